This design comes from an exercise in tuning for small area and a short achievable clock period on the open sky130 flow, not from production work.
RTL that was checked went through simulation tests only; none was proved equivalent to the original.
The runs stand in the order in which they began. Some may have run side by side, so a run need not build on the results above it, and the first need not be the original design.
Some runs may be left out. An edit can pass the tests and still lose a function that they never use.
Function not checked in run 1: the RTL went through the layout flow alone.
Power figures rest on the tool's default switching activity, not on a simulated workload.

**flow/config.mk**
```make
export PLATFORM = sky130hd
export DESIGN_NAME = cam_to_ram_fifo
export DESIGN_NICKNAME = cam_to_ram_fifo
export VERILOG_FILES = /design/flow/design.v
export SDC_FILE = /design/flow/constraint.sdc
export NUM_CORES = 4
export LEC_CHECK = 0
export CAP_MARGIN = 20
export CORE_MARGIN = 2
export CORE_UTILIZATION = 50
export SETUP_SLACK_MARGIN = 1.5
export SLEW_MARGIN = 20
```
**flow/run.sh**
```bash
#!/bin/bash
# synth_recipe.tcl (not shown) runs the flow's synth.tcl, then flattens the netlist and writes it again
# the make line also repeats each setting of config.mk as NAME=value (left out here)
make -C /OpenROAD-flow-scripts/flow DESIGN_CONFIG=/design/flow/config.mk WORK_HOME=/design/flow/orfs CLKGATE_MAP_FILE= SYNTH_SCRIPT=/design/flow/synth_recipe.tcl finish
```
**flow/constraint.sdc**
```tcl
create_clock -name core_clock -period 5.0 [get_ports {clk}]
set_input_delay 1.0000 -clock core_clock [delete_from_list [all_inputs] [get_ports {clk}]]
set_output_delay 1.0000 -clock core_clock [all_outputs]
set_load 0.01 [all_outputs]
```
**flow/design.v**
```verilog
module cam_to_ram_fifo #(
    parameter int DATA_WIDTH = 10,
    parameter int ADDR_WIDTH = 8
) (
    input  logic                  clk,
    input  logic                  reset_n,
    input  logic [DATA_WIDTH-1:0] data,
    input  logic                  wrreq,
    input  logic                  rdreq,
    output logic [DATA_WIDTH-1:0] q,
    output logic                  rdempty,
    output logic                  wrfull,
    output logic [ADDR_WIDTH:0]   usedw
);
    localparam logic [ADDR_WIDTH:0] FULL_COUNT = {1'b1, {ADDR_WIDTH{1'b0}}};
    logic [DATA_WIDTH-1:0] mem [2**ADDR_WIDTH];
    logic [ADDR_WIDTH-1:0] wp;
    logic [ADDR_WIDTH-1:0] rp;
    logic [ADDR_WIDTH:0]   count;
    logic                  wr_ok;
    logic                  rd_ok;
    assign rdempty = (count == '0);
    assign wrfull  = (count == FULL_COUNT);
    assign usedw   = count;
    assign wr_ok = wrreq & ~wrfull;
    assign rd_ok = rdreq & ~rdempty;
    always_ff @(posedge clk) begin
        if (wr_ok) begin
            mem[wp] <= data;
        end
    end
    always_ff @(posedge clk or negedge reset_n) begin
        if (!reset_n) begin
            wp    <= '0;
            rp    <= '0;
            count <= '0;
        end else begin
            if (wr_ok) begin
                wp <= wp + 1'b1;
            end
            if (rd_ok) begin
                rp <= rp + 1'b1;
            end
            case ({wr_ok, rd_ok})
                2'b10:   count <= count + 1'b1;
                2'b01:   count <= count - 1'b1;
                default: count <= count;
            endcase
        end
    end
    logic [DATA_WIDTH-1:0] q_r;
    always_ff @(posedge clk or negedge reset_n) begin
        if (!reset_n) begin
            q_r <= '0;
        end else if (rd_ok) begin
            q_r <= mem[rp];
        end
    end
    assign q = q_r;
endmodule
```
==> impl_metrics.csv, run 1 <==
group,metric,value,unit
run_status,status,"finished clean",
setup_path,required,5.86,ns
timing,period_share,0.704,
synthesis,ys_ff_latch,2595,
global_route,antenna_found_initial,12,
place,placed_area,107000,µm²
final_layout,final_area,116000,µm²
clocking,clock-sinks,2595,
route,drc,0,
floorplan,die_w,453,µm
route,first_pass_iters,6,
floorplan,start_util,0.504,
job,cap_violations,0,
synthesis,netlist_instances,4572,
global_route,grt_max_degree,132,
final_layout,fin_cells,7914,
route,drt_iter0_drc,6608,
route,num_vias,49289,
power,p_comb_frac,0.289,
power,cell_internal_pwr,0.0434,W
place,gp_congestion,0.862,
final_layout,final_nets,5096,
timing,setup_slack,1.48,ns
synthesis,yosys_most_used_dff,"edfxtp_1",
final_layout,nFillCells,14442,
timing,period_minus_slack,3.52,ns
place,dp_slack,0.721,ns
global_route,grt_pass1_wl,370000,µm
timing,tightest_slew,1.23,ns
clocking,clk_pin_slew,0.06,ns
power,p_leak,36.9,nW
floorplan,dieHeight,453,µm
timing,relSlewSlack,0.178,
route,postRouteAntennaNets,0,
place,dpl.cell_count,7410,
global_route,grt_usage,0.256,
power,peakVddDrop,0.397,mV
synthesis,ys_seq_area_frac,0.771,
route,wl_per_cell,33.0,µm
synthesis,synth_area_leaders,"edfxtp_1 (76%), mux4_2 (14%), mux2i_1 (1.6%), nor2_1 (1.2%), dfrtp_1 (0.87%)",
synthesis,syn_nets,4600,
route,wl,261000,µm
clocking,cts_buffers,282,
synthesis,synth_edf_count,2560,
synthesis,ys_warn_count,1,
floorplan,rows,164,
min_path,hold_class,"in -> async",
power,clkPwrFrac,0.315,
setup_path,worstSetupPathType,"reg -> reg",
setup_path,cp-start-kind,"register",
synthesis,synth_largest_area_cell,"edfxtp_1",
setup_path,arrival,4.38,ns
place,port_buffers,34,
final_layout,synthToLayoutAreaGrowth,14.8,%
global_route,grt_pass1_vias,49436,
global_route,grt.overflow.total,0,
clocking,cts_tree,"built",
setup_path,crit_path_max_fanout,76,
timing,skew,0.0693,ns
clocking,clockBufferDepth,4,
synthesis,synth_top_cell_area_share,0.762,
clocking,hold_buffers,0,
clocking,clkLatencyLatePin,0.94,ns
power,power_density,538,nW/µm²
timing,fmax,284,MHz
synthesis,avgSynthCellArea,22.1,µm²
power,switching_share,0.303,
clocking,cts-htree-levels,5,
synthesis,synth_area,101000,µm²
setup_path,endpoint_kind,"register",
timing,tns,0,ns
synthesis,yosysMostFrequentCell,"edfxtp_1",
timing,setup_viol,0,
place,hpwl,155000,µm
clocking,root_buffer,"clkbuf_16",
synthesis,async_flop_share,0.0135,
synthesis,ys_types,67,
floorplan,core_area,200000,µm²
timing,hold_viol_final,0,
synthesis,synthTopCellsByCount,"edfxtp_1 (2560), mux4_2 (645), nor2_1 (320)",
power,netSwitchingPower,0.0188,W
floorplan,io_pins,35,
final_layout,drive_gt1_frac,0.296,
floorplan,dieArea,205000,µm²
timing,slew_violations,0,
route,routed_via_density,6.23,
power,seqPwrFrac,0.396,
timing,rsz0062_at_grt,"yes",
==> placed cells by master, fill, tap and decap left out, drive strengths merged, types with 10 or more instances in the layout <==
cell type	synthesis	layout
o211ai	21	21
ha	13	13
o221ai	10	10
nor3	20	20
edfxtp	2560	2560
nand2b	29	29
nand2	84	84
nor4	10	10
a21oi	57	57
nand3	22	22
nor2b	16	16
o21ai	43	43
xnor2	16	16
nor2	321	321
clkbuf	108	354
a22oi	48	48
clkinvlp	0	10
mux4	660	660
bufinv	0	18
mux2	12	12
dfrtp	35	35
o22ai	28	28
a221oi	25	25
clkinv	0	92
clkdlybuf4s50	0	22
mux2i	166	166
buf	156	446
inv	13	18
==> sequential cells by signal (all words and copies together), names as in the netlist <==
name	count
count	9
rp	8
mem	2560
wp	8
q_r	10
==> path summary, 6_finish.rpt <==
path / from / end / slack [ns] / cells past startpoint
max: rp[3]$_DFFE_PN0P_ / q_r[9]$_DFFE_PN0P_ / 1.48 / 8
min: reset_n / count[2]$_DFFE_PN0P_ / 0.23 / 1
max reg2reg: rp[3]$_DFFE_PN0P_ / q_r[9]$_DFFE_PN0P_ / 1.48 / 8
min reg2reg: rp[7]$_DFFE_PN0P_ / rp[7]$_DFFE_PN0P_ / 0.55 / 1
max in group asynchronous: reset_n / rp[0]$_DFFE_PN0P_ / 4.04 / 1
min in group core_clock: data[8] / mem[79][8]$_DFFE_PP_ / 0.51 / 1
==> cell type report <==
cell class / instances / area (µm²) / share of cell area
Antenna cell: 1 / 2.50 / 0.0000216
Clock buffer: 348 / 7450 / 0.0644
Clock inverter: 125 / 1070 / 0.00926
Inverter: 13 / 52.6 / 0.000454
Multi-Input combinational cell: 1700 / 21700 / 0.187
Sequential cell: 2595 / 77800 / 0.672
Tap cell: 2656 / 3320 / 0.0287
Timing Repair Buffer: 476 / 4410 / 0.0381
==> through the flow <==
step                 util  total power (W)  hold WS [ns]
finish              0.579           0.0622         0.231
global route        0.579           0.0642         0.248
CTS                 0.577           0.0623         0.180
detailed placement  0.533           0.0424         0.536
global placement    0.533           0.0423         0.530
floorplan               -           0.0360         0.493
==> cell families (layout without fill, tap and decap cells) <==
logic type | Yosys count | after routing | share of synthesized area
adders and majority gates | 14 | 14 | 0.00181
DFF | 2595 | 2595 | 0.771
and+or+nand+nor | 520 | 520 | 0.0218
AOI/OAI and AO/OA | 306 | 306 | 0.0212
other | 0 | 1 | 0
xor gates and xnor gates | 22 | 22 | 0.00191
buffers and inverters | 277 | 962 | 0.0163
muxes | 838 | 838 | 0.166
==> power groups by stage <==
stage	registers (W)	clock network [W]	logic [W]
floorplan	0.0248	0	0.0112
global placement	0.0253	0	0.0170
detailed placement	0.0253	0	0.0171
CTS	0.0247	0.0199	0.0177
global route	0.0247	0.0207	0.0188
finish	0.0247	0.0196	0.0180
==> worst max-delay path: stages (launching register included) <==
cell and delay, ns:
dfrtp_4 0.69, buf_16 0.34, nor2_2 0.62, buf_4 0.47, a22o_1 0.27, nor3_1 0.07, nor3_2 0.58, nor4_1 0.18
o211ai_1 0.19
==> per-layer routing <==
layer  GRT usage  part of all wire  vias up
li1            -                 -    20182
met1       0.371              0.41    26459
met2       0.397              0.48     2239
met3      0.0498             0.084      405
met4      0.0775             0.030        4
met5           0           0.00011        -
==> what timing repair did <==
item,4_1_cts,5_1_grt
endpoints found under the setup margin,34,54
gates resized for setup,24,32
cloned,1,3
setup buffers,16,10
pin swaps,2,1
==> inputs of run 2 (changes only) <==
==> flow/design.v (replaced) <==
module cam_to_ram_fifo #(
    parameter int DATA_WIDTH = 10,
    parameter int ADDR_WIDTH = 8
) (
    input  logic                  clk,
    input  logic                  reset_n,
    input  logic [DATA_WIDTH-1:0] data,
    input  logic                  wrreq,
    input  logic                  rdreq,
    output logic [DATA_WIDTH-1:0] q,
    output logic                  rdempty,
    output logic                  wrfull,
    output logic [ADDR_WIDTH:0]   usedw
);
    localparam int DW = DATA_WIDTH;
    localparam int NR = 16;      
    localparam int RL = 16;      
    logic [3:0]  T;
    logic [7:0]  wp;
    logic [7:0]  rp;
    logic [8:0]  count;
    logic        empty_r;
    logic        full_r;
    logic [NR-1:0] P;            
    logic [NR-1:0] V;            
    logic        wr_ok;
    logic        rd_ok;
    assign rdempty = empty_r;
    assign wrfull  = full_r;
    assign usedw   = count;
    assign wr_ok = wrreq & ~full_r;
    assign rd_ok = rdreq & ~empty_r;
    wire [3:0] wp_lo = wp[3:0];
    wire [3:0] wp_hi = wp[7:4];
    wire [3:0] rp_lo = rp[3:0];
    wire [3:0] rp_hi = rp[7:4];
    wire [3:0] A = T + 4'd1 - wp_hi;
    wire       a_zero = (A == 4'd0);
    wire       a_ones = (A == 4'd15);
    wire [3:0] B = T - rp_hi;
    wire       b_zero = (B == 4'd0);
    wire       b_one  = (B == 4'd1);
    logic [NR-1:0] land;
    logic [NR-1:0] live;
    logic [NR-1:0] pend_h;
    logic [NR-1:0] catch_h;
    logic [NR-1:0] wsel;
    logic [NR-1:0] rsel;
    logic [DW-1:0] S  [NR];
    logic [DW-1:0] H  [NR];
    logic [DW-1:0] R0 [NR];
    genvar r;
    generate
        for (r = 0; r < NR; r = r + 1) begin : g_ring
            logic [RL*DW-1:0] rg;
            wire [3:0] d = 4'(r) - rp_lo;      
            assign wsel[r] = (wp_lo == 4'(r));
            assign rsel[r] = (rp_lo == 4'(r));
            assign land[r] = P[r] & ((4'(r) < wp_lo) ? a_zero : a_ones);
            assign live[r] = (count > {5'd0, d});
            assign pend_h[r] = P[r] & live[r] & (count <= {5'd0, d} + 9'd16);
            assign catch_h[r] = ((4'(r) < rp_lo) ? b_one : b_zero) & live[r] & ~pend_h[r];
            assign R0[r] = rg[DW-1:0];
            always_ff @(posedge clk) begin
                rg <= {rg[(RL-1)*DW-1:0], land[r] ? S[r] : rg[RL*DW-1 -: DW]};
            end
            always_ff @(posedge clk) begin
                if (wr_ok & wsel[r]) S[r] <= data;
                if (catch_h[r]) H[r] <= rg[DW-1:0];
            end
            always_ff @(posedge clk or negedge reset_n) begin
                if (!reset_n) begin
                    P[r] <= 1'b0;
                    V[r] <= 1'b0;
                end else begin
                    if (wr_ok & wsel[r]) P[r] <= 1'b1;
                    else if (land[r]) P[r] <= 1'b0;
                    if (rd_ok & rsel[r]) V[r] <= 1'b0;
                    else if (catch_h[r]) V[r] <= 1'b1;
                end
            end
        end
    endgenerate
    logic [DW-1:0] rd_word;
    always_comb begin
        rd_word = '0;
        for (int i = 0; i < NR; i = i + 1) begin
            if (rsel[i]) begin
                if (V[i]) rd_word = H[i];
                else if (pend_h[i]) rd_word = S[i];
                else rd_word = R0[i];
            end
        end
    end
    always_ff @(posedge clk or negedge reset_n) begin
        if (!reset_n) begin
            T       <= '0;
            wp      <= '0;
            rp      <= '0;
            count   <= '0;
            empty_r <= 1'b1;
            full_r  <= 1'b0;
        end else begin
            T <= T + 1'b1;
            if (wr_ok) wp <= wp + 1'b1;
            if (rd_ok) rp <= rp + 1'b1;
            case ({wr_ok, rd_ok})
                2'b10:   count <= count + 1'b1;
                2'b01:   count <= count - 1'b1;
                default: count <= count;
            endcase
            empty_r <= empty_r ? ~wr_ok : (count == 9'd1) & rd_ok & ~wr_ok;
            full_r  <= full_r  ? ~rd_ok : (count == 9'd255) & wr_ok & ~rd_ok;
        end
    end
    logic [DW-1:0] q_r;
    always_ff @(posedge clk or negedge reset_n) begin
        if (!reset_n) begin
            q_r <= '0;
        end else if (rd_ok) begin
            q_r <= rd_word;
        end
    end
    assign q = q_r;
endmodule
==> run 2 against run 1 <==
Compared with the run above: combinational power decreased by 53%; sequential cell count increased by 358; clock-buffer cell count increased by 56; area after synthesis decreased by 27%; wire length decreased by 44%; via count decreased by 33%; synthesized cell count decreased by 3.5%; critical path depth increased by 10; sequential share of layout area increased by 4.9 points; still clean on timing, DRC and antenna; largest cell class unchanged; setup slack got worse by 0.26 ns; utilization increased by 2.0 points.
==> impl_metrics.csv, run 2 <==
group,metric,value,unit
final_layout,final_area,87000,µm²
synthesis,synth_edf_count,320,
setup_path,worstSetupPathType,"reg -> reg",
global_route,grt_max_degree,59,
global_route,grt_pass1_wl,213000,µm
synthesis,synth_largest_area_cell,"dfxtp_1",
clocking,clockBufferDepth,4,
floorplan,dieArea,149000,µm²
job,cap_violations,0,
place,port_buffers,34,
final_layout,synthToLayoutAreaGrowth,19.0,%
floorplan,dieHeight,386,µm
min_path,hold_class,"reg -> reg",
clocking,cts-htree-levels,5,
final_layout,drive_gt1_frac,0.189,
synthesis,synth_mux_area_frac,0.0499,
route,wl,145000,µm
synthesis,synth_area_leaders,"dfxtp_1 (70%), edfxtp_1 (13%), mux2_2 (2.8%), dfrtp_1 (2.5%), mux2i_1 (1.9%)",
clocking,hold_buffers,0,
setup_path,required,5.74,ns
setup_path,worst-path-buf-inv,6,
power,peakVddDrop,0.431,mV
global_route,grt.overflow.total,0,
synthesis,synthTopCellsByCount,"dfxtp_1 (2560), edfxtp_1 (320), mux2_2 (184)",
synthesis,synthAdderAreaFrac,0.0123,
timing,hold_viol_final,0,
route,postRouteAntennaNets,0,
setup_path,cp_top_family,"compound AO/OA/AOI/OAI gates",
synthesis,synth_area,73100,µm²
final_layout,layout_commonest_cell,"dfxtp_1",
setup_path,endpoint_kind,"register",
floorplan,core_area,145000,µm²
synthesis,ys_types,81,
timing,skew,0.0626,ns
timing,fmax,264,MHz
setup_path,arrival,4.52,ns
timing,tns,0,ns
timing,slew_violations,0,
synthesis,netlist_instances,4414,
timing,relSlewSlack,0.256,
place,hpwl,94500,µm
global_route,grt_pass1_vias,33301,
synthesis,synth_comb_area_leader,"multiplexers",
route,routed_via_density,4.79,
synthesis,ys_ff_latch,2953,
power,power_density,686,nW/µm²
clocking,cts_buffers,288,
timing,whs,0.273,ns
route,drc,0,
place,gp_congestion,0.906,
synthesis,synth_xor_area_frac,0.00671,
clocking,clock-sinks,2953,
route,num_vias,33182,
clocking,clk_pin_slew,0.07,ns
floorplan,die_w,386,µm
clocking,cts_tree,"built",
setup_path,crit_chain,"buf_4 -> buf_6 -> ha_4 -> inv_2 -> o21ai_2 -> xnor2_1 -> inv_1 -> ha_1 -> a21boi_0 -> o21ai_2 -> mux2i_2 -> buf_6 -> mux2i_1 -> a21oi_2 -> buf_4 -> nor4_2 -> o41a_1 -> o21ai_1",
synthesis,ys_seq_area_frac,0.857,
final_layout,layout_common_cells,"dfxtp_1 (2560), edfxtp_1 (320), clkbuf_16 (303)",
synthesis,syn_nets,4489,
route,drt_iter0_drc,1534,
synthesis,yosysMostFrequentCell,"dfxtp_1",
floorplan,rows,140,
global_route,grt_usage,0.194,
floorplan,start_util,0.503,
synthesis,post_synth_and_or_nand_nor_area_fraction,0.0258,
setup_path,cp-start-kind,"register",
power,p_leak,34.4,nW
synthesis,yosys_most_used_dff,"dfxtp_1",
final_layout,largest_reg_flops,2560,
setup_path,cpPeakStageDelay,0.44,ns
synthesis,async_flop_share,0.0247,
synthesis,synth_compound_area_frac,0.0389,
setup_path,crit_path_max_fanout,7,
place,placed_area,76200,µm²
timing,period_minus_slack,3.78,ns
route,wl_per_cell,21.0,µm
run_status,status,"finished clean",
synthesis,avgSynthCellArea,16.6,µm²
floorplan,io_pins,35,
synthesis,synth_top_cell_area_share,0.701,
timing,tightest_slew,1.11,ns
global_route,antenna_found_initial,24,
final_layout,top_regs,"g_ring.rg: 2560 flops, H: 160 flops, S: 160 flops",
timing,rsz0062_at_grt,"yes",
clocking,clkLatencyLatePin,0.88,ns
route,first_pass_iters,4,
final_layout,final_nets,4877,
setup_path,crit_slowest_cell,"dfrtp_2",
timing,period_share,0.756,
synthesis,ys_warn_count,4,
clocking,root_buffer,"clkbuf_16",
timing,setup_viol,0,
final_layout,top_register,"g_ring.rg",
run 2: changes by cell type after synthesis, sizes merged, moves of 96 or more:
cell	before	now
mux2	12	199
buf	156	33
o21ai	43	139
dfxtp	0	2560
edfxtp	2560	320
mux4	660	0
nor2	321	73
run 2: worst paths after layout:
check / startpoint / end / slack, ns / cells past startpoint
setup / recovery: rp[2]$_DFFE_PN0P_ / q_r[3]$_DFFE_PN0P_ / 1.22 / 18
hold / removal: g_ring[3].rg[103]$_DFF_P_ / g_ring[3].rg[113]$_DFF_P_ / 0.27 / 0
setup reg to reg: rp[2]$_DFFE_PN0P_ / q_r[3]$_DFFE_PN0P_ / 1.22 / 18
hold reg to reg: g_ring[3].rg[103]$_DFF_P_ / g_ring[3].rg[113]$_DFF_P_ / 0.27 / 0
max in group asynchronous: reset_n / wp[7]$_DFFE_PN0P_ / 3.75 / 2
min in group asynchronous: reset_n / V[8]$_DFFE_PN0P_ / 0.33 / 1
run 2: what timing repair did:
action / in CTS / in global routing
resized for setup: 195 / 28
endpoints found under the setup margin: 216 / 171
setup buffers: 48 / 11
pin swaps: 61 / 24
cloned: 3 / 1
run 2: cell families after synthesis:
group | Yosys count
XOR/XNOR | 56
multiplexers | 337
adder cells (fa/ha/maj) | 73
flip-flops | 2953
AO/OA/AOI/OAI | 444
AND/OR/NAND/NOR | 393
buffers and inverters | 158
run 2: report_power, final:
group	internal (W)	leakage (nW)	switching, W
registers	0.0284	24.5	0.00214
logic	0.00345	5.29	0.00494
clock network	0.0125	4.60	0.00833
run 2: layout make-up:
type	count	area [µm²]
diodes	7	17.5
clock buffers	404	8470
clock inverters	82	822
fillers	10973	58400
inverters	75	299
multi-input cells	1304	10700
flip-flops and latches	2953	62700
well taps	1917	2400
repair buffers	180	1630
run 2: stage by stage:
step	setup WS (ns)	utilization	std cells	power (W)
after detailed placement	0.272	0.524	6366	0.0379
after floorplan	1.51	-	4414	0.0343
after global routing	1.07	0.598	6915	0.0621
final	1.22	0.598	6922	0.0597
after CTS	1.26	0.596	6903	0.0600
after global placement	0.243	0.524	6365	0.0378
run 2: layer usage:
metal	routed length [µm]	track usage	share of wire	vias up
met5	10	0	0.000069	-
li1	-	-	-	15763
met1	66200	0.259	0.46	16260
met3	6230	0.0348	0.043	331
met2	66700	0.309	0.46	826
met4	5980	0.0856	0.041	2
==> inputs of run 3 (changes only) <==
--- a/flow/design.v
+++ b/flow/design.v
@@ -15,7 +15,8 @@
     localparam int DW = DATA_WIDTH;
     localparam int NR = 16;      
     localparam int RL = 16;      
-    logic [3:0]  T;
+    logic [3:0]  A;              
+    logic [3:0]  B;              
     logic [7:0]  wp;
     logic [7:0]  rp;
     logic [8:0]  count;
@@ -31,15 +32,15 @@
     assign wr_ok = wrreq & ~full_r;
     assign rd_ok = rdreq & ~empty_r;
     wire [3:0] wp_lo = wp[3:0];
-    wire [3:0] wp_hi = wp[7:4];
     wire [3:0] rp_lo = rp[3:0];
-    wire [3:0] rp_hi = rp[7:4];
-    wire [3:0] A = T + 4'd1 - wp_hi;
-    wire       a_zero = (A == 4'd0);
-    wire       a_ones = (A == 4'd15);
-    wire [3:0] B = T - rp_hi;
-    wire       b_zero = (B == 4'd0);
-    wire       b_one  = (B == 4'd1);
+    wire a_zero = (A == 4'd0);
+    wire a_ones = (A == 4'd15);
+    wire b_zero = (B == 4'd0);
+    wire b_one  = (B == 4'd1);
+    wire ge16 = |count[8:4];
+    wire le16 = ~ge16 | (count == 9'd16);
+    wire lt32 = ~|count[8:5];
+    wire nowrap = (rp_lo <= wp_lo);
     logic [NR-1:0] land;
     logic [NR-1:0] live;
     logic [NR-1:0] pend_h;
@@ -53,13 +54,15 @@
     generate
         for (r = 0; r < NR; r = r + 1) begin : g_ring
             logic [RL*DW-1:0] rg;
-            wire [3:0] d = 4'(r) - rp_lo;      
+            wire lt_wp = (4'(r) < wp_lo);
+            wire ge_rp = (4'(r) >= rp_lo);
+            wire inr   = nowrap ? (ge_rp & lt_wp) : (ge_rp | lt_wp);
             assign wsel[r] = (wp_lo == 4'(r));
             assign rsel[r] = (rp_lo == 4'(r));
-            assign land[r] = P[r] & ((4'(r) < wp_lo) ? a_zero : a_ones);
-            assign live[r] = (count > {5'd0, d});
-            assign pend_h[r] = P[r] & live[r] & (count <= {5'd0, d} + 9'd16);
-            assign catch_h[r] = ((4'(r) < rp_lo) ? b_one : b_zero) & live[r] & ~pend_h[r];
+            assign land[r] = P[r] & (lt_wp ? a_zero : a_ones);
+            assign live[r] = ge16 | inr;
+            assign pend_h[r] = P[r] & live[r] & (le16 | (lt32 & ~inr));
+            assign catch_h[r] = (ge_rp ? b_zero : b_one) & live[r] & ~pend_h[r];
             assign R0[r] = rg[DW-1:0];
             always_ff @(posedge clk) begin
                 rg <= {rg[(RL-1)*DW-1:0], land[r] ? S[r] : rg[RL*DW-1 -: DW]};
@@ -85,23 +88,24 @@
     always_comb begin
         rd_word = '0;
         for (int i = 0; i < NR; i = i + 1) begin
-            if (rsel[i]) begin
-                if (V[i]) rd_word = H[i];
-                else if (pend_h[i]) rd_word = S[i];
-                else rd_word = R0[i];
-            end
+            rd_word = rd_word
+                | ({DW{rsel[i] &  V[i]}} & H[i])
+                | ({DW{rsel[i] & ~V[i] &  (P[i] & le16)}} & S[i])
+                | ({DW{rsel[i] & ~V[i] & ~(P[i] & le16)}} & R0[i]);
         end
     end
     always_ff @(posedge clk or negedge reset_n) begin
         if (!reset_n) begin
-            T       <= '0;
+            A       <= 4'd1;
+            B       <= 4'd0;
             wp      <= '0;
             rp      <= '0;
             count   <= '0;
             empty_r <= 1'b1;
             full_r  <= 1'b0;
         end else begin
-            T <= T + 1'b1;
+            A <= A + 4'd1 - {3'd0, wr_ok & (wp_lo == 4'd15)};
+            B <= B + 4'd1 - {3'd0, rd_ok & (rp_lo == 4'd15)};
             if (wr_ok) wp <= wp + 1'b1;
             if (rd_ok) rp <= rp + 1'b1;
             case ({wr_ok, rd_ok})
==> run 3 against run 2 <==
Compared with the run above: final cell count decreased by 6.9%; setup slack improved by 0.28 ns; clock skew decreased by 0.0078 ns; synthesized cell count decreased by 9.6%; critical path depth decreased by 10; first-iteration DRC count increased by 77%; combinational power decreased by 42%; critical endpoint is now q_r[9]$_DFFE_PN0P_.
==> impl_metrics.csv, run 3 <==
group,metric,value,unit
final_layout,drive_gt1_frac,0.165,
route,first_pass_iters,5,
route,routed_via_density,4.97,
synthesis,synth_largest_area_cell,"dfxtp_1",
clocking,root_buffer,"clkbuf_16",
place,dpl.cell_count,5930,
setup_path,cpPeakStageDelay,0.91,ns
setup_path,worstSetupPathType,"reg -> reg",
place,gp_congestion,0.984,
setup_path,crit_chain,"buf_4 -> and2_0 -> nand3b_1 -> a21oi_2 -> a22oi_1 -> nand3_1 -> nor2_1 -> a31oi_1",
setup_path,cp-start-kind,"register",
clocking,cts_tree,"built",
setup_path,required,5.80,ns
synthesis,ys_warn_count,4,
global_route,grt_pass1_wl,234000,µm
route,postRouteAntennaNets,0,
clocking,clk_pin_slew,0.06,ns
synthesis,synth_edf_count,320,
clocking,clock-sinks,2949,
synthesis,synth_area,70300,µm²
clocking,cts-htree-levels,5,
synthesis,ys_ff_latch,2949,
global_route,grt.overflow.total,0,
timing,tightest_slew,1.19,ns
global_route,grt_usage,0.240,
synthesis,netlist_instances,3989,
power,peakVddDrop,0.504,mV
floorplan,core_area,140000,µm²
synthesis,yosysMostFrequentCell,"dfxtp_1",
synthesis,syn_nets,4028,
final_layout,layout_common_cells,"dfxtp_1 (2560), edfxtp_1 (320), clkbuf_16 (296)",
timing,slew_violations,0,
clocking,clkLatencyLatePin,0.89,ns
final_layout,largest_reg_flops,2560,
floorplan,io_pins,35,
final_layout,layout_commonest_cell,"dfxtp_1",
synthesis,synth_top_cell_area_share,0.729,
route,wl,172000,µm
setup_path,endpoint_kind,"register",
floorplan,rows,137,
timing,tns,0,ns
job,cap_violations,0,
place,port_buffers,34,
route,drt_iter0_drc,2708,
synthesis,yosys_most_used_dff,"dfxtp_1",
clocking,cts_buffers,283,
setup_path,crit_path_max_fanout,22,
timing,period_minus_slack,3.51,ns
route,wl_per_cell,26.7,µm
power,p_leak,32.5,nW
timing,period_share,0.701,
setup_path,arrival,4.31,ns
setup_path,crit_slowest_cell,"a21oi_2",
run_status,status,"finished clean",
clocking,clockBufferDepth,4,
global_route,grt_pass1_vias,30282,
timing,rsz0062_at_grt,"yes",
final_layout,fin_cells,6443,
route,drc,0,
synthesis,async_flop_share,0.0234,
timing,fmax,285,MHz
synthesis,synth_area_leaders,"dfxtp_1 (73%), edfxtp_1 (14%), mux2_2 (2.6%), dfrtp_1 (2.4%), a221oi_1 (0.78%)",
final_layout,final_area,83000,µm²
global_route,grt_max_degree,45,
synthesis,ys_seq_area_frac,0.890,
timing,hold_viol_final,0,
synthesis,avgSynthCellArea,17.6,µm²
place,placed_area,73600,µm²
place,hpwl,116000,µm
final_layout,top_register,"g_ring.rg",
floorplan,dieArea,144000,µm²
setup_path,worstRegToRegCells,8,
timing,skew,0.0548,ns
synthesis,ys_types,85,
floorplan,start_util,0.504,
route,num_vias,32020,
floorplan,die_w,379,µm
timing,relSlewSlack,0.209,
final_layout,final_nets,4396,
global_route,antenna_found_initial,34,
final_layout,synthToLayoutAreaGrowth,18.1,%
final_layout,top_regs,"g_ring.rg: 2560 flops, H: 160 flops, S: 160 flops",
min_path,hold_class,"in -> async",
floorplan,dieHeight,379,µm
power,power_density,695,nW/µm²
final_layout,final_util,0.595,
timing,setup_viol,0,
synthesis,synthTopCellsByCount,"dfxtp_1 (2560), edfxtp_1 (320), mux2_2 (161)",
clocking,hold_buffers,0,
[run 3: cell count changes in the layout (fill, tap and decap cells not counted), sizes merged, moves of 50 or more]
cell,before,now
a221oi,2,64
mux2i,138,12
a22oi,1,63
a22o,2,61
o21ai,139,43
a21oi,116,66
nand2,141,88
[run 3: where the power goes]
group	leakage, nW	total, W	internal (W)	switching [W]
sequential	24.5	0.0322	0.0296	0.00260
clock	4.52	0.0207	0.0124	0.00827
combinational	3.52	0.00488	0.00173	0.00315
total	32.5	0.0577	0.0437	0.0140
[run 3: kinds of logic (layout without fill, tap and decap cells)]
family / Yosys count / in the layout / synth area share
flip-flops: 2949 / 2949 / 0.890
AND/OR/NAND/NOR: 287 / 287 / 0.0215
other: 0 / 13 / 0
AO/OA/AOI/OAI: 405 / 405 / 0.0444
multiplexers: 173 / 173 / 0.0275
buffers and inverters: 107 / 672 / 0.00625
adder cells (fa/ha/maj): 37 / 37 / 0.00616
XOR/XNOR: 31 / 31 / 0.00386
[run 3: routing by layer]
metal	global-route usage	vias to the layer above	routed length [µm]
met1	0.334	15735	77000
met4	0.130	2	9640
li1	-	14485	-
met3	0.0468	466	11400
met2	0.357	1332	74200
met5	0	-	10
[run 3: layout make-up]
| cell class | instances | area [µm²] |
|---|---|---|
| clock buffer | 412 | 8390 |
| inverter | 43 | 161 |
| clock inverter | 70 | 778 |
| tap | 1876 | 2350 |
| timing repair buffer | 147 | 1190 |
| sequential | 2949 | 62600 |
| antenna | 13 | 32.5 |
| fill | 10409 | 56500 |
| multi-input combinational | 933 | 7530 |
[run 3: per-stage QoR]
step	total power, W	hold slack (ns)	setup WS, ns
4_1_cts	0.0580	0.185	1.50
3_3_place_gp	0.0371	0.309	1.19
3_5_place_dp	0.0373	0.312	1.11
5_1_grt	0.0598	0.206	1.47
2_1_floorplan	0.0337	0.310	1.68
6_report	0.0577	0.229	1.49
[run 3: path summary, 6_finish.rpt]
kind                                               start                  endpoint  slack [ns]
worst max-delay path                   rp[3]$_DFFE_PN0P_        q_r[9]$_DFFE_PN0P_        1.49
max in group asynchronous                        reset_n            A[0]$_DFF_PN1_        3.67
min in group core_clock         g_ring[2].rg[71]$_DFF_P_  g_ring[2].rg[81]$_DFF_P_        0.27
worst min-delay path                             reset_n      count[7]$_DFFE_PN0P_        0.23
worst min register to register  g_ring[2].rg[71]$_DFF_P_  g_ring[2].rg[81]$_DFF_P_        0.27
worst max register to register         rp[3]$_DFFE_PN0P_        q_r[9]$_DFFE_PN0P_        1.49
[run 3: critical path: cells and delay by family, from the launching register on]
family,cells,cell delay [ns]
compound gates,3,1.36
flops,1,0.68
simple gates,4,1.08
buf+inv,1,0.31
[run 3: what timing repair did]
item	in CTS	in global routing
endpoints found under the setup margin	46	42
pin swaps	3	4
resized for setup	12	9
cloned	0	1
setup buffers	7	10
==> inputs of run 4 (changes only) <==
--- a/flow/config.mk
+++ b/flow/config.mk
@@ -8,5 +8,7 @@
 export CAP_MARGIN = 20
 export CORE_MARGIN = 2
 export CORE_UTILIZATION = 50
+export CTS_BUF_LIST = sky130_fd_sc_hd__clkbuf_4 sky130_fd_sc_hd__clkbuf_8
+export CTS_CLUSTER_SIZE = 30
 export SETUP_SLACK_MARGIN = 1.5
 export SLEW_MARGIN = 20
==> run 4 against run 3 <==
Compared with the run above: critical path depth unchanged; sequential power about the same; critical endpoint unchanged; still clean on timing, DRC and antenna; sequential share of layout area up 0.16 points; hold slack worse by 0.0062 ns; clock-buffer cell count up 262.
==> impl_metrics.csv, run 4 <==
group,metric,value,unit
run_status,status,"finished clean",
clocking,root_buffer,"clkbuf_8",
final_layout,top_regs,"g_ring.rg: 2560 flops, H: 160 flops, S: 160 flops",
final_layout,drive_gt1_frac,0.221,
route,drc,0,
min_path,min_path_cells,0,
global_route,grt_pass1_vias,31579,
timing,slew_violations,0,
final_layout,layout_common_cells,"dfxtp_1 (2560), clkbuf_8 (527), edfxtp_1 (320)",
clocking,cts_tree,"built",
timing,fmax,283,MHz
synthesis,synth_top_cell_area_share,0.729,
setup_path,required,5.95,ns
place,hpwl,116000,µm
job,cap_violations,0,
timing,period_share,0.708,
synthesis,ys_seq_area_frac,0.890,
synthesis,ys_types,85,
place,port_buffers,34,
route,postRouteAntennaNets,0,
timing,relSlewSlack,0.209,
route,first_pass_iters,6,
global_route,grt_pass1_wl,236000,µm
power,power_density,682,nW/µm²
floorplan,io_pins,35,
floorplan,rows,137,
floorplan,core_area,140000,µm²
floorplan,start_util,0.504,
synthesis,ys_warn_count,4,
synthesis,synthTopCellsByCount,"dfxtp_1 (2560), edfxtp_1 (320), mux2_2 (161)",
synthesis,synth_largest_area_cell,"dfxtp_1",
timing,skew,0.103,ns
timing,setup_viol,0,
setup_path,crit_path_max_fanout,22,
floorplan,dieArea,144000,µm²
power,peakVddDrop,0.419,mV
synthesis,syn_nets,4028,
final_layout,largest_reg_flops,2560,
timing,tns,0,ns
timing,hold_viol_final,0,
final_layout,synthToLayoutAreaGrowth,17.8,%
synthesis,synth_area_leaders,"dfxtp_1 (73%), edfxtp_1 (14%), mux2_2 (2.6%), dfrtp_1 (2.4%), a221oi_1 (0.78%)",
final_layout,nFillCells,10549,
route,drt_iter0_drc,2781,
route,num_vias,32964,
synthesis,yosysMostFrequentCell,"dfxtp_1",
setup_path,arrival,4.49,ns
synthesis,ys_ff_latch,2949,
timing,period_minus_slack,3.54,ns
global_route,grt.overflow.total,0,
route,wl,173000,µm
synthesis,synth_edf_count,320,
setup_path,cp-start-kind,"register",
floorplan,die_w,379,µm
route,wl_per_cell,25.9,µm
min_path,hold_class,"reg -> reg",
clocking,clk_pin_slew,0.06,ns
synthesis,async_flop_share,0.0234,
global_route,grt_max_degree,45,
final_layout,final_nets,4537,
final_layout,layout_commonest_cell,"dfxtp_1",
floorplan,dieHeight,379,µm
global_route,antenna_found_initial,29,
power,p_leak,32.8,nW
clocking,clockBufferDepth,4,
synthesis,synth_area,70300,µm²
clocking,clkLatencyLatePin,1.05,ns
synthesis,netlist_instances,3989,
synthesis,avgSynthCellArea,17.6,µm²
clocking,cts-htree-levels,5,
timing,tightest_slew,1.19,ns
timing,rsz0062_at_grt,"no",
timing,whs,0.223,ns
setup_path,worstRegToRegCells,8,
clocking,cts_buffers,423,
final_layout,top_register,"g_ring.rg",
setup_path,worstSetupPathType,"reg -> reg",
place,gp_congestion,0.984,
synthesis,yosys_most_used_dff,"dfxtp_1",
clocking,clock-sinks,2949,
global_route,grt_usage,0.242,
setup_path,endpoint_kind,"register",
route,routed_via_density,4.93,
==> run 4: what timing repair did <==
action,4_1_cts,5_1_grt
gates resized for setup,12,9
hold buffers,1,0
gates cloned,0,2
endpoints found under the hold margin,3,0
pin swaps,3,3
setup endpoints to repair,46,30
setup buffers,6,10
==> run 4: metal layers <==
metal	wire, µm	track usage	up-vias
li1	-	-	14833
met1	76600	0.330	16144
met2	75200	0.361	1501
met3	12100	0.0511	484
met4	9440	0.133	2
met5	13	0	-
==> run 4: power by group <==
group / switching, W / internal [W] / leakage (nW)
Combinational: 0.00318 / 0.00173 / 3.52
Clock: 0.00820 / 0.0112 / 4.81
Sequential: 0.00260 / 0.0296 / 24.5
Total: 0.0140 / 0.0425 / 32.8
==> run 4: cells by family after synthesis <==
logic type / after synthesis / share of synthesized area
AO/OA/AOI/OAI: 405 / 0.0444
buffers and inverters: 107 / 0.00625
flip-flops: 2949 / 0.890
multiplexers: 173 / 0.0275
XOR/XNOR: 31 / 0.00386
AND/OR/NAND/NOR: 287 / 0.0215
adder cells (fa/ha/maj): 37 / 0.00616
==> run 4: final cells by class <==
type,instances,area (µm²),share of cell area
Sequential cell,2949,62600,0.756
Clock buffer,674,8360,0.101
Multi-Input combinational cell,934,7530,0.0908
Tap cell,1876,2350,0.0283
Timing Repair Buffer,147,1200,0.0145
Clock inverter,55,633,0.00764
Inverter,43,161,0.00195
Antenna cell,7,17.5,0.000211
==> run 4: worst max-delay path, cell delays in order, from the launching register on <==
cell	delay (ns)
dfrtp_2	0.66
buf_4	0.31
and2_0	0.38
nand3b_1	0.43
a21oi_2	0.95
a22oi_1	0.32
nand3_1	0.19
nor2_1	0.06
a31oi_1	0.15
==> run 4: worst paths after layout <==
kind | endpoint | slack, ns | from
max | q_r[9]$_DFFE_PN0P_ | 1.46 | rp[3]$_DFFE_PN0P_
max reg2reg | q_r[9]$_DFFE_PN0P_ | 1.46 | rp[3]$_DFFE_PN0P_
max in group asynchronous | empty_r$_DFF_PN1_ | 3.26 | reset_n
min | g_ring[6].rg[133]$_DFF_P_ | 0.22 | g_ring[6].rg[123]$_DFF_P_
min in group asynchronous | count[7]$_DFFE_PN0P_ | 0.64 | reset_n
min reg2reg | g_ring[6].rg[133]$_DFF_P_ | 0.22 | g_ring[6].rg[123]$_DFF_P_
==> run 4: through the flow <==
stage / power [W] / utilization / worst slack (ns) / instance area (µm²) / instances
final: 0.0565 / 0.594 / 1.46 / 82800 / 6685
after detailed placement: 0.0373 / 0.527 / 1.11 / 73600 / 5930
after CTS: 0.0568 / 0.593 / 1.50 / 82700 / 6666
after floorplan: 0.0337 / - / 1.68 / 70300 / 3989
after global placement: 0.0371 / 0.527 / 1.19 / 73600 / 5930
after global routing: 0.0587 / 0.594 / 1.52 / 82800 / 6680
==> inputs of run 5 (changes only) <==
--- a/flow/design.v
+++ b/flow/design.v
@@ -31,22 +31,24 @@
     assign usedw   = count;
     assign wr_ok = wrreq & ~full_r;
     assign rd_ok = rdreq & ~empty_r;
+    wire inc = wr_ok & ~rd_ok;
+    wire dec = rd_ok & ~wr_ok;
     wire [3:0] wp_lo = wp[3:0];
     wire [3:0] rp_lo = rp[3:0];
     wire a_zero = (A == 4'd0);
     wire a_ones = (A == 4'd15);
     wire b_zero = (B == 4'd0);
     wire b_one  = (B == 4'd1);
-    wire ge16 = |count[8:4];
-    wire le16 = ~ge16 | (count == 9'd16);
-    wire lt32 = ~|count[8:5];
+    logic le15, le16, le31;
+    wire  ge16 = ~le15;
+    wire  lt32 = le31;
     wire nowrap = (rp_lo <= wp_lo);
     logic [NR-1:0] land;
     logic [NR-1:0] live;
     logic [NR-1:0] pend_h;
     logic [NR-1:0] catch_h;
     logic [NR-1:0] wsel;
-    logic [NR-1:0] rsel;
+    logic [NR-1:0] rsel;          
     logic [DW-1:0] S  [NR];
     logic [DW-1:0] H  [NR];
     logic [DW-1:0] R0 [NR];
@@ -58,7 +60,6 @@
             wire ge_rp = (4'(r) >= rp_lo);
             wire inr   = nowrap ? (ge_rp & lt_wp) : (ge_rp | lt_wp);
             assign wsel[r] = (wp_lo == 4'(r));
-            assign rsel[r] = (rp_lo == 4'(r));
             assign land[r] = P[r] & (lt_wp ? a_zero : a_ones);
             assign live[r] = ge16 | inr;
             assign pend_h[r] = P[r] & live[r] & (le16 | (lt32 & ~inr));
@@ -103,7 +104,15 @@
             count   <= '0;
             empty_r <= 1'b1;
             full_r  <= 1'b0;
+            le15    <= 1'b1;
+            le16    <= 1'b1;
+            le31    <= 1'b1;
+            rsel    <= 16'd1;
         end else begin
+            if (rd_ok) rsel <= {rsel[NR-2:0], rsel[NR-1]};
+            le15 <= le15 ? ~((count == 9'd15) & inc) : (count == 9'd16) & dec;
+            le16 <= le16 ? ~((count == 9'd16) & inc) : (count == 9'd17) & dec;
+            le31 <= le31 ? ~((count == 9'd31) & inc) : (count == 9'd32) & dec;
             A <= A + 4'd1 - {3'd0, wr_ok & (wp_lo == 4'd15)};
             B <= B + 4'd1 - {3'd0, rd_ok & (rp_lo == 4'd15)};
             if (wr_ok) wp <= wp + 1'b1;
--- a/flow/config.mk
+++ b/flow/config.mk
@@ -8,7 +8,8 @@
 export CAP_MARGIN = 20
 export CORE_MARGIN = 2
 export CORE_UTILIZATION = 50
-export CTS_BUF_LIST = sky130_fd_sc_hd__clkbuf_4 sky130_fd_sc_hd__clkbuf_8
-export CTS_CLUSTER_SIZE = 30
-export SETUP_SLACK_MARGIN = 1.5
+export CTS_CLUSTER_DIAMETER = 80
+export CTS_CLUSTER_SIZE = 24
+export SETUP_SLACK_MARGIN = 2.6
 export SLEW_MARGIN = 20
+export TNS_END_PERCENT = 10
==> run 5 against run 4 <==
Compared with the run above: still clean; design area down 3.0%; clock-buffer cell count down 495; global-route usage is 0.30 points higher; final cell count shrank 4.9%; power decreased by 9.0%; utilization is 2.7 points lower; maximum frequency grew 33%; sequential share of layout area rose by 2.9 points; combinational power is 11% higher; clock skew fell by 0.072 ns.
==> impl_metrics.csv, run 5 <==
group,metric,value,unit
route,wl_per_cell,28.4,µm
route,num_vias,32351,
setup_path,crit_path_max_fanout,10,
setup_path,arrival,3.34,ns
clocking,clkLatencyLatePin,0.80,ns
final_layout,top_register,"g_ring.rg",
setup_path,worstReg2RegStart,"A[0]$_DFF_PN1_",
synthesis,synth_edf_count,320,
setup_path,cpPeakStageDelay,0.65,ns
job,cap_violations,0,
final_layout,final_area,80400,µm²
timing,skew,0.0312,ns
clocking,cts_buffers,149,
clocking,root_buffer,"clkbuf_16",
timing,setup_viol,0,
power,p_comb_frac,0.106,
global_route,grt_max_degree,38,
floorplan,dieArea,146000,µm²
floorplan,die_w,382,µm
synthesis,yosysMostFrequentCell,"dfxtp_1",
power,peakVddDrop,0.412,mV
route,drt_iter0_drc,3061,
global_route,grt_usage,0.245,
floorplan,dieHeight,382,µm
timing,relSlewSlack,0.290,
timing,hold_viol_final,0,
synthesis,ys_types,70,
global_route,antenna_found_initial,33,
synthesis,avgSynthCellArea,17.1,µm²
timing,whs,0.174,ns
global_route,grt_pass1_wl,243000,µm
place,dpl.cell_count,6075,
power,seqPwrFrac,0.640,
setup_path,cp-start-kind,"register",
final_layout,final_nets,4441,
timing,period_share,0.534,
synthesis,synth_largest_area_cell,"dfxtp_1",
clocking,hold_buffers,0,
clocking,clock-sinks,2968,
floorplan,start_util,0.504,
setup_path,crit_chain,"nand3_1 -> o21ai_0 -> nand2_1 -> mux2_2",
clocking,clockBufferDepth,3,
final_layout,largest_reg_flops,2560,
min_path,hold_class,"in -> async",
floorplan,io_pins,35,
clocking,cts_tree,"built",
route,drc,0,
setup_path,required,5.67,ns
timing,fmax,374,MHz
power,switching_share,0.261,
synthesis,ys_seq_area_frac,0.882,
synthesis,synth_area,71500,µm²
route,postRouteAntennaNets,0,
clocking,clk_pin_slew,0.09,ns
clocking,cts-htree-levels,4,
synthesis,ys_ff_latch,2968,
synthesis,syn_nets,4234,
run_status,status,"finished clean",
timing,tightest_slew,1.06,ns
timing,period_minus_slack,2.67,ns
synthesis,synth_area_leaders,"dfxtp_1 (72%), edfxtp_1 (13%), dfrtp_1 (2.9%), mux2_2 (2.6%), nand3_1 (0.94%)",
power,clkPwrFrac,0.254,
synthesis,synthTopCellsByCount,"dfxtp_1 (2560), edfxtp_1 (320), mux2_2 (168)",
place,port_buffers,34,
final_layout,drive_gt1_frac,0.155,
setup_path,endpoint_kind,"register",
timing,slew_violations,0,
route,wl,181000,µm
final_layout,synthToLayoutAreaGrowth,12.4,%
synthesis,yosys_most_used_dff,"dfxtp_1",
setup_path,r2r_setup_slack,2.33,ns
final_layout,fin_cells,6359,
power,p_leak,31.5,nW
setup_path,worstSetupPathType,"reg -> reg",
final_layout,layout_common_cells,"dfxtp_1 (2560), edfxtp_1 (320), mux2_2 (168)",
final_layout,top_regs,"g_ring.rg: 2560 flops, H: 160 flops, S: 160 flops",
route,routed_via_density,5.09,
setup_path,cp_top_family,"simple AND/OR/NAND/NOR gates",
timing,tns,0,ns
place,placed_area,74400,µm²
synthesis,synth_top_cell_area_share,0.717,
power,netSwitchingPower,0.0134,W
setup_path,crit_start,"A[0]$_DFF_PN1_",
power,power_density,639,nW/µm²
final_layout,layout_commonest_cell,"dfxtp_1",
floorplan,rows,138,
setup_path,crit_slowest_cell,"nand2_1",
synthesis,async_flop_share,0.0296,
power,cell_internal_pwr,0.0380,W
setup_path,worstRegToRegCells,4,
place,gp_congestion,1.03,
route,first_pass_iters,6,
global_route,grt.overflow.total,0,
timing,rsz0062_at_grt,"yes",
place,hpwl,129000,µm
setup_path,reg2reg_to,"g_ring[7].rg[1]$_DFF_P_",
synthesis,netlist_instances,4193,
floorplan,core_area,142000,µm²
global_route,grt_pass1_vias,30379,
synthesis,ys_warn_count,4,
setup_path,worst-path-buf-inv,0,
## run 5: cell count changes after synthesis, sizes merged, moves of 21 or more
cell / delta
nand3: +107
clkbuf: +28
a31oi: +21
a221oi: -54
a22o: -52
and3: +33
a22oi: -21
nand2: +34
a32oi: +59
a21oi: -32
## run 5: worst max path at each step
stage	endpoint	slack (ns)	depth (start not counted)
6_report	g_ring[7].rg[1]$_DFF_P_	2.33	4
4_1_cts	q_r[3]$_DFFE_PN0P_	2.36	8
5_1_grt	g_ring[7].rg[1]$_DFF_P_	2.32	4
3_5_place_dp	A[3]$_DFF_PN0_	1.43	11
2_1_floorplan	H[1][0]$_DFFE_PP_	2.38	9
3_3_place_gp	S[2][4]$_DFFE_PP_	1.49	6
## run 5: logic make-up (layout without fill, tap and decap cells)
logic type,Yosys count,count (layout),share of synthesized area
flops,2968,2968,0.882
simple gates,465,465,0.0338
compound gates,341,342,0.0351
mux,197,197,0.0306
buf+inv,152,417,0.00835
fa+ha+maj,40,40,0.00654
xor+xnor,30,30,0.00367
other cells,0,10,0
## run 5: worst register-to-register path, delay by kind of cell (launching register included)
| kind | cells | cell delay (ns) |
|---|---|---|
| AND/OR/NAND/NOR | 2 | 1.05 |
| flip-flops | 1 | 0.58 |
| AO/OA/AOI/OAI | 1 | 0.34 |
| multiplexers | 1 | 0.57 |
## run 5: power by group through the flow
| stage | Clock, W | Combinational (W) | Sequential (W) |
|---|---|---|---|
| after global routing | 0.0142 | 0.00562 | 0.0334 |
| after detailed placement | 0 | 0.00417 | 0.0335 |
| after floorplan | 0 | 0.00275 | 0.0317 |
| after CTS | 0.0134 | 0.00497 | 0.0329 |
| final | 0.0130 | 0.00546 | 0.0329 |
| after global placement | 0 | 0.00414 | 0.0333 |
## run 5: area by class of cell
class	instances	area, µm²
antenna	10	25.0
clock buffer	179	3930
clock inverter	31	479
fill	10991	61400
inverter	56	218
multi-input combinational	1074	8850
sequential	2968	63100
tap	1890	2360
timing repair buffer	151	1420
## run 5: repair_timing
item | in CTS | in global routing
setup endpoints to repair | 442 | 424
hold endpoints to repair | 0 | 0
cloned | 2 | 2
pin swaps | 11 | 21
setup buffers | 48 | 12
gates resized for setup | 151 | 121
## run 5: routing by layer
metal / track usage / share of wire / up-vias
met4: 0.132 / 0.067 / 14
met1: 0.342 / 0.44 / 15977
met2: 0.362 / 0.42 / 1287
met3: 0.0468 / 0.066 / 454
li1: - / - / 14619
met5: 0 / 0.00046 / -
## run 5: metrics by stage
| step | worst slack, ns | total power, W | utilization |
|---|---|---|---|
| after floorplan | 2.38 | 0.0344 | - |
| after global placement | 1.49 | 0.0375 | 0.524 |
| after detailed placement | 1.43 | 0.0377 | 0.525 |
| after CTS | 2.36 | 0.0513 | 0.562 |
| after global routing | 2.32 | 0.0533 | 0.567 |
| final | 2.33 | 0.0514 | 0.567 |
==> inputs of run 6 (changes only) <==
--- a/flow/config.mk
+++ b/flow/config.mk
@@ -8,8 +8,8 @@
 export CAP_MARGIN = 20
 export CORE_MARGIN = 2
 export CORE_UTILIZATION = 50
-export CTS_CLUSTER_DIAMETER = 80
-export CTS_CLUSTER_SIZE = 24
+export CTS_CLUSTER_DIAMETER = 60
+export CTS_CLUSTER_SIZE = 20
 export SETUP_SLACK_MARGIN = 2.6
 export SLEW_MARGIN = 20
 export TNS_END_PERCENT = 10
==> run 6 against run 5 <==
Compared with the run above: still clean; register-to-register slack got worse by 0.02 ns; combinational power decreased by 3%; global-route usage increased by 0.080 points; via count increased by 1.1%; utilization increased by 0.51 points; setup slack got worse by 0.059 ns; design area increased by 0.91%; die area unchanged; synthesized cell count unchanged; maximum frequency decreased by 2.2%; hold slack got worse by 0.024 ns; critical path type is now in -> reg; largest cell class unchanged; largest power group unchanged; highest routed layer unchanged.
==> impl_metrics.csv, run 6 <==
group,metric,value,unit
route,wl_per_cell,28.2,µm
route,top_layer,"met5",
final_layout,top_regs,"g_ring.rg: 2560 flops, H: 160 flops, S: 160 flops",
synthesis,async_flop_share,0.0296,
route,first_pass_iters,7,
power,p_leak,31.9,nW
power,peakVddDrop,0.394,mV
setup_path,arrival,3.18,ns
clocking,cts_tree,"built",
final_layout,synthToLayoutAreaGrowth,13.4,%
synthesis,avgSynthCellArea,17.1,µm²
setup_path,worstSetupPathType,"in -> reg",
clocking,root_buffer,"clkbuf_16",
floorplan,start_util,0.504,
timing,period_minus_slack,2.73,ns
final_layout,nFillCells,10940,
final_layout,fin_cells,6402,
final_layout,drive_gt1_frac,0.155,
synthesis,yosys_most_used_dff,"dfxtp_1",
route,drc,0,
synthesis,ys_types,70,
route,wl_met3,13700,µm
route,wl,180000,µm
synthesis,synth_top_cell_area_share,0.717,
clocking,clk_pin_slew,0.08,ns
floorplan,die_w,382,µm
floorplan,dieArea,146000,µm²
setup_path,required,5.45,ns
clocking,cts_buffers,184,
global_route,grt_pass1_vias,30728,
global_route,grt_max_degree,38,
route,num_vias,32707,
setup_path,crit_path_max_fanout,10,
setup_path,cp-start-kind,"input port",
run_status,status,"finished clean",
final_layout,largest_reg_flops,2560,
synthesis,synth_largest_area_cell,"dfxtp_1",
place,gp_congestion,1.03,
timing,skew,0.0646,ns
place,hpwl,129000,µm
floorplan,core_area,142000,µm²
synthesis,ys_seq_area_frac,0.882,
route,wl_met1,78000,µm
synthesis,synth_area_leaders,"dfxtp_1 (72%), edfxtp_1 (13%), dfrtp_1 (2.9%), mux2_2 (2.6%), nand3_1 (0.94%)",
route,drt_iter0_drc,3273,
place,placed_area,74400,µm²
global_route,grt_pass1_wl,244000,µm
route,dr_wl_met2,77000,µm
route,postRouteAntennaNets,0,
floorplan,rows,138,
floorplan,io_pins,35,
timing,tightest_slew,0.992,ns
final_layout,multiInputGateArea,8670,µm²
timing,rsz0062_at_grt,"yes",
power,p_total,0.0529,W
synthesis,syn_nets,4234,
timing,slew_violations,0,
min_path,hold_class,"in -> async",
synthesis,yosysMostFrequentCell,"dfxtp_1",
final_layout,layout_common_cells,"dfxtp_1 (2560), edfxtp_1 (320), clkbuf_16 (188)",
timing,fmax,366,MHz
floorplan,dieHeight,382,µm
synthesis,synthTopCellsByCount,"dfxtp_1 (2560), edfxtp_1 (320), mux2_2 (168)",
final_layout,layout_commonest_cell,"dfxtp_1",
final_layout,final_nets,4468,
timing,tns,0,ns
route,routed_via_density,5.11,
synthesis,synth_area,71500,µm²
timing,hold_viol_final,0,
clocking,cts-htree-levels,4,
global_route,antenna_found_initial,40,
final_layout,layout.area.seq,63100,µm²
timing,setup_viol,0,
synthesis,ys_warn_count,4,
global_route,grt.overflow.total,0,
power,power_density,652,nW/µm²
final_layout,top_register,"g_ring.rg",
timing,relSlewSlack,0.337,
timing,period_share,0.546,
global_route,grt_usage,0.246,
synthesis,netlist_instances,4193,
final_layout,final_area,81100,µm²
clocking,clkLatencyLatePin,0.83,ns
place,dpl.cell_count,6075,
clocking,clock-sinks,2968,
setup_path,endpoint_kind,"register",
clocking,clockBufferDepth,3,
synthesis,ys_ff_latch,2968,
place,port_buffers,34,
job,cap_violations,0,
synthesis,synth_edf_count,320,
run 6: final cells by class:
| cell class | count | share of cell area |
|---|---|---|
| Multi-Input combinational cell | 1075 | 0.107 |
| Timing Repair Buffer | 142 | 0.0159 |
| Sequential cell | 2968 | 0.778 |
| Antenna cell | 13 | 0.000401 |
| Tap cell | 1890 | 0.0291 |
| Inverter | 56 | 0.00268 |
| Clock inverter | 44 | 0.00767 |
| Clock buffer | 214 | 0.0594 |
run 6: repair_timing:
action | 4_1_cts | 5_1_grt
hold buffers | 0 | 0
resized for setup | 112 | 108
setup buffers | 42 | 10
pin swaps | 9 | 14
setup endpoints to repair | 438 | 449
cloned | 3 | 1
run 6: path summary, 6_finish.rpt:
| path | startpoint | endpoint | slack (ns) | cells after the start |
|---|---|---|---|---|
| min in group core_clock | g_ring[4].rg[90]$_DFF_P_ | g_ring[4].rg[100]$_DFF_P_ | 0.31 | 0 |
| worst max register to register | rsel[6]$_DFFE_PN0P_ | q_r[1]$_DFFE_PN0P_ | 2.31 | 4 |
| max in group asynchronous | reset_n | rp[2]$_DFFE_PN0P_ | 3.75 | 2 |
| worst min register to register | g_ring[4].rg[90]$_DFF_P_ | g_ring[4].rg[100]$_DFF_P_ | 0.31 | 0 |
| worst min-delay path | reset_n | q_r[6]$_DFFE_PN0P_ | 0.15 | 1 |
| worst max-delay path | wrreq | S[4][8]$_DFFE_PP_ | 2.27 | 5 |
run 6: kinds of logic (layout without fill, tap and decap cells):
kind of cell | after synthesis | in the layout | share of synthesized area
AO/OA/AOI/OAI | 341 | 343 | 0.0351
multiplexers | 197 | 197 | 0.0306
buffers and inverters | 152 | 456 | 0.00835
flip-flops | 2968 | 2968 | 0.882
adder cells (fa/ha/maj) | 40 | 40 | 0.00654
other | 0 | 13 | 0
XOR/XNOR | 30 | 30 | 0.00367
AND/OR/NAND/NOR | 465 | 465 | 0.0338
run 6: metal layers:
layer	up-vias	track usage
met5	-	0
met4	12	0.137
met3	468	0.0538
met2	1406	0.361
met1	16102	0.339
li1	14719	-
run 6: report_power, final:
part	total [W]	internal [W]	switching (W)
Combinational	0.00531	0.00198	0.00333
Clock	0.0147	0.00714	0.00754
Sequential	0.0329	0.0301	0.00280
run 6: worst max-delay path, cell delays in order:
cell and delay [ns]:
clkdlybuf4s50_1 0.49, nand2b_1 0.23, inv_4 0.20, nand2_1 0.44
nor2_1 0.81
run 6: through the flow:
step                hold WS [ns]  setup slack (ns)   util
floorplan                  0.310              2.38      -
global placement           0.310              1.49  0.524
detailed placement         0.312              1.43  0.525
CTS                        0.128              2.32  0.568
global route               0.133              2.33  0.572
finish                     0.149              2.27  0.572
==> inputs of run 7 (changes only) <==
--- a/flow/design.v
+++ b/flow/design.v
@@ -14,9 +14,9 @@
 );
     localparam int DW = DATA_WIDTH;
     localparam int NR = 16;      
-    localparam int RL = 16;      
+    localparam int RL = 15;      
     logic [3:0]  A;              
-    logic [3:0]  B;              
+    logic [3:0]  C;              
     logic [7:0]  wp;
     logic [7:0]  rp;
     logic [8:0]  count;
@@ -36,9 +36,9 @@
     wire [3:0] wp_lo = wp[3:0];
     wire [3:0] rp_lo = rp[3:0];
     wire a_zero = (A == 4'd0);
-    wire a_ones = (A == 4'd15);
-    wire b_zero = (B == 4'd0);
-    wire b_one  = (B == 4'd1);
+    wire a_last = (A == 4'd14);
+    wire c_zero = (C == 4'd0);
+    wire c_one  = (C == 4'd1);
     logic le15, le16, le31;
     wire  ge16 = ~le15;
     wire  lt32 = le31;
@@ -51,7 +51,10 @@
     logic [NR-1:0] rsel;          
     logic [DW-1:0] S  [NR];
     logic [DW-1:0] H  [NR];
-    logic [DW-1:0] R0 [NR];
+    function automatic logic [3:0] step15(input logic [3:0] x, input logic dn);
+        if (dn) step15 = x;
+        else step15 = (x == 4'd14) ? 4'd0 : x + 4'd1;
+    endfunction
     genvar r;
     generate
         for (r = 0; r < NR; r = r + 1) begin : g_ring
@@ -60,17 +63,16 @@
             wire ge_rp = (4'(r) >= rp_lo);
             wire inr   = nowrap ? (ge_rp & lt_wp) : (ge_rp | lt_wp);
             assign wsel[r] = (wp_lo == 4'(r));
-            assign land[r] = P[r] & (lt_wp ? a_zero : a_ones);
+            assign land[r] = P[r] & (lt_wp ? a_zero : a_last);
             assign live[r] = ge16 | inr;
             assign pend_h[r] = P[r] & live[r] & (le16 | (lt32 & ~inr));
-            assign catch_h[r] = (ge_rp ? b_zero : b_one) & live[r] & ~pend_h[r];
-            assign R0[r] = rg[DW-1:0];
+            assign catch_h[r] = ~V[r] & (ge_rp ? c_zero : c_one) & live[r] & (~pend_h[r] | land[r]);
             always_ff @(posedge clk) begin
                 rg <= {rg[(RL-1)*DW-1:0], land[r] ? S[r] : rg[RL*DW-1 -: DW]};
             end
             always_ff @(posedge clk) begin
                 if (wr_ok & wsel[r]) S[r] <= data;
-                if (catch_h[r]) H[r] <= rg[DW-1:0];
+                if (catch_h[r]) H[r] <= pend_h[r] ? S[r] : rg[RL*DW-1 -: DW];
             end
             always_ff @(posedge clk or negedge reset_n) begin
                 if (!reset_n) begin
@@ -91,14 +93,13 @@
         for (int i = 0; i < NR; i = i + 1) begin
             rd_word = rd_word
                 | ({DW{rsel[i] &  V[i]}} & H[i])
-                | ({DW{rsel[i] & ~V[i] &  (P[i] & le16)}} & S[i])
-                | ({DW{rsel[i] & ~V[i] & ~(P[i] & le16)}} & R0[i]);
+                | ({DW{rsel[i] & ~V[i]}} & S[i]);
         end
     end
     always_ff @(posedge clk or negedge reset_n) begin
         if (!reset_n) begin
             A       <= 4'd1;
-            B       <= 4'd0;
+            C       <= 4'd1;
             wp      <= '0;
             rp      <= '0;
             count   <= '0;
@@ -113,8 +114,8 @@
             le15 <= le15 ? ~((count == 9'd15) & inc) : (count == 9'd16) & dec;
             le16 <= le16 ? ~((count == 9'd16) & inc) : (count == 9'd17) & dec;
             le31 <= le31 ? ~((count == 9'd31) & inc) : (count == 9'd32) & dec;
-            A <= A + 4'd1 - {3'd0, wr_ok & (wp_lo == 4'd15)};
-            B <= B + 4'd1 - {3'd0, rd_ok & (rp_lo == 4'd15)};
+            A <= step15(A, wr_ok & (wp_lo == 4'd15));
+            C <= step15(C, rd_ok & (rp_lo == 4'd15));
             if (wr_ok) wp <= wp + 1'b1;
             if (rd_ok) rp <= rp + 1'b1;
             case ({wr_ok, rd_ok})
--- a/flow/config.mk
+++ b/flow/config.mk
@@ -8,8 +8,8 @@
 export CAP_MARGIN = 20
 export CORE_MARGIN = 2
 export CORE_UTILIZATION = 50
-export CTS_CLUSTER_DIAMETER = 60
-export CTS_CLUSTER_SIZE = 20
+export CTS_CLUSTER_DIAMETER = 80
+export CTS_CLUSTER_SIZE = 24
 export SETUP_SLACK_MARGIN = 2.6
 export SLEW_MARGIN = 20
 export TNS_END_PERCENT = 10
==> run 7 against run 6 <==
Compared with the run above: hold slack better by 0.17 ns; setup slack worse by 0.074 ns; combinational power rose by 31%; design area decreased by 4.2%; maximum frequency down 2.6%; sequential share of layout area decreased by 0.70 points; still clean on timing, DRC and antenna; global-route usage down 4.8 points; clock skew down 0.033 ns; sequential cell count shrank 160; clock power decreased by 18%; largest cell class unchanged.
==> impl_metrics.csv, run 7 <==
group,metric,value,unit
final_layout,top_regs,"g_ring.rg: 2400 flops, H: 160 flops, S: 160 flops",
route,first_pass_iters,7,
setup_path,required,5.56,ns
clocking,cts-htree-levels,4,
floorplan,rows,136,
clocking,root_buffer,"clkbuf_16",
route,drt_iter0_drc,2691,
timing,rsz0062_at_grt,"yes",
clocking,cts_tree,"built",
clocking,clk_pin_slew,0.10,ns
clocking,cts_buffers,138,
setup_path,worstSetupPathType,"reg -> reg",
setup_path,worst-path-buf-inv,3,
setup_path,r2r_setup_slack,2.20,ns
timing,tns,0,ns
synthesis,ys_seq_area_frac,0.863,
floorplan,die_w,376,µm
synthesis,ys_ff_latch,2808,
synthesis,netlist_instances,4036,
job,cap_violations,0,
place,hpwl,94700,µm
setup_path,cp_top_family,"adder cells",
clocking,clock-sinks,2808,
timing,slew_violations,0,
synthesis,syn_nets,4067,
synthesis,ys_warn_count,3,
synthesis,avgSynthCellArea,17.2,µm²
final_layout,nFillCells,10600,
timing,skew,0.0315,ns
power,p_leak,30.3,nW
synthesis,yosys_most_used_dff,"dfxtp_1",
route,wl_per_cell,22.9,µm
power,peakVddDrop,0.394,mV
floorplan,io_pins,35,
clocking,clockBufferDepth,3,
timing,setup_viol,0,
setup_path,crit_path_max_fanout,6,
min_path,min-delay-start,"g_ring[15].rg[60]$_DFF_P_",
synthesis,synth_area_leaders,"dfxtp_1 (69%), edfxtp_1 (14%), mux2_2 (6.0%), dfrtp_1 (2.9%), a22oi_1 (0.75%)",
route,wl,139000,µm
setup_path,cpPeakStageDelay,0.44,ns
setup_path,crit_slowest_cell,"dfrtp_2",
synthesis,ys_types,86,
route,routed_via_density,4.91,
route,drc,0,
global_route,grt_pass1_wl,199000,µm
final_layout,layout_common_cells,"dfxtp_1 (2400), mux2_2 (334), edfxtp_1 (320)",
final_layout,largest_reg_flops,2400,
min_path,hold_class,"reg -> reg",
power,power_density,611,nW/µm²
floorplan,dieHeight,376,µm
synthesis,synth_area,69400,µm²
setup_path,worstReg2RegStart,"rp[3]$_DFFE_PN0P_",
final_layout,top_register,"g_ring.rg",
min_path,holdPathEnd,"g_ring[15].rg[70]$_DFF_P_",
final_layout,multiInputGateArea,9610,µm²
setup_path,worstRegToRegCells,10,
min_path,min_path_cells,0,
run_status,status,"finished clean",
setup_path,cp-start-kind,"register",
setup_path,endpoint_kind,"register",
synthesis,yosysMostFrequentCell,"dfxtp_1",
synthesis,synthTopCellsByCount,"dfxtp_1 (2400), mux2_2 (367), edfxtp_1 (320)",
place,port_buffers,34,
global_route,grt_pass1_vias,28237,
timing,relSlewSlack,0.219,
final_layout,layout_commonest_cell,"dfxtp_1",
floorplan,core_area,138000,µm²
clocking,clkLatencyLatePin,0.81,ns
global_route,grt_usage,0.197,
power,p_total,0.0475,W
final_layout,synthToLayoutAreaGrowth,12.0,%
synthesis,synth_edf_count,320,
synthesis,async_flop_share,0.0313,
timing,tightest_slew,1.17,ns
synthesis,synth_largest_area_cell,"dfxtp_1",
floorplan,dieArea,142000,µm²
global_route,grt_max_degree,63,
global_route,antenna_found_initial,10,
place,gp_congestion,1.01,
setup_path,arrival,3.36,ns
final_layout,final_nets,4270,
timing,hold_viol_final,0,
global_route,grt.overflow.total,0,
final_layout,drive_gt1_frac,0.190,
synthesis,synth_top_cell_area_share,0.693,
floorplan,start_util,0.504,
timing,fmax,357,MHz
setup_path,crit_chain,"buf_12 -> ha_4 -> nand2_4 -> a21o_1 -> a21oi_4 -> buf_6 -> maj3_2 -> o211ai_4 -> bufbuf_16 -> mux2_2",
timing,period_minus_slack,2.80,ns
timing,period_share,0.561,
final_layout,layout.area.seq,59900,µm²
route,num_vias,29968,
setup_path,reg2reg_to,"H[8][6]$_DFFE_PP_",
route,postRouteAntennaNets,0,
==> run 7: cell count changes after synthesis, sizes merged, moves of 15 or more <==
cell,delta
and4b,-15
a32oi,-50
and3,-38
a222oi,+15
buf,+25
nand3,-109
mux2,+201
a31oi,-15
mux2i,-23
dfxtp,-160
clkbuf,-21
inv,-23
a22oi,+28
nor2,+23
==> run 7: layout make-up <==
type,count,area share
Sequential cell,2808,0.771
Tap cell,1794,0.0289
Multi-Input combinational cell,1096,0.124
Clock buffer,172,0.0472
Inverter,33,0.00166
Clock inverter,23,0.00441
Timing Repair Buffer,162,0.0229
Antenna cell,15,0.000483
==> run 7: cell families after synthesis <==
group                    count (synthesis)  share of synthesized area
AO/OA/AOI/OAI                          327                     0.0359
XOR/XNOR                                29                    0.00366
adder cells (fa/ha/maj)                 24                    0.00415
buffers and inverters                  133                    0.00797
flip-flops                            2808                      0.863
multiplexers                           375                     0.0608
AND/OR/NAND/NOR                        340                     0.0244
==> run 7: what timing repair did <==
item | CTS | global route
pin swaps | 37 | 15
setup buffers | 78 | 11
hold buffers | 0 | 0
gates cloned | 10 | 1
setup endpoints to repair | 671 | 638
gates resized for setup | 175 | 45
==> run 7: per-stage QoR <==
step | setup WS, ns | util | area [µm²] | hold WS (ns) | cells
global placement | 1.42 | 0.522 | 71800 | 0.310 | 5791
detailed placement | 1.33 | 0.522 | 71800 | 0.312 | 5791
CTS | 2.24 | 0.562 | 77400 | 0.293 | 6074
global route | 2.19 | 0.564 | 77700 | 0.320 | 6088
finish | 2.20 | 0.565 | 77700 | 0.315 | 6103
floorplan | 2.11 | - | 69500 | 0.310 | 4036
==> run 7: per-layer routing <==
layer,up-vias,share of wire,track usage
li1,14056,-,-
met1,14711,0.47,0.281
met2,894,0.42,0.288
met3,303,0.055,0.0380
met4,4,0.053,0.101
met5,-,0.00019,0
==> run 7: worst max-delay path by stage <==
| stage | from | to | slack, ns | depth (start not counted) |
|---|---|---|---|---|
| after CTS | count[2]$_DFFE_PN0P_ | usedw[2] | 2.24 | 1 |
| after floorplan | rdreq | count[3]$_DFFE_PN0P_ | 2.11 | 9 |
| final | rp[3]$_DFFE_PN0P_ | H[8][6]$_DFFE_PP_ | 2.20 | 10 |
| after global placement | A[1]$_DFFE_PN0N_ | H[8][4]$_DFFE_PP_ | 1.42 | 6 |
| after detailed placement | A[1]$_DFFE_PN0N_ | H[8][7]$_DFFE_PP_ | 1.33 | 6 |
| after global routing | rp[1]$_DFFE_PN0P_ | H[6][5]$_DFFE_PP_ | 2.19 | 11 |
==> run 7: power by group <==
part           total [W]  leakage [nW]  internal [W]  switching (W)
clock             0.0120          1.95       0.00537        0.00661
combinational    0.00693          4.95       0.00345        0.00348
sequential        0.0286          23.4        0.0272        0.00139
total             0.0475          30.3        0.0360         0.0115
==> inputs of run 8 (changes only) <==
==> flow/design.v (replaced) <==
module cam_to_ram_fifo #(
    parameter int DATA_WIDTH = 10,
    parameter int ADDR_WIDTH = 8
) (
    input  logic                  clk,
    input  logic                  reset_n,
    input  logic [DATA_WIDTH-1:0] data,
    input  logic                  wrreq,
    input  logic                  rdreq,
    output logic [DATA_WIDTH-1:0] q,
    output logic                  rdempty,
    output logic                  wrfull,
    output logic [ADDR_WIDTH:0]   usedw
);
    localparam int DW = DATA_WIDTH;
    localparam int NR = 16;      
    localparam int RL = 15;      
    logic [3:0]    A;            
    logic [3:0]    C;            
    logic [3:0]    wp;           
    logic [3:0]    rp;           
    logic [8:0]    count;
    logic          empty_r;
    logic          full_r;
    logic          le15, le16, le31;    
    logic [NR-1:0] P;            
    logic [NR-1:0] V;            
    logic [NR-1:0] rsel;         
    logic [NR-1:0] wen;          
    logic [NR-1:0] land;         
    logic [NR-1:0] catch_h;      
    logic [NR-1:0] pend_h;       
    logic [DW-1:0] S [NR];
    logic [DW-1:0] H [NR];
    assign rdempty = empty_r;
    assign wrfull  = full_r;
    assign usedw   = count;
    wire wr_ok = wrreq & ~full_r;
    wire rd_ok = rdreq & ~empty_r;
    wire inc = wr_ok & ~rd_ok;
    wire dec = rd_ok & ~wr_ok;
    function automatic logic [3:0] step15(input logic [3:0] x, input logic dn);
        if (dn) step15 = x;
        else step15 = (x == 4'd14) ? 4'd0 : x + 4'd1;
    endfunction
    logic [3:0]    A_n, C_n, wp_n, rp_n;
    logic [8:0]    count_n;
    logic          empty_n, full_n, le15_n, le16_n, le31_n;
    logic [NR-1:0] P_n, V_n, rsel_n, wen_n, land_n, catch_n, pend_n;
    always_comb begin
        A_n     = step15(A, wr_ok & (wp == 4'd15));
        C_n     = step15(C, rd_ok & (rp == 4'd15));
        wp_n    = wp + {3'd0, wr_ok};
        rp_n    = rp + {3'd0, rd_ok};
        count_n = count + {8'd0, inc} - {8'd0, dec};
        empty_n = empty_r ? ~wr_ok : (count == 9'd1) & dec;
        full_n  = full_r  ? ~rd_ok : (count == 9'd255) & inc;
        le15_n  = le15 ? ~((count == 9'd15) & inc) : (count == 9'd16) & dec;
        le16_n  = le16 ? ~((count == 9'd16) & inc) : (count == 9'd17) & dec;
        le31_n  = le31 ? ~((count == 9'd31) & inc) : (count == 9'd32) & dec;
    end
    assign rsel_n = rd_ok ? {rsel[NR-2:0], rsel[NR-1]} : rsel;
    assign P_n = ({NR{wr_ok}} & wen) | (P & ~land);
    assign V_n = ~({NR{rd_ok}} & rsel) & (V | catch_h);
    wire nowrap_n = (rp_n <= wp_n);
    wire a_zero_n = (A_n == 4'd0);
    wire a_last_n = (A_n == 4'd14);
    wire c_zero_n = (C_n == 4'd0);
    wire c_one_n  = (C_n == 4'd1);
    genvar g;
    generate
        for (g = 0; g < NR; g = g + 1) begin : g_dec
            wire lt_wp = (4'(g) < wp_n);
            wire ge_rp = (4'(g) >= rp_n);
            wire inr   = nowrap_n ? (ge_rp & lt_wp) : (ge_rp | lt_wp);
            wire live  = ~le15_n | inr;
            assign wen_n[g]   = (wp_n == 4'(g)) & ~full_n;
            assign land_n[g]  = P_n[g] & (lt_wp ? a_zero_n : a_last_n);
            assign pend_n[g]  = P_n[g] & live & (le16_n | (le31_n & ~inr));
            assign catch_n[g] = ~V_n[g] & (ge_rp ? c_zero_n : c_one_n) & live
                                & (~pend_n[g] | land_n[g]);
        end
    endgenerate
    always_ff @(posedge clk or negedge reset_n) begin
        if (!reset_n) begin
            A       <= 4'd1;
            C       <= 4'd1;
            wp      <= '0;
            rp      <= '0;
            count   <= '0;
            empty_r <= 1'b1;
            full_r  <= 1'b0;
            le15    <= 1'b1;
            le16    <= 1'b1;
            le31    <= 1'b1;
            P       <= '0;
            V       <= '0;
            rsel    <= 16'd1;
            wen     <= 16'd1;
            land    <= '0;
            catch_h <= '0;
            pend_h  <= '0;
        end else begin
            A       <= A_n;
            C       <= C_n;
            wp      <= wp_n;
            rp      <= rp_n;
            count   <= count_n;
            empty_r <= empty_n;
            full_r  <= full_n;
            le15    <= le15_n;
            le16    <= le16_n;
            le31    <= le31_n;
            P       <= P_n;
            V       <= V_n;
            rsel    <= rsel_n;
            wen     <= wen_n;
            land    <= land_n;
            catch_h <= catch_n;
            pend_h  <= pend_n;
        end
    end
    genvar r;
    generate
        for (r = 0; r < NR; r = r + 1) begin : g_ring
            logic [RL*DW-1:0] rg;
            always_ff @(posedge clk) begin
                rg <= {rg[(RL-1)*DW-1:0], land[r] ? S[r] : rg[RL*DW-1 -: DW]};
            end
            always_ff @(posedge clk) begin
                if (wrreq & wen[r]) S[r] <= data;
                if (catch_h[r]) H[r] <= pend_h[r] ? S[r] : rg[RL*DW-1 -: DW];
            end
        end
    endgenerate
    logic [DW-1:0] rd_part [NR+1];
    assign rd_part[0] = '0;
    generate
        for (g = 0; g < NR; g = g + 1) begin : g_rd
            assign rd_part[g+1] = rd_part[g]
                | ({DW{rsel[g] &  V[g]}} & H[g])
                | ({DW{rsel[g] & ~V[g]}} & S[g]);
        end
    endgenerate
    wire [DW-1:0] rd_word = rd_part[NR];
    logic [DW-1:0] q_r;
    always_ff @(posedge clk or negedge reset_n) begin
        if (!reset_n) begin
            q_r <= '0;
        end else if (rd_ok) begin
            q_r <= rd_word;
        end
    end
    assign q = q_r;
endmodule
==> run 8 against run 7 <==
Compared with the run above: final cell count increased by 1.9%; register-to-register slack got worse by 0.18 ns; clock power increased by 7%; combinational power fell by 19%; maximum frequency is 5.9% lower; area after synthesis grew 2.5%; via count rose by 1.3%; sequential power up 8.0%; wire length is 4.5% higher; critical path type unchanged.
==> impl_metrics.csv, run 8 <==
group,metric,value,unit
synthesis,netlist_instances,4092,
global_route,grt_max_degree,153,
timing,relSlewSlack,0.190,
synthesis,async_flop_share,0.0529,
setup_path,arrival,3.67,ns
setup_path,worstSetupPathType,"reg -> reg",
power,netSwitchingPower,0.0124,W
floorplan,start_util,0.503,
power,cell_internal_pwr,0.0369,W
job,cap_violations,0,
power,seqPwrFrac,0.626,
global_route,grt_usage,0.200,
timing,rsz0062_at_grt,"yes",
timing,tns,0,ns
timing,slew_violations,0,
setup_path,endpoint_kind,"register",
route,num_vias,30364,
synthesis,synth_area,71100,µm²
synthesis,ys_ff_latch,2872,
route,wl,146000,µm
final_layout,layout_commonest_cell,"dfxtp_1",
power,peakVddDrop,0.386,mV
timing,whs,0.302,ns
place,hpwl,100000,µm
synthesis,synthTopCellsByCount,"dfxtp_1 (2400), mux2_2 (368), edfxtp_1 (320)",
timing,hold_viol_final,0,
final_layout,layout_common_cells,"dfxtp_1 (2400), mux2_2 (368), edfxtp_1 (320)",
power,p_comb_frac,0.114,
timing,skew,0.0375,ns
final_layout,top_register,"g_ring.rg",
setup_path,cp-start-kind,"register",
setup_path,required,5.69,ns
setup_path,cpPeakStageDelay,0.84,ns
synthesis,ys_warn_count,4,
synthesis,yosys_most_used_dff,"dfxtp_1",
synthesis,synth_top_cell_area_share,0.676,
timing,setup_viol,0,
clocking,cts_buffers,145,
route,drc,0,
final_layout,top_regs,"g_ring.rg: 2400 flops, H: 160 flops, S: 160 flops",
clocking,cts-htree-levels,4,
timing,period_share,0.596,
synthesis,syn_nets,4132,
final_layout,final_nets,4289,
global_route,grt_pass1_vias,28612,
final_layout,multiInputGateArea,9420,µm²
global_route,antenna_found_initial,11,
synthesis,synth_area_leaders,"dfxtp_1 (68%), edfxtp_1 (14%), mux2_2 (5.8%), dfrtp_1 (5.1%), nand2_1 (0.54%)",
setup_path,crit_path_max_fanout,12,
synthesis,yosysMostFrequentCell,"dfxtp_1",
power,clkPwrFrac,0.260,
power,p_leak,30.6,nW
place,port_buffers,34,
route,postRouteAntennaNets,0,
synthesis,avgSynthCellArea,17.4,µm²
timing,tightest_slew,1.21,ns
power,switching_share,0.252,
clocking,clk_pin_slew,0.09,ns
floorplan,dieHeight,381,µm
route,drt_iter0_drc,2526,
timing,period_minus_slack,2.98,ns
final_layout,synthToLayoutAreaGrowth,10.8,%
clocking,clkLatencyLatePin,0.81,ns
synthesis,ys_types,97,
floorplan,core_area,141000,µm²
clocking,clockBufferDepth,3,
final_layout,layout.area.seq,61500,µm²
route,wl_per_cell,23.4,µm
synthesis,synth_largest_area_cell,"dfxtp_1",
place,gp_congestion,0.960,
floorplan,die_w,381,µm
min_path,hold_class,"in -> async",
clocking,hold_buffers,0,
final_layout,largest_reg_flops,2400,
clocking,root_buffer,"clkbuf_16",
setup_path,crit_slowest_cell,"dfrtp_1",
timing,fmax,336,MHz
global_route,grt_pass1_wl,205000,µm
route,routed_via_density,4.88,
clocking,clock-sinks,2872,
final_layout,nFillCells,11066,
synthesis,ys_seq_area_frac,0.865,
global_route,grt.overflow.total,0,
final_layout,drive_gt1_frac,0.168,
floorplan,rows,138,
run_status,status,"finished clean",
floorplan,io_pins,35,
clocking,cts_tree,"built",
synthesis,synth_edf_count,320,
setup_path,crit_chain,"nor2b_1 -> a22o_1 -> a221oi_1 -> nand4_1 -> o22a_1",
floorplan,dieArea,145000,µm²
power,power_density,626,nW/µm²
route,first_pass_iters,5,
## run 8: changes by cell type after synthesis, sizes merged, moves of 11 or more
cell	change
clkbuf	+15
buf	-25
inv	+12
a22oi	-24
a22o	+12
mux2i	+15
and2	+16
dfrtp	+63
xnor2	-11
## run 8: through the flow
| step | utilization | worst slack [ns] | power (W) | cell area, µm² | cells |
|---|---|---|---|---|---|
| 2_1_floorplan | - | 1.25 | 0.0337 | 71300 | 4092 |
| 3_3_place_gp | 0.522 | 0.794 | 0.0361 | 73800 | 5953 |
| 3_5_place_dp | 0.522 | 0.730 | 0.0363 | 73800 | 5953 |
| 4_1_cts | 0.555 | 2.03 | 0.0494 | 78400 | 6195 |
| 5_1_grt | 0.557 | 1.98 | 0.0514 | 78800 | 6211 |
| 6_report | 0.557 | 2.02 | 0.0493 | 78800 | 6220 |
## run 8: metal layers
layer,track usage,up-vias,wire length (µm),share of wire
met4,0.0873,0,6670,0.046
met5,0,-,0,0
met1,0.296,15046,69600,0.48
met2,0.286,938,60600,0.42
met3,0.0373,263,8870,0.061
li1,-,14117,-,-
## run 8: path summary, 6_finish.rpt
check | from | endpoint | slack, ns | cells past startpoint
max in group asynchronous | reset_n | rsel[15]$_DFFE_PN0P_ | 3.90 | 2
worst max-delay path | V[15]$_DFF_PN0_ | q_r[2]$_DFFE_PN0P_ | 2.02 | 5
worst min register to register | g_ring[6].rg[57]$_DFF_P_ | g_ring[6].rg[67]$_DFF_P_ | 0.31 | 0
min in group core_clock | g_ring[6].rg[57]$_DFF_P_ | g_ring[6].rg[67]$_DFF_P_ | 0.31 | 0
worst max register to register | V[15]$_DFF_PN0_ | q_r[2]$_DFFE_PN0P_ | 2.02 | 5
worst min-delay path | reset_n | C[3]$_DFF_PN0_ | 0.30 | 2
## run 8: what timing repair did
| item | in CTS | in global routing |
|---|---|---|
| setup buffers | 23 | 15 |
| gates cloned | 0 | 1 |
| endpoints found under the setup margin | 103 | 98 |
| gates resized for setup | 33 | 38 |
| pin swaps | 11 | 17 |
## run 8: layout make-up
type / instances / share of cell area
Clock inverter: 29 / 0.00624
Timing Repair Buffer: 100 / 0.0115
Tap cell: 1890 / 0.0300
Sequential cell: 2872 / 0.780
Antenna cell: 9 / 0.000286
Clock buffer: 190 / 0.0497
Multi-Input combinational cell: 1084 / 0.120
Inverter: 46 / 0.00237
## run 8: cells by family (layout without fill, tap and decap cells)
kind of cell	Yosys count	after routing	share of synthesized area
and+or+nand+nor	333	333	0.0239
buffers and inverters	136	365	0.00771
adders and majority gates	35	35	0.00611
other	0	9	0
xor gates and xnor gates	12	12	0.00180
AOI/OAI and AO/OA	313	313	0.0340
muxes	391	391	0.0617
DFF	2872	2872	0.865
## run 8: critical path, delay by kind of cell (launching register included)
family             cells  cell delay [ns]
DFF                    1             0.84
and+or+nand+nor        2             0.72
AOI/OAI and AO/OA      3             1.30
## run 8: power groups by stage
stage | logic, W | clock network [W] | registers, W
after floorplan | 0.00380 | 0 | 0.0299
after global placement | 0.00487 | 0 | 0.0313
after detailed placement | 0.00488 | 0 | 0.0314
after CTS | 0.00528 | 0.0132 | 0.0309
after global routing | 0.00599 | 0.0140 | 0.0314
final | 0.00563 | 0.0128 | 0.0309
==> inputs of run 9 (changes only) <==
--- a/flow/config.mk
+++ b/flow/config.mk
@@ -10,6 +10,6 @@
 export CORE_UTILIZATION = 50
 export CTS_CLUSTER_DIAMETER = 80
 export CTS_CLUSTER_SIZE = 24
-export SETUP_SLACK_MARGIN = 2.6
+export SETUP_SLACK_MARGIN = 3.0
 export SLEW_MARGIN = 20
-export TNS_END_PERCENT = 10
+export TNS_END_PERCENT = 5
==> run 9 against run 8 <==
Compared with the run above: area after synthesis unchanged; highest routed layer unchanged; largest cell class unchanged; synthesized cell count unchanged; critical path depth increased by 7; still clean.
==> impl_metrics.csv, run 9 <==
group,metric,value,unit
run_status,status,"finished clean",
timing,period_share,0.592,
clocking,clk_pin_slew,0.08,ns
setup_path,endpoint_kind,"register",
synthesis,synth_area_leaders,"dfxtp_1 (68%), edfxtp_1 (14%), mux2_2 (5.8%), dfrtp_1 (5.1%), nand2_1 (0.54%)",
final_layout,final_util,0.555,
timing,fmax,338,MHz
clocking,clockBufferDepth,3,
timing,whs,0.277,ns
timing,hold_viol_final,0,
setup_path,cp_top_family,"compound AO/OA/AOI/OAI gates",
final_layout,largest_reg_flops,2400,
timing,relSlewSlack,0.198,
route,num_vias,30089,
place,dpl.cell_count,5953,
place,gp_congestion,1.00,
final_layout,final_nets,4282,
timing,period_minus_slack,2.96,ns
route,postRouteAntennaNets,0,
timing,tightest_slew,1.20,ns
global_route,grt.met1_usage,0.298,
timing,slew_violations,0,
route,first_pass_iters,8,
route,wl_per_cell,23.4,µm
timing,rsz0062_at_grt,"yes",
timing,tns,0,ns
timing,setup_viol,0,
global_route,use_met3,0.0368,
final_layout,layout_common_cells,"dfxtp_1 (2400), mux2_2 (368), edfxtp_1 (320)",
setup_path,arrival,3.61,ns
synthesis,yosys_most_used_dff,"dfxtp_1",
job,cap_violations,0,
place,dp_slack,0.572,ns
synthesis,synth_largest_area_cell,"dfxtp_1",
synthesis,async_flop_share,0.0529,
timing,skew,0.0498,ns
final_layout,top_regs,"g_ring.rg: 2400 flops, H: 160 flops, S: 160 flops",
synthesis,ys_seq_area_frac,0.865,
setup_path,crit_path_max_fanout,8,
final_layout,synthToLayoutAreaGrowth,10.4,%
global_route,antenna_found_initial,10,
setup_path,r2r_setup_slack,2.07,ns
final_layout,layout.area.seq,61500,µm²
floorplan,io_pins,35,
synthesis,synth_edf_count,320,
final_layout,top_register,"g_ring.rg",
power,power_density,621,nW/µm²
setup_path,cp-start-kind,"input port",
synthesis,synth_area,71100,µm²
power,p_leak,30.5,nW
route,routed_via_density,4.85,
synthesis,ys_types,97,
floorplan,rows,138,
setup_path,crit_slowest_cell,"a2111oi_4",
synthesis,synth_top_cell_area_share,0.676,
synthesis,synthTopCellsByCount,"dfxtp_1 (2400), mux2_2 (368), edfxtp_1 (320)",
clocking,cts_buffers,143,
global_route,grt.overflow.total,0,
synthesis,syn_nets,4132,
setup_path,crit_chain,"dlygate4sd2_1 -> and2b_2 -> ha_4 -> ha_4 -> clkinvlp_4 -> ha_4 -> a2111oi_4 -> buf_4 -> or2_4 -> nand2_1 -> a311oi_2 -> a2111oi_2",
floorplan,dieHeight,381,µm
global_route,met2_usage,0.285,
global_route,grt_usage,0.199,
global_route,grt_pass1_vias,28588,
setup_path,worstSetupPathType,"in -> reg",
synthesis,yosysMostFrequentCell,"dfxtp_1",
floorplan,dieArea,145000,µm²
timing,setup_slack,2.04,ns
place,hpwl,99900,µm
synthesis,ys_ff_latch,2872,
power,peakVddDrop,0.396,mV
route,wl,145000,µm
clocking,clkLatencyLatePin,0.83,ns
floorplan,core_area,141000,µm²
setup_path,worst-path-buf-inv,3,
final_layout,fin_cells,6203,
global_route,top_usage_layer,"met1",
synthesis,avgSynthCellArea,17.4,µm²
clocking,hold_buffers,0,
synthesis,netlist_instances,4092,
route,drc,0,
setup_path,reg2reg_to,"catch_h[0]$_DFF_PN0_",
clocking,clock-sinks,2872,
global_route,grt_pass1_wl,205000,µm
final_layout,multiInputGateArea,9350,µm²
final_layout,drive_gt1_frac,0.165,
clocking,cts-htree-levels,4,
floorplan,start_util,0.503,
synthesis,ys_warn_count,4,
min_path,hold_class,"in -> async",
global_route,grt_max_degree,85,
floorplan,die_w,381,µm
setup_path,cpPeakStageDelay,0.38,ns
setup_path,worstReg2RegStart,"empty_r$_DFF_PN1_",
clocking,root_buffer,"clkbuf_16",
route,drt_iter0_drc,2680,
clocking,cts_tree,"built",
final_layout,layout_commonest_cell,"dfxtp_1",
setup_path,worstRegToRegCells,13,
setup_path,cpMostUsedCell,"ha_4",
place,port_buffers,34,
setup_path,required,5.65,ns
final_layout,nFillCells,11035,
[run 9: cell type report]
cell class,count,share of cell area
sequential,2872,0.783
multi-input combinational,1084,0.119
clock buffer,187,0.0492
tap,1890,0.0301
timing repair buffer,95,0.0111
clock inverter,26,0.00466
inverter,46,0.00246
antenna,3,0.0000957
[run 9: how the worst max path moves through the flow]
stage                                   from               endpoint  depth (start not counted)
after floorplan                        rdreq   catch_h[0]$_DFF_PN0_                         17
after global placement                 wrreq  catch_h[13]$_DFF_PN0_                         12
after detailed placement               wrreq   catch_h[0]$_DFF_PN0_                         13
after CTS                 q_r[1]$_DFFE_PN0P_                   q[1]                          1
after global routing       empty_r$_DFF_PN1_   catch_h[3]$_DFF_PN0_                         12
final                                  wrreq   catch_h[3]$_DFF_PN0_                         12
[run 9: per-stage QoR]
stage	instance area, µm²	total power [W]
floorplan	71300	0.0337
global placement	73700	0.0361
detailed placement	73700	0.0362
CTS	78200	0.0490
global route	78500	0.0508
finish	78500	0.0487
[run 9: cell families (layout without fill, tap and decap cells)]
| family | count (synthesis) | count (layout) | synth area share |
|---|---|---|---|
| XOR/XNOR | 12 | 12 | 0.00180 |
| other | 0 | 3 | 0 |
| AND/OR/NAND/NOR | 333 | 333 | 0.0239 |
| flip-flops | 2872 | 2872 | 0.865 |
| AO/OA/AOI/OAI | 313 | 313 | 0.0340 |
| adder cells (fa/ha/maj) | 35 | 35 | 0.00611 |
| multiplexers | 391 | 391 | 0.0617 |
| buffers and inverters | 136 | 354 | 0.00771 |
[run 9: power breakdown]
part / internal, W / leakage [nW] / total, W / switching, W
registers: 0.0285 / 24.2 / 0.0308 / 0.00236
clock network: 0.00563 / 2.05 / 0.0125 / 0.00690
logic: 0.00249 / 4.23 / 0.00533 / 0.00285
[run 9: per-layer routing]
metal | wire length (µm) | vias up
met3 | 8340 | 241
met2 | 60300 | 947
met5 | 0 | -
met4 | 6370 | 0
li1 | - | 14099
met1 | 70200 | 14802
[run 9: worst reg2reg max path, cell delays in order (launching register included)]
cell	delay [ns]
dfstp_2	0.54
nand2b_4	0.14
inv_4	0.05
ha_4	0.17
ha_4	0.18
xnor2_4	0.16
inv_4	0.07
ha_4	0.27
o21a_1	0.12
o21ai_2	0.08
or2_4	0.30
maj3_2	0.33
a21o_1	0.20
a311oi_2	0.24
[run 9: timing repair]
item | in CTS | in global routing
gates cloned | 0 | 1
gates resized for setup | 37 | 27
pin swaps | 13 | 12
setup buffers | 21 | 12
endpoints found under the setup margin | 119 | 106
==> inputs of run 10 (changes only) <==
==> flow/design.v: back to that of run 7 <==
==> flow/flow/run.sh (new file) <==
#!/bin/bash
set -e
echo 'export BUFFER_PORTS_ARGS = -buffer_cell sky130_fd_sc_hd__buf_4' >> config.mk
bash standard.sh > standard.log 2>&1
==> flow/standard.sh (new file) <==
#!/bin/bash
# synth_recipe.tcl (not shown) runs the flow's synth.tcl, then flattens the netlist and writes it again
# the make line also repeats each setting of config.mk as NAME=value (left out here)
make -C /OpenROAD-flow-scripts/flow DESIGN_CONFIG=/design/flow/config.mk WORK_HOME=/design/flow/orfs CLKGATE_MAP_FILE= SYNTH_SCRIPT=/design/flow/synth_recipe.tcl "${@:-finish}"
--- a/flow/config.mk
+++ b/flow/config.mk
@@ -10,6 +10,7 @@
 export CORE_UTILIZATION = 50
 export CTS_CLUSTER_DIAMETER = 80
 export CTS_CLUSTER_SIZE = 24
-export SETUP_SLACK_MARGIN = 3.0
+export SETUP_SLACK_MARGIN = 2.6
 export SLEW_MARGIN = 20
-export TNS_END_PERCENT = 5
+export TNS_END_PERCENT = 10
+export BUFFER_PORTS_ARGS = -buffer_cell sky130_fd_sc_hd__buf_4
removed: flow/run.sh
==> run 10 against run 9 <==
Compared with the run above: still clean; synthesized cell count shrank 1.4%; sequential cell count down 64; first-iteration DRC count down 2.1%; clock-buffer cell count down 10; maximum frequency up 7.0%; clock skew down 0.010 ns; area after synthesis is 2.4% lower; hold slack got worse by 0.014 ns; critical endpoint is now q_r[6]$_DFFE_PN0P_; highest routed layer unchanged.
==> impl_metrics.csv, run 10 <==
group,metric,value,unit
final_layout,layout_commonest_cell,"dfxtp_1",
setup_path,endpoint_kind,"register",
synthesis,synth_largest_area_cell,"dfxtp_1",
power,peakVddDrop,0.405,mV
synthesis,yosysMostFrequentCell,"dfxtp_1",
power,seqPwrFrac,0.611,
clocking,cts_tree,"built",
job,cap_violations,0,
route,wl,139000,µm
setup_path,crit_path_max_fanout,8,
route,postRouteAntennaNets,0,
min_path,hold_class,"in -> async",
synthesis,syn_nets,4067,
timing,fmax,362,MHz
global_route,grt_max_degree,59,
synthesis,synth_edf_count,320,
global_route,grt.overflow.total,0,
timing,hold_viol_final,0,
power,p_comb_frac,0.132,
power,cell_internal_pwr,0.0354,W
timing,tns,0,ns
route,num_vias,29893,
final_layout,largest_reg_flops,2400,
floorplan,start_util,0.504,
timing,tightest_slew,1.18,ns
setup_path,crit_chain,"nor2b_1 -> a221o_1 -> a221oi_1 -> nand4_1 -> nor2_1 -> a21oi_1",
synthesis,synth_area,69400,µm²
synthesis,ys_ff_latch,2808,
synthesis,ys_types,86,
setup_path,arrival,3.46,ns
timing,relSlewSlack,0.214,
timing,period_minus_slack,2.77,ns
setup_path,required,5.69,ns
synthesis,ys_seq_area_frac,0.863,
route,routed_via_density,4.94,
route,first_pass_iters,6,
setup_path,worstSetupPathType,"reg -> reg",
run_status,status,"finished clean",
clocking,clk_pin_slew,0.10,ns
timing,setup_viol,0,
clocking,hold_buffers,0,
clocking,cts-htree-levels,4,
clocking,clock-sinks,2808,
final_layout,drive_gt1_frac,0.184,
synthesis,netlist_instances,4036,
final_layout,multiInputGateArea,9540,µm²
final_layout,synthToLayoutAreaGrowth,11.0,%
clocking,root_buffer,"clkbuf_16",
power,netSwitchingPower,0.0114,W
floorplan,core_area,138000,µm²
synthesis,synth_top_cell_area_share,0.693,
place,gp_congestion,0.993,
synthesis,synthTopCellsByCount,"dfxtp_1 (2400), mux2_2 (367), edfxtp_1 (320)",
power,clkPwrFrac,0.258,
timing,skew,0.0397,ns
global_route,grt_usage,0.196,
global_route,antenna_found_initial,14,
clocking,cts_buffers,139,
power,power_density,608,nW/µm²
final_layout,top_regs,"g_ring.rg: 2400 flops, H: 160 flops, S: 160 flops",
floorplan,rows,136,
timing,rsz0062_at_grt,"yes",
synthesis,async_flop_share,0.0313,
final_layout,top_register,"g_ring.rg",
setup_path,crit_slowest_cell,"a221oi_1",
setup_path,cpPeakStageDelay,0.63,ns
timing,period_share,0.553,
final_layout,nFillCells,10653,
route,wl_per_cell,23.0,µm
final_layout,final_area,77000,µm²
final_layout,layout_common_cells,"dfxtp_1 (2400), mux2_2 (363), edfxtp_1 (320)",
place,port_buffers,34,
floorplan,dieArea,142000,µm²
synthesis,avgSynthCellArea,17.2,µm²
place,hpwl,95000,µm
synthesis,ys_warn_count,3,
final_layout,layout.area.seq,59900,µm²
power,switching_share,0.243,
route,drt_iter0_drc,2623,
global_route,grt_pass1_vias,27761,
clocking,clkLatencyLatePin,0.81,ns
setup_path,cp-start-kind,"register",
synthesis,synth_area_leaders,"dfxtp_1 (69%), edfxtp_1 (14%), mux2_2 (6.0%), dfrtp_1 (2.9%), a22oi_1 (0.75%)",
clocking,clockBufferDepth,3,
floorplan,dieHeight,376,µm
setup_path,r2r_setup_slack,2.23,ns
floorplan,die_w,376,µm
global_route,grt_pass1_wl,196000,µm
timing,slew_violations,0,
route,drc,0,
place,placed_area,71700,µm²
floorplan,io_pins,35,
final_layout,final_nets,4222,
power,p_leak,29.9,nW
synthesis,yosys_most_used_dff,"dfxtp_1",
## run 10: cell count changes after synthesis, sizes merged, moves of 10 or more
cell,previous run,this run
o211ai,4,14
inv,45,33
a22o,20,8
dfrtp,144,81
buf,18,43
o21a,19,9
mux2i,20,5
and2,34,18
xnor2,9,20
o211a,11,1
a22oi,46,70
clkbuf,72,57
## run 10: worst max-delay path: cells and delay by family, from the launching register on
family | cells | cell delay, ns
and+or+nand+nor | 3 | 0.96
AOI/OAI and AO/OA | 3 | 1.18
DFF | 1 | 0.49
## run 10: cell families (layout without fill, tap and decap cells)
group                    count (synthesis)  after routing  share of synthesized area
AO/OA/AOI/OAI                          327            327                     0.0359
adder cells (fa/ha/maj)                 24             24                    0.00415
multiplexers                           375            375                     0.0608
XOR/XNOR                                29             29                    0.00366
AND/OR/NAND/NOR                        340            343                     0.0244
other                                    0              9                          0
flip-flops                            2808           2808                      0.863
buffers and inverters                  133            346                    0.00797
## run 10: final timing paths
| path | start | endpoint | cells past startpoint |
|---|---|---|---|
| max in group asynchronous | reset_n | wp[1]$_DFFE_PN0P_ | 2 |
| min in group core_clock | g_ring[11].rg[104]$_DFF_P_ | g_ring[11].rg[114]$_DFF_P_ | 0 |
| worst max-delay path | rsel[11]$_DFFE_PN0P_ | q_r[6]$_DFFE_PN0P_ | 6 |
| worst min-delay path | reset_n | count[0]$_DFFE_PN0P_ | 1 |
| worst min register to register | g_ring[11].rg[104]$_DFF_P_ | g_ring[11].rg[114]$_DFF_P_ | 0 |
| worst max register to register | rsel[11]$_DFFE_PN0P_ | q_r[6]$_DFFE_PN0P_ | 6 |
## run 10: power groups by stage
stage	logic (W)	registers, W	clock network (W)
after floorplan	0.00367	0.0284	0
after global placement	0.00471	0.0290	0
after detailed placement	0.00479	0.0291	0
after CTS	0.00577	0.0286	0.0124
after global routing	0.00650	0.0290	0.0132
final	0.00617	0.0286	0.0121
## run 10: layout make-up
cell class,instances,area share
flip-flops and latches,2808,0.778
multi-input cells,1098,0.124
clock buffers,177,0.0478
well taps,1794,0.0292
repair buffers,111,0.0148
clock inverters,25,0.00450
inverters,33,0.00176
diodes,9,0.000293
## run 10: through the flow
stage	std cells	total power, W	util	setup slack [ns]	hold WS, ns
after CTS	6028	0.0468	0.556	2.27	0.240
final	6055	0.0468	0.559	2.23	0.263
after global routing	6046	0.0487	0.559	2.18	0.267
after floorplan	4036	0.0320	-	2.11	0.310
after detailed placement	5784	0.0339	0.521	1.33	0.312
after global placement	5784	0.0337	0.521	1.35	0.309
## run 10: repair_timing
action | CTS | global route
gates resized for setup | 87 | 53
cloned | 4 | 3
pin swaps | 22 | 22
setup buffers | 38 | 14
endpoints found under the setup margin | 598 | 554
## run 10: routing by layer
metal | wire length [µm] | GRT usage | vias up
met5 | 0 | 0 | -
met4 | 7190 | 0.0949 | 0
met3 | 8680 | 0.0421 | 297
met2 | 58500 | 0.283 | 956
met1 | 64800 | 0.280 | 14654
li1 | - | - | 13986
==> inputs of run 11 (changes only) <==
--- a/flow/design.v
+++ b/flow/design.v
@@ -33,6 +33,7 @@
     assign rd_ok = rdreq & ~empty_r;
     wire inc = wr_ok & ~rd_ok;
     wire dec = rd_ok & ~wr_ok;
+    wire full_n = full_r ? ~rd_ok : (count == 9'd255) & inc;
     wire [3:0] wp_lo = wp[3:0];
     wire [3:0] rp_lo = rp[3:0];
     wire a_zero = (A == 4'd0);
@@ -47,7 +48,7 @@
     logic [NR-1:0] live;
     logic [NR-1:0] pend_h;
     logic [NR-1:0] catch_h;
-    logic [NR-1:0] wsel;
+    logic [NR-1:0] wen;           
     logic [NR-1:0] rsel;          
     logic [DW-1:0] S  [NR];
     logic [DW-1:0] H  [NR];
@@ -62,7 +63,6 @@
             wire lt_wp = (4'(r) < wp_lo);
             wire ge_rp = (4'(r) >= rp_lo);
             wire inr   = nowrap ? (ge_rp & lt_wp) : (ge_rp | lt_wp);
-            assign wsel[r] = (wp_lo == 4'(r));
             assign land[r] = P[r] & (lt_wp ? a_zero : a_last);
             assign live[r] = ge16 | inr;
             assign pend_h[r] = P[r] & live[r] & (le16 | (lt32 & ~inr));
@@ -71,7 +71,7 @@
                 rg <= {rg[(RL-1)*DW-1:0], land[r] ? S[r] : rg[RL*DW-1 -: DW]};
             end
             always_ff @(posedge clk) begin
-                if (wr_ok & wsel[r]) S[r] <= data;
+                if (wrreq & wen[r]) S[r] <= data;
                 if (catch_h[r]) H[r] <= pend_h[r] ? S[r] : rg[RL*DW-1 -: DW];
             end
             always_ff @(posedge clk or negedge reset_n) begin
@@ -79,7 +79,7 @@
                     P[r] <= 1'b0;
                     V[r] <= 1'b0;
                 end else begin
-                    if (wr_ok & wsel[r]) P[r] <= 1'b1;
+                    if (wrreq & wen[r]) P[r] <= 1'b1;
                     else if (land[r]) P[r] <= 1'b0;
                     if (rd_ok & rsel[r]) V[r] <= 1'b0;
                     else if (catch_h[r]) V[r] <= 1'b1;
@@ -109,7 +109,10 @@
             le16    <= 1'b1;
             le31    <= 1'b1;
             rsel    <= 16'd1;
+            wen     <= 16'd1;
         end else begin
+            for (int i = 0; i < NR; i = i + 1)
+                wen[i] <= (wp_lo + {3'd0, wr_ok} == 4'(i)) & ~full_n;
             if (rd_ok) rsel <= {rsel[NR-2:0], rsel[NR-1]};
             le15 <= le15 ? ~((count == 9'd15) & inc) : (count == 9'd16) & dec;
             le16 <= le16 ? ~((count == 9'd16) & inc) : (count == 9'd17) & dec;
@@ -124,7 +127,7 @@
                 default: count <= count;
             endcase
             empty_r <= empty_r ? ~wr_ok : (count == 9'd1) & rd_ok & ~wr_ok;
-            full_r  <= full_r  ? ~rd_ok : (count == 9'd255) & wr_ok & ~rd_ok;
+            full_r  <= full_n;
         end
     end
     logic [DW-1:0] q_r;
==> run 11 against run 10 <==
Compared with the run above: still clean on timing, DRC and antenna; combinational power about the same; non-clock buffer count increased by 4; die area increased by 0.82%; sequential cell count increased by 16; area after synthesis increased by 0.83%; critical endpoint is now H[11][5]$_DFFE_PP_.
==> impl_metrics.csv, run 11 <==
group,metric,value,unit
final_layout,top_register,"g_ring.rg",
power,power_density,610,nW/µm²
synthesis,netlist_instances,4086,
route,wl_per_cell,23.2,µm
synthesis,async_flop_share,0.0368,
timing,tightest_slew,1.32,ns
setup_path,worstSetupPathType,"reg -> reg",
floorplan,core_area,139000,µm²
setup_path,cp-start-kind,"register",
synthesis,ys_ff_latch,2824,
timing,hold_viol_final,0,
timing,fmax,351,MHz
route,num_vias,30208,
clocking,cts-htree-levels,4,
synthesis,yosys_most_used_dff,"dfxtp_1",
synthesis,yosysMostFrequentCell,"dfxtp_1",
final_layout,layout_common_cells,"dfxtp_1 (2400), mux2_2 (342), edfxtp_1 (320)",
job,cap_violations,0,
timing,rsz0062_at_grt,"yes",
global_route,grt_usage,0.202,
clocking,cts_buffers,141,
final_layout,layout_commonest_cell,"dfxtp_1",
setup_path,cpPeakStageDelay,0.50,ns
route,postRouteAntennaNets,0,
global_route,grt_pass1_vias,28686,
global_route,grt_pass1_wl,203000,µm
place,dp_slack,1.34,ns
floorplan,start_util,0.503,
final_layout,top_regs,"g_ring.rg: 2400 flops, H: 160 flops, S: 160 flops",
power,peakVddDrop,0.352,mV
route,wl,144000,µm
synthesis,synth_area_leaders,"dfxtp_1 (69%), edfxtp_1 (14%), mux2_2 (5.7%), dfrtp_1 (3.4%), nand2_1 (0.65%)",
setup_path,cp_top_family,"compound AO/OA/AOI/OAI gates",
synthesis,ys_seq_area_frac,0.862,
synthesis,ys_warn_count,3,
min_path,hold_class,"in -> async",
place,gp_congestion,0.978,
setup_path,crit_path_max_fanout,7,
clocking,root_buffer,"clkbuf_16",
synthesis,synth_area,69900,µm²
setup_path,crit_chain,"ha_4 -> nor2b_4 -> o211a_4 -> o21ai_4 -> buf_12 -> maj3_2 -> a221o_2 -> mux2_4",
setup_path,worstRegToRegCells,8,
route,drc,0,
clocking,clkLatencyLatePin,0.82,ns
setup_path,r2r_setup_slack,2.15,ns
timing,period_share,0.570,
global_route,grt.overflow.total,0,
timing,setup_slack,2.15,ns
synthesis,synthTopCellsByCount,"dfxtp_1 (2400), mux2_2 (352), edfxtp_1 (320)",
route,drt_iter0_drc,2501,
route,top_layer,"met4",
synthesis,synth_largest_area_cell,"dfxtp_1",
place,port_buffers,34,
timing,setup_viol,0,
synthesis,synth_edf_count,320,
final_layout,final_nets,4288,
clocking,cts_tree,"built",
clocking,clk_pin_slew,0.10,ns
global_route,antenna_found_initial,9,
setup_path,endpoint_kind,"register",
floorplan,dieArea,143000,µm²
route,dr_wl_met2,61300,µm
timing,relSlewSlack,0.123,
synthesis,avgSynthCellArea,17.1,µm²
power,p_total,0.0474,W
route,first_pass_iters,5,
synthesis,syn_nets,4119,
route,routed_via_density,4.87,
final_layout,largest_reg_flops,2400,
timing,slew_violations,0,
setup_path,crit_slowest_cell,"a221o_2",
final_layout,synthToLayoutAreaGrowth,11.2,%
power,p_leak,30.4,nW
route,wl_met3,7380,µm
synthesis,synth_top_cell_area_share,0.687,
final_layout,drive_gt1_frac,0.179,
setup_path,arrival,3.42,ns
clocking,clock-sinks,2824,
timing,tns,0,ns
clocking,clockBufferDepth,3,
setup_path,worst-path-buf-inv,1,
synthesis,ys_types,91,
setup_path,worstReg2RegStart,"rp[1]$_DFFE_PN0P_",
place,hpwl,98800,µm
setup_path,reg2reg_to,"H[11][5]$_DFFE_PP_",
floorplan,die_w,378,µm
run_status,status,"finished clean",
floorplan,rows,137,
setup_path,required,5.57,ns
global_route,grt_max_degree,60,
floorplan,dieHeight,378,µm
route,wl_met1,67400,µm
timing,skew,0.0373,ns
floorplan,io_pins,35,
timing,period_minus_slack,2.85,ns
[run 11: timing repair]
item	CTS	global route
hold buffers	0	0
cloned	2	2
pin swaps	18	12
setup buffers	44	11
setup endpoints to repair	486	521
resized for setup	39	57
[run 11: final cells by class]
| type | instances | area, µm² |
|---|---|---|
| Clock inverter | 29 | 439 |
| Fill cell | 10964 | 61400 |
| Multi-Input combinational cell | 1133 | 9740 |
| Timing Repair Buffer | 115 | 1130 |
| Tap cell | 1876 | 2350 |
| Sequential cell | 2824 | 60300 |
| Antenna cell | 9 | 22.5 |
| Clock buffer | 175 | 3690 |
| Inverter | 40 | 153 |
[run 11: routing by layer]
layer	global-route usage	vias to the layer above
met5	0	-
met4	0.100	0
met3	0.0404	303
met2	0.299	830
met1	0.284	14907
li1	-	14168
[run 11: kinds of logic (layout without fill, tap and decap cells)]
| group | Yosys count | count (layout) | share of synthesized area |
|---|---|---|---|
| fa+ha+maj | 25 | 25 | 0.00426 |
| mux | 380 | 380 | 0.0614 |
| flops | 2824 | 2824 | 0.862 |
| compound gates | 321 | 324 | 0.0349 |
| xor+xnor | 16 | 16 | 0.00200 |
| simple gates | 388 | 388 | 0.0279 |
| other cells | 0 | 9 | 0 |
| buf+inv | 132 | 359 | 0.00782 |
[run 11: worst max-delay path by stage]
stage,endpoint,cells after the start,startpoint,slack (ns)
6_report,H[11][5]$_DFFE_PP_,8,rp[1]$_DFFE_PN0P_,2.15
5_1_grt,H[8][2]$_DFFE_PP_,9,rp[1]$_DFFE_PN0P_,2.09
4_1_cts,H[11][5]$_DFFE_PP_,8,rp[1]$_DFFE_PN0P_,2.17
2_1_floorplan,H[6][0]$_DFFE_PP_,9,rp[3]$_DFFE_PN0P_,2.35
3_5_place_dp,H[8][2]$_DFFE_PP_,7,wp[2]$_DFFE_PN0P_,1.34
3_3_place_gp,H[8][2]$_DFFE_PP_,7,wp[2]$_DFFE_PN0P_,1.39
[run 11: power by group]
| part | internal (W) | leakage (nW) | total [W] | switching, W |
|---|---|---|---|---|
| logic | 0.00282 | 4.82 | 0.00619 | 0.00337 |
| clock network | 0.00539 | 2.00 | 0.0122 | 0.00685 |
| registers | 0.0274 | 23.6 | 0.0290 | 0.00157 |
[run 11: worst register-to-register path: cells and delay by family (launching register included)]
family	cells	cell delay, ns
AO/OA/AOI/OAI	3	0.85
adder cells (fa/ha/maj)	2	0.67
flip-flops	1	0.48
multiplexers	1	0.33
AND/OR/NAND/NOR	1	0.15
buffers and inverters	1	0.14
[run 11: per-stage QoR]
stage                     hold slack (ns)   util  instances  cell area [µm²]
final                               0.282  0.559       6201            77800
after CTS                           0.256  0.556       6179            77300
after detailed placement            0.312  0.521       5929            72600
after global routing                0.297  0.559       6192            77800
after floorplan                     0.310      -       4086            70200
after global placement              0.310  0.521       5929            72600
==> inputs of run 12 (changes only) <==
--- a/flow/design.v
+++ b/flow/design.v
@@ -33,17 +33,19 @@
     assign rd_ok = rdreq & ~empty_r;
     wire inc = wr_ok & ~rd_ok;
     wire dec = rd_ok & ~wr_ok;
+    function automatic logic [3:0] step15(input logic [3:0] x, input logic dn);
+        if (dn) step15 = x;
+        else step15 = (x == 4'd14) ? 4'd0 : x + 4'd1;
+    endfunction
     wire full_n = full_r ? ~rd_ok : (count == 9'd255) & inc;
+    wire [3:0] A_n = step15(A, wr_ok & (wp_lo == 4'd15));
+    wire [3:0] C_n = step15(C, rd_ok & (rp_lo == 4'd15));
     wire [3:0] wp_lo = wp[3:0];
     wire [3:0] rp_lo = rp[3:0];
-    wire a_zero = (A == 4'd0);
-    wire a_last = (A == 4'd14);
-    wire c_zero = (C == 4'd0);
-    wire c_one  = (C == 4'd1);
+    logic a_zero, a_last, c_zero, c_one, nowrap;
     logic le15, le16, le31;
     wire  ge16 = ~le15;
     wire  lt32 = le31;
-    wire nowrap = (rp_lo <= wp_lo);
     logic [NR-1:0] land;
     logic [NR-1:0] live;
     logic [NR-1:0] pend_h;
@@ -52,10 +54,6 @@
     logic [NR-1:0] rsel;          
     logic [DW-1:0] S  [NR];
     logic [DW-1:0] H  [NR];
-    function automatic logic [3:0] step15(input logic [3:0] x, input logic dn);
-        if (dn) step15 = x;
-        else step15 = (x == 4'd14) ? 4'd0 : x + 4'd1;
-    endfunction
     genvar r;
     generate
         for (r = 0; r < NR; r = r + 1) begin : g_ring
@@ -100,6 +98,11 @@
         if (!reset_n) begin
             A       <= 4'd1;
             C       <= 4'd1;
+            a_zero  <= 1'b0;
+            a_last  <= 1'b0;
+            c_zero  <= 1'b0;
+            c_one   <= 1'b1;
+            nowrap  <= 1'b1;
             wp      <= '0;
             rp      <= '0;
             count   <= '0;
@@ -117,8 +120,13 @@
             le15 <= le15 ? ~((count == 9'd15) & inc) : (count == 9'd16) & dec;
             le16 <= le16 ? ~((count == 9'd16) & inc) : (count == 9'd17) & dec;
             le31 <= le31 ? ~((count == 9'd31) & inc) : (count == 9'd32) & dec;
-            A <= step15(A, wr_ok & (wp_lo == 4'd15));
-            C <= step15(C, rd_ok & (rp_lo == 4'd15));
+            A <= A_n;
+            C <= C_n;
+            a_zero <= (A_n == 4'd0);
+            a_last <= (A_n == 4'd14);
+            c_zero <= (C_n == 4'd0);
+            c_one  <= (C_n == 4'd1);
+            nowrap <= (rp_lo + {3'd0, rd_ok} <= wp_lo + {3'd0, wr_ok});
             if (wr_ok) wp <= wp + 1'b1;
             if (rd_ok) rp <= rp + 1'b1;
             case ({wr_ok, rd_ok})
==> run 12 against run 11 <==
Compared with the run above: final cell count is 0.71% lower; area after synthesis down 0.17%; power fell by 3.5%; highest routed layer is now met5; sequential cell count rose by 5; critical endpoint is now q_r[9]$_DFFE_PN0P_.
==> impl_metrics.csv, run 12 <==
group,metric,value,unit
final_layout,nFillCells,10836,
synthesis,synth_area_leaders,"dfxtp_1 (69%), edfxtp_1 (14%), mux2_2 (5.9%), dfrtp_1 (3.5%), nand2_1 (0.60%)",
final_layout,final_util,0.557,
synthesis,yosysMostFrequentCell,"dfxtp_1",
timing,period_minus_slack,2.61,ns
synthesis,synthTopCellsByCount,"dfxtp_1 (2400), mux2_2 (368), edfxtp_1 (320)",
synthesis,avgSynthCellArea,17.2,µm²
timing,period_share,0.522,
final_layout,layout_common_cells,"dfxtp_1 (2400), mux2_2 (363), edfxtp_1 (320)",
setup_path,crit_path_max_fanout,9,
setup_path,cp-start-kind,"register",
synthesis,synth_mux_area_frac,0.0624,
timing,slew_violations,0,
synthesis,syn_nets,4084,
clocking,cts-htree-levels,4,
clocking,cts_tree,"built",
synthesis,async_flop_share,0.0385,
timing,fmax,383,MHz
min_path,hold_class,"in -> async",
timing,tns,0,ns
synthesis,synth_area,69800,µm²
floorplan,dieHeight,378,µm
clocking,clockBufferDepth,3,
synthesis,synth_edf_count,320,
clocking,clock-sinks,2829,
run_status,status,"finished clean",
place,dpl.cell_count,5889,
timing,skew,0.0413,ns
global_route,grt_max_degree,46,
power,peakVddDrop,0.474,mV
floorplan,start_util,0.502,
final_layout,layout.area.seq,60400,µm²
place,hpwl,96300,µm
synthesis,ys_ff_latch,2829,
timing,hold_viol_final,0,
synthesis,ys_seq_area_frac,0.865,
setup_path,arrival,3.27,ns
global_route,antenna_found_initial,14,
synthesis,ys_types,82,
route,wl_per_cell,23.1,µm
power,power_density,591,nW/µm²
setup_path,endpoint_kind,"register",
floorplan,rows,137,
route,postRouteAntennaNets,0,
final_layout,top_register,"g_ring.rg",
synthesis,netlist_instances,4050,
setup_path,crit_chain,"and2_1 -> a22oi_1 -> nand4_1 -> nor4_1 -> a21oi_1",
final_layout,drive_gt1_frac,0.180,
route,drc,0,
route,num_vias,29921,
timing,rsz0062_at_grt,"yes",
setup_path,crit_slowest_cell,"nor4_1",
clocking,clkLatencyLatePin,0.82,ns
synthesis,synth_xor_area_frac,0.00238,
global_route,grt_pass1_vias,28099,
synthesis,yosys_most_used_dff,"dfxtp_1",
route,wl,142000,µm
setup_path,cpPeakStageDelay,0.68,ns
clocking,cts_buffers,142,
timing,tightest_slew,1.10,ns
clocking,clk_pin_slew,0.10,ns
final_layout,multiInputGateArea,9330,µm²
floorplan,die_w,378,µm
power,p_leak,30.2,nW
final_layout,layout_commonest_cell,"dfxtp_1",
timing,relSlewSlack,0.265,
setup_path,required,5.66,ns
route,first_pass_iters,6,
clocking,root_buffer,"clkbuf_16",
synthesis,synth_top_cell_area_share,0.688,
final_layout,synthToLayoutAreaGrowth,11.0,%
synthesis,synth_comb_area_leader,"multiplexers",
floorplan,io_pins,35,
global_route,grt_pass1_wl,199000,µm
synthesis,synth_largest_area_cell,"dfxtp_1",
clocking,hold_buffers,0,
final_layout,largest_reg_flops,2400,
setup_path,worstSetupPathType,"reg -> reg",
route,drt_iter0_drc,2453,
route,routed_via_density,4.86,
final_layout,final_nets,4246,
synthesis,synth_compound_area_frac,0.0327,
synthesis,post_synth_and_or_nand_nor_area_fraction,0.0246,
place,gp_congestion,0.955,
floorplan,core_area,139000,µm²
global_route,grt_usage,0.198,
final_layout,fin_cells,6157,
global_route,grt.overflow.total,0,
floorplan,dieArea,143000,µm²
place,port_buffers,34,
final_layout,top_regs,"g_ring.rg: 2400 flops, H: 160 flops, S: 160 flops",
job,cap_violations,0,
timing,setup_viol,0,
synthesis,ys_warn_count,3,
synthesis,synthAdderAreaFrac,0.00495,
-- run 12: worst paths after layout --
kind                       slack [ns]                       end  cells after the start                      from
setup / recovery                 2.39        q_r[9]$_DFFE_PN0P_                      5       rsel[5]$_DFFE_PN0P_
hold / removal                   0.27          V[5]$_DFFE_PN0P_                      1                   reset_n
setup reg to reg                 2.39        q_r[9]$_DFFE_PN0P_                      5       rsel[5]$_DFFE_PN0P_
hold reg to reg                  0.30  g_ring[7].rg[40]$_DFF_P_                      0  g_ring[7].rg[30]$_DFF_P_
max in group asynchronous        3.57          a_last$_DFF_PN0_                      2                   reset_n
min in group core_clock          0.30  g_ring[7].rg[40]$_DFF_P_                      0  g_ring[7].rg[30]$_DFF_P_
-- run 12: cell families after synthesis --
family | count (synthesis)
adder cells (fa/ha/maj) | 29
buffers and inverters | 140
XOR/XNOR | 19
AND/OR/NAND/NOR | 340
flip-flops | 2829
AO/OA/AOI/OAI | 306
multiplexers | 387
-- run 12: repair_timing --
action	CTS	global route
gates cloned	0	2
pin swaps	11	13
resized for setup	62	61
setup endpoints to repair	468	469
setup buffers	24	29
-- run 12: final cells by class --
cell class,count,share of cell area
Timing Repair Buffer,103,0.0130
Clock inverter,26,0.00502
Antenna cell,9,0.000291
Tap cell,1876,0.0303
Sequential cell,2829,0.780
Inverter,53,0.00268
Clock buffer,178,0.0481
Multi-Input combinational cell,1083,0.120
-- run 12: stage by stage --
step                      hold WS (ns)  cell area (µm²)  setup slack, ns  total power, W
after floorplan                  0.310            69900             2.31          0.0313
after global placement           0.310            72300             1.65          0.0330
after detailed placement         0.312            72300             1.63          0.0332
after CTS                        0.233            77000             2.29          0.0458
after global routing             0.256            77500             2.40          0.0477
final                            0.271            77500             2.39          0.0458
-- run 12: where the power goes --
group          internal [W]  total, W  switching (W)
registers            0.0270    0.0285        0.00148
clock network       0.00545    0.0123        0.00684
logic               0.00238   0.00505        0.00268
-- run 12: critical path: cells and delay by family (launching register included) --
family	cells	cell delay, ns
AOI/OAI and AO/OA	2	0.68
DFF	1	0.49
and+or+nand+nor	3	1.27
-- run 12: per-layer routing --
metal | GRT usage | vias up | routed length [µm]
met5 | 0 | - | 10
met4 | 0.108 | 2 | 8440
met3 | 0.0441 | 312 | 8930
met2 | 0.288 | 884 | 60000
met1 | 0.277 | 14734 | 65100
li1 | - | 13989 | -
==> inputs of run 13 (changes only) <==
--- a/flow/config.mk
+++ b/flow/config.mk
@@ -7,10 +7,10 @@
 export LEC_CHECK = 0
 export CAP_MARGIN = 20
 export CORE_MARGIN = 2
-export CORE_UTILIZATION = 50
+export CORE_UTILIZATION = 60
 export CTS_CLUSTER_DIAMETER = 80
 export CTS_CLUSTER_SIZE = 24
-export SETUP_SLACK_MARGIN = 2.6
+export SETUP_SLACK_MARGIN = 2.8
 export SLEW_MARGIN = 20
 export TNS_END_PERCENT = 10
 export BUFFER_PORTS_ARGS = -buffer_cell sky130_fd_sc_hd__buf_4
==> run 13 against run 12 <==
Compared with the run above: non-clock buffer count increased by 28; clock-buffer cell count down 4; sequential share of layout area about the same; wire length increased by 11%; sequential power is essentially flat; largest power group unchanged.
==> impl_metrics.csv, run 13 <==
group,metric,value,unit
place,gp_congestion,0.963,
floorplan,rows,125,
power,clkPwrFrac,0.264,
power,switching_share,0.246,
timing,relSlewSlack,0.233,
timing,tns,0,ns
job,cap_violations,0,
setup_path,arrival,3.18,ns
timing,period_minus_slack,2.55,ns
synthesis,synthTopCellsByCount,"dfxtp_1 (2400), mux2_2 (368), edfxtp_1 (320)",
timing,period_share,0.510,
clocking,clkLatencyLatePin,0.80,ns
synthesis,async_flop_share,0.0385,
global_route,grt.overflow.total,0,
final_layout,top_regs,"g_ring.rg: 2400 flops, H: 160 flops, S: 160 flops",
final_layout,top_register,"g_ring.rg",
setup_path,worstSetupPathType,"reg -> reg",
setup_path,cp-start-kind,"register",
final_layout,multiInputGateArea,9500,µm²
timing,setup_viol,0,
timing,hold_viol_final,0,
floorplan,core_area,116000,µm²
setup_path,crit_path_max_fanout,8,
power,p_leak,30.3,nW
route,wl_per_cell,27.1,µm
floorplan,die_w,345,µm
global_route,antenna_found_initial,15,
synthesis,synth_xor_area_frac,0.00238,
timing,rsz0062_at_grt,"yes",
synthesis,synth_compound_area_frac,0.0327,
synthesis,post_synth_and_or_nand_nor_area_fraction,0.0246,
setup_path,endpoint_kind,"register",
power,p_comb_frac,0.117,
place,hpwl,103000,µm
synthesis,ys_ff_latch,2829,
route,routed_via_density,5.27,
global_route,grt_max_degree,52,
clocking,clockBufferDepth,3,
power,netSwitchingPower,0.0114,W
final_layout,fin_cells,5818,
synthesis,netlist_instances,4050,
timing,tightest_slew,1.15,ns
synthesis,synthAdderAreaFrac,0.00495,
timing,slew_violations,0,
clocking,clock-sinks,2829,
timing,whs,0.177,ns
synthesis,synth_top_cell_area_share,0.688,
clocking,root_buffer,"clkbuf_16",
power,seqPwrFrac,0.619,
final_layout,final_util,0.669,
synthesis,ys_types,82,
place,dpl.cell_count,5540,
floorplan,start_util,0.603,
synthesis,ys_seq_area_frac,0.865,
final_layout,layout_commonest_cell,"dfxtp_1",
clocking,cts_tree,"built",
final_layout,synthToLayoutAreaGrowth,10.9,%
synthesis,syn_nets,4084,
synthesis,yosysMostFrequentCell,"dfxtp_1",
min_path,hold_class,"in -> async",
clocking,cts-htree-levels,4,
synthesis,synth_area_leaders,"dfxtp_1 (69%), edfxtp_1 (14%), mux2_2 (5.9%), dfrtp_1 (3.5%), nand2_1 (0.60%)",
floorplan,dieHeight,345,µm
synthesis,synth_comb_area_leader,"multiplexers",
route,drt_iter0_drc,2877,
final_layout,nFillCells,7481,
run_status,status,"finished clean",
synthesis,synth_edf_count,320,
synthesis,ys_warn_count,3,
synthesis,avgSynthCellArea,17.2,µm²
final_layout,final_nets,4273,
clocking,clk_pin_slew,0.10,ns
floorplan,io_pins,35,
timing,skew,0.0453,ns
route,num_vias,30682,
synthesis,synth_mux_area_frac,0.0624,
synthesis,synth_largest_area_cell,"dfxtp_1",
power,peakVddDrop,0.441,mV
route,first_pass_iters,8,
place,port_buffers,34,
final_layout,layout.area.seq,60400,µm²
route,drc,0,
route,wl,158000,µm
global_route,grt_usage,0.265,
setup_path,required,5.63,ns
route,postRouteAntennaNets,0,
power,cell_internal_pwr,0.0349,W
final_layout,drive_gt1_frac,0.191,
power,power_density,597,nW/µm²
global_route,grt_pass1_vias,31007,
synthesis,yosys_most_used_dff,"dfxtp_1",
final_layout,layout_common_cells,"dfxtp_1 (2400), mux2_2 (368), edfxtp_1 (320)",
global_route,grt_pass1_wl,224000,µm
clocking,cts_buffers,139,
final_layout,largest_reg_flops,2400,
synthesis,synth_area,69800,µm²
floorplan,dieArea,119000,µm²
setup_path,r2r_setup_slack,2.45,ns
timing,fmax,392,MHz
## run 13: cell counts after synthesis
Identical to the previous run, type by type.
## run 13: metal layers
layer | GRT usage | part of all wire
met5 | 0 | 0.00056
met4 | 0.0970 | 0.040
met3 | 0.0461 | 0.053
met2 | 0.415 | 0.46
met1 | 0.374 | 0.45
## run 13: area by class of cell
cell class	instances	area share
Inverter	53	0.00276
Timing Repair Buffer	131	0.0175
Sequential cell	2829	0.780
Clock inverter	21	0.00496
Multi-Input combinational cell	1085	0.123
Clock buffer	174	0.0471
Tap cell	1524	0.0246
Antenna cell	1	0.0000323
## run 13: kinds of logic (layout without fill, tap and decap cells)
logic type,Yosys count,count (layout)
buf+inv,140,379
flops,2829,2829
xor+xnor,19,19
compound gates,306,306
other cells,0,1
fa+ha+maj,29,29
mux,387,387
simple gates,340,344
## run 13: power by group through the flow
stage | combinational, W | clock, W | sequential (W)
after floorplan | 0.00321 | 0 | 0.0282
after global placement | 0.00409 | 0 | 0.0289
after detailed placement | 0.00419 | 0 | 0.0291
after CTS | 0.00507 | 0.0125 | 0.0287
after global routing | 0.00567 | 0.0132 | 0.0290
final | 0.00540 | 0.0122 | 0.0286
## run 13: timing repair
action,4_1_cts,5_1_grt
resized for setup,124,29
setup buffers,50,26
gates cloned,5,1
endpoints found under the setup margin,547,538
hold buffers,0,0
pin swaps,25,16
endpoints found under the hold margin,0,0
## run 13: final timing paths
check / from / to / cells after the start
setup / recovery: rsel[4]$_DFFE_PN0P_ / q_r[9]$_DFFE_PN0P_ / 5
setup reg to reg: rsel[4]$_DFFE_PN0P_ / q_r[9]$_DFFE_PN0P_ / 5
hold / removal: reset_n / V[5]$_DFFE_PN0P_ / 1
min in group core_clock: g_ring[10].rg[127]$_DFF_P_ / g_ring[10].rg[137]$_DFF_P_ / 0
max in group asynchronous: reset_n / count[0]$_DFFE_PN0P_ / 2
hold reg to reg: g_ring[10].rg[127]$_DFF_P_ / g_ring[10].rg[137]$_DFF_P_ / 0
## run 13: stage by stage
step	power (W)	cell area, µm²	setup slack, ns
6_report	0.0462	77500	2.45
5_1_grt	0.0479	77500	2.45
4_1_cts	0.0463	77100	2.48
3_5_place_dp	0.0333	71900	1.26
3_3_place_gp	0.0330	71900	1.44
2_1_floorplan	0.0314	70000	2.32
## run 13: worst max-delay path, cell delays in order, from the launching register on
cell     delay (ns)
dfrtp_1        0.55
and2_1         0.53
a22oi_1        0.40
nand4_1        0.30
nor4_2         0.47
a21oi_1        0.15
==> inputs of run 14 (changes only) <==
--- a/flow/design.v
+++ b/flow/design.v
@@ -52,8 +52,14 @@
     logic [NR-1:0] catch_h;
     logic [NR-1:0] wen;           
     logic [NR-1:0] rsel;          
+    logic [NR-1:0] sel_h;         
+    logic [NR-1:0] sel_s;         
+    logic [NR-1:0] V_n;
+    logic [NR-1:0] rsel_n;
     logic [DW-1:0] S  [NR];
     logic [DW-1:0] H  [NR];
+    assign rsel_n = rd_ok ? {rsel[NR-2:0], rsel[NR-1]} : rsel;
+    assign V_n = ~({NR{rd_ok}} & rsel) & (V | catch_h);
     genvar r;
     generate
         for (r = 0; r < NR; r = r + 1) begin : g_ring
@@ -79,8 +85,7 @@
                 end else begin
                     if (wrreq & wen[r]) P[r] <= 1'b1;
                     else if (land[r]) P[r] <= 1'b0;
-                    if (rd_ok & rsel[r]) V[r] <= 1'b0;
-                    else if (catch_h[r]) V[r] <= 1'b1;
+                    V[r] <= V_n[r];
                 end
             end
         end
@@ -90,8 +95,8 @@
         rd_word = '0;
         for (int i = 0; i < NR; i = i + 1) begin
             rd_word = rd_word
-                | ({DW{rsel[i] &  V[i]}} & H[i])
-                | ({DW{rsel[i] & ~V[i]}} & S[i]);
+                | ({DW{sel_h[i]}} & H[i])
+                | ({DW{sel_s[i]}} & S[i]);
         end
     end
     always_ff @(posedge clk or negedge reset_n) begin
@@ -112,11 +117,15 @@
             le16    <= 1'b1;
             le31    <= 1'b1;
             rsel    <= 16'd1;
+            sel_h   <= 16'd0;
+            sel_s   <= 16'd1;
             wen     <= 16'd1;
         end else begin
             for (int i = 0; i < NR; i = i + 1)
                 wen[i] <= (wp_lo + {3'd0, wr_ok} == 4'(i)) & ~full_n;
-            if (rd_ok) rsel <= {rsel[NR-2:0], rsel[NR-1]};
+            rsel  <= rsel_n;
+            sel_h <= rsel_n & V_n;
+            sel_s <= rsel_n & ~V_n;
             le15 <= le15 ? ~((count == 9'd15) & inc) : (count == 9'd16) & dec;
             le16 <= le16 ? ~((count == 9'd16) & inc) : (count == 9'd17) & dec;
             le31 <= le31 ? ~((count == 9'd31) & inc) : (count == 9'd32) & dec;
==> run 14 against run 13 <==
Compared with the run above: still clean; register-to-register slack lost 0.02 ns; clock power is essentially flat; utilization shrank 0.083 points; area after synthesis grew 0.80%; wire length shrank 9.9%; power shrank 3.2%; maximum frequency shrank 0.62%; critical path type unchanged; critical endpoint is now H[0][9]$_DFFE_PP_; largest cell class unchanged.
==> impl_metrics.csv, run 14 <==
group,metric,value,unit
clocking,cts-htree-levels,4,
final_layout,final_util,0.668,
floorplan,rows,125,
global_route,grt.overflow.total,0,
setup_path,r2r_setup_slack,2.43,ns
route,drt_iter0_drc,2947,
timing,period_minus_slack,2.57,ns
setup_path,crit_slowest_cell,"dfrtp_2",
final_layout,final_nets,4264,
synthesis,async_flop_share,0.0493,
route,wl,142000,µm
setup_path,reg2reg_to,"H[0][9]$_DFFE_PP_",
global_route,grt_pass1_vias,28226,
synthesis,netlist_instances,4061,
clocking,clock-sinks,2861,
timing,period_share,0.513,
power,p_comb_frac,0.085,
setup_path,required,5.52,ns
power,seqPwrFrac,0.646,
timing,skew,0.0389,ns
setup_path,crit_start,"rp[1]$_DFFE_PN0P_",
min_path,hold_class,"in -> async",
route,first_pass_iters,9,
timing,setup_slack,2.43,ns
place,hpwl,96100,µm
power,netSwitchingPower,0.0104,W
setup_path,crit_path_max_fanout,5,
final_layout,nFillCells,7873,
timing,slew_violations,0,
setup_path,endpoint_kind,"register",
timing,relSlewSlack,0.401,
place,port_buffers,34,
timing,setup_viol,0,
synthesis,synth_largest_area_cell,"dfxtp_1",
setup_path,worstSetupPathType,"reg -> reg",
synthesis,avgSynthCellArea,17.3,µm²
final_layout,drive_gt1_frac,0.169,
floorplan,start_util,0.606,
power,peakVddDrop,0.364,mV
timing,tns,0,ns
synthesis,ys_ff_latch,2861,
clocking,clockBufferDepth,3,
final_layout,layout_common_cells,"dfxtp_1 (2400), edfxtp_1 (320), mux2_2 (308)",
setup_path,cp_num_cells,10,
synthesis,yosysMostFrequentCell,"dfxtp_1",
setup_path,worstRegToRegCells,10,
clocking,hold_buffers,0,
route,routed_via_density,5.11,
route,num_vias,29782,
timing,tightest_slew,0.899,ns
clocking,root_buffer,"clkbuf_16",
floorplan,io_pins,35,
synthesis,ys_types,80,
clocking,clk_pin_slew,0.10,ns
synthesis,synth_area_leaders,"dfxtp_1 (68%), edfxtp_1 (14%), mux2_2 (5.2%), dfrtp_1 (4.6%), a22oi_1 (1.4%)",
floorplan,dieArea,120000,µm²
global_route,grt_pass1_wl,198000,µm
clocking,cts_buffers,138,
synthesis,yosys_most_used_dff,"dfxtp_1",
route,wl_per_cell,24.4,µm
global_route,grt_usage,0.235,
timing,fmax,390,MHz
power,clkPwrFrac,0.270,
final_layout,top_regs,"g_ring.rg: 2400 flops, H: 160 flops, S: 160 flops",
final_layout,synthToLayoutAreaGrowth,10.4,%
setup_path,worst-path-buf-inv,3,
timing,whs,0.300,ns
synthesis,syn_nets,4095,
run_status,status,"finished clean",
place,gp_congestion,0.992,
clocking,clkLatencyLatePin,0.79,ns
setup_path,cpPeakStageDelay,0.48,ns
power,p_leak,30.7,nW
route,postRouteAntennaNets,0,
setup_path,crit_chain,"inv_2 -> ha_4 -> or3b_4 -> maj3_2 -> nand2_2 -> nand2_2 -> nor2_4 -> buf_12 -> buf_12 -> mux2_2",
power,power_density,576,nW/µm²
job,cap_violations,0,
final_layout,top_register,"g_ring.rg",
timing,hold_viol_final,0,
setup_path,cp-start-kind,"register",
timing,rsz0062_at_grt,"yes",
synthesis,synth_edf_count,320,
setup_path,worstReg2RegStart,"rp[1]$_DFFE_PN0P_",
synthesis,ys_warn_count,3,
setup_path,cp_top_family,"simple AND/OR/NAND/NOR gates",
place,dp_slack,1.44,ns
route,drc,0,
synthesis,synth_top_cell_area_share,0.683,
power,cell_internal_pwr,0.0344,W
power,switching_share,0.232,
synthesis,synthTopCellsByCount,"dfxtp_1 (2400), mux2_2 (322), edfxtp_1 (320)",
floorplan,core_area,116000,µm²
floorplan,die_w,346,µm
global_route,grt_max_degree,73,
clocking,cts_tree,"built",
synthesis,ys_seq_area_frac,0.869,
floorplan,dieHeight,346,µm
synthesis,synth_area,70400,µm²
global_route,antenna_found_initial,16,
final_layout,layout_commonest_cell,"dfxtp_1",
setup_path,arrival,3.09,ns
final_layout,largest_reg_flops,2400,
==> run 14: per-layer routing <==
layer / up-vias / GRT usage / part of all wire
li1: 14011 / - / -
met1: 14494 / 0.339 / 0.46
met2: 1000 / 0.345 / 0.43
met3: 275 / 0.0387 / 0.060
met4: 2 / 0.119 / 0.053
met5: - / 0 / 0.00037
==> run 14: how the worst max path moves through the flow <==
stage | endpoint | slack (ns)
2_1_floorplan | nowrap$_DFF_PN1_ | 2.27
3_3_place_gp | count[7]$_DFFE_PN0P_ | 1.40
3_5_place_dp | count[7]$_DFFE_PN0P_ | 1.44
4_1_cts | rdempty | 2.47
5_1_grt | H[0][8]$_DFFE_PP_ | 2.44
6_report | H[0][9]$_DFFE_PP_ | 2.43
==> run 14: kinds of logic after synthesis <==
| family | after synthesis | synth area share |
|---|---|---|
| simple gates | 325 | 0.0241 |
| buf+inv | 138 | 0.00805 |
| flops | 2861 | 0.869 |
| compound gates | 338 | 0.0354 |
| xor+xnor | 18 | 0.00224 |
| mux | 350 | 0.0555 |
| fa+ha+maj | 31 | 0.00523 |
==> run 14: area by class of cell <==
class | instances | area (µm²) | area share
flip-flops and latches | 2861 | 61200 | 0.788
multi-input cells | 1063 | 9070 | 0.117
clock buffers | 183 | 3670 | 0.0473
well taps | 1524 | 1910 | 0.0245
repair buffers | 111 | 1180 | 0.0152
clock inverters | 18 | 337 | 0.00433
inverters | 53 | 231 | 0.00298
repair inverters | 2 | 22.5 | 0.000290
diodes | 9 | 22.5 | 0.000290
==> run 14: worst register-to-register path: stages (launching register included) <==
cell	delay, ns
dfrtp_2	0.48
inv_2	0.10
ha_4	0.15
or3b_4	0.38
maj3_2	0.36
nand2_2	0.09
nand2_2	0.06
nor2_4	0.10
buf_12	0.13
buf_12	0.13
mux2_2	0.35
==> run 14: repair_timing <==
| action | in CTS | in global routing |
|---|---|---|
| gates resized for setup | 64 | 50 |
| cloned | 2 | 3 |
| pin swaps | 18 | 16 |
| setup buffers | 32 | 34 |
| endpoints found under the setup margin | 558 | 538 |
==> run 14: stage by stage <==
stage	instances	area [µm²]	total power (W)
2_1_floorplan	4061	70600	0.0310
3_3_place_gp	5543	72400	0.0324
3_5_place_dp	5543	72400	0.0325
4_1_cts	5778	77100	0.0448
5_1_grt	5815	77700	0.0465
6_report	5824	77700	0.0447
==> run 14: power by group through the flow <==
stage	clock network [W]	registers, W	logic [W]
2_1_floorplan	0	0.0285	0.00243
3_3_place_gp	0	0.0293	0.00305
3_5_place_dp	0	0.0295	0.00307
4_1_cts	0.0124	0.0290	0.00344
5_1_grt	0.0132	0.0293	0.00406
6_report	0.0121	0.0289	0.00378
==> inputs of run 15 (changes only) <==
--- a/flow/design.v
+++ b/flow/design.v
@@ -52,14 +52,8 @@
     logic [NR-1:0] catch_h;
     logic [NR-1:0] wen;           
     logic [NR-1:0] rsel;          
-    logic [NR-1:0] sel_h;         
-    logic [NR-1:0] sel_s;         
-    logic [NR-1:0] V_n;
-    logic [NR-1:0] rsel_n;
     logic [DW-1:0] S  [NR];
     logic [DW-1:0] H  [NR];
-    assign rsel_n = rd_ok ? {rsel[NR-2:0], rsel[NR-1]} : rsel;
-    assign V_n = ~({NR{rd_ok}} & rsel) & (V | catch_h);
     genvar r;
     generate
         for (r = 0; r < NR; r = r + 1) begin : g_ring
@@ -85,7 +79,8 @@
                 end else begin
                     if (wrreq & wen[r]) P[r] <= 1'b1;
                     else if (land[r]) P[r] <= 1'b0;
-                    V[r] <= V_n[r];
+                    if (rd_ok & rsel[r]) V[r] <= 1'b0;
+                    else if (catch_h[r]) V[r] <= 1'b1;
                 end
             end
         end
@@ -95,8 +90,8 @@
         rd_word = '0;
         for (int i = 0; i < NR; i = i + 1) begin
             rd_word = rd_word
-                | ({DW{sel_h[i]}} & H[i])
-                | ({DW{sel_s[i]}} & S[i]);
+                | ({DW{rsel[i] &  V[i]}} & H[i])
+                | ({DW{rsel[i] & ~V[i]}} & S[i]);
         end
     end
     always_ff @(posedge clk or negedge reset_n) begin
@@ -117,15 +112,11 @@
             le16    <= 1'b1;
             le31    <= 1'b1;
             rsel    <= 16'd1;
-            sel_h   <= 16'd0;
-            sel_s   <= 16'd1;
             wen     <= 16'd1;
         end else begin
             for (int i = 0; i < NR; i = i + 1)
                 wen[i] <= (wp_lo + {3'd0, wr_ok} == 4'(i)) & ~full_n;
-            rsel  <= rsel_n;
-            sel_h <= rsel_n & V_n;
-            sel_s <= rsel_n & ~V_n;
+            if (rd_ok) rsel <= {rsel[NR-2:0], rsel[NR-1]};
             le15 <= le15 ? ~((count == 9'd15) & inc) : (count == 9'd16) & dec;
             le16 <= le16 ? ~((count == 9'd16) & inc) : (count == 9'd17) & dec;
             le31 <= le31 ? ~((count == 9'd31) & inc) : (count == 9'd32) & dec;
--- a/flow/config.mk
+++ b/flow/config.mk
@@ -7,7 +7,7 @@
 export LEC_CHECK = 0
 export CAP_MARGIN = 20
 export CORE_MARGIN = 2
-export CORE_UTILIZATION = 60
+export CORE_UTILIZATION = 70
 export CTS_CLUSTER_DIAMETER = 80
 export CTS_CLUSTER_SIZE = 24
 export SETUP_SLACK_MARGIN = 2.8
==> run 15 against run 14 <==
Compared with the run above: sequential share of layout area decreased by 0.63 points; power is 6.2% higher; critical path depth is 6 lower; largest cell class unchanged; synthesized cell count is 0.27% lower; still clean on timing, DRC and antenna; setup slack got worse by 0.13 ns.
==> impl_metrics.csv, run 15 <==
group,metric,value,unit
run_status,status,"finished clean",
setup_path,cpPeakStageDelay,0.94,ns
final_layout,fin_cells,5587,
setup_path,cpMostUsedCell,"o211ai_1",
route,wl,189000,µm
timing,relSlewSlack,0.214,
timing,rsz0062_at_grt,"yes",
final_layout,drive_gt1_frac,0.197,
power,netSwitchingPower,0.0126,W
global_route,grt.overflow.total,0,
synthesis,netlist_instances,4050,
power,cell_internal_pwr,0.0349,W
floorplan,io_pins,35,
place,hpwl,109000,µm
setup_path,arrival,3.14,ns
synthesis,synth_largest_area_cell,"dfxtp_1",
route,num_vias,33648,
final_layout,nFillCells,4398,
floorplan,start_util,0.708,
setup_path,cp-start-kind,"register",
synthesis,ys_ff_latch,2829,
synthesis,synth_area_leaders,"dfxtp_1 (69%), edfxtp_1 (14%), mux2_2 (5.9%), dfrtp_1 (3.5%), nand2_1 (0.60%)",
setup_path,worstSetupPathType,"reg -> reg",
min_path,hold_class,"reg -> reg",
clocking,clkLatencyLatePin,0.82,ns
synthesis,synth_edf_count,320,
clocking,root_buffer,"clkbuf_16",
synthesis,synth_top_cell_area_share,0.688,
power,p_leak,30.3,nW
synthesis,yosys_most_used_dff,"dfxtp_1",
clocking,cts-htree-levels,4,
setup_path,crit_slowest_cell,"dfstp_4",
timing,skew,0.0411,ns
final_layout,layout_common_cells,"dfxtp_1 (2400), mux2_2 (360), edfxtp_1 (320)",
synthesis,ys_warn_count,3,
synthesis,synthTopCellsByCount,"dfxtp_1 (2400), mux2_2 (368), edfxtp_1 (320)",
power,switching_share,0.265,
global_route,grt_max_degree,58,
route,routed_via_density,6.02,
floorplan,rows,115,
synthesis,yosysMostFrequentCell,"dfxtp_1",
timing,setup_viol,0,
setup_path,required,5.44,ns
final_layout,largest_reg_flops,2400,
min_path,min-delay-start,"g_ring[9].rg[127]$_DFF_P_",
timing,tns,0,ns
timing,period_share,0.539,
final_layout,multiInputGateArea,9690,µm²
clocking,clock-sinks,2829,
synthesis,syn_nets,4084,
clocking,cts_tree,"built",
timing,slew_violations,0,
route,first_pass_iters,9,
clocking,cts_buffers,138,
synthesis,synth_area,69800,µm²
setup_path,crit_chain,"nand2_1 -> o211ai_1 -> o211ai_1 -> nor2_2",
synthesis,ys_types,82,
power,seqPwrFrac,0.614,
final_layout,top_register,"g_ring.rg",
synthesis,ys_seq_area_frac,0.865,
final_layout,synthToLayoutAreaGrowth,10.7,%
place,gp_congestion,0.953,
floorplan,dieHeight,320,µm
min_path,holdPathEnd,"g_ring[9].rg[137]$_DFF_P_",
place,dpl.cell_count,5300,
timing,period_minus_slack,2.70,ns
global_route,grt_pass1_wl,257000,µm
clocking,clk_pin_slew,0.11,ns
final_layout,top_regs,"g_ring.rg: 2400 flops, H: 160 flops, S: 160 flops",
setup_path,worstReg2RegStart,"le15$_DFF_PN1_",
global_route,antenna_found_initial,26,
global_route,grt_usage,0.358,
synthesis,avgSynthCellArea,17.2,µm²
setup_path,r2r_setup_slack,2.30,ns
timing,hold_viol_final,0,
setup_path,reg2reg_to,"H[15][8]$_DFFE_PP_",
power,peakVddDrop,0.423,mV
route,postRouteAntennaNets,0,
route,drt_iter0_drc,4341,
setup_path,worstRegToRegCells,4,
setup_path,crit_path_max_fanout,27,
floorplan,die_w,320,µm
place,port_buffers,34,
route,drc,0,
timing,fmax,371,MHz
floorplan,dieArea,102000,µm²
final_layout,layout.area.seq,60500,µm²
clocking,hold_buffers,0,
power,power_density,614,nW/µm²
setup_path,endpoint_kind,"register",
route,wl_per_cell,33.8,µm
synthesis,async_flop_share,0.0385,
clocking,clockBufferDepth,3,
final_layout,layout_commonest_cell,"dfxtp_1",
global_route,grt_pass1_vias,34842,
final_layout,final_nets,4271,
floorplan,core_area,98600,µm²
power,p_comb_frac,0.121,
job,cap_violations,0,
timing,tightest_slew,1.18,ns
power,clkPwrFrac,0.265,
min_path,min_path_cells,0,
-- run 15: cell types whose count changed after synthesis, moves of 11 or more --
cell	change
a22oi_1	-76
dfrtp_1	-31
nor2b_1	+15
mux2_2	+46
o21ai_0	+20
a21boi_0	-14
mux2i_1	-12
nand2_1	+25
a221oi_1	+17
a32oi_1	+26
nand2b_1	-11
-- run 15: area by class of cell --
type                            count  share of cell area
Inverter                           53             0.00285
Clock buffer                      178              0.0477
Timing Repair Buffer              132              0.0176
Tap cell                         1287              0.0208
Multi-Input combinational cell   1083               0.125
Sequential cell                  2829               0.782
Clock inverter                     17             0.00351
Antenna cell                        8            0.000259
-- run 15: critical path: cells and delay by family, from the launching register on --
kind	cells	cell delay, ns
flops	1	0.94
simple gates	2	0.90
compound gates	2	0.48
-- run 15: how the worst max path moves through the flow --
stage | cells past startpoint | start | to
finish | 4 | le15$_DFF_PN1_ | H[15][8]$_DFFE_PP_
global route | 4 | le15$_DFF_PN1_ | H[15][7]$_DFFE_PP_
CTS | 1 | empty_r$_DFF_PN1_ | rdempty
detailed placement | 7 | wp[1]$_DFFE_PN0P_ | H[8][1]$_DFFE_PP_
global placement | 7 | wp[1]$_DFFE_PN0P_ | H[8][1]$_DFFE_PP_
floorplan | 8 | wp[1]$_DFFE_PN0P_ | H[4][0]$_DFFE_PP_
-- run 15: metrics by stage --
stage          worst slack, ns  power (W)  cell area [µm²]  hold WS, ns   util
3_5_place_dp              1.62     0.0335            71600        0.312  0.726
2_1_floorplan             2.32     0.0314            70000        0.310      -
4_1_cts                   2.44     0.0467            76600        0.319  0.777
3_3_place_gp              1.76     0.0329            71600        0.310  0.726
6_report                  2.30     0.0475            77300        0.313  0.784
5_1_grt                   2.34     0.0486            77300        0.310  0.784
-- run 15: per-layer routing --
| metal | vias up | part of all wire | track usage |
|---|---|---|---|
| li1 | 14046 | - | - |
| met1 | 16627 | 0.37 | 0.455 |
| met2 | 2198 | 0.46 | 0.563 |
| met3 | 753 | 0.089 | 0.0835 |
| met4 | 24 | 0.073 | 0.219 |
| met5 | - | 0.00083 | 0 |
-- run 15: power groups by stage --
stage / registers, W / clock network [W] / logic (W)
after detailed placement: 0.0293 / 0 / 0.00424
final: 0.0291 / 0.0126 / 0.00575
after global routing: 0.0293 / 0.0133 / 0.00590
after global placement: 0.0289 / 0 / 0.00399
after floorplan: 0.0282 / 0 / 0.00321
after CTS: 0.0291 / 0.0125 / 0.00515
-- run 15: logic make-up (layout without fill, tap and decap cells) --
family | Yosys count | count (layout) | share of synthesized area
mux | 387 | 387 | 0.0624
buf+inv | 140 | 380 | 0.00803
flops | 2829 | 2829 | 0.865
compound gates | 306 | 306 | 0.0327
other cells | 0 | 8 | 0
xor+xnor | 19 | 19 | 0.00238
simple gates | 340 | 342 | 0.0246
fa+ha+maj | 29 | 29 | 0.00495
-- run 15: timing repair --
item	4_1_cts	5_1_grt
gates resized for setup	128	95
setup buffers	44	33
pin swaps	26	26
setup endpoints to repair	537	526
endpoints found under the hold margin	0	0
cloned	3	4
==> inputs of run 16 (changes only) <==
--- a/flow/design.v
+++ b/flow/design.v
@@ -52,8 +52,14 @@
     logic [NR-1:0] catch_h;
     logic [NR-1:0] wen;           
     logic [NR-1:0] rsel;          
+    logic [NR-1:0] sel_h;         
+    logic [NR-1:0] sel_s;         
+    logic [NR-1:0] V_n;
+    logic [NR-1:0] rsel_n;
     logic [DW-1:0] S  [NR];
     logic [DW-1:0] H  [NR];
+    assign rsel_n = rd_ok ? {rsel[NR-2:0], rsel[NR-1]} : rsel;
+    assign V_n = ~({NR{rd_ok}} & rsel) & (V | catch_h);
     genvar r;
     generate
         for (r = 0; r < NR; r = r + 1) begin : g_ring
@@ -79,8 +85,7 @@
                 end else begin
                     if (wrreq & wen[r]) P[r] <= 1'b1;
                     else if (land[r]) P[r] <= 1'b0;
-                    if (rd_ok & rsel[r]) V[r] <= 1'b0;
-                    else if (catch_h[r]) V[r] <= 1'b1;
+                    V[r] <= V_n[r];
                 end
             end
         end
@@ -90,8 +95,8 @@
         rd_word = '0;
         for (int i = 0; i < NR; i = i + 1) begin
             rd_word = rd_word
-                | ({DW{rsel[i] &  V[i]}} & H[i])
-                | ({DW{rsel[i] & ~V[i]}} & S[i]);
+                | ({DW{sel_h[i]}} & H[i])
+                | ({DW{sel_s[i]}} & S[i]);
         end
     end
     always_ff @(posedge clk or negedge reset_n) begin
@@ -112,11 +117,15 @@
             le16    <= 1'b1;
             le31    <= 1'b1;
             rsel    <= 16'd1;
+            sel_h   <= 16'd0;
+            sel_s   <= 16'd1;
             wen     <= 16'd1;
         end else begin
             for (int i = 0; i < NR; i = i + 1)
                 wen[i] <= (wp_lo + {3'd0, wr_ok} == 4'(i)) & ~full_n;
-            if (rd_ok) rsel <= {rsel[NR-2:0], rsel[NR-1]};
+            rsel  <= rsel_n;
+            sel_h <= rsel_n & V_n;
+            sel_s <= rsel_n & ~V_n;
             le15 <= le15 ? ~((count == 9'd15) & inc) : (count == 9'd16) & dec;
             le16 <= le16 ? ~((count == 9'd16) & inc) : (count == 9'd17) & dec;
             le31 <= le31 ? ~((count == 9'd31) & inc) : (count == 9'd32) & dec;
==> run 16 against run 15 <==
Compared with the run above: still clean; via count shrank 6.3%; register-to-register slack gained 0.08 ns; final cell count shrank 0.25%; critical path depth is the same; setup slack gained 0.085 ns; synthesized cell count grew 0.27%; area after synthesis grew 0.80%; sequential cell count grew 32; sequential share of layout area grew 1.2 points; power shrank 4.2%; clock power is essentially flat; first-iteration DRC count shrank 24%; critical endpoint is now q_r[4]$_DFFE_PN0P_.
==> impl_metrics.csv, run 16 <==
group,metric,value,unit
power,peakVddDrop,0.496,mV
run_status,status,"finished clean",
final_layout,layout_commonest_cell,"dfxtp_1",
power,p_leak,30.5,nW
synthesis,syn_nets,4095,
final_layout,layout_common_cells,"dfxtp_1 (2400), edfxtp_1 (320), mux2_2 (316)",
synthesis,yosys_most_used_dff,"dfxtp_1",
place,placed_area,72100,µm²
synthesis,synth_edf_count,320,
global_route,grt_max_degree,82,
place,hpwl,102000,µm
global_route,grt_usage,0.315,
clocking,clock-sinks,2861,
final_layout,drive_gt1_frac,0.166,
power,p_comb_frac,0.085,
synthesis,synthTopCellsByCount,"dfxtp_1 (2400), mux2_2 (322), edfxtp_1 (320)",
route,first_pass_iters,8,
timing,relSlewSlack,0.327,
route,drc,0,
power,clkPwrFrac,0.270,
synthesis,async_flop_share,0.0493,
synthesis,synth_top_cell_area_share,0.683,
job,cap_violations,0,
clocking,cts-htree-levels,4,
clocking,clk_pin_slew,0.11,ns
floorplan,core_area,99900,µm²
floorplan,start_util,0.705,
global_route,grt_pass1_vias,32187,
final_layout,final_area,77100,µm²
setup_path,endpoint_kind,"register",
power,power_density,590,nW/µm²
timing,fmax,383,MHz
timing,slew_violations,0,
min_path,hold_class,"in -> async",
synthesis,synth_area_leaders,"dfxtp_1 (68%), edfxtp_1 (14%), mux2_2 (5.2%), dfrtp_1 (4.6%), a22oi_1 (1.4%)",
synthesis,netlist_instances,4061,
final_layout,nFillCells,5090,
floorplan,dieArea,103000,µm²
clocking,clkLatencyLatePin,0.79,ns
setup_path,arrival,3.27,ns
route,wl,164000,µm
setup_path,cp-start-kind,"register",
clocking,hold_buffers,0,
timing,tns,0,ns
global_route,grt_pass1_wl,227000,µm
route,routed_via_density,5.66,
timing,period_minus_slack,2.61,ns
setup_path,crit_slowest_cell,"a22oi_1",
global_route,grt.overflow.total,0,
power,seqPwrFrac,0.645,
timing,tightest_slew,1.01,ns
final_layout,top_register,"g_ring.rg",
setup_path,crit_path_max_fanout,10,
floorplan,die_w,321,µm
place,gp_congestion,1.01,
timing,rsz0062_at_grt,"yes",
route,postRouteAntennaNets,0,
final_layout,final_nets,4249,
clocking,cts_buffers,138,
synthesis,ys_seq_area_frac,0.869,
floorplan,rows,116,
synthesis,synth_area,70400,µm²
clocking,clockBufferDepth,3,
setup_path,worstSetupPathType,"reg -> reg",
setup_path,r2r_setup_slack,2.39,ns
route,wl_per_cell,29.4,µm
timing,hold_viol_final,0,
timing,setup_viol,0,
floorplan,io_pins,35,
synthesis,ys_types,80,
floorplan,dieHeight,321,µm
timing,skew,0.0288,ns
setup_path,cpPeakStageDelay,0.71,ns
synthesis,avgSynthCellArea,17.3,µm²
route,drt_iter0_drc,3302,
setup_path,crit_chain,"a22oi_1 -> nand3_1 -> nor4_1 -> a21oi_1",
final_layout,largest_reg_flops,2400,
route,num_vias,31542,
clocking,root_buffer,"clkbuf_16",
synthesis,synth_largest_area_cell,"dfxtp_1",
synthesis,ys_ff_latch,2861,
power,netSwitchingPower,0.0111,W
power,cell_internal_pwr,0.0344,W
power,switching_share,0.244,
timing,period_share,0.522,
synthesis,ys_warn_count,3,
final_layout,top_regs,"g_ring.rg: 2400 flops, H: 160 flops, S: 160 flops",
clocking,cts_tree,"built",
setup_path,required,5.66,ns
synthesis,yosysMostFrequentCell,"dfxtp_1",
final_layout,synthToLayoutAreaGrowth,9.60,%
place,port_buffers,34,
global_route,antenna_found_initial,17,
-- run 16: final timing paths --
kind                                           start                   endpoint  cells after the start
hold / removal                               reset_n            V[15]$_DFF_PN0_                      1
min in group core_clock    g_ring[15].rg[87]$_DFF_P_  g_ring[15].rg[97]$_DFF_P_                      0
max in group asynchronous                    reset_n           wen[0]$_DFF_PN1_                      2
hold reg to reg            g_ring[15].rg[87]$_DFF_P_  g_ring[15].rg[97]$_DFF_P_                      0
setup reg to reg                  sel_h[7]$_DFF_PN0_         q_r[4]$_DFFE_PN0P_                      4
setup / recovery                  sel_h[7]$_DFF_PN0_         q_r[4]$_DFFE_PN0P_                      4
-- run 16: routing by layer --
metal | vias to the layer above | global-route usage | routed length [µm]
met4 | 6 | 0.167 | 10100
li1 | 13966 | - | -
met1 | 15663 | 0.421 | 66000
met3 | 442 | 0.0530 | 11300
met5 | - | 0 | 22
met2 | 1465 | 0.500 | 76500
-- run 16: metrics by stage --
step                cells  worst slack, ns  utilization  hold WS (ns)  total power [W]
finish               5573             2.39        0.772         0.307           0.0455
global route         5566             2.41        0.772         0.314           0.0469
CTS                  5549             2.46        0.769         0.300           0.0453
detailed placement   5316             1.60        0.722         0.312           0.0327
global placement     5316             1.70        0.722         0.310           0.0323
floorplan            4061             2.27            -         0.310           0.0310
-- run 16: worst max-delay path, delay by kind of cell, from the launching register on --
kind	cells	cell delay (ns)
flops	1	0.65
compound gates	2	0.86
simple gates	2	0.97
-- run 16: layout make-up --
type | instances | area (µm²) | area share
flip-flops and latches | 2861 | 61200 | 0.794
multi-input cells | 1065 | 9110 | 0.118
clock buffers | 179 | 3690 | 0.0479
well taps | 1298 | 1620 | 0.0211
repair buffers | 96 | 1030 | 0.0134
clock inverters | 14 | 218 | 0.00282
inverters | 53 | 205 | 0.00266
diodes | 7 | 17.5 | 0.000227
-- run 16: power groups by stage --
stage                     combinational, W  clock (W)  sequential (W)
after global placement             0.00302          0          0.0293
after CTS                          0.00357     0.0124          0.0293
after floorplan                    0.00243          0          0.0285
after global routing               0.00406     0.0132          0.0296
after detailed placement           0.00308          0          0.0296
final                              0.00386     0.0123          0.0293
-- run 16: repair_timing --
item | CTS | global route
gates resized for setup | 67 | 38
gates cloned | 1 | 4
endpoints found under the hold margin | 0 | 0
setup endpoints to repair | 566 | 555
pin swaps | 18 | 10
setup buffers | 39 | 13
-- run 16: logic make-up after synthesis --
group / Yosys count / share of synthesized area
compound gates: 338 / 0.0354
xor+xnor: 18 / 0.00224
fa+ha+maj: 31 / 0.00523
buf+inv: 138 / 0.00805
flops: 2861 / 0.869
mux: 350 / 0.0555
simple gates: 325 / 0.0241

==> port drivers added, routing unchanged <==
How much do the figures lean on ideal ports? The routed layouts below were timed once more, with nothing changed but the port constraints. Step 1 (the two cells are an assumption about what drives the block):
set clk [get_ports {clk}]
set_driving_cell -lib_cell sky130_fd_sc_hd__clkbuf_16 $clk
set_driving_cell -lib_cell sky130_fd_sc_hd__buf_2 [delete_from_list [all_inputs] $clk]
Step 2 also shifts input and output timing later by t, the mid clock arrival at the registers, as if the neighbouring blocks saw the same clock. Slacks: ideal ports / drivers / drivers and shift; pairs: ideal ports / drivers.
run	shift t [ns]	slack for setup (ns)	worst setup path at the end	clock arrival spread, ns	worst data-port slew with drivers (ns)
run 1	0.997	1.481 / 1.481 / 0.702	input to register	0.080 / 0.080	0.05
run 2	0.931	1.219 / 1.219 / 0.931	input to register	0.086 / 0.086	0.03
run 3	0.939	1.494 / 1.494 / 1.404	input to register	0.057 / 0.057	0.10
run 4	1.067	1.461 / 1.461 / 1.429	input to register	0.111 / 0.110	0.09
run 5	0.859	2.329 / 2.329 / 1.752	input to register	0.038 / 0.038	0.07
run 6	0.874	2.271 / 2.303 / 1.449	input to register	0.070 / 0.070	0.07
run 7	0.869	2.197 / 2.197 / 1.469	input to register	0.039 / 0.039	0.05
run 8	0.871	2.021 / 1.988 / 1.257	input to register	0.042 / 0.041	0.04
run 9	0.883	2.039 / 1.959 / 1.222	input to register	0.050 / 0.050	0.04
run 10	0.872	2.234 / 2.234 / 1.665	input to register	0.051 / 0.050	0.11
run 11	0.884	2.148 / 2.148 / 1.796	input to register	0.039 / 0.040	0.12
run 12	0.877	2.391 / 2.371 / 2.005	input to register	0.045 / 0.045	0.06
run 13	0.854	2.449 / 2.433 / 1.923	input to register	0.046 / 0.046	0.08
run 14	0.838	2.433 / 2.433 / 2.026	input to register	0.041 / 0.040	0.07
run 15	0.872	2.303 / 2.303 / 1.925	input to register	0.050 / 0.050	0.06
run 16	0.845	2.388 / 2.388 / 1.875	input to register	0.035 / 0.035	0.07
After both steps every run listed still meets setup and hold. For run 6, which loses most, drivers alone change the setup slack by +0.032 ns; drivers and shift together by -0.822 ns.
